Background: an optimization exercise with open tools, aiming at small area, a short achievable clock period and few clock cycles per item. Do not read the settings as production practice.
RTL that was checked went through simulation tests only; none was proved equivalent to the original.
The runs stand in the order in which they began. Some may have run side by side, so a run need not build on the results above it, and the first need not be the original design.
The series may have gaps, and a smaller design here may also do less where the tests do not look.
Only the layout flow was run in runs 6 to 9, 13, 15 to 18, 20, 28 and 29; the RTL was not checked for function there.
No activity file was given, so power comes from the tool's default toggle rates.

==> run.sh <==
#!/bin/bash
# synth_recipe.tcl (not shown) runs the flow's synth.tcl, then flattens the netlist and writes it again
# the make line also repeats each setting of config.mk as NAME=value (left out here)
make -C /OpenROAD-flow-scripts/flow DESIGN_CONFIG=/design/flow/config.mk WORK_HOME=/design/flow/orfs CLKGATE_MAP_FILE= SYNTH_SCRIPT=/design/flow/synth_recipe.tcl finish
==> config.mk <==
export PLATFORM = sky130hd
export DESIGN_NAME = mul_top
export DESIGN_NICKNAME = mul_top
export VERILOG_FILES = /design/flow/design.v
export SDC_FILE = /design/flow/constraint.sdc
export NUM_CORES = 4
export LEC_CHECK = 0
export CAP_MARGIN = 20
export CORE_MARGIN = 2
export CORE_UTILIZATION = 40
export SLEW_MARGIN = 20
==> constraint.sdc <==
create_clock -name core_clock -period 5.0 [get_ports {clk}]
set_input_delay 1.0000 -clock core_clock [delete_from_list [all_inputs] [get_ports {clk}]]
set_output_delay 1.0000 -clock core_clock [all_outputs]
set_load 0.01 [all_outputs]
==> design.v <==
`timescale 1ns/1ps
`default_nettype none
module booth_pp_gen
(
  input  wire                clk,
  input  wire                rst_n,
  input  wire                issue_valid,    
  input  wire [31:0] x,          
  input  wire [31:0] y,          
  output logic               pp_valid,
  output logic [16:0][63:0] pp_table
);
  logic [34:0] xa;     
  logic [16:0] neg;    
  logic [16:0] one;    
  logic [16:0] two;    
  always_comb
  begin
    xa = {2'b00, x, 1'b0};
    for (int k = 0; k < 17; k++)
    begin
      case (xa[2*k+2 -: 3])
        3'b000,
        3'b111:  {neg[k], two[k], one[k]} = 3'b0_0_0;   
        3'b001,
        3'b010:  {neg[k], two[k], one[k]} = 3'b0_0_1;   
        3'b011:  {neg[k], two[k], one[k]} = 3'b0_1_0;   
        3'b100:  {neg[k], two[k], one[k]} = 3'b1_1_0;   
        3'b101,
        3'b110:  {neg[k], two[k], one[k]} = 3'b1_0_1;   
        default: {neg[k], two[k], one[k]} = 3'b0_0_0;
      endcase
    end
  end
  logic [32:0]        mag;     
  logic [32:0]        pp;      
  logic [67:0]        wide;    
  logic [16:0][63:0] pp_d;
  always_comb
  begin
    pp_d = '0;
    for (int k = 0; k < 17; k++)
    begin
      case ({two[k], one[k]})
        2'b10:   mag = {y, 1'b0};
        2'b01:   mag = {1'b0, y};
        default: mag = '0;
      endcase
      pp = neg[k] ? ~mag : mag;
      wide = '0;
      wide[2*k +: 33] = pp;           
      if (k == 0)
      begin
        wide[33 +: 3] = {~neg[0], neg[0], neg[0]};
      end
      else
      begin
        wide[2*k+33] = ~neg[k];       
        wide[2*k+34] = 1'b1;          
        wide[2*k-2]  = neg[k-1];      
      end
      pp_d[k] = wide[63:0];           
    end
  end
  always_ff @(posedge clk or negedge rst_n)
  begin
    if (!rst_n)
      pp_valid <= 1'b0;
    else
      pp_valid <= issue_valid;
  end
  always_ff @(posedge clk)
  begin
    if (issue_valid)
      pp_table <= pp_d;
  end
endmodule
`default_nettype wire
`timescale 1ns/1ps
`default_nettype none
module csa_tree
(
  input  wire                clk,
  input  wire                rst_n,
  input  wire                pp_valid,
  input  wire [16:0][63:0] pp_table,    
  output logic               prod_valid,
  output logic [63:0]  prod
);
  function automatic logic [127:0] csa32
  (
    input logic [63:0] a,
    input logic [63:0] b,
    input logic [63:0] c
  );
    logic [63:0] s;
    logic [63:0] cy;
    s  = a ^ b ^ c;
    cy = ((a & b) | (a & c) | (b & c)) << 1;    
    csa32 = {s, cy};
  endfunction
  function automatic logic [127:0] csa42
  (
    input logic [63:0] a,
    input logic [63:0] b,
    input logic [63:0] c,
    input logic [63:0] d
  );
    logic [127:0] lo;
    logic [127:0] hi;
    lo = csa32(b, c, d);
    hi = csa32(a, lo[127:64], lo[63:0]);    
    csa42 = hi;
  endfunction
  logic [3:0][127:0] lvl1;    
  logic [1:0][127:0] lvl2;    
  always_comb
  begin
    for (int i = 0; i < 4; i++)
    begin
      lvl1[i] = csa42(pp_table[4*i], pp_table[4*i+1],
                      pp_table[4*i+2], pp_table[4*i+3]);
    end
    for (int i = 0; i < 2; i++)
    begin
      lvl2[i] = csa42(lvl1[2*i][127:64], lvl1[2*i][63:0],
                      lvl1[2*i+1][127:64], lvl1[2*i+1][63:0]);
    end
  end
  logic [4:0][63:0] s2_row;
  logic             s2_valid;
  always_ff @(posedge clk or negedge rst_n)
  begin
    if (!rst_n)
      s2_valid <= 1'b0;
    else
      s2_valid <= pp_valid;
  end
  always_ff @(posedge clk)
  begin
    if (pp_valid)
    begin
      s2_row[0] <= lvl2[0][127:64];
      s2_row[1] <= lvl2[0][63:0];
      s2_row[2] <= lvl2[1][127:64];
      s2_row[3] <= lvl2[1][63:0];
      s2_row[4] <= pp_table[16];    
    end
  end
  logic [127:0] lvl3;
  logic [127:0] lvl4;
  logic [63:0]  sum_d;
  always_comb
  begin
    lvl3  = csa42(s2_row[0], s2_row[1], s2_row[2], s2_row[3]);
    lvl4  = csa32(lvl3[127:64], lvl3[63:0], s2_row[4]);    
    sum_d = lvl4[127:64] + lvl4[63:0];                     
  end
  always_ff @(posedge clk or negedge rst_n)
  begin
    if (!rst_n)
      prod_valid <= 1'b0;
    else
      prod_valid <= s2_valid;
  end
  always_ff @(posedge clk)
  begin
    if (s2_valid)
      prod <= sum_d;
  end
endmodule
`default_nettype wire
`timescale 1ns/1ps
`default_nettype none
module mul_ctrl
(
  input  wire                          clk,
  input  wire                          rst_n,
  input  wire [5-1:0]    awaddr,
  input  wire                          awvalid,
  output logic                         awready,
  input  wire [31:0]                   wdata,
  input  wire                          wvalid,
  output logic                         wready,
  output logic                         bvalid,
  output logic [1:0]           bresp,
  input  wire                          bready,
  input  wire [5-1:0]    araddr,
  input  wire                          arvalid,
  output logic                         arready,
  output logic                         rvalid,
  output logic [31:0]                  rdata,
  output logic [1:0]           rresp,
  input  wire                          rready,
  output logic                         issue_valid,
  output logic [31:0]            x,
  output logic [31:0]            y,
  input  wire                          prod_valid,
  input  wire [63:0]       prod
);
  logic                       aw_w_rdy;    
  logic                       wr_en;       
  logic                       wr_hit;      
  logic                       ar_rdy;
  logic                       rd_en;
  logic [31:0]                rd_word;
  logic [1:0]         rd_resp;
  logic [3-1:0] inflight;    
  logic                       busy;
  logic                       done;        
  logic [63:0]          prod_q;      
  logic [31:0]                count;
  assign awready = aw_w_rdy;
  assign wready  = aw_w_rdy;
  assign wr_en   = aw_w_rdy & awvalid & wvalid;
  always_comb
  begin
    case (awaddr)
      5'h00,
      5'h04,
      5'h08,
      5'h0C,
      5'h10,
      5'h14: wr_hit = 1'b1;    
      default:        wr_hit = 1'b0;
    endcase
  end
  always_ff @(posedge clk or negedge rst_n)
  begin
    if (!rst_n)
    begin
      aw_w_rdy    <= 1'b0;
      bvalid      <= 1'b0;
      bresp       <= 2'b00;
      issue_valid <= 1'b0;
      x           <= '0;
      y           <= '0;
    end
    else
    begin
      aw_w_rdy    <= ~aw_w_rdy & awvalid & wvalid & ~bvalid;
      issue_valid <= wr_en & (awaddr == 5'h08) & wdata[0];
      if (wr_en)
      begin
        bvalid <= 1'b1;
        bresp  <= wr_hit ? 2'b00 : 2'b10;
        if (awaddr == 5'h00)
          x <= wdata;
        if (awaddr == 5'h04)
          y <= wdata;
      end
      else if (bvalid && bready)
        bvalid <= 1'b0;
    end
  end
  assign arready = ar_rdy;
  assign rd_en   = ar_rdy & arvalid;
  always_comb
  begin
    rd_word = '0;
    rd_resp = 2'b00;
    case (araddr)
      5'h00:       rd_word = x;
      5'h04:       rd_word = y;
      5'h08:    rd_word = {30'd0, done, busy};
      5'h0C: rd_word = prod_q[31:0];
      5'h10: rd_word = prod_q[63:32];
      5'h14:   rd_word = count;
      default:          rd_resp = 2'b10;    
    endcase
  end
  always_ff @(posedge clk or negedge rst_n)
  begin
    if (!rst_n)
    begin
      ar_rdy <= 1'b0;
      rvalid <= 1'b0;
      rdata  <= '0;
      rresp  <= 2'b00;
    end
    else
    begin
      ar_rdy <= ~ar_rdy & arvalid & ~rvalid;
      if (rd_en)
      begin
        rvalid <= 1'b1;
        rdata  <= rd_word;    
        rresp  <= rd_resp;
      end
      else if (rvalid && rready)
        rvalid <= 1'b0;
    end
  end
  assign busy = issue_valid | (|inflight);
  always_ff @(posedge clk or negedge rst_n)
  begin
    if (!rst_n)
    begin
      inflight <= '0;
      done     <= 1'b0;
      prod_q   <= '0;
      count    <= '0;
    end
    else
    begin
      inflight <= {inflight[3-2:0], issue_valid};
      if (rd_en && araddr == 5'h08)
        done <= 1'b0;                    
      if (prod_valid)
      begin
        prod_q <= prod;                  
        count  <= count + 32'd1;
        done   <= 1'b1;                  
      end
    end
  end
endmodule
`default_nettype wire
`timescale 1ns/1ps
`default_nettype none
module mul_top
(
  input  wire                          clk,
  input  wire                          rst_n,
  input  wire [5-1:0]    awaddr,
  input  wire                          awvalid,
  output logic                         awready,
  input  wire [31:0]                   wdata,
  input  wire                          wvalid,
  output logic                         wready,
  output logic                         bvalid,
  output logic [1:0]           bresp,
  input  wire                          bready,
  input  wire [5-1:0]    araddr,
  input  wire                          arvalid,
  output logic                         arready,
  output logic                         rvalid,
  output logic [31:0]                  rdata,
  output logic [1:0]           rresp,
  input  wire                          rready
);
  logic               issue_valid;
  logic [31:0]  x;
  logic [31:0]  y;
  logic               pp_valid;      
  logic [16:0][63:0] pp_table;
  logic               prod_valid;    
  logic [63:0]  prod;
  mul_ctrl i_ctrl
  (
    .clk         (clk),
    .rst_n       (rst_n),
    .awaddr      (awaddr),
    .awvalid     (awvalid),
    .awready     (awready),
    .wdata       (wdata),
    .wvalid      (wvalid),
    .wready      (wready),
    .bvalid      (bvalid),
    .bresp       (bresp),
    .bready      (bready),
    .araddr      (araddr),
    .arvalid     (arvalid),
    .arready     (arready),
    .rvalid      (rvalid),
    .rdata       (rdata),
    .rresp       (rresp),
    .rready      (rready),
    .issue_valid (issue_valid),
    .x           (x),
    .y           (y),
    .prod_valid  (prod_valid),
    .prod        (prod)
  );
  booth_pp_gen i_booth
  (
    .clk         (clk),
    .rst_n       (rst_n),
    .issue_valid (issue_valid),
    .x           (x),
    .y           (y),
    .pp_valid    (pp_valid),
    .pp_table    (pp_table)
  );
  csa_tree i_tree
  (
    .clk         (clk),
    .rst_n       (rst_n),
    .pp_valid    (pp_valid),
    .pp_table    (pp_table),
    .prod_valid  (prod_valid),
    .prod        (prod)
  );
endmodule
`default_nettype wire
==> results of run 1 <==
cell usage in the layout, fill, tap and decap left out, types with 15 or more instances in the layout:
cell type / synthesis / final
dfrtp_1: 203 / 193
a22o_1: 98 / 98
mux2_2: 113 / 113
clkdlybuf4s50_1: 0 / 86
fa_1: 470 / 470
and3_1: 15 / 15
buf_4: 3 / 77
nand4_1: 17 / 17
xnor2_1: 538 / 538
nand3_1: 30 / 30
a221o_1: 19 / 19
nor2_1: 511 / 511
o21ai_0: 84 / 84
ha_1: 301 / 271
clkbuf_1: 380 / 36
a22oi_1: 483 / 483
clkinv_1: 0 / 20
a21o_1: 34 / 34
a21oi_1: 81 / 81
edfxtp_1: 880 / 880
ha_2: 0 / 30
nand2_1: 144 / 144
mux2i_1: 23 / 23
inv_1: 880 / 880
xor2_1: 51 / 51
and2_1: 35 / 35
clkbuf_16: 0 / 122
clkinv_2: 0 / 19
sequential cells by signal, indices dropped and copies added (netlist names), 32 cells and up:
register,flops
i_ctrl.rdata,32
i_tree.s2_row,224
i_ctrl.count,32
i_ctrl.prod_q,64
i_ctrl.x,32
i_booth.pp_table,592
i_tree.prod,64
i_ctrl.y,32
stage by stage:
stage / hold WS (ns) / utilization (%) / area (µm²) / worst slack, ns / setup TNS [ns]
after floorplan: 0.400 / - / 66200 / -0.0652 / -0.0652
final: 0.102 / 44.4 / 73000 / 0.284 / 0
after detailed placement: 0.405 / 42.0 / 69100 / 0.126 / 0
after global routing: 0.0954 / 44.4 / 73000 / 0.0493 / 0
after CTS: 0.0605 / 44.3 / 73000 / 0.146 / 0
after global placement: 0.401 / 42.0 / 69100 / 0.186 / 0
worst max-delay path by stage:
stage | start | endpoint | slack, ns | cells after the start
6_report | i_tree.s2_row[104] | i_tree.prod[58] | 0.28 | 17
3_3_place_gp | i_tree.s2_row[96] | i_tree.prod[59] | 0.19 | 17
2_1_floorplan | i_ctrl.issue_valid | i_ctrl.rdata[0] | -0.07 | 5
3_5_place_dp | i_tree.s2_row[96] | i_tree.prod[63] | 0.13 | 17
5_1_grt | i_tree.s2_row[104] | i_tree.prod[58] | 0.05 | 17
4_1_cts | i_tree.s2_row[96] | i_tree.prod[63] | 0.15 | 17
power by group:
group	total (mW)	internal, mW	leakage (nW)	switching [mW]
Combinational	2.45	0.647	15.9	1.80
Sequential	9.97	9.88	10.5	0.0916
Clock	8.91	5.06	1.91	3.85
kinds of logic after synthesis:
logic type / share of synthesized area [%]
buf+inv: 7.40
flops: 47.6
compound gates: 9.65
simple gates: 5.40
fa+ha+maj: 19.9
xor+xnor: 7.79
mux: 2.27
other cells: 0.00566
routing by layer:
layer | part of all wire (%) | GRT usage, %
met5 | 0.0096 | 0
met4 | 2.6 | 6.57
met1 | 42 | 32.7
met3 | 9.1 | 4.47
met2 | 46 | 36.8
what timing repair did:
| action | CTS | global route |
|---|---|---|
| endpoints found under the setup margin | 0 | 6 |
| endpoints found under the hold margin | 0 | 0 |
| gates resized for setup | 0 | 4 |
area by class of cell:
class                   count  area (µm²)  area share (%)
clock inverters            59         577           0.790
clock buffers             168        3330            4.55
multi-input cells        3199       30000            41.1
well taps                2189        2740            3.75
inverters                 880        3300            4.52
diodes                      2        5.00         0.00685
repair buffers            170        1570            2.15
flip-flops and latches   1083       31500            43.2
==> flow_summary.toml, run 1 <==
[outcome]
status = "no timing/DRC/antenna violations"

[floorplan]
core-area_um2 = 165000
die_x_um = 411
die_h_um = 411
start_util_pct = 40.2
dieArea_um2 = 169000
rows = 149
io_pins = 90

[power]
vdd_drop_max_mv = 0.309
leakage_nw = 28.3
finalPower_mw = 21.3
pwr_density_cell_nw_per_um2 = 292

[synthesis]
netlist_area_um2 = 66200
ys_seq_area_share_pct = 47.6
yosys_warnings = 3
synth.area.top_cells = "edfxtp_1, fa_1, dfrtp_1, xnor2_1, ha_1"
synth_commonest_cells = "edfxtp_1, inv_1, xnor2_1, nor2_1, a22oi_1"
synth_cells = 5580
synth.distinct_cells = 74
ys_ff_latch = 1083
synth_top_area_cell = "edfxtp_1"
synth_top_area_share_pct = 39.9
synth_edf_count = 880
synth_ff_type = "edfxtp_1"
syn_avg_cell_area_um2 = 11.9
ys_async_sr_fraction_pct = 18.7

[clock_tree]
cts_sinks = 1083
cts_tree = "built"
htreeDepth = 3
cts_setup_buffers = 0
cts-buffers-inserted = 119
hold_buffers = 0
clk_pin_slew_ns = 0.06
clock_path_buffers = 3
clk_root_buffer_cell = "clkbuf_16"
insertion_delay_ns = 0.77

[critical_path]
worst-endpoint-arrival_ns = 5.21
crit_top_cell = "inv_1"
rrSetupSlack_ns = 0.28
slowest_stage = "fa_1"
critical_path_class = "reg -> reg"
r2r_start = "i_tree.s2_row[104]"
ff2ff_path_depth = 17
path_max_fanout = 7
crit_path_end_kind = "flip-flop"
rr_endpoint = "i_tree.prod[58]"
path_cells = "inv_1, fa_1, inv_1, fa_1, inv_1, fa_1, inv_1, ha_1, and3_1, and3_1, and3_1, a22oi_1, nand2_1, o31ai_2, o21ai_2, a21boi_0, xnor2_1"
crit_path_start_kind = "flip-flop"
cp_slowest_stage_delay_ns = 0.53
crit_required_ns = 5.50
path_buf_inv = 4
crit_family = "adder cells"

[drt]
vias = 42700
drc = 0
via_per_inst = 5.51
ant_nets = 0
post_drt_wl_per_cell_um = 25.4
first_pass_iters = 6
drt_iter0_markers = 4758
drt-total-wl_um = 197000

[run]
maxCapViolCount = 0

[sta]
finalCritPeriodShare_pct = 94.3
fin_skew_ns = 0.0518
setup_viol = 0
fmax_mhz = 212
slew_viol_final = 0
hold_viol = 0
relSlewSlack_pct = 19.2
worstMarginPinSlew_ns = 1.21
rsz0062_at_grt = "no"
period_needed_ns = 4.72

[cells_and_area]
fillers = 14900
nNetsFinal = 6273
fin_cells = 7750
synthToLayoutAreaGrowth_pct = 10.3
drive_above_1_share_pct = 8.17

[placed_design]
place_inst = 7521
place_congestion = 0.894
hpwl_um = 126000
portBuffers = 87

[min_path]
hold_path.class = "in -> async"

[global_route]
grt_pass1_wl_um = 292000
grtUsageTotal_pct = 23.3
overflow = 0
grt_pass1_vias = 43500
antenna_found_initial = 6
grt_start_max_net_pins = 171
Testbench counts, summed over its fixed seeds: cycles 67,200, ops 3,200.
==> run 2, diff against run 1 <==
==> design.v (replaced) <==
`timescale 1ns/1ps
`default_nettype none
module mul_top
(
  input  wire                          clk,
  input  wire                          rst_n,
  input  wire [5-1:0]    awaddr,
  input  wire                          awvalid,
  output logic                         awready,
  input  wire [31:0]                   wdata,
  input  wire                          wvalid,
  output logic                         wready,
  output logic                         bvalid,
  output logic [1:0]           bresp,
  input  wire                          bready,
  input  wire [5-1:0]    araddr,
  input  wire                          arvalid,
  output logic                         arready,
  output logic                         rvalid,
  output logic [31:0]                  rdata,
  output logic [1:0]           rresp,
  input  wire                          rready
);
  logic [31:0] x;           
  logic        xv;          
  logic [31:0] y;           
  logic [32:0] s;           
  logic [32:0] c;           
  logic        cin;         
  logic [31:0] p_lo;        
  logic        pv;          
  logic [3:0]  dq;          
  logic        running;     
  logic [2:0]  cnt;         
  logic        done;        
  logic [31:0] count;
  logic        bv;
  logic        berr;
  logic        rpend;
  logic        rerr;
  logic        sel_x, sel_y, sel_ctrl, sel_lo, sel_hi, sel_cnt;
  logic wr_en;
  logic wr_hit;
  logic start;
  logic x_we;
  logic y_we;
  assign awready = ~running & ~bv;
  assign wready  = awready;
  assign wr_en   = awready & awvalid & wvalid;
  always_comb
  begin
    case (awaddr)
      5'h00,
      5'h04,
      5'h08,
      5'h0C,
      5'h10,
      5'h14: wr_hit = 1'b1;
      default:        wr_hit = 1'b0;
    endcase
  end
  assign x_we  = wr_en & (awaddr == 5'h00);
  assign y_we  = wr_en & (awaddr == 5'h04);
  assign start = wr_en & (awaddr == 5'h08) & wdata[0];
  assign bvalid = bv;
  assign bresp  = {berr, 1'b0};
  always_ff @(posedge clk or negedge rst_n)
  begin
    if (!rst_n)
    begin
      bv <= 1'b0;
      xv <= 1'b0;
      y  <= '0;
    end
    else
    begin
      if (wr_en)
        bv <= 1'b1;
      else if (bready)
        bv <= 1'b0;
      if (x_we)
        xv <= 1'b1;
      if (y_we)
        y <= wdata;
    end
  end
  always_ff @(posedge clk)
  begin
    if (wr_en)
      berr <= ~wr_hit;
    if (x_we)
      x <= wdata;
  end
  logic rd_en;
  logic near_end;
  assign near_end = (cnt == 3'd6) | (cnt == 3'd7) | (cnt == 3'd0);
  assign arready  = ~rpend & (~running | near_end);
  assign rd_en    = arready & arvalid;
  assign rvalid   = rpend & (sel_ctrl | ~running);
  assign rresp    = {rerr, 1'b0};
  always_ff @(posedge clk or negedge rst_n)
  begin
    if (!rst_n)
      rpend <= 1'b0;
    else if (rd_en)
      rpend <= 1'b1;
    else if (rvalid & rready)
      rpend <= 1'b0;
  end
  always_ff @(posedge clk)
  begin
    if (rd_en)
    begin
      sel_x    <= (araddr == 5'h00) & xv;
      sel_y    <= (araddr == 5'h04);
      sel_ctrl <= (araddr == 5'h08);
      sel_lo   <= (araddr == 5'h0C) & pv;
      sel_hi   <= (araddr == 5'h10) & pv;
      sel_cnt  <= (araddr == 5'h14);
      rerr     <= ~((araddr == 5'h00) | (araddr == 5'h04) |
                    (araddr == 5'h08) | (araddr == 5'h0C) |
                    (araddr == 5'h10) | (araddr == 5'h14));
    end
  end
  assign rdata = ({32{sel_x}}   & x)
               | ({32{sel_y}}   & y)
               | ({32{sel_lo}}  & p_lo)
               | ({32{sel_hi}}  & s[31:0])
               | ({32{sel_cnt}} & count)
               | {30'd0, sel_ctrl & done, 1'b0};
  function automatic logic [36:0] maj3(input logic [36:0] a, input logic [36:0] b,
                                       input logic [36:0] d);
    maj3 = (a & b) | (a & d) | (b & d);
  endfunction
  logic        step;        
  logic        fin;         
  logic [32:0] s_in;
  logic [36:0] r0, r1, r2, r3, r4, r5;
  logic [36:0] a1, b1, a2, b2, a3, b3, a4, b4;
  logic [4:0]  low;
  logic [32:0] hi_sum;
  assign step = start | (running & (cnt != 3'd0));
  assign fin  = running & (cnt == 3'd0);
  assign s_in = s & {33{running}};
  always_comb
  begin
    r0 = {5'd0, y & {32{dq[0]}}};
    r1 = {4'd0, y & {32{dq[1]}}, 1'd0};
    r2 = {3'd0, y & {32{dq[2]}}, 2'd0};
    r3 = {2'd0, y & {32{dq[3]}}, 3'd0};
    r4 = {4'd0, s_in};
    r5 = {4'd0, c};
    a1 = r0 ^ r1 ^ r2;
    b1 = maj3(r0, r1, r2) << 1;
    a2 = r3 ^ r4 ^ r5;
    b2 = maj3(r3, r4, r5) << 1;
    a3 = a1 ^ b1 ^ a2;
    b3 = maj3(a1, b1, a2) << 1;
    a4 = a3 ^ b3 ^ b2;
    b4 = maj3(a3, b3, b2) << 1;
    low    = {1'b0, a4[3:0]} + {1'b0, b4[3:0]} + {4'd0, cin};
    hi_sum = s + c + {32'd0, cin};
  end
  always_ff @(posedge clk or negedge rst_n)
  begin
    if (!rst_n)
    begin
      running <= 1'b0;
      cnt     <= 3'd0;
      pv      <= 1'b0;
      done    <= 1'b0;
      dq      <= 4'd0;
      count   <= '0;
    end
    else
    begin
      if (start)
      begin
        running <= 1'b1;
        pv      <= 1'b1;
        done    <= 1'b1;
      end
      else if (fin)
        running <= 1'b0;
      if (step)
        cnt <= cnt + 3'd1;
      if (x_we)
        dq <= wdata[3:0];
      else if (step)
        dq <= x[4*(cnt+3'd1) +: 4] & {4{xv}};
      if (fin)
        count <= count + 32'd1;
      if (rvalid & rready & sel_ctrl)
        done <= 1'b0;
    end
  end
  always_ff @(posedge clk)
  begin
    c   <= step ? b4[36:4] : 33'd0;
    cin <= step & low[4];
    if (step)
    begin
      s    <= a4[36:4];
      p_lo <= {low[3:0], p_lo[31:4]};
    end
    else if (fin)
      s    <= {1'b0, hi_sum[31:0]};
  end
endmodule
`default_nettype wire
==> run 2 against run 1 <==
Effect of this change: still clean on timing, DRC and antenna; worst setup slack better by 0.99 ns; clock skew down 0.030 ns; synthesized area down 78%; cell area down 77%; via count down 75%; register-to-register slack better by 1.1 ns; fmax up 26%; first-iteration DRC count down 80%; die area down 78%; routed wire length down 79%; sequential power down 78%; flip-flop and latch count down 869; largest cell class is now multi-input gates.
==> flow_summary.toml, run 2 <==
[outcome]
status = "no timing/DRC/antenna violations"

[critical_path]
crit_family = "buffers and inverters"
rr_endpoint = "p_lo[31]"
crit_path_start_kind = "flip-flop"
cp_slowest_stage_delay_ns = 0.86
path_max_fanout = 19
crit_required_ns = 4.00
ff2ff_path_depth = 8
crit_cells = 4
slowest_stage = "edfxtp_1"
rrSetupSlack_ns = 1.42
crit_path_end_kind = "output port"
cp-endpoint = "rdata[11]"
critical_path_class = "reg -> out"
path_cells = "buf_4, a222oi_1, nand2_1, clkdlybuf4s50_1"
critPathLaunch = "sel_hi"
path_buf_inv = 2
r2r_start = "dq[3]"
worst-endpoint-arrival_ns = 2.73

[sta]
relSlewSlack_pct = 34.3
setup_tns_ns = 0
period_needed_ns = 3.73
setup_viol = 0
rsz0062_at_grt = "no"
fmax_mhz = 268
setup_slack_ns = 1.27
worstMarginPinSlew_ns = 0.983
slew_viol_final = 0
fin_skew_ns = 0.0214
hold_viol = 0
finalCritPeriodShare_pct = 74.6

[placed_design]
place_inst = 1878
dpl_cell_area_um2 = 15700
place_congestion = 0.887
place_ws_ns = 1.08
portBuffers = 87
hpwl_um = 30200

[synthesis]
netlist_area_um2 = 14300
yosys_warnings = 1
synth_commonest_cells = "nand2_1, inv_1, fa_1, edfxtp_1, dfrtp_1"
ys_seq_area_share_pct = 39.8
synth.area.top_cells = "edfxtp_1, fa_1, dfrtp_1, nand2_1, dfxtp_1"
ys_async_sr_fraction_pct = 36.0
synth_edf_count = 104
synth.distinct_cells = 73
synth_cells = 1376
ys_ff_latch = 214
synth_ff_type = "edfxtp_1"
syn_avg_cell_area_um2 = 10.4
synth_top_area_cell = "edfxtp_1"
synth_top_area_share_pct = 21.8
synth_most_common_cell = "nand2_1"

[clock_tree]
cts-buffers-inserted = 24
hold_buffers = 0
cts_sinks = 214
htreeDepth = 1
cts_resized = 0
clk_root_buffer_cell = "clkbuf_16"
insertion_delay_ns = 0.54
cts_tree = "built"
clk_pin_slew_ns = 0.06
clock_path_buffers = 3
cts_setup_buffers = 0

[drt]
post_drt_wl_per_cell_um = 21.4
vias = 10600
drt_iter0_markers = 972
via_per_inst = 5.52
first_pass_iters = 7
ant_nets = 0
drc = 0
drt-total-wl_um = 41100

[global_route]
overflow = 0
grt_pass1_wl_um = 64700
use_met1_pct = 30.0
antenna_found_initial = 0
top_usage_layer = "met2"
gr-usage-met2_pct = 37.6
grt_start_max_net_pins = 61
use_met3_pct = 3.10
grt_pass1_vias = 10800
grtUsageTotal_pct = 22.2

[floorplan]
die_x_um = 193
die_h_um = 193
core-area_um2 = 35400
io_pins = 90
dieArea_um2 = 37400
rows = 69
start_util_pct = 40.5

[power]
finalPower_mw = 5.28
leakage_nw = 6.75
vdd_drop_max_mv = 0.302
pwr_density_cell_nw_per_um2 = 320

[cells_and_area]
final_cell_area_um2 = 16500
antenna_cells = 0
synthToLayoutAreaGrowth_pct = 15.0
final_cell_mix = "nand2_1, inv_1, fa_1"
layout_commonest_cell = "nand2_1"
multi_input_area_um2 = 7820
fin_cells = 1922
regArea_um2 = 5710
drive_above_1_share_pct = 6.98
fillers = 3307
nNetsFinal = 1665

[min_path]
hold_path.class = "in -> async"

[run]
maxCapViolCount = 0
-- run 2: cell count changes after synthesis, sizes merged, moves of 345 or more --
cell,delta
edfxtp,-776
a22oi,-449
inv,-738
fa,-345
nor2,-476
xnor2,-505
-- run 2: area by class of cell --
class,instances,area share (%)
Tap cell,461,3.50
Multi-Input combinational cell,956,47.4
Clock inverter,11,0.948
Clock buffer,33,4.10
Timing Repair Buffer,105,6.16
Inverter,142,3.25
Sequential cell,214,34.6
-- run 2: worst min path at each step --
stage / startpoint / to / slack, ns / cells past startpoint
6_report: rst_n / rpend / 0.41 / 1
5_1_grt: rst_n / rpend / 0.45 / 1
4_1_cts: rst_n / rpend / 0.43 / 1
3_5_place_dp: p_lo[15] / p_lo[11] / 0.43 / 0
3_3_place_gp: p_lo[15] / p_lo[11] / 0.43 / 0
2_1_floorplan: p_lo[30] / p_lo[26] / 0.43 / 0
-- run 2: per-layer routing --
| layer | vias up | part of all wire [%] |
|---|---|---|
| met5 | - | 0 |
| met4 | 0 | 2.3 |
| met3 | 56 | 6.9 |
| met2 | 411 | 49 |
| met1 | 5324 | 42 |
| li1 | 4826 | - |
-- run 2: stage by stage --
stage | util, % | hold slack [ns]
5_1_grt | 46.6 | 0.446
3_3_place_gp | 44.2 | 0.435
3_5_place_dp | 44.2 | 0.434
4_1_cts | 46.6 | 0.428
2_1_floorplan | - | 0.427
6_report | 46.6 | 0.414
-- run 2: cell families after synthesis --
family | synth area share [%]
compound gates | 11.0
xor+xnor | 3.54
fa+ha+maj | 21.6
buf+inv | 5.78
flops | 39.8
mux | 3.63
other cells | 0.0262
simple gates | 14.6
-- run 2: power by group --
part | switching, mW | total, mW | internal [mW]
Sequential | 0.266 | 2.22 | 1.95
Combinational | 0.665 | 1.16 | 0.494
Clock | 0.753 | 1.90 | 1.15
Testbench counts for the RTL of run 2, summed over its fixed seeds: cycles 51,200, ops 3,200.
==> run 3, diff against run 2 <==
--- a/design.v
+++ b/design.v
@@ -26,5 +26,3 @@
   logic [31:0] y;           
-  logic [32:0] s;           
-  logic [32:0] c;           
-  logic        cin;         
+  logic [31:0] s;           
   logic [31:0] p_lo;        
@@ -95,3 +93,3 @@
   logic near_end;
-  assign near_end = (cnt == 3'd6) | (cnt == 3'd7) | (cnt == 3'd0);
+  assign near_end = (cnt == 3'd5) | (cnt == 3'd6) | (cnt == 3'd7);
   assign arready  = ~rpend & (~running | near_end);
@@ -127,7 +125,7 @@
                | ({32{sel_lo}}  & p_lo)
-               | ({32{sel_hi}}  & s[31:0])
+               | ({32{sel_hi}}  & s)
                | ({32{sel_cnt}} & count)
                | {30'd0, sel_ctrl & done, 1'b0};
-  function automatic logic [36:0] maj3(input logic [36:0] a, input logic [36:0] b,
-                                       input logic [36:0] d);
+  function automatic logic [35:0] maj3(input logic [35:0] a, input logic [35:0] b,
+                                       input logic [35:0] d);
     maj3 = (a & b) | (a & d) | (b & d);
@@ -135,29 +133,22 @@
   logic        step;        
-  logic        fin;         
-  logic [32:0] s_in;
-  logic [36:0] r0, r1, r2, r3, r4, r5;
-  logic [36:0] a1, b1, a2, b2, a3, b3, a4, b4;
-  logic [4:0]  low;
-  logic [32:0] hi_sum;
-  assign step = start | (running & (cnt != 3'd0));
-  assign fin  = running & (cnt == 3'd0);
-  assign s_in = s & {33{running}};
+  logic [31:0] s_in;
+  logic [35:0] r0, r1, r2, r3, r4;
+  logic [35:0] a1, b1, a2, b2, a3, b3;
+  logic [35:0] acc;
+  assign step = start | running;
+  assign s_in = s & {32{running}};
   always_comb
   begin
-    r0 = {5'd0, y & {32{dq[0]}}};
-    r1 = {4'd0, y & {32{dq[1]}}, 1'd0};
-    r2 = {3'd0, y & {32{dq[2]}}, 2'd0};
-    r3 = {2'd0, y & {32{dq[3]}}, 3'd0};
+    r0 = {4'd0, y & {32{dq[0]}}};
+    r1 = {3'd0, y & {32{dq[1]}}, 1'd0};
+    r2 = {2'd0, y & {32{dq[2]}}, 2'd0};
+    r3 = {1'd0, y & {32{dq[3]}}, 3'd0};
     r4 = {4'd0, s_in};
-    r5 = {4'd0, c};
     a1 = r0 ^ r1 ^ r2;
     b1 = maj3(r0, r1, r2) << 1;
-    a2 = r3 ^ r4 ^ r5;
-    b2 = maj3(r3, r4, r5) << 1;
-    a3 = a1 ^ b1 ^ a2;
-    b3 = maj3(a1, b1, a2) << 1;
-    a4 = a3 ^ b3 ^ b2;
-    b4 = maj3(a3, b3, b2) << 1;
-    low    = {1'b0, a4[3:0]} + {1'b0, b4[3:0]} + {4'd0, cin};
-    hi_sum = s + c + {32'd0, cin};
+    a2 = a1 ^ b1 ^ r3;
+    b2 = maj3(a1, b1, r3) << 1;
+    a3 = a2 ^ b2 ^ r4;
+    b3 = maj3(a2, b2, r4) << 1;
+    acc = a3 + b3;
   end
@@ -182,3 +173,3 @@
       end
-      else if (fin)
+      else if (running & (cnt == 3'd7))
         running <= 1'b0;
@@ -190,3 +181,3 @@
         dq <= x[4*(cnt+3'd1) +: 4] & {4{xv}};
-      if (fin)
+      if (running & (cnt == 3'd7))
         count <= count + 32'd1;
@@ -198,11 +189,7 @@
   begin
-    c   <= step ? b4[36:4] : 33'd0;
-    cin <= step & low[4];
     if (step)
     begin
-      s    <= a4[36:4];
-      p_lo <= {low[3:0], p_lo[31:4]};
+      s    <= acc[35:4];
+      p_lo <= {acc[3:0], p_lo[31:4]};
     end
-    else if (fin)
-      s    <= {1'b0, hi_sum[31:0]};
   end
==> run 3 against run 2 <==
Effect of this change: largest power group unchanged; synthesized area is 16% lower; register-to-register slack worse by 1.2 ns; via count is 16% lower; clock skew is 0.0041 ns lower; synthesized cell count is 20% lower; largest cell class unchanged; combinational power is 34% higher; cell area is 15% lower; first-iteration DRC count is 8.7% higher; count of clock-buffer cells in the layout is 16 lower; worst setup slack worse by 1.0 ns.
==> flow_summary.toml, run 3 <==
[synthesis]
syn_avg_cell_area_um2 = 10.9
netlist_area_um2 = 12100
synth.area.top_cells = "edfxtp_1, dfrtp_1, fa_1, nand2_1, ha_1"
synth_edf_count = 104
synth_ff_type = "edfxtp_1"
synth_top_area_cell = "edfxtp_1"
synth_most_common_cell = "nand2_1"
synth_top_area_share_pct = 25.9
synth.distinct_cells = 67
synth_commonest_cells = "nand2_1, edfxtp_1, fa_1, dfrtp_1, inv_1"
ys_ff_latch = 181
ys_async_sr_fraction_pct = 42.5
synth_cells = 1106
yosys_warnings = 1
ys_seq_area_share_pct = 41.8

[sta]
slew_viol_final = 0
setup_tns_ns = 0
fmax_mhz = 211
relSlewSlack_pct = 29.7
rsz0062_at_grt = "no"
hold_viol = 0
hold_ws_ns = 0.454
setup_slack_ns = 0.269
setup_viol = 0
period_needed_ns = 4.73
worstMarginPinSlew_ns = 1.06
fin_skew_ns = 0.0173
finalCritPeriodShare_pct = 94.6

[drt]
vias = 8957
via_per_inst = 5.65
drt-total-wl_um = 33500
drc = 0
post_drt_wl_per_cell_um = 21.1
ant_nets = 0
first_pass_iters = 7
drt_iter0_markers = 1057

[placed_design]
place_ws_ns = 0.273
place_congestion = 0.884
portBuffers = 87
hpwl_um = 24800

[cells_and_area]
layout_commonest_cell = "nand2_1"
nNetsFinal = 1368
drive_above_1_share_pct = 8.89
final_cell_mix = "nand2_1, edfxtp_1, fa_1"
fillers = 2734
synthToLayoutAreaGrowth_pct = 15.9

[global_route]
grtUsageTotal_pct = 22.2
grt_start_max_net_pins = 53
grt_pass1_vias = 8952
overflow = 0
antenna_found_initial = 0
grt_pass1_wl_um = 52500

[clock_tree]
hold_buffers = 0
clk_root_buffer_cell = "clkbuf_16"
cts-buffers-inserted = 17
insertion_delay_ns = 0.45
cts_sinks = 181
htreeDepth = 4
clk_pin_slew_ns = 0.09
clock_path_buffers = 2
cts_tree = "built"

[outcome]
status = "no timing/DRC/antenna violations"

[floorplan]
die_h_um = 178
die_x_um = 178
rows = 63
start_util_pct = 40.7
core-area_um2 = 29700
dieArea_um2 = 31600
io_pins = 90

[critical_path]
crit_path_start_kind = "flip-flop"
r2r_start = "dq[0]"
crit_required_ns = 5.21
crit_path_end_kind = "flip-flop"
critPathLaunch = "dq[0]"
path_max_fanout = 13
critical_path_class = "reg -> reg"
worst-endpoint-arrival_ns = 4.94

[min_path]
hold_start = "p_lo[6]"
hold_path.class = "reg -> reg"

[run]
maxCapViolCount = 0

[power]
leakage_nw = 5.57
pwr_density_cell_nw_per_um2 = 358
vdd_drop_max_mv = 0.234
run 3: cell count changes in the layout (fill, tap and decap cells not counted), sizes merged, moves of 16 or more:
cell	delta
nand2	-47
o21ai	-16
fa	-34
inv	-57
dfxtp	-33
clkbuf	-16
and2	-25
run 3: kinds of logic after synthesis:
| logic type | synth area share, % |
|---|---|
| flops | 41.8 |
| fa+ha+maj | 20.1 |
| xor+xnor | 4.50 |
| compound gates | 12.2 |
| other cells | 0.0310 |
| simple gates | 13.0 |
| mux | 4.15 |
| buf+inv | 4.25 |
run 3: what timing repair did:
item,in CTS,in global routing
gates resized for setup,0,1
setup buffers,0,0
endpoints found under the setup margin,0,1
run 3: per-stage QoR:
step / power (mW) / utilization (%) / cell area [µm²] / cells
2_1_floorplan: 2.96 / - / 12100 / 1107
3_3_place_gp: 3.63 / 45.1 / 13400 / 1551
3_5_place_dp: 3.64 / 45.1 / 13400 / 1551
4_1_cts: 5.05 / 47.1 / 14000 / 1583
5_1_grt: 5.29 / 47.1 / 14000 / 1583
6_report: 5.01 / 47.1 / 14000 / 1584
run 3: power breakdown:
| group | total (mW) | internal (mW) | switching [mW] |
|---|---|---|---|
| registers | 2.06 | 1.80 | 0.266 |
| clock network | 1.40 | 0.720 | 0.681 |
| logic | 1.55 | 0.658 | 0.892 |
| total | 5.01 | 3.17 | 1.84 |
run 3: critical path, stage by stage, from the launching register on:
cell      delay (ns)
dfrtp_1         0.44
buf_4           0.25
nand2_1         0.11
fa_1            0.52
fa_1            0.52
fa_1            0.54
inv_1           0.04
ha_1            0.35
a21oi_1         0.30
o221ai_1        0.19
a221o_1         0.35
a31o_2          0.26
a221oi_4        0.31
o221ai_2        0.16
xor2_1          0.15
run 3: final timing paths:
check,endpoint,slack [ns],cells past startpoint
setup reg to reg,s[29],0.27,14
hold / removal,p_lo[2],0.45,0
max in group asynchronous,dq[0],3.47,2
setup / recovery,s[29],0.27,14
hold reg to reg,p_lo[2],0.45,0
min in group asynchronous,y[11],0.63,1
run 3: area by class of cell:
| cell class | count | area, µm² | area share, % |
|---|---|---|---|
| multi-input cells | 795 | 6530 | 46.6 |
| flip-flops and latches | 181 | 5050 | 36.1 |
| repair buffers | 107 | 1030 | 7.36 |
| well taps | 390 | 488 | 3.48 |
| clock buffers | 17 | 425 | 3.04 |
| inverters | 78 | 293 | 2.09 |
| clock inverters | 15 | 185 | 1.32 |
| diodes | 1 | 2.50 | 0.0179 |
run 3: layer usage:
layer | up-vias | wire [µm] | GRT usage (%) | part of all wire [%]
met5 | - | 0 | 0 | 0
met4 | 0 | 760 | 6.52 | 2.3
met3 | 43 | 2690 | 4.33 | 8.0
met2 | 396 | 15400 | 34.2 | 46
met1 | 4466 | 14700 | 31.6 | 44
li1 | 4052 | - | - | -
Testbench counts for the RTL of run 3, summed over its fixed seeds: cycles 48,000, ops 3,200.
==> run 4, diff against run 3 <==
==> design.v: back to that of run 2 <==
--- a/config.mk
+++ b/config.mk
@@ -7,2 +7,3 @@
 export LEC_CHECK = 0
+export ABC_CLOCK_PERIOD_IN_PS = 2500
 export CAP_MARGIN = 20
@@ -10,2 +11,3 @@
 export CORE_UTILIZATION = 40
+export SETUP_SLACK_MARGIN = 2.2
 export SLEW_MARGIN = 20
==> run 4 against run 3 <==
Effect of this change: final cell count increased by 26%; combinational power rose by 14%; sequential power up 5%; cell area grew 29%; die area rose by 18%; sequential share of layout area is 4.4 points lower; critical path depth fell by 8; first-iteration DRC count up 10%; fmax rose by 57%; critical path type is now reg -> out; critical endpoint is now rdata[15]; largest cell class unchanged; largest power group unchanged.
==> flow_summary.toml, run 4 <==
[outcome]
status = "no timing/DRC/antenna violations"

[placed_design]
hpwl_um = 30400
place_congestion = 0.886
portBuffers = 87
dpl_cell_area_um2 = 15700
place_ws_ns = 1.08

[synthesis]
ys_ff_latch = 214
syn_avg_cell_area_um2 = 10.4
synth_cells = 1376
synth_top_area_cell = "edfxtp_1"
synth_top_area_share_pct = 21.8
yosys_warnings = 1
synth_edf_count = 104
netlist_area_um2 = 14300
synth_commonest_cells = "nand2_1, inv_1, fa_1, edfxtp_1, dfrtp_1"
synth.distinct_cells = 73
synth_ff_type = "edfxtp_1"
synth.area.top_cells = "edfxtp_1, fa_1, dfrtp_1, nand2_1, dfxtp_1"
synth_most_common_cell = "nand2_1"
ys_seq_area_share_pct = 39.8
ys_async_sr_fraction_pct = 36.0

[drt]
drt_iter0_markers = 1163
drc = 0
first_pass_iters = 7
ant_nets = 0
vias = 11200
drt-total-wl_um = 45400
via_per_inst = 5.61
post_drt_wl_per_cell_um = 22.7

[sta]
setup_viol = 0
fin_skew_ns = 0.0214
fmax_mhz = 331
relSlewSlack_pct = 52.7
period_needed_ns = 3.02
hold_viol = 0
slew_viol_final = 0
setup_tns_ns = 0
rsz0062_at_grt = "yes"
finalCritPeriodShare_pct = 60.4
worstMarginPinSlew_ns = 0.709
setup_slack_ns = 1.98

[floorplan]
start_util_pct = 40.5
die_x_um = 193
rows = 69
die_h_um = 193
io_pins = 90
dieArea_um2 = 37400
core-area_um2 = 35400

[power]
vdd_drop_max_mv = 0.195
finalPower_mw = 5.91
pwr_density_cell_nw_per_um2 = 326
leakage_nw = 7.60

[cells_and_area]
drive_above_1_share_pct = 21.6
final_cell_mix = "nand2_1, inv_1, fa_1"
final_cell_area_um2 = 18100
multi_input_area_um2 = 8400
nNetsFinal = 1741
synthToLayoutAreaGrowth_pct = 26.4
fillers = 3139
layout_commonest_cell = "nand2_1"
regArea_um2 = 5730
antenna_cells = 0

[min_path]
hold_start = "p_lo[19]"
hold_path.class = "reg -> reg"

[run]
maxCapViolCount = 0

[clock_tree]
clk_pin_slew_ns = 0.07
cts-buffers-inserted = 26
hold_buffers = 0
insertion_delay_ns = 0.54
clock_path_buffers = 3
cts_sinks = 214
cts_tree = "built"
htreeDepth = 1
clk_root_buffer_cell = "clkbuf_16"

[critical_path]
crit_path_end_kind = "output port"
crit_required_ns = 4.00
path_buf_inv = 4
path_cells = "buf_6, buf_12, buf_4, a222oi_1, nand2_1, buf_2"
critical_path_class = "reg -> out"
path_max_fanout = 16
crit_path_start_kind = "flip-flop"
worst-endpoint-arrival_ns = 2.02
critPathLaunch = "sel_x"
cp_slowest_stage_delay_ns = 0.43
r2r_start = "dq[0]"
crit_family = "buffers and inverters"
slowest_stage = "edfxtp_1"

[global_route]
grt_pass1_vias = 11700
grt_start_max_net_pins = 49
grtUsageTotal_pct = 23.8
antenna_found_initial = 1
overflow = 0
grt_pass1_wl_um = 69100
run 4: cell types whose count changed after synthesis, moves of 8 or more:
cell     change
xnor2_1     -12
nand3_1     +10
a21o_1       -9
o21ai_0     +16
xor2_1       +8
fa_1        +34
inv_1       +64
and2_1      +24
nand2_1     +46
nor2_1       +8
dfxtp_1     +33
run 4: final timing paths:
| path | slack [ns] | depth (start not counted) | endpoint |
|---|---|---|---|
| max | 1.98 | 6 | rdata[15] |
| min | 0.46 | 0 | p_lo[15] |
| max reg2reg | 2.04 | 8 | p_lo[31] |
| min reg2reg | 0.46 | 0 | p_lo[15] |
| max in group asynchronous | 3.55 | 2 | y[16] |
| min in group asynchronous | 0.51 | 1 | pv |
run 4: repair_timing:
item	CTS	global route
setup buffers	39	23
resized for setup	254	150
setup endpoints to repair	216	132
pin swaps	117	137
gates cloned	7	6
run 4: report_power, final:
part / internal [mW] / switching (mW)
Combinational: 0.804 / 0.970
Clock: 1.18 / 0.802
Sequential: 1.97 / 0.188
Total: 3.95 / 1.96
run 4: metal layers:
metal  GRT usage, %  up-vias  wire length, µm
met5              0        -               12
met4           7.41        2             1420
met3           3.57       75             3140
met2           39.4      436            21800
met1           32.4     5723            19100
li1               -     4990                -
run 4: layout make-up:
| class | count | area share (%) |
|---|---|---|
| multi-input combinational | 957 | 46.4 |
| sequential | 214 | 31.6 |
| timing repair buffer | 176 | 10.6 |
| clock buffer | 35 | 4.23 |
| tap | 461 | 3.18 |
| inverter | 142 | 3.09 |
| clock inverter | 13 | 0.739 |
| timing repair inverter | 2 | 0.124 |
run 4: metrics by stage:
step | cells | hold WS, ns | utilization [%]
after global routing | 2000 | 0.474 | 51.2
after floorplan | 1377 | 0.427 | -
after detailed placement | 1877 | 0.444 | 44.3
after global placement | 1877 | 0.439 | 44.3
final | 2000 | 0.464 | 51.2
after CTS | 1971 | 0.463 | 48.9
run 4: logic make-up after synthesis:
family	synth area share (%)
compound gates	11.0
xor+xnor	3.54
fa+ha+maj	21.6
buf+inv	5.78
flops	39.8
mux	3.63
other cells	0.0262
simple gates	14.6
Testbench counts for the RTL of run 4, summed over its fixed seeds: cycles 51,200, ops 3,200.
==> run 5, diff against run 4 <==
==> design.v: back to that of run 3 <==
==> run 5 against run 4 <==
Effect of this change: sequential share of layout area is 0.096 points higher; worst setup slack worse by 1.4 ns; sequential power is 6% lower; fmax is 31% lower; still clean; critical endpoint is now s[29]; clock power is 33% lower; critical path depth is 8 higher; synthesized area is 16% lower; routed wire length is 16% lower; die area is 15% lower; largest power group is now combinational logic.
==> flow_summary.toml, run 5 <==
[cells_and_area]
multi_input_area_um2 = 7440
utilization_pct = 53.7
regArea_um2 = 5060
drive_above_1_share_pct = 30.9
nNetsFinal = 1482
layout_commonest_cell = "nand2_1"
synthToLayoutAreaGrowth_pct = 32.1
antenna_cells = 0
fillers = 2522
final_cell_mix = "nand2_1, edfxtp_1, fa_1"

[floorplan]
start_util_pct = 40.7
core-area_um2 = 29700
die_h_um = 178
io_pins = 90
rows = 63
dieArea_um2 = 31600
die_x_um = 178

[clock_tree]
cts_tree = "built"
htreeDepth = 4
cts_sinks = 181
insertion_delay_ns = 0.45
clk_root_buffer_cell = "clkbuf_16"
clock_path_buffers = 2
clk_pin_slew_ns = 0.08
cts-buffers-inserted = 17

[placed_design]
hpwl_um = 25500
portBuffers = 87
place_congestion = 0.868

[critical_path]
crit_required_ns = 5.20
cp_slowest_stage_delay_ns = 0.55
path_cells = "buf_12, nand2_1, fa_1, fa_1, fa_1, inv_1, ha_4, and3_4, a221oi_4, o2bb2ai_4, a31o_4, a221oi_4, o221ai_2, xor2_1"
critical_path_class = "reg -> reg"
crit_path_start_kind = "flip-flop"
worst-endpoint-arrival_ns = 4.59
path_max_fanout = 7
crit_top_cell = "fa_1"
slowest_stage = "fa_1"
path_buf_inv = 2
crit_path_end_kind = "flip-flop"
crit_family = "adder cells"

[drt]
drc = 0
first_pass_iters = 7
drt-total-wl_um = 38200
vias = 9661
ant_nets = 0
post_drt_wl_per_cell_um = 22.5
drt_iter0_markers = 1019
via_per_inst = 5.69

[outcome]
status = "no timing/DRC/antenna violations"

[synthesis]
ys_ff_latch = 181
netlist_area_um2 = 12100
synth.area.top_cells = "edfxtp_1, dfrtp_1, fa_1, nand2_1, ha_1"
ys_seq_area_share_pct = 41.8
syn_avg_cell_area_um2 = 10.9
synth.distinct_cells = 67
synth_commonest_cells = "nand2_1, edfxtp_1, fa_1, dfrtp_1, inv_1"
synth_top_area_cell = "edfxtp_1"
synth_most_common_cell = "nand2_1"
synth_edf_count = 104
yosys_warnings = 1
synth_top_area_share_pct = 25.9
synth_ff_type = "edfxtp_1"
ys_async_sr_fraction_pct = 42.5
synth_cells = 1106

[sta]
rsz0062_at_grt = "yes"
finalCritPeriodShare_pct = 87.7
hold_viol = 0
slew_viol_final = 0
worstMarginPinSlew_ns = 0.669
period_needed_ns = 4.38
fmax_mhz = 228
setup_tns_ns = 0
fin_skew_ns = 0.0143
setup_viol = 0
relSlewSlack_pct = 55.4

[power]
seqPwrFrac_pct = 35.9
combPwrFrac_pct = 40.5
power.switching_mw = 2.12
vdd_drop_max_mv = 0.265
pwr_density_cell_nw_per_um2 = 355
leakage_nw = 6.43
power.share.clock_pct = 23.7
p_int_mw = 3.54
swShare_pct = 37.5

[global_route]
grt_pass1_vias = 9519
grt_pass1_wl_um = 57000
overflow = 0
grtUsageTotal_pct = 24.2
grt_start_max_net_pins = 45
antenna_found_initial = 0

[min_path]
hold_path.class = "reg -> reg"

[run]
maxCapViolCount = 0
run 5: cell count changes in the layout (fill, tap and decap cells not counted), sizes merged, moves of 9 or more:
cell    change
inv        -58
nand2      -47
buf        +46
fa         -34
dfxtp      -33
and2       -25
clkbuf     -17
o21ai      -16
xnor2      +12
nand3      -10
a21o        +9
run 5: power groups by stage:
stage,clock (mW),sequential [mW],combinational [mW]
global placement,0,2.11,1.64
floorplan,0,1.93,1.17
finish,1.34,2.03,2.29
CTS,1.35,2.01,2.03
detailed placement,0,2.11,1.65
global route,1.41,2.04,2.46
run 5: cell families after synthesis:
family,synth area share [%]
compound gates,12.2
buf+inv,4.25
fa+ha+maj,20.1
mux,4.15
xor+xnor,4.50
simple gates,13.0
other cells,0.0310
flops,41.8
run 5: repair_timing:
action / in CTS / in global routing
endpoints found under the setup margin: 150 / 145
resized for setup: 231 / 132
pin swaps: 99 / 130
setup buffers: 62 / 39
hold buffers: 0 / 0
gates cloned: 6 / 2
run 5: stage by stage:
step	power [mW]	cell area, µm²	worst slack [ns]	hold slack [ns]	cells
final	5.66	16000	0.617	0.441	1697
after global routing	5.91	16000	0.480	0.446	1697
after CTS	5.39	15200	0.663	0.437	1656
after detailed placement	3.76	13700	0.121	0.433	1556
after global placement	3.75	13700	0.197	0.436	1556
after floorplan	3.09	12500	0.811	0.427	1107
run 5: cell type report:
type	count	area share [%]
Multi-Input combinational cell	795	46.6
Sequential cell	181	31.7
Timing Repair Buffer	219	13.0
Tap cell	390	3.06
Clock buffer	17	2.66
Inverter	78	2.00
Clock inverter	15	0.862
Timing Repair inverter	2	0.110
run 5: worst paths after layout:
| check | slack (ns) | from | end | cells after the start |
|---|---|---|---|---|
| max reg2reg | 0.62 | dq[2] | s[29] | 14 |
| min | 0.44 | p_lo[17] | p_lo[13] | 0 |
| min reg2reg | 0.44 | p_lo[17] | p_lo[13] | 0 |
| max in group asynchronous | 3.37 | rst_n | dq[1] | 2 |
| max | 0.62 | dq[2] | s[29] | 14 |
| min in group asynchronous | 0.49 | rst_n | y[16] | 1 |
run 5: metal layers:
| layer | global-route usage [%] | vias up | wire length, µm |
|---|---|---|---|
| li1 | - | 4269 | - |
| met1 | 33.9 | 4938 | 16000 |
| met2 | 39.2 | 396 | 18400 |
| met3 | 4.07 | 58 | 2870 |
| met4 | 5.87 | 0 | 892 |
| met5 | 0 | - | 0 |
run 5: worst register-to-register path, cell delays in order (launching register included):
cell and delay [ns]:
dfrtp_2 0.46, buf_12 0.17, nand2_1 0.09, fa_1 0.54, fa_1 0.53, fa_1 0.55
inv_1 0.06, ha_4 0.25, and3_4 0.17, a221oi_4 0.31, o2bb2ai_4 0.14, a31o_4 0.27
a221oi_4 0.32, o221ai_2 0.14, xor2_1 0.15
Testbench counts for the RTL of run 5, summed over its fixed seeds: cycles 48,000, ops 3,200.
==> run 6, diff against run 5 <==
--- a/design.v
+++ b/design.v
@@ -26,6 +26,9 @@
   logic [31:0] y;           
-  logic [31:0] s;           
+  logic [32:0] s;           
+  logic [32:0] c;           
+  logic        cin;         
   logic [31:0] p_lo;        
   logic        pv;          
-  logic [3:0]  dq;          
+  logic [2:0]  da, db;      
+  logic [33:0] y3;          
   logic        running;     
@@ -93,3 +96,3 @@
   logic near_end;
-  assign near_end = (cnt == 3'd5) | (cnt == 3'd6) | (cnt == 3'd7);
+  assign near_end = (cnt == 3'd6) | (cnt == 3'd7) | (cnt == 3'd0);
   assign arready  = ~rpend & (~running | near_end);
@@ -125,7 +128,7 @@
                | ({32{sel_lo}}  & p_lo)
-               | ({32{sel_hi}}  & s)
+               | ({32{sel_hi}}  & s[31:0])
                | ({32{sel_cnt}} & count)
                | {30'd0, sel_ctrl & done, 1'b0};
-  function automatic logic [35:0] maj3(input logic [35:0] a, input logic [35:0] b,
-                                       input logic [35:0] d);
+  function automatic logic [36:0] maj3(input logic [36:0] a, input logic [36:0] b,
+                                       input logic [36:0] d);
     maj3 = (a & b) | (a & d) | (b & d);
@@ -133,22 +136,32 @@
   logic        step;        
-  logic [31:0] s_in;
-  logic [35:0] r0, r1, r2, r3, r4;
-  logic [35:0] a1, b1, a2, b2, a3, b3;
-  logic [35:0] acc;
-  assign step = start | running;
-  assign s_in = s & {32{running}};
+  logic        fin;         
+  logic [32:0] s_in;
+  logic [36:0] r0, r1, r2, r3;
+  logic [36:0] a1, b1, a4, b4;
+  logic [3:0]  dn;          
+  logic [4:0]  low;
+  logic [32:0] hi_sum;
+  assign step = start | (running & (cnt != 3'd0));
+  assign fin  = running & (cnt == 3'd0);
+  assign s_in = s & {33{running}};
+  assign dn   = x_we ? wdata[3:0] : (x[4*(cnt+3'd1) +: 4] & {4{xv}});
+  function automatic logic [2:0] onehot3(input logic [1:0] d);
+    onehot3 = {d == 2'd3, d == 2'd2, d == 2'd1};
+  endfunction
+  always_ff @(posedge clk)
+    y3 <= {1'b0, y, 1'b0} + {2'd0, y};
   always_comb
   begin
-    r0 = {4'd0, y & {32{dq[0]}}};
-    r1 = {3'd0, y & {32{dq[1]}}, 1'd0};
-    r2 = {2'd0, y & {32{dq[2]}}, 2'd0};
-    r3 = {1'd0, y & {32{dq[3]}}, 3'd0};
-    r4 = {4'd0, s_in};
+    r0 = {3'd0, ({34{da[0]}} & {2'd0, y}) | ({34{da[1]}} & {1'd0, y, 1'd0})
+              | ({34{da[2]}} & y3)};
+    r1 = {1'd0, ({34{db[0]}} & {2'd0, y}) | ({34{db[1]}} & {1'd0, y, 1'd0})
+              | ({34{db[2]}} & y3), 2'd0};
+    r2 = {4'd0, s_in};
+    r3 = {4'd0, c};
     a1 = r0 ^ r1 ^ r2;
     b1 = maj3(r0, r1, r2) << 1;
-    a2 = a1 ^ b1 ^ r3;
-    b2 = maj3(a1, b1, r3) << 1;
-    a3 = a2 ^ b2 ^ r4;
-    b3 = maj3(a2, b2, r4) << 1;
-    acc = a3 + b3;
+    a4 = a1 ^ b1 ^ r3;
+    b4 = maj3(a1, b1, r3) << 1;
+    low    = {1'b0, a4[3:0]} + {1'b0, b4[3:0]} + {4'd0, cin};
+    hi_sum = s + c + {32'd0, cin};
   end
@@ -162,3 +175,4 @@
       done    <= 1'b0;
-      dq      <= 4'd0;
+      da      <= 3'd0;
+      db      <= 3'd0;
       count   <= '0;
@@ -173,3 +187,3 @@
       end
-      else if (running & (cnt == 3'd7))
+      else if (fin)
         running <= 1'b0;
@@ -177,8 +191,8 @@
         cnt <= cnt + 3'd1;
-      if (x_we)
-        dq <= wdata[3:0];
-      else if (step)
-        dq <= x[4*(cnt+3'd1) +: 4] & {4{xv}};
-      if (running & (cnt == 3'd7))
-        count <= count + 32'd1;
+      if (x_we | step)
+      begin
+        da <= onehot3(dn[1:0]);
+        db <= onehot3(dn[3:2]);
+      end
+      count <= count + {31'd0, fin};
       if (rvalid & rready & sel_ctrl)
@@ -189,7 +203,11 @@
   begin
+    c   <= step ? b4[36:4] : 33'd0;
+    cin <= step & low[4];
     if (step)
     begin
-      s    <= acc[35:4];
-      p_lo <= {acc[3:0], p_lo[31:4]};
-    end
+      s    <= a4[36:4];
+      p_lo <= {low[3:0], p_lo[31:4]};
+    end
+    else if (fin)
+      s    <= {1'b0, hi_sum[31:0]};
   end
==> run 6 against run 5 <==
Effect of this change: register-to-register slack better by 1.3 ns; total power up 20%; utilization down 2.4 points.
==> flow_summary.toml, run 6 <==
[floorplan]
io_pins = 90
core-area_um2 = 37700
die_h_um = 200
start_util_pct = 40.6
dieArea_um2 = 39800
die_x_um = 200
rows = 71

[drt]
via_per_inst = 6.01
post_drt_wl_per_cell_um = 24.0
drc = 0
ant_nets = 0
first_pass_iters = 9
vias = 12700
drt-total-wl_um = 50700
drt_iter0_markers = 1872

[critical_path]
crit_path_end_kind = "output port"
worst-endpoint-arrival_ns = 2.06
crit_required_ns = 4.00
path_max_fanout = 6
crit_path_start_kind = "flip-flop"
critical_path_class = "reg -> out"

[cells_and_area]
largest_reg_flops = 34
fillers = 3380
nNetsFinal = 1775
antenna_cells = 0
synthToLayoutAreaGrowth_pct = 26.4
final_cell_mix = "nand2_1, edfxtp_1, a222oi_1"
final_cell_area_um2 = 19300
drive_above_1_share_pct = 21.4
top_register = "y3"
regArea_um2 = 6460
utilization_pct = 51.3
multi_input_area_um2 = 8910
layout_commonest_cell = "nand2_1"

[synthesis]
synth_commonest_cells = "nand2_1, edfxtp_1, a222oi_1, inv_1, ha_1"
synth_top_area_cell = "edfxtp_1"
synth_top_area_share_pct = 20.4
ys_seq_area_share_pct = 42.1
synth_edf_count = 104
synth_most_common_cell = "nand2_1"
synth_cells = 1431
synth.distinct_cells = 82
netlist_area_um2 = 15300
ys_ff_latch = 250
synth.area.top_cells = "edfxtp_1, dfrtp_1, dfxtp_1, fa_1, ha_1"
ys_async_sr_fraction_pct = 31.6
synth_ff_type = "edfxtp_1"
syn_avg_cell_area_um2 = 10.7
yosys_warnings = 1

[sta]
relSlewSlack_pct = 58.1
fin_skew_ns = 0.0148
slew_viol_final = 0
setup_viol = 0
setup_tns_ns = 0
hold_viol = 0
rsz0062_at_grt = "yes"
finalCritPeriodShare_pct = 61.2
fmax_mhz = 327
period_needed_ns = 3.06
worstMarginPinSlew_ns = 0.629

[clock_tree]
clock_path_buffers = 3
insertion_delay_ns = 0.57
hold_buffers = 0
cts-buffers-inserted = 29
cts_sinks = 250
clk_root_buffer_cell = "clkbuf_16"
htreeDepth = 1
cts_tree = "built"
clk_pin_slew_ns = 0.06

[global_route]
overflow = 0
grtUsageTotal_pct = 25.4
grt_pass1_vias = 12700
grt_pass1_wl_um = 76100
grt_start_max_net_pins = 47
antenna_found_initial = 1

[power]
leakage_nw = 8.35
vdd_drop_max_mv = 0.224
pwr_density_cell_nw_per_um2 = 350
finalPower_mw = 6.77

[outcome]
status = "no timing/DRC/antenna violations"

[placed_design]
place_congestion = 0.914
dpl_cell_area_um2 = 16700
portBuffers = 87
hpwl_um = 34200

[run]
maxCapViolCount = 0

[min_path]
hold_path.class = "in -> async"
==> run 6: cell types whose count changed after synthesis, sizes merged, moves of 15 or more <==
cell / previous run / this run
a222oi: 31 / 93
nand3: 14 / 37
xor2: 17 / 32
nor2: 30 / 49
ha: 48 / 81
fa: 91 / 65
a21o: 16 / 35
o21ai: 33 / 50
nand2: 224 / 155
a21oi: 39 / 67
inv: 78 / 93
clkbuf: 43 / 64
dfxtp: 0 / 67
==> run 6: through the flow <==
stage          setup slack, ns  hold slack [ns]  instances
3_3_place_gp             0.955            0.439       1972
6_report                  1.94            0.392       2113
4_1_cts                   1.91            0.409       2095
5_1_grt                   1.84            0.432       2113
2_1_floorplan             2.21            0.427       1432
3_5_place_dp             0.882            0.438       1972
==> run 6: what timing repair did <==
item | 4_1_cts | 5_1_grt
pin swaps | 89 | 68
gates cloned | 12 | 1
setup buffers | 58 | 17
gates resized for setup | 267 | 78
setup endpoints to repair | 270 | 83
==> run 6: area by class of cell <==
| class | instances | area share (%) |
|---|---|---|
| Clock buffer | 48 | 4.39 |
| Sequential cell | 250 | 33.5 |
| Timing Repair Buffer | 195 | 10.6 |
| Clock inverter | 5 | 0.110 |
| Inverter | 93 | 1.89 |
| Timing Repair inverter | 2 | 0.0906 |
| Tap cell | 511 | 3.31 |
| Multi-Input combinational cell | 1009 | 46.1 |
==> run 6: final timing paths <==
path | endpoint | cells after the start | slack (ns) | from
worst max-delay path | rdata[26] | 5 | 1.94 | sel_hi
worst min-delay path | pv | 1 | 0.39 | rst_n
worst max register to register | s[22] | 10 | 1.95 | s[0]
worst min register to register | p_lo[12] | 0 | 0.46 | p_lo[16]
max in group asynchronous | da[1] | 2 | 3.54 | rst_n
min in group core_clock | p_lo[12] | 0 | 0.46 | p_lo[16]
==> run 6: power breakdown <==
| group | internal (mW) | leakage, nW | switching (mW) |
|---|---|---|---|
| clock network | 1.14 | 0.422 | 0.867 |
| logic | 0.932 | 5.38 | 1.20 |
| registers | 2.36 | 2.54 | 0.265 |
| total | 4.44 | 8.35 | 2.33 |
==> run 6: cell families after synthesis <==
kind of cell / synth area share [%]
compound gates: 18.5
simple gates: 11.4
flops: 42.1
buf+inv: 4.44
fa+ha+maj: 15.1
xor+xnor: 4.75
mux: 3.58
other cells: 0.0245
==> run 6: critical path: stages (launching register included) <==
cell	delay, ns
edfxtp_1	0.41
buf_6	0.17
buf_16	0.16
a222oi_1	0.37
nand2_1	0.19
buf_2	0.18
==> run 6: metal layers <==
layer / global-route usage (%) / vias up / wire (µm)
met3: 4.93 / 121 / 4370
met5: 0 / - / 14
met4: 9.14 / 2 / 1900
met1: 33.8 / 6289 / 20600
met2: 41.3 / 649 / 23800
li1: - / 5640 / -
==> run 7, diff against run 6 <==
--- a/design.v
+++ b/design.v
@@ -31,5 +31,6 @@
   logic        pv;          
-  logic [2:0]  da, db;      
-  logic [33:0] y3;          
+  logic [3:0]  dq;          
   logic        running;     
+  logic        hib;         
+  logic        h16;         
   logic [2:0]  cnt;         
@@ -47,3 +48,3 @@
   logic y_we;
-  assign awready = ~running & ~bv;
+  assign awready = ~running & ~hib & ~bv;
   assign wready  = awready;
@@ -96,6 +97,8 @@
   logic near_end;
-  assign near_end = (cnt == 3'd6) | (cnt == 3'd7) | (cnt == 3'd0);
+  assign near_end = (cnt == 3'd5) | (cnt == 3'd6) | (cnt == 3'd7) | (cnt == 3'd0);
   assign arready  = ~rpend & (~running | near_end);
   assign rd_en    = arready & arvalid;
-  assign rvalid   = rpend & (sel_ctrl | ~running);
+  assign rvalid   = rpend & ~(sel_lo & running & (cnt != 3'd0))
+                          & ~(sel_hi & (running | hib))
+                          & ~(sel_cnt & running);
   assign rresp    = {rerr, 1'b0};
@@ -110,5 +113,15 @@
   end
-  always_ff @(posedge clk)
-  begin
-    if (rd_en)
+  always_ff @(posedge clk or negedge rst_n)
+  begin
+    if (!rst_n)
+    begin
+      sel_x    <= 1'b0;
+      sel_y    <= 1'b0;
+      sel_ctrl <= 1'b0;
+      sel_lo   <= 1'b0;
+      sel_hi   <= 1'b0;
+      sel_cnt  <= 1'b0;
+      rerr     <= 1'b0;
+    end
+    else if (rd_en)
     begin
@@ -138,7 +151,7 @@
   logic [32:0] s_in;
-  logic [36:0] r0, r1, r2, r3;
-  logic [36:0] a1, b1, a4, b4;
-  logic [3:0]  dn;          
+  logic [36:0] r0, r1, r2, r3, r4, r5;
+  logic [36:0] a1, b1, a2, b2, a3, b3, a4, b4;
   logic [4:0]  low;
-  logic [32:0] hi_sum;
+  logic [16:0] hi_lo;       
+  logic [16:0] hi_hi;       
   assign step = start | (running & (cnt != 3'd0));
@@ -146,22 +159,21 @@
   assign s_in = s & {33{running}};
-  assign dn   = x_we ? wdata[3:0] : (x[4*(cnt+3'd1) +: 4] & {4{xv}});
-  function automatic logic [2:0] onehot3(input logic [1:0] d);
-    onehot3 = {d == 2'd3, d == 2'd2, d == 2'd1};
-  endfunction
-  always_ff @(posedge clk)
-    y3 <= {1'b0, y, 1'b0} + {2'd0, y};
   always_comb
   begin
-    r0 = {3'd0, ({34{da[0]}} & {2'd0, y}) | ({34{da[1]}} & {1'd0, y, 1'd0})
-              | ({34{da[2]}} & y3)};
-    r1 = {1'd0, ({34{db[0]}} & {2'd0, y}) | ({34{db[1]}} & {1'd0, y, 1'd0})
-              | ({34{db[2]}} & y3), 2'd0};
-    r2 = {4'd0, s_in};
-    r3 = {4'd0, c};
+    r0 = {5'd0, y & {32{dq[0]}}};
+    r1 = {4'd0, y & {32{dq[1]}}, 1'd0};
+    r2 = {3'd0, y & {32{dq[2]}}, 2'd0};
+    r3 = {2'd0, y & {32{dq[3]}}, 3'd0};
+    r4 = {4'd0, s_in};
+    r5 = {4'd0, c};
     a1 = r0 ^ r1 ^ r2;
     b1 = maj3(r0, r1, r2) << 1;
-    a4 = a1 ^ b1 ^ r3;
-    b4 = maj3(a1, b1, r3) << 1;
+    a2 = r3 ^ r4 ^ r5;
+    b2 = maj3(r3, r4, r5) << 1;
+    a3 = a1 ^ b1 ^ a2;
+    b3 = maj3(a1, b1, a2) << 1;
+    a4 = a3 ^ b3 ^ b2;
+    b4 = maj3(a3, b3, b2) << 1;
     low    = {1'b0, a4[3:0]} + {1'b0, b4[3:0]} + {4'd0, cin};
-    hi_sum = s + c + {32'd0, cin};
+    hi_lo  = {1'b0, s[15:0]} + {1'b0, c[15:0]} + {16'd0, cin};
+    hi_hi  = s[32:16] + c[32:16] + {16'd0, h16};
   end
@@ -172,2 +184,3 @@
       running <= 1'b0;
+      hib     <= 1'b0;
       cnt     <= 3'd0;
@@ -175,4 +188,3 @@
       done    <= 1'b0;
-      da      <= 3'd0;
-      db      <= 3'd0;
+      dq      <= 4'd0;
       count   <= '0;
@@ -189,9 +201,9 @@
         running <= 1'b0;
+      hib <= fin;
       if (step)
         cnt <= cnt + 3'd1;
-      if (x_we | step)
-      begin
-        da <= onehot3(dn[1:0]);
-        db <= onehot3(dn[3:2]);
-      end
+      if (x_we)
+        dq <= wdata[3:0];
+      else if (step)
+        dq <= x[4*(cnt+3'd1) +: 4] & {4{xv}};
       count <= count + {31'd0, fin};
@@ -203,4 +215,5 @@
   begin
-    c   <= step ? b4[36:4] : 33'd0;
-    cin <= step & low[4];
+    c   <= step ? b4[36:4] : (c & {33{running}});
+    cin <= step ? low[4] : (cin & running);
+    h16 <= hi_lo[16];
     if (step)
@@ -210,4 +223,9 @@
     end
-    else if (fin)
-      s    <= {1'b0, hi_sum[31:0]};
+    else
+    begin
+      if (fin)
+        s[15:0]  <= hi_lo[15:0];
+      if (hib)
+        s[32:16] <= hi_hi;
+    end
   end
==> run 7 against run 6 <==
Effect of this change: clock skew fell by 0.0026 ns; hold slack improved by 0.067 ns; routed wire length fell by 14%; die area fell by 5.7%; non-clock buffer count fell by 34; global-route usage fell by 2.4 points; sequential power fell by 17%; critical endpoint is now p_lo[31]; largest power group unchanged.
==> flow_summary.toml, run 7 <==
[placed_design]
hpwl_um = 29500
portBuffers = 87
place_congestion = 0.892

[critical_path]
crit_family = "adder cells"
rrSetupSlack_ns = 2.08
crit_required_ns = 5.32
crit_path_start_kind = "flip-flop"
path_buf_inv = 3
slowest_stage = "fa_1"
crit_path_end_kind = "flip-flop"
worst-endpoint-arrival_ns = 3.25
cp_slowest_stage_delay_ns = 0.55
r2r_start = "running"
rr_endpoint = "p_lo[31]"
critical_path_class = "reg -> reg"
path_max_fanout = 7
path_cells = "buf_12, and2_4, ha_4, inv_2, fa_1, fa_1, inv_2, ha_4, a31oi_1, xnor2_1"
ff2ff_path_depth = 10

[sta]
relSlewSlack_pct = 41.4
rsz0062_at_grt = "yes"
setup_tns_ns = 0
period_needed_ns = 2.92
fmax_mhz = 342
hold_viol = 0
hold_ws_ns = 0.459
worstMarginPinSlew_ns = 0.879
slew_viol_final = 0
finalCritPeriodShare_pct = 58.5
fin_skew_ns = 0.0122
setup_viol = 0

[synthesis]
synth_comb_area_leader = "adder cells"
synth.area.top_cells = "edfxtp_1, fa_1, dfrtp_1, nand2_1, dfxtp_1"
synth.distinct_cells = 68
synth_top_area_cell = "edfxtp_1"
syn_avg_cell_area_um2 = 10.7
synth_edf_count = 98
yosys.area_share.adder_pct = 22.2
synth_top_area_share_pct = 20.4
ys_async_sr_fraction_pct = 39.0
yosys_warnings = 1
ys_seq_area_share_pct = 40.1
synth_commonest_cells = "nand2_1, inv_1, fa_1, edfxtp_1, dfrtp_1"
netlist_area_um2 = 14400
synth_cells = 1347
synth_most_common_cell = "nand2_1"
synthMuxAreaShare_pct = 4.09
synth-simple-area-share_pct = 11.8
synth-xor-area-share_pct = 3.35
ys_ff_latch = 218
synth_ff_type = "edfxtp_1"
synth_compound_area_share_pct = 12.3

[drt]
ant_nets = 0
vias = 11000
post_drt_wl_per_cell_um = 22.3
drt-total-wl_um = 43600
via_per_inst = 5.62
drc = 0
first_pass_iters = 6
drt_iter0_markers = 1091

[clock_tree]
cts_tree = "built"
cts_sinks = 218
hold_buffers = 0
htreeDepth = 1
clock_path_buffers = 3
insertion_delay_ns = 0.57
clk_pin_slew_ns = 0.06
cts-buffers-inserted = 28
clk_root_buffer_cell = "clkbuf_16"

[floorplan]
die_x_um = 194
rows = 69
start_util_pct = 40.6
io_pins = 90
core-area_um2 = 35500
die_h_um = 194
dieArea_um2 = 37500

[min_path]
hold_end = "p_lo[15]"
hold_depth = 0
hold_path.class = "reg -> reg"
hold_start = "p_lo[19]"

[global_route]
overflow = 0
grt_start_max_net_pins = 85
grt_pass1_vias = 11000
grtUsageTotal_pct = 23.1
grt_pass1_wl_um = 66500
antenna_found_initial = 0

[cells_and_area]
drive_above_1_share_pct = 19.4
reg_top3 = "c x33, s x33"
nNetsFinal = 1696
layout_commonest_cell = "nand2_1"
synthToLayoutAreaGrowth_pct = 22.1
antenna_cells = 0
final_cell_mix = "nand2_1, inv_1, fa_1"

[run]
maxCapViolCount = 0

[power]
vdd_drop_max_mv = 0.251
leakage_nw = 7.37
pwr_density_cell_nw_per_um2 = 315

[outcome]
status = "no timing/DRC/antenna violations"
## run 7: cell types whose count changed in the layout (fill, tap and decap cells not counted), moves of 26 or more
cell	before	now
inv_1	88	144
a22o_1	5	32
dfxtp_1	67	35
fa_1	61	120
a222oi_1	93	31
and2_1	37	11
nand2_1	149	233
## run 7: final cells by class
| class | count | area [µm²] |
|---|---|---|
| Multi-Input combinational cell | 905 | 8030 |
| Tap cell | 461 | 577 |
| Timing Repair Buffer | 161 | 1650 |
| Inverter | 155 | 594 |
| Clock inverter | 11 | 128 |
| Sequential cell | 218 | 5810 |
| Fill cell | 3198 | 17900 |
| Clock buffer | 41 | 791 |
## run 7: worst max-delay path by stage
stage	startpoint	to	slack (ns)	depth (start not counted)
after floorplan	dq[2]	p_lo[31]	2.16	8
after global placement	awaddr[3]	s[7]	1.45	7
after detailed placement	awaddr[3]	s[6]	1.40	7
after CTS	sel_cnt	rdata[13]	2.03	4
after global routing	sel_cnt	rvalid	2.00	6
final	running	p_lo[31]	2.08	10
## run 7: cells by family after synthesis
family | count (synthesis)
other | 1
buffers and inverters | 225
flip-flops | 218
AO/OA/AOI/OAI | 240
AND/OR/NAND/NOR | 381
XOR/XNOR | 55
adder cells (fa/ha/maj) | 178
multiplexers | 49
## run 7: metrics by stage
step / utilization, % / instances / power (mW) / instance area [µm²] / setup slack (ns)
2_1_floorplan: - / 1348 / 2.75 / 14500 / 2.16
3_3_place_gp: 44.3 / 1843 / 3.14 / 15700 / 1.45
3_5_place_dp: 44.3 / 1843 / 3.16 / 15700 / 1.40
4_1_cts: 48.4 / 1930 / 5.38 / 17200 / 2.03
5_1_grt: 49.5 / 1952 / 5.76 / 17600 / 2.00
6_report: 49.5 / 1952 / 5.54 / 17600 / 2.08
## run 7: timing repair
| action | in CTS | in global routing |
|---|---|---|
| pin swaps | 71 | 117 |
| cloned | 2 | 3 |
| setup buffers | 33 | 19 |
| resized for setup | 180 | 112 |
| setup endpoints to repair | 186 | 114 |
## run 7: where the power goes
| group | switching [mW] | internal [mW] | total (mW) | leakage, nW |
|---|---|---|---|---|
| Combinational | 0.718 | 0.608 | 1.33 | 4.62 |
| Clock | 0.801 | 1.24 | 2.04 | 0.453 |
| Sequential | 0.178 | 1.99 | 2.17 | 2.29 |
| Total | 1.70 | 3.84 | 5.54 | 7.37 |
## run 7: routing by layer
layer / vias up / track usage (%) / wire length (µm)
met1: 5570 / 31.7 / 18200
met3: 76 / 4.17 / 3390
met2: 443 / 37.2 / 20800
li1: 4883 / - / -
met5: - / 0 / 0
met4: 0 / 7.35 / 1230
==> run 8, diff against run 7 <==
--- a/design.v
+++ b/design.v
@@ -31,3 +31,4 @@
   logic        pv;          
-  logic [3:0]  dq;          
+  logic [2:0]  da, db;      
+  logic [33:0] y3;          
   logic        running;     
@@ -151,4 +152,5 @@
   logic [32:0] s_in;
-  logic [36:0] r0, r1, r2, r3, r4, r5;
-  logic [36:0] a1, b1, a2, b2, a3, b3, a4, b4;
+  logic [36:0] r0, r1, r2, r3;
+  logic [36:0] a1, b1, a4, b4;
+  logic [3:0]  dn;          
   logic [4:0]  low;
@@ -159,18 +161,20 @@
   assign s_in = s & {33{running}};
+  assign dn   = x_we ? wdata[3:0] : (x[4*(cnt+3'd1) +: 4] & {4{xv}});
+  function automatic logic [2:0] onehot3(input logic [1:0] d);
+    onehot3 = {d == 2'd3, d == 2'd2, d == 2'd1};
+  endfunction
+  always_ff @(posedge clk)
+    y3 <= {1'b0, y, 1'b0} + {2'd0, y};
   always_comb
   begin
-    r0 = {5'd0, y & {32{dq[0]}}};
-    r1 = {4'd0, y & {32{dq[1]}}, 1'd0};
-    r2 = {3'd0, y & {32{dq[2]}}, 2'd0};
-    r3 = {2'd0, y & {32{dq[3]}}, 3'd0};
-    r4 = {4'd0, s_in};
-    r5 = {4'd0, c};
+    r0 = {3'd0, ({34{da[0]}} & {2'd0, y}) | ({34{da[1]}} & {1'd0, y, 1'd0})
+              | ({34{da[2]}} & y3)};
+    r1 = {1'd0, ({34{db[0]}} & {2'd0, y}) | ({34{db[1]}} & {1'd0, y, 1'd0})
+              | ({34{db[2]}} & y3), 2'd0};
+    r2 = {4'd0, s_in};
+    r3 = {4'd0, c};
     a1 = r0 ^ r1 ^ r2;
     b1 = maj3(r0, r1, r2) << 1;
-    a2 = r3 ^ r4 ^ r5;
-    b2 = maj3(r3, r4, r5) << 1;
-    a3 = a1 ^ b1 ^ a2;
-    b3 = maj3(a1, b1, a2) << 1;
-    a4 = a3 ^ b3 ^ b2;
-    b4 = maj3(a3, b3, b2) << 1;
+    a4 = a1 ^ b1 ^ r3;
+    b4 = maj3(a1, b1, r3) << 1;
     low    = {1'b0, a4[3:0]} + {1'b0, b4[3:0]} + {4'd0, cin};
@@ -188,3 +192,4 @@
       done    <= 1'b0;
-      dq      <= 4'd0;
+      da      <= 3'd0;
+      db      <= 3'd0;
       count   <= '0;
@@ -204,6 +209,7 @@
         cnt <= cnt + 3'd1;
-      if (x_we)
-        dq <= wdata[3:0];
-      else if (step)
-        dq <= x[4*(cnt+3'd1) +: 4] & {4{xv}};
+      if (x_we | step)
+      begin
+        da <= onehot3(dn[1:0]);
+        db <= onehot3(dn[3:2]);
+      end
       count <= count + {31'd0, fin};
==> run 8 against run 7 <==
Effect of this change: critical path type is now reg -> out; critical path depth shrank 6; fmax shrank 1.5%; largest cell class unchanged; highest routed layer unchanged; sequential power grew 23%; worst setup slack lost 0.045 ns; combinational power grew 29%; sequential share of layout area grew 2.4 points; largest power group unchanged; register-to-register slack gained 0.12 ns; clock skew shrank 0.0011 ns; count of clock-buffer cells in the layout shrank 4; synthesized area grew 6.2%; synthesized cell count grew 5.0%; clock power grew 13%.
==> flow_summary.toml, run 8 <==
[sta]
worstMarginPinSlew_ns = 0.885
relSlewSlack_pct = 41.0
rsz0062_at_grt = "yes"
setup_tns_ns = 0
period_needed_ns = 2.97
fin_skew_ns = 0.0111
slew_viol_final = 0
fmax_mhz = 337
finalCritPeriodShare_pct = 59.4
setup_viol = 0
hold_viol = 0

[cells_and_area]
synthToLayoutAreaGrowth_pct = 20.6
fillers = 3449
reg_top3 = "y3 x34, c x33, s x33"
largest_reg_flops = 34
antenna_cells = 0
final_cell_mix = "nand2_1, inv_1, edfxtp_1"
multi_input_area_um2 = 8350
regArea_um2 = 6540
layout_commonest_cell = "nand2_1"
drive_above_1_share_pct = 17.4
utilization_pct = 49.0
top_register = "y3"
nNetsFinal = 1722

[critical_path]
critical_path_class = "reg -> out"
path_max_fanout = 10
r2r_start = "da[1]"
rr_endpoint = "p_lo[31]"
cp-endpoint = "rdata[18]"
ff2ff_path_depth = 8
critPathLaunch = "sel_x"
worst-endpoint-arrival_ns = 1.97
crit_required_ns = 4.00
crit_path_start_kind = "flip-flop"
crit_path_end_kind = "output port"
rrSetupSlack_ns = 2.20

[clock_tree]
clk_pin_slew_ns = 0.07
insertion_delay_ns = 0.55
htreeDepth = 1
cts-buffers-inserted = 28
hold_buffers = 0
clock_path_buffers = 3
cts_sinks = 254
clk_root_buffer_cell = "clkbuf_16"
cts_tree = "built"

[power]
pwr_density_cell_nw_per_um2 = 362
vdd_drop_max_mv = 0.274
leakage_nw = 8.23

[floorplan]
io_pins = 90
dieArea_um2 = 39800
core-area_um2 = 37700
die_h_um = 199
start_util_pct = 40.6
die_x_um = 199
rows = 71

[synthesis]
synth_ff_type = "edfxtp_1"
synth_most_common_cell = "nand2_1"
ys_seq_area_share_pct = 42.5
ys_ff_latch = 254
ys_async_sr_fraction_pct = 34.3
yosys_warnings = 1
netlist_area_um2 = 15300
synth_cells = 1415
synth_top_area_share_pct = 19.3
synth.area.top_cells = "edfxtp_1, dfrtp_1, dfxtp_1, fa_1, ha_1"
syn_avg_cell_area_um2 = 10.8
synth_edf_count = 98
synth_top_area_cell = "edfxtp_1"
synth_commonest_cells = "nand2_1, inv_1, edfxtp_1, a222oi_1, dfrtp_1"
synth.distinct_cells = 67

[drt]
drc = 0
drt_iter0_markers = 1461
via_per_inst = 5.90
drt-total-wl_um = 46900
first_pass_iters = 9
post_drt_wl_per_cell_um = 22.8
ant_nets = 0
vias = 12100

[min_path]
hold_depth = 0
hold_path.class = "reg -> reg"
hold_start = "p_lo[21]"

[placed_design]
hpwl_um = 33200
portBuffers = 87
place_congestion = 0.892

[global_route]
grt_pass1_wl_um = 70800
grt_start_max_net_pins = 56
grtUsageTotal_pct = 23.4
antenna_found_initial = 0
overflow = 0
grt_pass1_vias = 11900

[run]
maxCapViolCount = 0

[outcome]
status = "no timing/DRC/antenna violations"
==> run 8: cell types whose count changed in the layout (fill, tap and decap cells not counted), sizes merged, moves of 31 or more <==
cell    delta
a21oi     +31
ha        +31
fa        -60
nand2    -115
inv       -52
dfxtp     +34
a222oi    +62
==> run 8: worst min-delay path by stage <==
stage	end	slack (ns)
after floorplan	p_lo[26]	0.43
after global placement	p_lo[1]	0.44
after detailed placement	p_lo[7]	0.44
after CTS	p_lo[17]	0.46
after global routing	p_lo[17]	0.47
final	p_lo[17]	0.46
==> run 8: worst max-delay path: stages, from the launching register on <==
cell and delay, ns:
dfrtp_4 0.53, buf_12 0.17, a222oi_1 0.35, nand2_1 0.19, buf_2 0.18
==> run 8: area by class of cell <==
cell class / instances / area share [%]
Clock buffer: 37 / 4.27
Clock inverter: 15 / 1.27
Inverter: 102 / 2.23
Timing Repair Buffer: 155 / 8.05
Tap cell: 511 / 3.47
Multi-Input combinational cell: 983 / 45.3
Sequential cell: 254 / 35.4
==> run 8: logic make-up (layout without fill, tap and decap cells) <==
family / after synthesis / count (layout) / share of synthesized area [%]
AOI/OAI and AO/OA: 398 / 398 / 19.5
xor gates and xnor gates: 90 / 90 / 5.16
other: 1 / 2 / 0.0245
and+or+nand+nor: 304 / 304 / 9.30
adders and majority gates: 149 / 149 / 15.6
muxes: 40 / 40 / 3.23
DFF: 254 / 254 / 42.5
buffers and inverters: 179 / 309 / 4.70
==> run 8: layer usage <==
metal | global-route usage, % | part of all wire [%] | up-vias
met2 | 37.4 | 45 | 543
li1 | - | - | 5486
met5 | 0 | 0 | -
met4 | 6.78 | 2.7 | 0
met1 | 33.2 | 44 | 6040
met3 | 3.09 | 7.8 | 71
==> run 8: power breakdown <==
group          switching (mW)  internal [mW]
combinational           0.968          0.739
sequential              0.272           2.39
clock                   0.887           1.42
total                    2.13           4.55
==> run 8: what timing repair did <==
action	in CTS	in global routing
gates cloned	0	2
setup endpoints to repair	177	94
setup buffers	37	10
pin swaps	68	91
gates resized for setup	196	56
==> run 8: stage by stage <==
| step | area (µm²) | power (mW) | hold WS [ns] | instances | setup slack, ns |
|---|---|---|---|---|---|
| 6_report | 18400 | 6.67 | 0.460 | 2057 | 2.03 |
| 5_1_grt | 18400 | 6.95 | 0.469 | 2057 | 2.00 |
| 4_1_cts | 18200 | 6.57 | 0.461 | 2045 | 2.02 |
| 3_5_place_dp | 16700 | 4.14 | 0.442 | 1956 | 1.23 |
| 3_3_place_gp | 16700 | 4.12 | 0.445 | 1956 | 1.29 |
| 2_1_floorplan | 15300 | 3.59 | 0.427 | 1416 | 2.19 |
==> run 9, diff against run 8 <==
--- a/design.v
+++ b/design.v
@@ -31,4 +31,3 @@
   logic        pv;          
-  logic [2:0]  da, db;      
-  logic [33:0] y3;          
+  logic [3:0]  dq;          
   logic        running;     
@@ -152,5 +151,4 @@
   logic [32:0] s_in;
-  logic [36:0] r0, r1, r2, r3;
-  logic [36:0] a1, b1, a4, b4;
-  logic [3:0]  dn;          
+  logic [36:0] r0, r1, r2, r3, r4, r5;
+  logic [36:0] a1, b1, a2, b2, a3, b3, a4, b4;
   logic [4:0]  low;
@@ -161,20 +159,18 @@
   assign s_in = s & {33{running}};
-  assign dn   = x_we ? wdata[3:0] : (x[4*(cnt+3'd1) +: 4] & {4{xv}});
-  function automatic logic [2:0] onehot3(input logic [1:0] d);
-    onehot3 = {d == 2'd3, d == 2'd2, d == 2'd1};
-  endfunction
-  always_ff @(posedge clk)
-    y3 <= {1'b0, y, 1'b0} + {2'd0, y};
   always_comb
   begin
-    r0 = {3'd0, ({34{da[0]}} & {2'd0, y}) | ({34{da[1]}} & {1'd0, y, 1'd0})
-              | ({34{da[2]}} & y3)};
-    r1 = {1'd0, ({34{db[0]}} & {2'd0, y}) | ({34{db[1]}} & {1'd0, y, 1'd0})
-              | ({34{db[2]}} & y3), 2'd0};
-    r2 = {4'd0, s_in};
-    r3 = {4'd0, c};
+    r0 = {5'd0, y & {32{dq[0]}}};
+    r1 = {4'd0, y & {32{dq[1]}}, 1'd0};
+    r2 = {3'd0, y & {32{dq[2]}}, 2'd0};
+    r3 = {2'd0, y & {32{dq[3]}}, 3'd0};
+    r4 = {4'd0, s_in};
+    r5 = {4'd0, c};
     a1 = r0 ^ r1 ^ r2;
     b1 = maj3(r0, r1, r2) << 1;
-    a4 = a1 ^ b1 ^ r3;
-    b4 = maj3(a1, b1, r3) << 1;
+    a2 = r3 ^ r4 ^ r5;
+    b2 = maj3(r3, r4, r5) << 1;
+    a3 = a1 ^ b1 ^ a2;
+    b3 = maj3(a1, b1, a2) << 1;
+    a4 = a3 ^ b3 ^ b2;
+    b4 = maj3(a3, b3, b2) << 1;
     low    = {1'b0, a4[3:0]} + {1'b0, b4[3:0]} + {4'd0, cin};
@@ -192,4 +188,3 @@
       done    <= 1'b0;
-      da      <= 3'd0;
-      db      <= 3'd0;
+      dq      <= 4'd0;
       count   <= '0;
@@ -209,7 +204,6 @@
         cnt <= cnt + 3'd1;
-      if (x_we | step)
-      begin
-        da <= onehot3(dn[1:0]);
-        db <= onehot3(dn[3:2]);
-      end
+      if (x_we)
+        dq <= wdata[3:0];
+      else if (step)
+        dq <= x[4*(cnt+3'd1) +: 4] & {4{xv}};
       count <= count + {31'd0, fin};
--- a/config.mk
+++ b/config.mk
@@ -11,2 +11,3 @@
 export CORE_UTILIZATION = 40
+export CTS_BUF_LIST = sky130_fd_sc_hd__clkbuf_4 sky130_fd_sc_hd__clkbuf_8
 export SETUP_SLACK_MARGIN = 2.2
==> run 9 against run 8 <==
Effect of this change: die area is 5.7% lower; register-to-register slack worse by 0.17 ns; clock power is about 20% lower; combinational power is 19% lower; fmax hardly changed; hold slack better by 0.013 ns; cell area is 3.5% lower; routed wire length is 4.5% lower; critical endpoint is now p_lo[31]; largest cell class unchanged; highest routed layer is now met5.
==> flow_summary.toml, run 9 <==
[outcome]
status = "no timing/DRC/antenna violations"

[global_route]
grt_start_max_net_pins = 85
grt_pass1_vias = 11300
overflow = 0
antenna_found_initial = 2
grt_pass1_wl_um = 67400
grtUsageTotal_pct = 23.6

[cells_and_area]
layout_commonest_cell = "nand2_1"
fin_cells = 1982
drive_above_1_share_pct = 23.8
reg_top3 = "c x33, s x33"
synthToLayoutAreaGrowth_pct = 23.6
final_cell_mix = "nand2_1, inv_1, fa_1"
fillers = 3158
nNetsFinal = 1716

[placed_design]
place_ws_ns = 1.40
portBuffers = 87
hpwl_um = 29500
place_inst = 1843
place_congestion = 0.892

[critical_path]
critical_path_class = "reg -> reg"
worst-endpoint-arrival_ns = 3.29
crit_required_ns = 5.32
path_max_fanout = 4
crit_path_end_kind = "flip-flop"
crit_path_start_kind = "flip-flop"

[clock_tree]
clock_path_buffers = 3
insertion_delay_ns = 0.58
clk_root_buffer_cell = "clkbuf_8"
hold_buffers = 0
clk_pin_slew_ns = 0.06
cts-buffers-inserted = 41
cts_tree = "built"
htreeDepth = 2
cts_sinks = 218

[drt]
first_pass_iters = 6
drt-total-wl_um = 44700
ant_nets = 0
drt_iter0_markers = 1102
drc = 0
via_per_inst = 5.64
vias = 11200
post_drt_wl_per_cell_um = 22.6

[sta]
setup_viol = 0
worstMarginPinSlew_ns = 0.873
fin_skew_ns = 0.0245
setup_slack_ns = 2.03
finalCritPeriodShare_pct = 59.4
hold_ws_ns = 0.473
slew_viol_final = 0
period_needed_ns = 2.97
relSlewSlack_pct = 41.8
rsz0062_at_grt = "yes"
setup_tns_ns = 0
fmax_mhz = 336
hold_viol = 0

[power]
leakage_nw = 7.53
vdd_drop_max_mv = 0.223
pwr_density_cell_nw_per_um2 = 302

[synthesis]
synth_top_area_cell = "edfxtp_1"
syn_avg_cell_area_um2 = 10.7
synth_commonest_cells = "nand2_1, inv_1, fa_1, edfxtp_1, dfrtp_1"
synth_most_common_cell = "nand2_1"
synth_edf_count = 98
netlist_area_um2 = 14400
ys_async_sr_fraction_pct = 39.0
ys_ff_latch = 218
synth_ff_type = "edfxtp_1"
synth.area.top_cells = "edfxtp_1, fa_1, dfrtp_1, nand2_1, dfxtp_1"
synth.distinct_cells = 68
yosys_warnings = 1
ys_seq_area_share_pct = 40.1
synth_top_area_share_pct = 20.4
synth_cells = 1347

[min_path]
hold_path.class = "reg -> reg"

[floorplan]
start_util_pct = 40.6
die_h_um = 194
core-area_um2 = 35500
dieArea_um2 = 37500
io_pins = 90
die_x_um = 194
rows = 69

[run]
maxCapViolCount = 0
-- run 9: cells by family after synthesis --
group           after synthesis  synth area share (%)
flops                       218                  40.1
buf+inv                     225                  6.15
compound gates              240                  12.3
other cells                   1                0.0261
fa+ha+maj                   178                  22.2
mux                          49                  4.09
xor+xnor                     55                  3.35
simple gates                381                  11.8
-- run 9: worst paths after layout --
| kind | startpoint | end | slack, ns | cells after the start |
|---|---|---|---|---|
| worst max-delay path | running | p_lo[31] | 2.03 | 10 |
| worst min-delay path | p_lo[19] | p_lo[15] | 0.47 | 0 |
| worst max register to register | running | p_lo[31] | 2.03 | 10 |
| worst min register to register | p_lo[19] | p_lo[15] | 0.47 | 0 |
| max in group asynchronous | rst_n | running | 3.48 | 2 |
| min in group asynchronous | rst_n | rerr | 0.54 | 1 |
-- run 9: worst max-delay path: stages, from the launching register on --
cell	delay, ns
dfrtp_4	0.54
clkbuf_16	0.20
and2_4	0.15
ha_4	0.25
inv_2	0.03
fa_1	0.46
fa_1	0.53
inv_2	0.05
ha_4	0.29
a31oi_4	0.08
xnor2_1	0.13
-- run 9: area by class of cell --
type	instances	area [µm²]	share of cell area, %
Antenna cell	1	2.50	0.0141
Clock buffer	61	746	4.19
Clock inverter	13	92.6	0.520
Inverter	155	589	3.31
Multi-Input combinational cell	905	8210	46.1
Sequential cell	218	5810	32.6
Tap cell	461	577	3.24
Timing Repair Buffer	168	1770	9.95
-- run 9: what timing repair did --
action,in CTS,in global routing
setup endpoints to repair,186,88
endpoints found under the hold margin,0,0
pin swaps,113,114
setup buffers,34,21
gates resized for setup,210,141
gates cloned,4,4
-- run 9: metal layers --
metal	part of all wire [%]	vias to the layer above	track usage (%)	wire length, µm
met5	0.016	-	0	7
met3	8.8	123	5.76	3940
li1	-	4936	-	-
met1	40	5621	31.1	18100
met4	4.8	2	12.1	2140
met2	46	501	36.2	20600
-- run 9: through the flow --
step / power (mW) / utilization, % / instance area (µm²)
after detailed placement: 3.16 / 44.3 / 15700
after CTS: 5.19 / 48.6 / 17200
after global placement: 3.14 / 44.3 / 15700
final: 5.38 / 50.1 / 17800
after floorplan: 2.75 / - / 14500
after global routing: 5.61 / 50.1 / 17800
-- run 9: where the power goes --
part / total (mW) / switching (mW) / internal [mW]
Clock: 1.83 / 0.817 / 1.01
Sequential: 2.17 / 0.176 / 1.99
Combinational: 1.39 / 0.762 / 0.626
Total: 5.38 / 1.75 / 3.62
==> run 10, diff against run 9 <==
--- a/design.v
+++ b/design.v
@@ -26,2 +26,3 @@
   logic [31:0] y;           
+  logic        yv;          
   logic [32:0] s;           
@@ -33,2 +34,3 @@
   logic        running;     
+  logic        acc;         
   logic        hib;         
@@ -74,3 +76,3 @@
       xv <= 1'b0;
-      y  <= '0;
+      yv <= 1'b0;
     end
@@ -85,3 +87,3 @@
       if (y_we)
-        y <= wdata;
+        yv <= 1'b1;
     end
@@ -94,2 +96,4 @@
       x <= wdata;
+    if (y_we)
+      y <= wdata;
   end
@@ -128,3 +132,3 @@
       sel_x    <= (araddr == 5'h00) & xv;
-      sel_y    <= (araddr == 5'h04);
+      sel_y    <= (araddr == 5'h04) & yv;
       sel_ctrl <= (araddr == 5'h08);
@@ -158,3 +162,3 @@
   assign fin  = running & (cnt == 3'd0);
-  assign s_in = s & {33{running}};
+  assign s_in = s & {33{acc}};
   always_comb
@@ -184,2 +188,3 @@
       running <= 1'b0;
+      acc     <= 1'b0;
       hib     <= 1'b0;
@@ -193,2 +198,6 @@
     begin
+      if (start)
+        acc <= 1'b1;
+      else if (cnt == 3'd7)
+        acc <= 1'b0;
       if (start)
@@ -205,5 +214,7 @@
       if (x_we)
-        dq <= wdata[3:0];
+        dq <= wdata[3:0] & {4{yv}};
+      else if (y_we)
+        dq <= x[3:0] & {4{xv}};
       else if (step)
-        dq <= x[4*(cnt+3'd1) +: 4] & {4{xv}};
+        dq <= x[4*(cnt+3'd1) +: 4] & {4{xv & yv}};
       count <= count + {31'd0, fin};
--- a/config.mk
+++ b/config.mk
@@ -11,3 +11,2 @@
 export CORE_UTILIZATION = 40
-export CTS_BUF_LIST = sky130_fd_sc_hd__clkbuf_4 sky130_fd_sc_hd__clkbuf_8
 export SETUP_SLACK_MARGIN = 2.2
==> run 10 against run 9 <==
Effect of this change: largest power group unchanged; hold slack got worse by 0.019 ns; synthesized area shrank 1.2%; total power decreased by 2.7%; die area down 1.2%; combinational power down 12%; worst setup slack lost 0.053 ns; non-clock buffer count up 10; largest cell class unchanged; cell area is essentially flat; still clean; flip-flop and latch count is 2 higher.
==> flow_summary.toml, run 10 <==
[outcome]
status = "no timing/DRC/antenna violations"

[critical_path]
cp_slowest_stage_delay_ns = 0.56
worst-endpoint-arrival_ns = 2.02
path_max_fanout = 7
path_buf_inv = 2
critical_path_class = "reg -> out"
crit_required_ns = 4.00
slowest_stage = "dfrtp_4"
crit_family = "flip-flops"
crit_path_start_kind = "flip-flop"
crit_path_end_kind = "output port"
path_cells = "buf_8, a222oi_1, nand2_1, buf_2"

[global_route]
grt_pass1_wl_um = 63900
antenna_found_initial = 1
overflow = 0
grt_pass1_vias = 10900
grt_start_max_net_pins = 56
grtUsageTotal_pct = 23.1

[power]
combPwrFrac_pct = 23.5
swShare_pct = 30.0
power.switching_mw = 1.57
leakage_nw = 7.29
vdd_drop_max_mv = 0.282
pwr_density_cell_nw_per_um2 = 294
p_int_mw = 3.66
seqPwrFrac_pct = 40.8
power.share.clock_pct = 35.7

[clock_tree]
clock_path_buffers = 3
clk_pin_slew_ns = 0.06
hold_buffers = 0
insertion_delay_ns = 0.54
clk_root_buffer_cell = "clkbuf_16"
cts_tree = "built"
cts_sinks = 220
cts-buffers-inserted = 26
htreeDepth = 1

[sta]
setup_slack_ns = 1.98
setup_tns_ns = 0
relSlewSlack_pct = 44.6
hold_viol = 0
setup_viol = 0
finalCritPeriodShare_pct = 60.5
fmax_mhz = 331
period_needed_ns = 3.02
slew_viol_final = 0
worstMarginPinSlew_ns = 0.830
fin_skew_ns = 0.0230
rsz0062_at_grt = "yes"

[cells_and_area]
reg_top3 = "c x33, s x33"
fillers = 3133
final_cell_mix = "nand2_1, inv_1, edfxtp_1"
drive_above_1_share_pct = 20.5
final_cell_area_um2 = 17800
nNetsFinal = 1680
utilization_pct = 50.4
synthToLayoutAreaGrowth_pct = 25.0
layout_commonest_cell = "nand2_1"
antenna_cells = 0

[placed_design]
portBuffers = 87
dpl_cell_area_um2 = 15500
hpwl_um = 29100
place_congestion = 0.843
place_ws_ns = 1.24

[synthesis]
synth_commonest_cells = "nand2_1, inv_1, edfxtp_1, fa_1, dfrtp_1"
netlist_area_um2 = 14200
syn_avg_cell_area_um2 = 10.9
ys_async_sr_fraction_pct = 25.0
synth.distinct_cells = 65
synth_ff_type = "edfxtp_1"
yosys_warnings = 1
synth_cells = 1307
ys_ff_latch = 220
synth_most_common_cell = "nand2_1"
synth_top_area_cell = "edfxtp_1"
synth_edf_count = 130
synth_top_area_share_pct = 27.4
synth.area.top_cells = "edfxtp_1, fa_1, dfrtp_1, nand2_1, dfxtp_1"
ys_seq_area_share_pct = 42.1

[drt]
post_drt_wl_per_cell_um = 22.8
drt_iter0_markers = 1011
drt-total-wl_um = 44100
vias = 10900
drc = 0
first_pass_iters = 8
ant_nets = 0
via_per_inst = 5.65

[floorplan]
die_x_um = 193
rows = 69
io_pins = 90
dieArea_um2 = 37100
core-area_um2 = 35300
die_h_um = 193
start_util_pct = 40.3

[run]
maxCapViolCount = 0

[min_path]
hold_path.class = "reg -> reg"
==> run 10: power groups by stage <==
stage | logic (mW) | registers [mW] | clock network, mW
after floorplan | 0.630 | 2.11 | 0
after global placement | 0.874 | 2.20 | 0
after detailed placement | 0.884 | 2.20 | 0
after CTS | 1.08 | 2.13 | 1.89
after global routing | 1.35 | 2.14 | 1.97
final | 1.23 | 2.14 | 1.87
==> run 10: layout make-up <==
class                      count  area [µm²]  area share, %
sequential                   220        6020           33.8
tap                          461         577           3.24
clock inverter                17         149          0.837
timing repair buffer         178        1960           11.0
multi-input combinational    879        7810           43.9
clock buffer                  31         691           3.88
inverter                     148         571           3.21
==> run 10: path summary, 6_finish.rpt <==
kind,start,depth (start not counted),slack (ns),endpoint
min in group asynchronous,rst_n,2,0.64,sel_ctrl
worst min-delay path,p_lo[15],0,0.45,p_lo[11]
worst max register to register,dq[0],10,2.10,s[23]
worst max-delay path,sel_x,4,1.98,rdata[4]
worst min register to register,p_lo[15],0,0.45,p_lo[11]
max in group asynchronous,rst_n,2,3.71,cnt[0]
==> run 10: cell families after synthesis <==
family / count (synthesis) / share of synthesized area (%)
other: 1 / 0.0264
adders and majority gates: 178 / 22.5
muxes: 9 / 1.02
AOI/OAI and AO/OA: 250 / 12.7
buffers and inverters: 210 / 6.18
DFF: 220 / 42.1
xor gates and xnor gates: 59 / 3.63
and+or+nand+nor: 380 / 11.9
==> run 10: through the flow <==
stage                     std cells  hold slack, ns  power, mW
final                          1934           0.454       5.23
after global routing           1934           0.474       5.46
after CTS                      1904           0.451       5.10
after detailed placement       1809           0.448       3.09
after global placement         1809           0.437       3.08
after floorplan                1308           0.427       2.74
==> run 10: routing by layer <==
layer | track usage [%] | vias up | part of all wire [%]
met5 | 0 | - | 0
met4 | 8.51 | 0 | 4.2
met3 | 4.18 | 103 | 8.6
met2 | 37.6 | 537 | 48
met1 | 30.9 | 5470 | 40
li1 | - | 4823 | -
==> run 10: what timing repair did <==
action,CTS,global route
setup buffers,44,19
cloned,3,11
endpoints found under the setup margin,193,107
pin swaps,62,108
gates resized for setup,202,148
Testbench counts for the RTL of run 10, summed over its fixed seeds: cycles 48,000, ops 3,200.
==> run 11, diff against run 10 <==
==> flow/run.sh (new file) <==
#!/bin/bash
# Standard ORFS layout (standard.sh, standard synthesis unchanged),
# with two changes to how the layout is made: plain buf_2 cells as the port
# buffers, and clock tree synthesis without dummy loads.
# Each step's full output goes to its own log in this folder.
set -euo pipefail
export BUFFER_PORTS_ARGS="-buffer_cell sky130_fd_sc_hd__buf_2"
export CTS_ARGS="-sink_clustering_enable -repair_clock_nets -dont_use_dummy_load"
bash standard.sh synth > synth.log 2>&1
bash standard.sh floorplan > floorplan.log 2>&1
bash standard.sh place > place.log 2>&1
bash standard.sh cts > cts.log 2>&1
bash standard.sh route > route.log 2>&1
bash standard.sh finish > finish.log 2>&1
==> standard.sh (new file) <==
#!/bin/bash
# synth_recipe.tcl (not shown) runs the flow's synth.tcl, then flattens the netlist and writes it again
# the make line also repeats each setting of config.mk as NAME=value (left out here)
make -C /OpenROAD-flow-scripts/flow DESIGN_CONFIG=/design/flow/config.mk WORK_HOME=/design/flow/orfs CLKGATE_MAP_FILE= SYNTH_SCRIPT=/design/flow/synth_recipe.tcl "${@:-finish}"
removed: run.sh
==> run 11 against run 10 <==
Effect of this change: first-iteration DRC count decreased by 9.5%; worst setup slack improved by 0.18 ns; die area stayed put; via count shrank 4.9%; total power down 9.9%; flip-flop and latch count unchanged; global-route usage shrank 1.3 points; synthesized area unchanged; utilization is 4.4 points lower; fmax increased by 6.3%; critical path depth rose by 4; routed wire length decreased by 11%.
==> flow_summary.toml, run 11 <==
[synthesis]
yosys_warnings = 1
synth_cells = 1307
netlist_area_um2 = 14200
synth_most_common_cell = "nand2_1"
ys_async_sr_fraction_pct = 25.0
synth.distinct_cells = 65
synth_commonest_cells = "nand2_1, inv_1, edfxtp_1, fa_1, dfrtp_1"
synth_ff_type = "edfxtp_1"
syn_avg_cell_area_um2 = 10.9
synth_top_area_cell = "edfxtp_1"
synth.area.top_cells = "edfxtp_1, fa_1, dfrtp_1, nand2_1, dfxtp_1"
synth_edf_count = 130
ys_seq_area_share_pct = 42.1
ys_ff_latch = 220
synth_top_area_share_pct = 27.4

[floorplan]
io_pins = 90
die_h_um = 193
core-area_um2 = 35300
die_x_um = 193
start_util_pct = 40.3
dieArea_um2 = 37100
rows = 69

[drt]
drt-total-wl_um = 39400
ant_nets = 0
drc = 0
via_per_inst = 5.57
first_pass_iters = 6
vias = 10400
drt_iter0_markers = 915
post_drt_wl_per_cell_um = 21.1

[sta]
fmax_mhz = 351
slew_viol_final = 0
setup_viol = 0
hold_ws_ns = 0.455
relSlewSlack_pct = 33.3
period_needed_ns = 2.85
fin_skew_ns = 0.0253
hold_viol = 0
setup_tns_ns = 0
worstMarginPinSlew_ns = 1.00
rsz0062_at_grt = "yes"
finalCritPeriodShare_pct = 56.9

[placed_design]
hpwl_um = 28900
place_congestion = 0.895
portBuffers = 87

[critical_path]
crit_required_ns = 5.27
critPathLaunch = "y[1]"
path_max_fanout = 5
r2r_start = "y[1]"
crit_path_end_kind = "flip-flop"
worst-endpoint-arrival_ns = 3.12
critical_path_class = "reg -> reg"
crit_path_start_kind = "flip-flop"

[clock_tree]
clk_pin_slew_ns = 0.06
clock_path_buffers = 3
cts_tree = "built"
clk_root_buffer_cell = "clkbuf_16"
hold_buffers = 0
cts-buffers-inserted = 26
htreeDepth = 1
insertion_delay_ns = 0.53
cts_sinks = 220

[power]
power.share.clock_pct = 33.8
seqPwrFrac_pct = 45.1
p_int_mw = 3.35
power.switching_mw = 1.37
vdd_drop_max_mv = 0.233
leakage_nw = 6.67
swShare_pct = 29.1
combPwrFrac_pct = 21.1
finalPower_mw = 4.72
pwr_density_cell_nw_per_um2 = 291

[global_route]
grtUsageTotal_pct = 21.7
grt_pass1_vias = 10600
grt_pass1_wl_um = 61400
antenna_found_initial = 0
overflow = 0
grt_start_max_net_pins = 63

[cells_and_area]
drive_above_1_share_pct = 15.8
final_cell_mix = "nand2_1, inv_1, edfxtp_1"
antenna_cells = 0
layout_commonest_cell = "nand2_1"
nNetsFinal = 1633
reg_top3 = "c x33, s x33"
synthToLayoutAreaGrowth_pct = 14.0

[outcome]
status = "no timing/DRC/antenna violations"

[min_path]
hold_path.class = "reg -> reg"
hold_start = "p_lo[16]"

[run]
maxCapViolCount = 0
-- run 11: worst max-delay path: stages (launching register included) --
cell and delay [ns]:
edfxtp_1 0.49, nand2_2 0.09, fa_1 0.52, fa_1 0.43, fa_1 0.52, inv_2 0.05
ha_4 0.27, a31oi_2 0.08, xnor2_1 0.14
-- run 11: routing by layer --
| layer | GRT usage [%] | vias to the layer above | wire, µm |
|---|---|---|---|
| met5 | 0 | - | 0 |
| met4 | 6.34 | 0 | 1000 |
| met3 | 2.75 | 50 | 2670 |
| met2 | 36.4 | 362 | 19100 |
| met1 | 29.6 | 5284 | 16600 |
| li1 | - | 4697 | - |
-- run 11: final timing paths --
check	cells past startpoint	endpoint	slack, ns
setup / recovery	8	p_lo[31]	2.15
hold / removal	0	p_lo[12]	0.46
setup reg to reg	8	p_lo[31]	2.15
hold reg to reg	0	p_lo[12]	0.46
max in group asynchronous	2	dq[3]	3.76
min in group asynchronous	2	sel_x	0.62
-- run 11: power by group through the flow --
stage,Sequential [mW],Combinational [mW],Clock (mW)
2_1_floorplan,2.11,0.630,0
3_3_place_gp,2.19,0.802,0
3_5_place_dp,2.19,0.821,0
4_1_cts,2.12,0.966,1.62
5_1_grt,2.13,1.12,1.69
6_report,2.13,0.996,1.59
-- run 11: final cells by class --
class,count,area (µm²)
Timing Repair Buffer,132,901
Multi-Input combinational cell,878,7520
Clock buffer,26,651
Inverter,148,563
Sequential cell,220,6010
Fill cell,3281,19100
Tap cell,461,577
-- run 11: cells by family (layout without fill, tap and decap cells) --
group           count (synthesis)  after routing  share of synthesized area, %
simple gates                  380            380                          11.9
compound gates                250            250                          12.7
flops                         220            220                          42.1
buf+inv                       210            306                          6.18
fa+ha+maj                     178            178                          22.5
xor+xnor                       59             59                          3.63
mux                             9              9                          1.02
other cells                     1              2                        0.0264
-- run 11: per-stage QoR --
step                      setup slack [ns]  utilization [%]  instance area, µm²  std cells
after global placement                1.60             42.7               15100       1811
after global routing                  2.06             45.9               16200       1865
after floorplan                       2.16                -               14300       1308
final                                 2.15             45.9               16200       1865
after detailed placement              1.61             42.7               15100       1811
after CTS                             2.17             45.5               16100       1859
-- run 11: repair_timing --
item                                    CTS  global route
resized for setup                        53            24
endpoints found under the setup margin  156            88
setup buffers                            22             6
cloned                                    0             0
pin swaps                                16            38
==> run 12, diff against run 11 <==
==> flow/run.sh (replaced) <==
#!/bin/bash
# Standard ORFS layout (standard.sh, standard synthesis unchanged),
# with two changes to how the layout is made: plain buf_1 cells as the port
# buffers, and clock tree synthesis with clkbuf_8 buffers and without dummy loads.
# Each step's full output goes to its own log in this folder.
set -euo pipefail
export BUFFER_PORTS_ARGS="-buffer_cell sky130_fd_sc_hd__buf_1"
export CTS_ARGS="-sink_clustering_enable -repair_clock_nets -dont_use_dummy_load -buf_list sky130_fd_sc_hd__clkbuf_8"
bash standard.sh synth > synth.log 2>&1
bash standard.sh floorplan > floorplan.log 2>&1
bash standard.sh place > place.log 2>&1
bash standard.sh cts > cts.log 2>&1
bash standard.sh route > route.log 2>&1
bash standard.sh finish > finish.log 2>&1
==> run 12 against run 11 <==
Effect of this change: sequential power about the same; utilization increased by 0.45 points; count of clock-buffer cells in the layout increased by 14; sequential share of layout area decreased by 0.35 points; critical path depth unchanged; worst setup slack got worse by 0.0052 ns; critical path type unchanged; clock power decreased by 13%; flip-flop and latch count unchanged; largest cell class unchanged; synthesized area unchanged.
==> flow_summary.toml, run 12 <==
[global_route]
overflow = 0
grt_pass1_vias = 10500
grtUsageTotal_pct = 21.9
antenna_found_initial = 0
grt_start_max_net_pins = 74
grt_pass1_wl_um = 61100

[synthesis]
yosys_warnings = 1
ys_async_sr_fraction_pct = 25.0
yosys.area_share.adder_pct = 22.5
synth_ff_type = "edfxtp_1"
synth_commonest_cells = "nand2_1, inv_1, edfxtp_1, fa_1, dfrtp_1"
netlist_area_um2 = 14200
synth-xor-area-share_pct = 3.63
synth_compound_area_share_pct = 12.7
synth_comb_area_leader = "adder cells"
synth_most_common_cell = "nand2_1"
ys_seq_area_share_pct = 42.1
synth_top_area_cell = "edfxtp_1"
synthMuxAreaShare_pct = 1.02
synth_cells = 1307
syn_avg_cell_area_um2 = 10.9
synth.distinct_cells = 65
synth.area.top_cells = "edfxtp_1, fa_1, dfrtp_1, nand2_1, dfxtp_1"
synth_edf_count = 130
synth_top_area_share_pct = 27.4
synth-simple-area-share_pct = 11.9
ys_ff_latch = 220

[power]
p_int_mw = 3.18
pwr_density_cell_nw_per_um2 = 282
vdd_drop_max_mv = 0.183
seqPwrFrac_pct = 46.5
leakage_nw = 6.57
power.share.clock_pct = 29.9
finalPower_mw = 4.61
combPwrFrac_pct = 23.6
swShare_pct = 30.9
power.switching_mw = 1.43

[cells_and_area]
layout_commonest_cell = "nand2_1"
final_cell_mix = "nand2_1, inv_1, edfxtp_1"
antenna_cells = 0
synthToLayoutAreaGrowth_pct = 15.1
nNetsFinal = 1654
drive_above_1_share_pct = 14.4
reg_top3 = "c x33, s x33"

[clock_tree]
cts_tree = "built"
insertion_delay_ns = 0.56
clock_path_buffers = 3
htreeDepth = 2
clk_pin_slew_ns = 0.05
cts-buffers-inserted = 40
clk_root_buffer_cell = "clkbuf_8"
cts_sinks = 220

[run]
maxCapViolCount = 0

[critical_path]
crit_required_ns = 5.27
crit_family = "adder cells"
rrSetupSlack_ns = 2.15
crit_path_end_kind = "flip-flop"
cp_slowest_stage_delay_ns = 0.55
worst-endpoint-arrival_ns = 3.13
r2r_start = "dq[2]"
crit_path_start_kind = "flip-flop"
path_max_fanout = 5
crit_top_cell = "fa_1"
critical_path_class = "reg -> reg"
ff2ff_path_depth = 8
path_buf_inv = 1
rr_endpoint = "p_lo[31]"
path_cells = "nand2_4, fa_1, fa_1, fa_1, inv_2, ha_4, a31oi_2, xnor2_1"
critPathLaunch = "dq[2]"
slowest_stage = "fa_1"

[sta]
worstMarginPinSlew_ns = 0.967
setup_viol = 0
finalCritPeriodShare_pct = 57.0
period_needed_ns = 2.85
fmax_mhz = 351
fin_skew_ns = 0.0610
slew_viol_final = 0
setup_tns_ns = 0
rsz0062_at_grt = "yes"
relSlewSlack_pct = 35.5
hold_viol = 0

[drt]
via_per_inst = 5.58
vias = 10500
drt-total-wl_um = 41300
first_pass_iters = 6
drc = 0
post_drt_wl_per_cell_um = 21.9
ant_nets = 0
drt_iter0_markers = 958

[placed_design]
portBuffers = 87
hpwl_um = 29100
place_congestion = 0.885

[floorplan]
io_pins = 90
rows = 69
core-area_um2 = 35300
die_h_um = 193
die_x_um = 193
dieArea_um2 = 37100
start_util_pct = 40.3

[min_path]
hold_start = "p_lo[16]"
hold_depth = 0
hold_path.class = "reg -> reg"
hold_end = "p_lo[12]"

[outcome]
status = "no timing/DRC/antenna violations"
[run 12: cell type report]
cell class | count | area [µm²]
clock buffer | 40 | 551
fill | 3242 | 18900
inverter | 148 | 568
multi-input combinational | 878 | 7640
sequential | 220 | 6010
tap | 461 | 577
timing repair buffer | 139 | 1040
[run 12: cell families after synthesis]
group / Yosys count
adders and majority gates: 178
buffers and inverters: 210
DFF: 220
and+or+nand+nor: 380
muxes: 9
xor gates and xnor gates: 59
AOI/OAI and AO/OA: 250
other: 1
[run 12: power by group through the flow]
stage          registers (mW)  logic (mW)  clock network (mW)
2_1_floorplan            2.11       0.630                   0
3_3_place_gp             2.20       0.802                   0
3_5_place_dp             2.20       0.822                   0
4_1_cts                  2.12       0.951                1.41
5_1_grt                  2.15        1.21                1.49
6_report                 2.14        1.09                1.38
[run 12: worst max path at each step]
stage	end	slack, ns	cells after the start
4_1_cts	arready	2.15	6
2_1_floorplan	dq[0]	2.16	6
6_report	p_lo[31]	2.15	8
3_5_place_dp	s[27]	1.57	8
3_3_place_gp	s[27]	1.68	8
5_1_grt	p_lo[31]	2.04	8
[run 12: timing repair]
item                       CTS  global route
setup endpoints to repair  159            88
gates cloned                 0             8
setup buffers               19            10
pin swaps                   30           107
hold endpoints to repair     0             0
hold buffers                 0             0
gates resized for setup     50           109
[run 12: metrics by stage]
stage | cells | worst slack (ns) | area, µm² | hold WS [ns] | utilization, %
finish | 1886 | 2.15 | 16400 | 0.407 | 46.4
global route | 1886 | 2.04 | 16400 | 0.413 | 46.4
CTS | 1868 | 2.15 | 15800 | 0.406 | 44.8
detailed placement | 1809 | 1.57 | 15000 | 0.439 | 42.4
global placement | 1809 | 1.68 | 15000 | 0.434 | 42.4
floorplan | 1308 | 2.16 | 14300 | 0.427 | -
[run 12: per-layer routing]
metal | part of all wire, % | track usage, % | vias to the layer above
met5 | 0 | 0 | -
met1 | 42 | 29.8 | 5263
met3 | 7.6 | 3.47 | 86
li1 | - | - | 4740
met2 | 47 | 35.6 | 443
met4 | 3.3 | 7.84 | 0
==> run 13, diff against run 12 <==
--- a/design.v
+++ b/design.v
@@ -32,3 +32,4 @@
   logic        pv;          
-  logic [3:0]  dq;          
+  logic [2:0]  da, db;      
+  logic [33:0] y3;          
   logic        running;     
@@ -155,4 +156,5 @@
   logic [32:0] s_in;
-  logic [36:0] r0, r1, r2, r3, r4, r5;
-  logic [36:0] a1, b1, a2, b2, a3, b3, a4, b4;
+  logic [36:0] r0, r1, r2, r3;
+  logic [36:0] a1, b1, a4, b4;
+  logic [3:0]  dn;          
   logic [4:0]  low;
@@ -163,18 +165,22 @@
   assign s_in = s & {33{acc}};
+  assign dn   = x_we ? (wdata[3:0] & {4{yv}})
+              : y_we ? (x[3:0] & {4{xv}})
+              : (x[4*(cnt+3'd1) +: 4] & {4{xv & yv}});
+  function automatic logic [2:0] onehot3(input logic [1:0] d);
+    onehot3 = {d == 2'd3, d == 2'd2, d == 2'd1};
+  endfunction
+  always_ff @(posedge clk)
+    y3 <= {1'b0, y, 1'b0} + {2'd0, y};
   always_comb
   begin
-    r0 = {5'd0, y & {32{dq[0]}}};
-    r1 = {4'd0, y & {32{dq[1]}}, 1'd0};
-    r2 = {3'd0, y & {32{dq[2]}}, 2'd0};
-    r3 = {2'd0, y & {32{dq[3]}}, 3'd0};
-    r4 = {4'd0, s_in};
-    r5 = {4'd0, c};
+    r0 = {3'd0, ({34{da[0]}} & {2'd0, y}) | ({34{da[1]}} & {1'd0, y, 1'd0})
+              | ({34{da[2]}} & y3)};
+    r1 = {1'd0, ({34{db[0]}} & {2'd0, y}) | ({34{db[1]}} & {1'd0, y, 1'd0})
+              | ({34{db[2]}} & y3), 2'd0};
+    r2 = {4'd0, s_in};
+    r3 = {4'd0, c};
     a1 = r0 ^ r1 ^ r2;
     b1 = maj3(r0, r1, r2) << 1;
-    a2 = r3 ^ r4 ^ r5;
-    b2 = maj3(r3, r4, r5) << 1;
-    a3 = a1 ^ b1 ^ a2;
-    b3 = maj3(a1, b1, a2) << 1;
-    a4 = a3 ^ b3 ^ b2;
-    b4 = maj3(a3, b3, b2) << 1;
+    a4 = a1 ^ b1 ^ r3;
+    b4 = maj3(a1, b1, r3) << 1;
     low    = {1'b0, a4[3:0]} + {1'b0, b4[3:0]} + {4'd0, cin};
@@ -193,3 +199,4 @@
       done    <= 1'b0;
-      dq      <= 4'd0;
+      da      <= 3'd0;
+      db      <= 3'd0;
       count   <= '0;
@@ -213,8 +220,7 @@
         cnt <= cnt + 3'd1;
-      if (x_we)
-        dq <= wdata[3:0] & {4{yv}};
-      else if (y_we)
-        dq <= x[3:0] & {4{xv}};
-      else if (step)
-        dq <= x[4*(cnt+3'd1) +: 4] & {4{xv & yv}};
+      if (x_we | y_we | step)
+      begin
+        da <= onehot3(dn[1:0]);
+        db <= onehot3(dn[3:2]);
+      end
       count <= count + {31'd0, fin};
==> flow/run.sh (replaced) <==
#!/bin/bash
# Standard ORFS layout (standard.sh, standard synthesis unchanged),
# with two changes to how the layout is made: plain buf_2 cells as the port
# buffers, and clock tree synthesis without dummy loads.
# Each step's full output goes to its own log in this folder.
set -euo pipefail
export BUFFER_PORTS_ARGS="-buffer_cell sky130_fd_sc_hd__buf_2"
export CTS_ARGS="-sink_clustering_enable -repair_clock_nets -dont_use_dummy_load"
bash standard.sh synth > synth.log 2>&1
bash standard.sh floorplan > floorplan.log 2>&1
bash standard.sh place > place.log 2>&1
bash standard.sh cts > cts.log 2>&1
bash standard.sh route > route.log 2>&1
bash standard.sh finish > finish.log 2>&1
==> run 13 against run 12 <==
Effect of this change: still clean; synthesized cell count grew 5.1%; sequential power up 16%; utilization grew 0.14 points; combinational power grew 83%; clock power is 28% higher; synthesized area increased by 6.5%; via count rose by 11%; final cell count rose by 5.2%; critical endpoint is now arready.
==> flow_summary.toml, run 13 <==
[floorplan]
rows = 71
core-area_um2 = 37500
io_pins = 90
start_util_pct = 40.4
die_x_um = 199
dieArea_um2 = 39400
die_h_um = 199

[power]
leakage_nw = 7.61
power.switching_mw = 2.08
combPwrFrac_pct = 32.0
power.share.clock_pct = 28.4
vdd_drop_max_mv = 0.231
seqPwrFrac_pct = 39.7
pwr_density_cell_nw_per_um2 = 358
p_int_mw = 4.17
swShare_pct = 33.3

[cells_and_area]
utilization_pct = 46.5
antenna_cells = 0
drive_above_1_share_pct = 18.2
nNetsFinal = 1674
synthToLayoutAreaGrowth_pct = 15.1
final_cell_area_um2 = 17400
final_cell_mix = "nand2_1, edfxtp_1, a222oi_1"
largest_reg_flops = 34
reg_top3 = "y3 x34, c x33, s x33"
top_register = "y3"

[clock_tree]
hold_buffers = 0
clk_pin_slew_ns = 0.06
clk_root_buffer_cell = "clkbuf_16"
cts_tree = "built"
htreeDepth = 1
insertion_delay_ns = 0.56
cts-buffers-inserted = 28
clock_path_buffers = 3
cts_sinks = 256

[critical_path]
path_cells = "ha_4, or3_1, o21ai_1, a31oi_2, buf_2"
slowest_stage = "dfrtp_4"
path_max_fanout = 5
crit_family = "flip-flops"
crit_path_end_kind = "output port"
worst-endpoint-arrival_ns = 1.97
crit_path_start_kind = "flip-flop"
rrSetupSlack_ns = 2.14
critical_path_class = "reg -> out"
crit_required_ns = 4.00
cp_slowest_stage_delay_ns = 0.53
path_buf_inv = 1

[synthesis]
synth.distinct_cells = 71
ys_ff_latch = 256
synth_compound_area_share_pct = 19.1
yosys.area_share.adder_pct = 15.7
synth-simple-area-share_pct = 10.2
ys_seq_area_share_pct = 44.3
yosys_warnings = 1
syn_avg_cell_area_um2 = 11.0
synth_top_area_share_pct = 25.8
synth-xor-area-share_pct = 5.03
synth_cells = 1374
synth_top_area_cell = "edfxtp_1"
synth_commonest_cells = "edfxtp_1, nand2_1, a222oi_1, inv_1, ha_1"
synth_edf_count = 130
synth_comb_area_leader = "compound AO/OA/AOI/OAI gates"
synthMuxAreaShare_pct = 1.21
ys_async_sr_fraction_pct = 22.3
synth.area.top_cells = "edfxtp_1, dfrtp_1, dfxtp_1, fa_1, ha_1"
netlist_area_um2 = 15100
synth_ff_type = "edfxtp_1"

[sta]
period_needed_ns = 2.97
fmax_mhz = 337
hold_viol = 0
rsz0062_at_grt = "yes"
setup_tns_ns = 0
relSlewSlack_pct = 27.6
setup_slack_ns = 2.03
fin_skew_ns = 0.0210
finalCritPeriodShare_pct = 59.4
slew_viol_final = 0
worstMarginPinSlew_ns = 1.08
hold_ws_ns = 0.459
setup_viol = 0

[placed_design]
place_ws_ns = 1.67
portBuffers = 87
hpwl_um = 31800
dpl_cell_area_um2 = 16100
place_congestion = 0.876

[min_path]
hold_path.class = "reg -> reg"

[global_route]
grt_start_max_net_pins = 63
overflow = 0
grt_pass1_wl_um = 67300
grt_pass1_vias = 11300
antenna_found_initial = 0
grtUsageTotal_pct = 22.5

[outcome]
status = "no timing/DRC/antenna violations"

[drt]
post_drt_wl_per_cell_um = 22.7
via_per_inst = 5.89
dr_wl_met2_um = 20700
first_pass_iters = 11
vias = 11700
ant_nets = 0
drc = 0
drt-met1-wl_um = 19000
drt-total-wl_um = 45000
wl_met3_um = 3680
drt_iter0_markers = 1504
routed.top_layer = "met4"

[run]
maxCapViolCount = 0
## run 13: changes by cell type after synthesis, moves of 15 or more
cell | before | now
nand2_1 | 259 | 130
a222oi_1 | 31 | 93
fa_1 | 129 | 69
inv_1 | 146 | 91
dfxtp_1 | 35 | 69
ha_1 | 49 | 80
nor2_1 | 23 | 53
a21oi_1 | 28 | 52
and2_1 | 15 | 38
xnor2_1 | 36 | 56
o21ai_1 | 9 | 24
## run 13: stage by stage
stage               total power [mW]  cells
floorplan                       3.79   1375
global placement                4.30   1914
detailed placement              4.33   1914
CTS                             6.23   1970
global route                    6.59   1985
finish                          6.25   1985
## run 13: path summary, 6_finish.rpt
path,from,end,depth (start not counted)
worst max-delay path,cnt[0],arready,5
worst min-delay path,p_lo[6],p_lo[2],0
worst max register to register,s[16],s[32],10
worst min register to register,p_lo[6],p_lo[2],0
max in group asynchronous,rst_n,sel_y,2
min in group asynchronous,rst_n,count[2],1
## run 13: final cells by class
class | instances | area [µm²]
sequential | 256 | 6740
inverter | 94 | 360
timing repair buffer | 145 | 962
multi-input combinational | 951 | 8040
tap | 511 | 639
clock buffer | 28 | 701
fill | 3489 | 20000
## run 13: metal layers
metal | vias up | global-route usage, %
met5 | - | 0
met4 | 0 | 7.60
met3 | 79 | 5.05
met2 | 473 | 35.6
met1 | 5834 | 30.4
li1 | 5307 | -
## run 13: power by group through the flow
| stage | registers (mW) | clock network, mW | logic, mW |
|---|---|---|---|
| 2_1_floorplan | 2.42 | 0 | 1.37 |
| 3_3_place_gp | 2.62 | 0 | 1.69 |
| 3_5_place_dp | 2.63 | 0 | 1.70 |
| 4_1_cts | 2.49 | 1.79 | 1.95 |
| 5_1_grt | 2.49 | 1.87 | 2.23 |
| 6_report | 2.48 | 1.77 | 2.00 |
## run 13: what timing repair did
action	CTS	global route
pin swaps	28	55
setup endpoints to repair	104	73
cloned	0	0
setup buffers	28	15
resized for setup	46	40
## run 13: cells by family (layout without fill, tap and decap cells)
family,Yosys count,count (layout)
flip-flops,256,256
adder cells (fa/ha/maj),149,149
AO/OA/AOI/OAI,380,380
multiplexers,13,13
buffers and inverters,168,267
AND/OR/NAND/NOR,320,320
XOR/XNOR,87,87
other,1,2
## run 13: worst reg2reg max path: cells and delay by family, from the launching register on
family / cells / cell delay, ns
compound gates: 5 / 1.05
fa+ha+maj: 2 / 0.74
flops: 1 / 0.41
simple gates: 2 / 0.26
xor+xnor: 1 / 0.15
==> run 14, diff against run 13 <==
--- a/design.v
+++ b/design.v
@@ -32,4 +32,3 @@
   logic        pv;          
-  logic [2:0]  da, db;      
-  logic [33:0] y3;          
+  logic [3:0]  dq;          
   logic        running;     
@@ -156,5 +155,4 @@
   logic [32:0] s_in;
-  logic [36:0] r0, r1, r2, r3;
-  logic [36:0] a1, b1, a4, b4;
-  logic [3:0]  dn;          
+  logic [36:0] r0, r1, r2, r3, r4, r5;
+  logic [36:0] a1, b1, a2, b2, a3, b3, a4, b4;
   logic [4:0]  low;
@@ -165,22 +163,18 @@
   assign s_in = s & {33{acc}};
-  assign dn   = x_we ? (wdata[3:0] & {4{yv}})
-              : y_we ? (x[3:0] & {4{xv}})
-              : (x[4*(cnt+3'd1) +: 4] & {4{xv & yv}});
-  function automatic logic [2:0] onehot3(input logic [1:0] d);
-    onehot3 = {d == 2'd3, d == 2'd2, d == 2'd1};
-  endfunction
-  always_ff @(posedge clk)
-    y3 <= {1'b0, y, 1'b0} + {2'd0, y};
   always_comb
   begin
-    r0 = {3'd0, ({34{da[0]}} & {2'd0, y}) | ({34{da[1]}} & {1'd0, y, 1'd0})
-              | ({34{da[2]}} & y3)};
-    r1 = {1'd0, ({34{db[0]}} & {2'd0, y}) | ({34{db[1]}} & {1'd0, y, 1'd0})
-              | ({34{db[2]}} & y3), 2'd0};
-    r2 = {4'd0, s_in};
-    r3 = {4'd0, c};
+    r0 = {5'd0, y & {32{dq[0]}}};
+    r1 = {4'd0, y & {32{dq[1]}}, 1'd0};
+    r2 = {3'd0, y & {32{dq[2]}}, 2'd0};
+    r3 = {2'd0, y & {32{dq[3]}}, 3'd0};
+    r4 = {4'd0, s_in};
+    r5 = {4'd0, c};
     a1 = r0 ^ r1 ^ r2;
     b1 = maj3(r0, r1, r2) << 1;
-    a4 = a1 ^ b1 ^ r3;
-    b4 = maj3(a1, b1, r3) << 1;
+    a2 = r3 ^ r4 ^ r5;
+    b2 = maj3(r3, r4, r5) << 1;
+    a3 = a1 ^ b1 ^ a2;
+    b3 = maj3(a1, b1, a2) << 1;
+    a4 = a3 ^ b3 ^ b2;
+    b4 = maj3(a3, b3, b2) << 1;
     low    = {1'b0, a4[3:0]} + {1'b0, b4[3:0]} + {4'd0, cin};
@@ -199,4 +193,3 @@
       done    <= 1'b0;
-      da      <= 3'd0;
-      db      <= 3'd0;
+      dq      <= 4'd0;
       count   <= '0;
@@ -220,7 +213,8 @@
         cnt <= cnt + 3'd1;
-      if (x_we | y_we | step)
-      begin
-        da <= onehot3(dn[1:0]);
-        db <= onehot3(dn[3:2]);
-      end
+      if (x_we)
+        dq <= wdata[3:0] & {4{yv}};
+      else if (y_we)
+        dq <= x[3:0] & {4{xv}};
+      else if (step)
+        dq <= x[4*(cnt+3'd1) +: 4] & {4{xv & yv}};
       count <= count + {31'd0, fin};
--- a/config.mk
+++ b/config.mk
@@ -11,3 +11,3 @@
 export CORE_UTILIZATION = 40
-export SETUP_SLACK_MARGIN = 2.2
+export SETUP_SLACK_MARGIN = 2.6
 export SLEW_MARGIN = 20
==> run 14 against run 13 <==
Effect of this change: worst setup slack gained 0.034 ns; synthesized area is 6.1% lower; highest routed layer unchanged; count of clock-buffer cells in the layout fell by 2; still clean on timing, DRC and antenna.
==> flow_summary.toml, run 14 <==
[synthesis]
synth_cells = 1307
yosys_warnings = 1
synth_top_area_cell = "edfxtp_1"
netlist_area_um2 = 14200
synth.area.top_cells = "edfxtp_1, fa_1, dfrtp_1, nand2_1, dfxtp_1"
ys_seq_area_share_pct = 42.1
syn_avg_cell_area_um2 = 10.9
synth_edf_count = 130
synth_top_area_share_pct = 27.4
synth_most_common_cell = "nand2_1"
ys_ff_latch = 220
ys_async_sr_fraction_pct = 25.0
synth_ff_type = "edfxtp_1"
synth.distinct_cells = 65
synth_commonest_cells = "nand2_1, inv_1, edfxtp_1, fa_1, dfrtp_1"

[drt]
first_pass_iters = 10
vias = 10900
via_per_inst = 5.66
post_drt_wl_per_cell_um = 22.5
ant_nets = 0
drt-total-wl_um = 43200
drt_iter0_markers = 1062
drc = 0

[placed_design]
place_congestion = 0.847
portBuffers = 87
hpwl_um = 28800

[sta]
worstMarginPinSlew_ns = 0.771
fmax_mhz = 341
relSlewSlack_pct = 48.6
setup_tns_ns = 0
setup_viol = 0
slew_viol_final = 0
hold_viol = 0
rsz0062_at_grt = "yes"
finalCritPeriodShare_pct = 58.7
fin_skew_ns = 0.0295
period_needed_ns = 2.93

[floorplan]
rows = 69
start_util_pct = 40.3
core-area_um2 = 35300
dieArea_um2 = 37100
die_h_um = 193
io_pins = 90
die_x_um = 193

[power]
p_int_mw = 3.52
power.share.clock_pct = 31.7
combPwrFrac_pct = 25.9
pwr_density_cell_nw_per_um2 = 284
power.switching_mw = 1.52
vdd_drop_max_mv = 0.221
swShare_pct = 30.2
seqPwrFrac_pct = 42.4
leakage_nw = 7.38

[global_route]
grt_pass1_wl_um = 64200
grtUsageTotal_pct = 23.2
antenna_found_initial = 0
grt_pass1_vias = 10900
grt_start_max_net_pins = 56
overflow = 0

[cells_and_area]
nNetsFinal = 1687
drive_above_1_share_pct = 30.5
antenna_cells = 0
layout_commonest_cell = "nand2_1"
reg_top3 = "c x33, s x33"
synthToLayoutAreaGrowth_pct = 25.0
utilization_pct = 50.3
fillers = 3108
final_cell_mix = "nand2_1, edfxtp_1, inv_1"
multi_input_area_um2 = 8270
regArea_um2 = 6010

[critical_path]
worst-endpoint-arrival_ns = 3.23
crit_top_cell = "fa_1"
path_cells = "nand2_1, fa_1, fa_1, fa_1, inv_2, ha_4, a31oi_4, xnor2_1"
crit_path_end_kind = "flip-flop"
slowest_stage = "fa_1"
cp_slowest_stage_delay_ns = 0.57
path_max_fanout = 3
crit_required_ns = 5.29
critical_path_class = "reg -> reg"
crit_path_start_kind = "flip-flop"

[clock_tree]
clk_pin_slew_ns = 0.06
cts_sinks = 220
cts_tree = "built"
clock_path_buffers = 3
cts-buffers-inserted = 26
insertion_delay_ns = 0.54
clk_root_buffer_cell = "clkbuf_16"
htreeDepth = 1

[outcome]
status = "no timing/DRC/antenna violations"

[min_path]
hold_path.class = "reg -> reg"

[run]
maxCapViolCount = 0
## run 14: area by class of cell
type                       count  share of cell area, %
clock buffer                  26                   3.66
timing repair buffer         181                   9.44
inverter                     148                   3.24
sequential                   220                   33.8
multi-input combinational    882                   46.6
tap                          461                   3.25
timing repair inverter         1                 0.0493
## run 14: worst paths after layout
kind,startpoint,to,slack (ns),depth (start not counted)
worst min-delay path,p_lo[17],p_lo[13],0.45,0
max in group asynchronous,rst_n,cnt[0],3.77,2
min in group asynchronous,rst_n,pv,0.62,2
worst min register to register,p_lo[17],p_lo[13],0.45,0
worst max register to register,y[2],p_lo[31],2.07,8
worst max-delay path,y[2],p_lo[31],2.07,8
## run 14: logic make-up (layout without fill, tap and decap cells)
group	after synthesis	after routing	share of synthesized area (%)
buffers and inverters	210	356	6.18
flip-flops	220	220	42.1
adder cells (fa/ha/maj)	178	178	22.5
AO/OA/AOI/OAI	250	250	12.7
multiplexers	9	9	1.02
AND/OR/NAND/NOR	380	384	11.9
other	1	2	0.0264
XOR/XNOR	59	59	3.63
## run 14: power groups by stage
stage | clock network [mW] | logic [mW] | registers (mW)
detailed placement | 0 | 0.858 | 2.20
finish | 1.60 | 1.30 | 2.14
global route | 1.70 | 1.42 | 2.14
CTS | 1.63 | 1.15 | 2.12
global placement | 0 | 0.846 | 2.19
floorplan | 0 | 0.676 | 2.11
## run 14: repair_timing
item / CTS / global route
setup buffers: 42 / 26
cloned: 13 / 3
pin swaps: 134 / 61
gates resized for setup: 212 / 87
hold buffers: 0 / 0
endpoints found under the setup margin: 233 / 144
## run 14: through the flow
step	cell area (µm²)	worst slack (ns)	std cells	power [mW]	hold slack, ns
after detailed placement	15200	1.45	1809	3.05	0.443
after global routing	17800	2.03	1919	5.25	0.471
after CTS	17200	2.10	1890	4.90	0.447
after global placement	15200	1.51	1809	3.04	0.443
after floorplan	14600	2.17	1308	2.79	0.427
final	17800	2.07	1919	5.04	0.450
## run 14: critical path, delay by kind of cell (launching register included)
family                   cells  cell delay [ns]
AO/OA/AOI/OAI                1             0.08
XOR/XNOR                     1             0.14
adder cells (fa/ha/maj)      4             1.88
buffers and inverters        1             0.05
flip-flops                   1             0.42
AND/OR/NAND/NOR              1             0.11
## run 14: metal layers
layer / track usage, % / part of all wire, %
met1: 30.7 / 41
met2: 40.1 / 49
met3: 2.96 / 7.0
met4: 6.31 / 3.2
met5: 0 / 0
Testbench counts for the RTL of run 14, summed over its fixed seeds: cycles 48,000, ops 3,200.
==> run 15, diff against run 14 <==
--- a/design.v
+++ b/design.v
@@ -32,3 +32,4 @@
   logic        pv;          
-  logic [3:0]  dq;          
+  logic [2:0]  da, db;      
+  logic [33:0] y3;          
   logic        running;     
@@ -42,3 +43,8 @@
   logic        berr;
+  logic        step;        
+  logic        fin;         
   logic        rpend;
+  logic        aw_q;        
+  logic        ar_q;        
+  logic        rv_q;        
   logic        rerr;
@@ -50,3 +56,3 @@
   logic y_we;
-  assign awready = ~running & ~hib & ~bv;
+  assign awready = aw_q;
   assign wready  = awready;
@@ -100,9 +106,5 @@
   logic rd_en;
-  logic near_end;
-  assign near_end = (cnt == 3'd5) | (cnt == 3'd6) | (cnt == 3'd7) | (cnt == 3'd0);
-  assign arready  = ~rpend & (~running | near_end);
+  assign arready  = ar_q;
   assign rd_en    = arready & arvalid;
-  assign rvalid   = rpend & ~(sel_lo & running & (cnt != 3'd0))
-                          & ~(sel_hi & (running | hib))
-                          & ~(sel_cnt & running);
+  assign rvalid   = rv_q;
   assign rresp    = {rerr, 1'b0};
@@ -140,2 +142,37 @@
                     (araddr == 5'h10) | (araddr == 5'h14));
+    end
+  end
+  logic       running_n;
+  logic       hib_n;
+  logic [2:0] cnt_n;
+  logic       bv_n;
+  logic       rpend_n;
+  logic       sel_lo_n;
+  logic       sel_hi_n;
+  logic       sel_cnt_n;
+  logic       near_end_n;
+  assign running_n  = start | (running & ~fin);
+  assign hib_n      = fin;
+  assign cnt_n      = step ? cnt + 3'd1 : cnt;
+  assign bv_n       = wr_en | (bv & ~bready);
+  assign rpend_n    = rd_en | (rpend & ~(rvalid & rready));
+  assign sel_lo_n   = rd_en ? ((araddr == 5'h0C) & pv) : sel_lo;
+  assign sel_hi_n   = rd_en ? ((araddr == 5'h10) & pv) : sel_hi;
+  assign sel_cnt_n  = rd_en ? (araddr == 5'h14) : sel_cnt;
+  assign near_end_n = (cnt_n == 3'd5) | (cnt_n == 3'd6) | (cnt_n == 3'd7) | (cnt_n == 3'd0);
+  always_ff @(posedge clk or negedge rst_n)
+  begin
+    if (!rst_n)
+    begin
+      aw_q <= 1'b1;
+      ar_q <= 1'b1;
+      rv_q <= 1'b0;
+    end
+    else
+    begin
+      aw_q <= ~running_n & ~hib_n & ~bv_n;
+      ar_q <= ~rpend_n & (~running_n | near_end_n);
+      rv_q <= rpend_n & ~(sel_lo_n & running_n & (cnt_n != 3'd0))
+                      & ~(sel_hi_n & (running_n | hib_n))
+                      & ~(sel_cnt_n & running_n);
     end
@@ -152,7 +189,6 @@
   endfunction
-  logic        step;        
-  logic        fin;         
   logic [32:0] s_in;
-  logic [36:0] r0, r1, r2, r3, r4, r5;
-  logic [36:0] a1, b1, a2, b2, a3, b3, a4, b4;
+  logic [36:0] r0, r1, r2, r3;
+  logic [36:0] a1, b1, a4, b4;
+  logic [3:0]  dn;          
   logic [4:0]  low;
@@ -160,2 +196,18 @@
   logic [16:0] hi_hi;       
+  logic [17:0] hi_hi_c;
+  pfx_add #(.N(16)) i_hi_lo
+  (
+    .a   (s[15:0]),
+    .b   (c[15:0]),
+    .cin (cin),
+    .sum (hi_lo)
+  );
+  pfx_add #(.N(17)) i_hi_hi
+  (
+    .a   (s[32:16]),
+    .b   (c[32:16]),
+    .cin (h16),
+    .sum (hi_hi_c)
+  );
+  assign hi_hi = hi_hi_c[16:0];
   assign step = start | (running & (cnt != 3'd0));
@@ -163,21 +215,31 @@
   assign s_in = s & {33{acc}};
+  assign dn   = x_we ? (wdata[3:0] & {4{yv}})
+              : y_we ? (x[3:0] & {4{xv}})
+              : (x[4*(cnt+3'd1) +: 4] & {4{xv & yv}});
+  function automatic logic [2:0] onehot3(input logic [1:0] d);
+    onehot3 = {d == 2'd3, d == 2'd2, d == 2'd1};
+  endfunction
+  logic [34:0] y3_sum;
+  pfx_add #(.N(34)) i_y3
+  (
+    .a   ({1'b0, y, 1'b0}),
+    .b   ({2'd0, y}),
+    .cin (1'b0),
+    .sum (y3_sum)
+  );
+  always_ff @(posedge clk)
+    y3 <= y3_sum[33:0];
   always_comb
   begin
-    r0 = {5'd0, y & {32{dq[0]}}};
-    r1 = {4'd0, y & {32{dq[1]}}, 1'd0};
-    r2 = {3'd0, y & {32{dq[2]}}, 2'd0};
-    r3 = {2'd0, y & {32{dq[3]}}, 3'd0};
-    r4 = {4'd0, s_in};
-    r5 = {4'd0, c};
+    r0 = {3'd0, ({34{da[0]}} & {2'd0, y}) | ({34{da[1]}} & {1'd0, y, 1'd0})
+              | ({34{da[2]}} & y3)};
+    r1 = {1'd0, ({34{db[0]}} & {2'd0, y}) | ({34{db[1]}} & {1'd0, y, 1'd0})
+              | ({34{db[2]}} & y3), 2'd0};
+    r2 = {4'd0, s_in};
+    r3 = {4'd0, c};
     a1 = r0 ^ r1 ^ r2;
     b1 = maj3(r0, r1, r2) << 1;
-    a2 = r3 ^ r4 ^ r5;
-    b2 = maj3(r3, r4, r5) << 1;
-    a3 = a1 ^ b1 ^ a2;
-    b3 = maj3(a1, b1, a2) << 1;
-    a4 = a3 ^ b3 ^ b2;
-    b4 = maj3(a3, b3, b2) << 1;
+    a4 = a1 ^ b1 ^ r3;
+    b4 = maj3(a1, b1, r3) << 1;
     low    = {1'b0, a4[3:0]} + {1'b0, b4[3:0]} + {4'd0, cin};
-    hi_lo  = {1'b0, s[15:0]} + {1'b0, c[15:0]} + {16'd0, cin};
-    hi_hi  = s[32:16] + c[32:16] + {16'd0, h16};
   end
@@ -193,3 +255,4 @@
       done    <= 1'b0;
-      dq      <= 4'd0;
+      da      <= 3'd0;
+      db      <= 3'd0;
       count   <= '0;
@@ -213,8 +276,7 @@
         cnt <= cnt + 3'd1;
-      if (x_we)
-        dq <= wdata[3:0] & {4{yv}};
-      else if (y_we)
-        dq <= x[3:0] & {4{xv}};
-      else if (step)
-        dq <= x[4*(cnt+3'd1) +: 4] & {4{xv & yv}};
+      if (x_we | y_we | step)
+      begin
+        da <= onehot3(dn[1:0]);
+        db <= onehot3(dn[3:2]);
+      end
       count <= count + {31'd0, fin};
@@ -243,2 +305,41 @@
 endmodule
+module pfx_add #(parameter int N = 16)
+(
+  input  wire [N-1:0] a,
+  input  wire [N-1:0] b,
+  input  wire         cin,
+  output logic [N:0]  sum
+);
+  localparam int L = $clog2(N);
+  logic [N-1:0] g [L+1];    
+  logic [N-1:0] p [L+1];    
+  logic [N-1:0] hp;         
+  always_comb
+  begin
+    hp   = a ^ b;
+    g[0] = a & b;
+    p[0] = hp;
+    g[0][0] = (a[0] & b[0]) | (hp[0] & cin);
+    for (int l = 0; l < L; l++)
+    begin
+      for (int i = 0; i < N; i++)
+      begin
+        if ((i >> l) % 2 == 1)
+        begin
+          g[l+1][i] = g[l][i] | (p[l][i] & g[l][((i >> l) << l) - 1]);
+          p[l+1][i] = p[l][i] & p[l][((i >> l) << l) - 1];
+        end
+        else
+        begin
+          g[l+1][i] = g[l][i];
+          p[l+1][i] = p[l][i];
+        end
+      end
+    end
+    sum[0] = hp[0] ^ cin;
+    for (int i = 1; i < N; i++)
+      sum[i] = hp[i] ^ g[L][i-1];
+    sum[N] = g[L][N-1];
+  end
+endmodule
 `default_nettype wire
--- a/config.mk
+++ b/config.mk
@@ -11,3 +11,3 @@
 export CORE_UTILIZATION = 40
-export SETUP_SLACK_MARGIN = 2.6
+export SETUP_SLACK_MARGIN = 2.2
 export SLEW_MARGIN = 20
==> run 15 against run 14 <==
Effect of this change: largest power group unchanged; via count grew 4.9%; register-to-register slack got worse by 0.07 ns; global-route usage hardly changed; still clean on timing, DRC and antenna; critical path type unchanged; total power grew 0.76%; sequential power up 14%; largest cell class unchanged.
==> flow_summary.toml, run 15 <==
[sta]
setup_viol = 0
rsz0062_at_grt = "yes"
relSlewSlack_pct = 39.4
fmax_mhz = 333
setup_tns_ns = 0
period_needed_ns = 3.01
finalCritPeriodShare_pct = 60.1
setup_slack_ns = 1.99
slew_viol_final = 0
fin_skew_ns = 0.0276
worstMarginPinSlew_ns = 0.908
hold_viol = 0

[drt]
vias = 11400
first_pass_iters = 9
dr_wl_met2_um = 21500
routed.top_layer = "met4"
wl_met3_um = 3640
post_drt_wl_per_cell_um = 23.7
drt_iter0_markers = 1545
via_per_inst = 5.99
ant_nets = 0
drt-total-wl_um = 45100
drt-met1-wl_um = 18600
drc = 0

[critical_path]
crit_path_start_kind = "flip-flop"
cp_slowest_stage_delay_ns = 0.57
crit_path_end_kind = "flip-flop"
critical_path_class = "reg -> reg"
worst-endpoint-arrival_ns = 3.46
crit_required_ns = 5.46
critPathLaunch = "da[1]"
slowest_stage = "fa_1"
crit_top_cell = "fa_1"
r2r_start = "da[1]"
path_max_fanout = 3
path_cells = "buf_12, a222oi_1, inv_1, fa_1, fa_1, ha_4, nor2b_1, o21a_1, o21ai_1, nand2_1"

[global_route]
overflow = 0
grt_start_max_net_pins = 59
grtUsageTotal_pct = 23.1
grt_pass1_vias = 11300
grt_pass1_wl_um = 67800
antenna_found_initial = 0

[cells_and_area]
final_cell_mix = "nand2_1, edfxtp_1, inv_1"
top_register = "y3"
fin_cells = 1900
largest_reg_flops = 34
reg_top3 = "y3 x34, c x33, s x33"
drive_above_1_share_pct = 21.2
synthToLayoutAreaGrowth_pct = 18.4
antenna_cells = 0
regArea_um2 = 6830
multi_input_area_um2 = 7600
nNetsFinal = 1636
layout_commonest_cell = "nand2_1"
fillers = 3253
utilization_pct = 47.9

[clock_tree]
insertion_delay_ns = 0.57
hold_buffers = 0
cts-buffers-inserted = 30
clk_root_buffer_cell = "clkbuf_16"
cts_sinks = 259
cts_tree = "built"
htreeDepth = 1
clock_path_buffers = 3
clk_pin_slew_ns = 0.06

[synthesis]
ys_async_sr_fraction_pct = 23.2
synth_top_area_cell = "edfxtp_1"
netlist_area_um2 = 14800
synth_commonest_cells = "nand2_1, edfxtp_1, inv_1, a222oi_1, fa_1"
ys_ff_latch = 259
synth_cells = 1294
ys_seq_area_share_pct = 46.0
synth.area.top_cells = "edfxtp_1, fa_1, dfrtp_1, dfxtp_1, a222oi_1"
yosys_warnings = 10
syn_avg_cell_area_um2 = 11.4
synth_most_common_cell = "nand2_1"
synth_ff_type = "edfxtp_1"
synth_edf_count = 130
synth_top_area_share_pct = 26.4
synth.distinct_cells = 62

[floorplan]
die_h_um = 196
io_pins = 90
start_util_pct = 40.4
die_x_um = 196
rows = 70
dieArea_um2 = 38500
core-area_um2 = 36500

[placed_design]
place_ws_ns = 1.41
hpwl_um = 30600
portBuffers = 87
place_inst = 1796
place_congestion = 0.889

[outcome]
status = "no timing/DRC/antenna violations"

[min_path]
hold_path.class = "in -> async"

[power]
vdd_drop_max_mv = 0.256
leakage_nw = 7.56
pwr_density_cell_nw_per_um2 = 290

[run]
maxCapViolCount = 0
[run 15: what timing repair did]
item                       in CTS  in global routing
setup buffers                  44                 25
pin swaps                      81                 34
gates cloned                    4                  1
setup endpoints to repair     146                139
resized for setup              72                 39
[run 15: layout make-up]
| class | instances | share of cell area [%] |
|---|---|---|
| clock buffer | 30 | 4.29 |
| inverter | 111 | 2.38 |
| multi-input combinational | 854 | 43.5 |
| sequential | 259 | 39.1 |
| tap | 468 | 3.35 |
| timing repair buffer | 178 | 7.44 |
[run 15: layer usage]
metal / up-vias / GRT usage [%]
li1: 5069 / -
met1: 5703 / 31.4
met2: 542 / 38.1
met3: 76 / 3.64
met4: 0 / 7.41
met5: - / 0
[run 15: worst max-delay path, delay by kind of cell (launching register included)]
family	cells	cell delay [ns]
adder cells (fa/ha/maj)	3	1.27
AO/OA/AOI/OAI	3	0.67
flip-flops	1	0.52
buffers and inverters	2	0.25
AND/OR/NAND/NOR	2	0.18
[run 15: kinds of logic (layout without fill, tap and decap cells)]
logic type,count (synthesis),count (layout),share of synthesized area (%)
AOI/OAI and AO/OA,327,329,17.7
xor gates and xnor gates,74,74,4.39
adders and majority gates,153,153,16.9
buffers and inverters,184,319,4.94
DFF,259,259,46.0
muxes,10,10,1.03
other,1,2,0.0254
and+or+nand+nor,286,286,9.03
[run 15: stage by stage]
step / power, mW / hold WS (ns) / instance area [µm²]
global placement: 3.16 / 0.442 / 15700
CTS: 5.07 / 0.207 / 17100
global route: 5.26 / 0.215 / 17500
floorplan: 2.92 / 0.427 / 14800
detailed placement: 3.17 / 0.436 / 15700
finish: 5.08 / 0.220 / 17500
[run 15: path summary, 6_finish.rpt]
kind | end | slack [ns] | depth (start not counted)
max | cin | 1.99 | 10
min | bv | 0.22 | 1
max reg2reg | cin | 1.99 | 10
min reg2reg | p_lo[10] | 0.45 | 0
max in group asynchronous | sel_cnt | 3.73 | 2
min in group core_clock | p_lo[10] | 0.45 | 0
[run 15: where the power goes]
part           internal [mW]  total (mW)  switching, mW  leakage, nW
Sequential              2.34        2.43         0.0906         2.53
Clock                   1.04        1.86          0.819        0.370
Combinational          0.314       0.791          0.477         4.66
==> run 16, diff against run 15 <==
--- a/design.v
+++ b/design.v
@@ -32,4 +32,3 @@
   logic        pv;          
-  logic [2:0]  da, db;      
-  logic [33:0] y3;          
+  logic [3:0]  dq;          
   logic        running;     
@@ -190,5 +189,4 @@
   logic [32:0] s_in;
-  logic [36:0] r0, r1, r2, r3;
-  logic [36:0] a1, b1, a4, b4;
-  logic [3:0]  dn;          
+  logic [36:0] r0, r1, r2, r3, r4, r5;
+  logic [36:0] a1, b1, a2, b2, a3, b3, a4, b4;
   logic [4:0]  low;
@@ -215,30 +213,18 @@
   assign s_in = s & {33{acc}};
-  assign dn   = x_we ? (wdata[3:0] & {4{yv}})
-              : y_we ? (x[3:0] & {4{xv}})
-              : (x[4*(cnt+3'd1) +: 4] & {4{xv & yv}});
-  function automatic logic [2:0] onehot3(input logic [1:0] d);
-    onehot3 = {d == 2'd3, d == 2'd2, d == 2'd1};
-  endfunction
-  logic [34:0] y3_sum;
-  pfx_add #(.N(34)) i_y3
-  (
-    .a   ({1'b0, y, 1'b0}),
-    .b   ({2'd0, y}),
-    .cin (1'b0),
-    .sum (y3_sum)
-  );
-  always_ff @(posedge clk)
-    y3 <= y3_sum[33:0];
   always_comb
   begin
-    r0 = {3'd0, ({34{da[0]}} & {2'd0, y}) | ({34{da[1]}} & {1'd0, y, 1'd0})
-              | ({34{da[2]}} & y3)};
-    r1 = {1'd0, ({34{db[0]}} & {2'd0, y}) | ({34{db[1]}} & {1'd0, y, 1'd0})
-              | ({34{db[2]}} & y3), 2'd0};
-    r2 = {4'd0, s_in};
-    r3 = {4'd0, c};
+    r0 = {5'd0, y & {32{dq[0]}}};
+    r1 = {4'd0, y & {32{dq[1]}}, 1'd0};
+    r2 = {3'd0, y & {32{dq[2]}}, 2'd0};
+    r3 = {2'd0, y & {32{dq[3]}}, 3'd0};
+    r4 = {4'd0, s_in};
+    r5 = {4'd0, c};
     a1 = r0 ^ r1 ^ r2;
     b1 = maj3(r0, r1, r2) << 1;
-    a4 = a1 ^ b1 ^ r3;
-    b4 = maj3(a1, b1, r3) << 1;
+    a2 = r3 ^ r4 ^ r5;
+    b2 = maj3(r3, r4, r5) << 1;
+    a3 = a1 ^ b1 ^ a2;
+    b3 = maj3(a1, b1, a2) << 1;
+    a4 = a3 ^ b3 ^ b2;
+    b4 = maj3(a3, b3, b2) << 1;
     low    = {1'b0, a4[3:0]} + {1'b0, b4[3:0]} + {4'd0, cin};
@@ -255,4 +241,3 @@
       done    <= 1'b0;
-      da      <= 3'd0;
-      db      <= 3'd0;
+      dq      <= 4'd0;
       count   <= '0;
@@ -276,7 +261,8 @@
         cnt <= cnt + 3'd1;
-      if (x_we | y_we | step)
-      begin
-        da <= onehot3(dn[1:0]);
-        db <= onehot3(dn[3:2]);
-      end
+      if (x_we)
+        dq <= wdata[3:0] & {4{yv}};
+      else if (y_we)
+        dq <= x[3:0] & {4{xv}};
+      else if (step)
+        dq <= x[4*(cnt+3'd1) +: 4] & {4{xv & yv}};
       count <= count + {31'd0, fin};
==> run 16 against run 15 <==
Effect of this change: clock skew grew 0.018 ns; fmax is 1.6% higher; first-iteration DRC count down 28%; synthesized area decreased by 4.4%; utilization increased by 0.89 points; clock power fell by 11%; count of clock-buffer cells in the layout shrank 3; critical path type is now reg -> out; critical endpoint is now rdata[18]; largest power group unchanged; highest routed layer is now met5.
==> flow_summary.toml, run 16 <==
[critical_path]
ff2ff_path_depth = 8
cp_slowest_stage_delay_ns = 0.53
critical_path_class = "reg -> out"
worst-endpoint-arrival_ns = 1.96
r2r_start = "y[0]"
critPathLaunch = "sel_x"
crit_path_start_kind = "flip-flop"
path_max_fanout = 16
crit_required_ns = 4.00
crit_path_end_kind = "output port"
path_cells = "buf_12, a222oi_1, nand2_1, buf_2"
slowest_stage = "dfrtp_4"

[sta]
hold_viol = 0
fmax_mhz = 338
relSlewSlack_pct = 45.6
period_needed_ns = 2.96
setup_tns_ns = 0
slew_viol_final = 0
setup_slack_ns = 2.04
fin_skew_ns = 0.0460
rsz0062_at_grt = "yes"
setup_viol = 0
finalCritPeriodShare_pct = 59.2
worstMarginPinSlew_ns = 0.817

[synthesis]
netlist_area_um2 = 14100
synth_ff_type = "edfxtp_1"
synth_edf_count = 130
synth.area.top_cells = "edfxtp_1, fa_1, dfrtp_1, nand2_1, dfxtp_1"
syn_avg_cell_area_um2 = 11.0
ys_async_sr_fraction_pct = 26.0
ys_ff_latch = 223
yosys_warnings = 7
synth_cells = 1278
synth_top_area_share_pct = 27.6
synth_top_area_cell = "edfxtp_1"
ys_seq_area_share_pct = 42.9
synth_most_common_cell = "nand2_1"
synth_commonest_cells = "nand2_1, inv_1, fa_1, edfxtp_1, dfrtp_1"
synth.distinct_cells = 67

[global_route]
grt_pass1_wl_um = 63400
antenna_found_initial = 1
grt_pass1_vias = 10900
grtUsageTotal_pct = 22.8
grt_start_max_net_pins = 64
overflow = 0

[cells_and_area]
drive_above_1_share_pct = 21.7
layout_commonest_cell = "nand2_1"
nNetsFinal = 1636
antenna_cells = 0
final_cell_mix = "nand2_1, inv_1, edfxtp_1"
utilization_pct = 48.8
synthToLayoutAreaGrowth_pct = 19.6
reg_top3 = "c x33, s x33"

[min_path]
hold_depth = 0
hold_start = "p_lo[12]"
hold_path.class = "reg -> reg"

[floorplan]
dieArea_um2 = 36800
core-area_um2 = 34600
start_util_pct = 40.8
io_pins = 90
die_h_um = 192
rows = 68
die_x_um = 192

[placed_design]
portBuffers = 87
hpwl_um = 28500
place_ws_ns = 1.35
place_congestion = 0.877

[drt]
via_per_inst = 5.68
first_pass_iters = 7
ant_nets = 0
drc = 0
post_drt_wl_per_cell_um = 22.1
vias = 10600
drt_iter0_markers = 1112
drt-total-wl_um = 41100

[clock_tree]
htreeDepth = 1
clock_path_buffers = 3
clk_pin_slew_ns = 0.06
cts-buffers-inserted = 27
cts_tree = "built"
clk_root_buffer_cell = "clkbuf_16"
cts_sinks = 223
insertion_delay_ns = 0.55

[power]
vdd_drop_max_mv = 0.258
pwr_density_cell_nw_per_um2 = 299
leakage_nw = 7.08

[run]
maxCapViolCount = 0

[outcome]
status = "no timing/DRC/antenna violations"
==> run 16: worst max-delay path, delay by kind of cell (launching register included) <==
family | cells | cell delay [ns]
buf+inv | 2 | 0.34
flops | 1 | 0.53
compound gates | 1 | 0.34
simple gates | 1 | 0.18
==> run 16: what timing repair did <==
action	CTS	global route
setup endpoints to repair	234	73
gates resized for setup	93	96
cloned	2	2
pin swaps	86	100
hold buffers	0	0
setup buffers	37	12
==> run 16: final timing paths <==
check / end / slack [ns]
setup reg to reg: p_lo[31] / 2.06
min in group asynchronous: bv / 0.60
hold / removal: p_lo[8] / 0.44
max in group asynchronous: dq[0] / 3.79
setup / recovery: rdata[18] / 2.04
hold reg to reg: p_lo[8] / 0.44
==> run 16: stage by stage <==
stage,total power [mW],area (µm²),cells,hold WS [ns]
2_1_floorplan,2.77,14200,1279,0.427
3_3_place_gp,3.09,15000,1778,0.447
3_5_place_dp,3.10,15000,1778,0.442
4_1_cts,4.99,16400,1844,0.443
5_1_grt,5.32,16900,1860,0.457
6_report,5.05,16900,1860,0.437
==> run 16: layer usage <==
| metal | GRT usage [%] | vias to the layer above | routed length, µm |
|---|---|---|---|
| met5 | 0 | - | 14 |
| met4 | 8.17 | 2 | 1500 |
| met3 | 4.53 | 94 | 3530 |
| met2 | 35.4 | 483 | 18800 |
| met1 | 31.9 | 5346 | 17300 |
| li1 | - | 4633 | - |
==> run 16: kinds of logic (layout without fill, tap and decap cells) <==
kind of cell               count (synthesis)  after routing  synth area share [%]
AOI/OAI and AO/OA                        219            219                  11.8
DFF                                      223            223                  42.9
xor gates and xnor gates                  45             45                  2.79
buffers and inverters                    218            344                  6.09
adders and majority gates                180            180                  23.1
muxes                                      9              9                 0.992
and+or+nand+nor                          383            383                  12.3
other                                      1              2                0.0266
==> run 16: power by group <==
part           total [mW]  leakage (nW)  switching (mW)  internal [mW]
Sequential           2.05          2.22          0.0568           2.00
Clock                1.66         0.333           0.726          0.939
Combinational        1.33          4.53           0.735          0.600
Total                5.05          7.08            1.52           3.53
==> run 16: final cells by class <==
type,instances,area (µm²)
fillers,3102,17700
repair buffers,160,1380
well taps,455,569
flip-flops and latches,223,6090
multi-input cells,838,7570
inverters,157,606
clock buffers,27,676
==> run 17, diff against run 16 <==
--- a/design.v
+++ b/design.v
@@ -32,3 +32,4 @@
   logic        pv;          
-  logic [3:0]  dq;          
+  logic [2:0]  da, db;      
+  logic [33:0] y3;          
   logic        running;     
@@ -48,2 +49,3 @@
   logic        rv_q;        
+  logic [31:0] rdq;         
   logic        rerr;
@@ -142,2 +144,11 @@
     end
+    else if (rvalid & rready)
+    begin
+      sel_x    <= 1'b0;
+      sel_y    <= 1'b0;
+      sel_ctrl <= 1'b0;
+      sel_lo   <= 1'b0;
+      sel_hi   <= 1'b0;
+      sel_cnt  <= 1'b0;
+    end
   end
@@ -150,4 +161,4 @@
   logic       sel_hi_n;
-  logic       sel_cnt_n;
   logic       near_end_n;
+  logic       rdq_acc;
   assign running_n  = start | (running & ~fin);
@@ -157,5 +168,6 @@
   assign rpend_n    = rd_en | (rpend & ~(rvalid & rready));
-  assign sel_lo_n   = rd_en ? ((araddr == 5'h0C) & pv) : sel_lo;
-  assign sel_hi_n   = rd_en ? ((araddr == 5'h10) & pv) : sel_hi;
-  assign sel_cnt_n  = rd_en ? (araddr == 5'h14) : sel_cnt;
+  assign sel_lo_n   = rd_en ? ((araddr == 5'h0C) & pv) : (sel_lo & ~(rvalid & rready));
+  assign sel_hi_n   = rd_en ? ((araddr == 5'h10) & pv) : (sel_hi & ~(rvalid & rready));
+  assign rdq_acc    = rd_en & ((araddr == 5'h00) | (araddr == 5'h04) |
+                               (araddr == 5'h14));
   assign near_end_n = (cnt_n == 3'd5) | (cnt_n == 3'd6) | (cnt_n == 3'd7) | (cnt_n == 3'd0);
@@ -173,12 +185,14 @@
       ar_q <= ~rpend_n & (~running_n | near_end_n);
-      rv_q <= rpend_n & ~(sel_lo_n & running_n & (cnt_n != 3'd0))
-                      & ~(sel_hi_n & (running_n | hib_n))
-                      & ~(sel_cnt_n & running_n);
+      rv_q <= rpend_n & ~rdq_acc
+                      & ~(sel_lo_n & running_n & (cnt_n != 3'd0))
+                      & ~(sel_hi_n & (running_n | hib_n));
     end
   end
-  assign rdata = ({32{sel_x}}   & x)
-               | ({32{sel_y}}   & y)
-               | ({32{sel_lo}}  & p_lo)
+  always_ff @(posedge clk)
+    rdq <= ({32{sel_x}}   & x)
+         | ({32{sel_y}}   & y)
+         | ({32{sel_cnt}} & count);
+  assign rdata = ({32{sel_lo}}  & p_lo)
                | ({32{sel_hi}}  & s[31:0])
-               | ({32{sel_cnt}} & count)
+               | rdq
                | {30'd0, sel_ctrl & done, 1'b0};
@@ -189,4 +203,5 @@
   logic [32:0] s_in;
-  logic [36:0] r0, r1, r2, r3, r4, r5;
-  logic [36:0] a1, b1, a2, b2, a3, b3, a4, b4;
+  logic [36:0] r0, r1, r2, r3;
+  logic [36:0] a1, b1, a4, b4;
+  logic [3:0]  dn;          
   logic [4:0]  low;
@@ -213,18 +228,30 @@
   assign s_in = s & {33{acc}};
+  assign dn   = x_we ? (wdata[3:0] & {4{yv}})
+              : y_we ? (x[3:0] & {4{xv}})
+              : (x[4*(cnt+3'd1) +: 4] & {4{xv & yv}});
+  function automatic logic [2:0] onehot3(input logic [1:0] d);
+    onehot3 = {d == 2'd3, d == 2'd2, d == 2'd1};
+  endfunction
+  logic [34:0] y3_sum;
+  pfx_add #(.N(34)) i_y3
+  (
+    .a   ({1'b0, y, 1'b0}),
+    .b   ({2'd0, y}),
+    .cin (1'b0),
+    .sum (y3_sum)
+  );
+  always_ff @(posedge clk)
+    y3 <= y3_sum[33:0];
   always_comb
   begin
-    r0 = {5'd0, y & {32{dq[0]}}};
-    r1 = {4'd0, y & {32{dq[1]}}, 1'd0};
-    r2 = {3'd0, y & {32{dq[2]}}, 2'd0};
-    r3 = {2'd0, y & {32{dq[3]}}, 3'd0};
-    r4 = {4'd0, s_in};
-    r5 = {4'd0, c};
+    r0 = {3'd0, ({34{da[0]}} & {2'd0, y}) | ({34{da[1]}} & {1'd0, y, 1'd0})
+              | ({34{da[2]}} & y3)};
+    r1 = {1'd0, ({34{db[0]}} & {2'd0, y}) | ({34{db[1]}} & {1'd0, y, 1'd0})
+              | ({34{db[2]}} & y3), 2'd0};
+    r2 = {4'd0, s_in};
+    r3 = {4'd0, c};
     a1 = r0 ^ r1 ^ r2;
     b1 = maj3(r0, r1, r2) << 1;
-    a2 = r3 ^ r4 ^ r5;
-    b2 = maj3(r3, r4, r5) << 1;
-    a3 = a1 ^ b1 ^ a2;
-    b3 = maj3(a1, b1, a2) << 1;
-    a4 = a3 ^ b3 ^ b2;
-    b4 = maj3(a3, b3, b2) << 1;
+    a4 = a1 ^ b1 ^ r3;
+    b4 = maj3(a1, b1, r3) << 1;
     low    = {1'b0, a4[3:0]} + {1'b0, b4[3:0]} + {4'd0, cin};
@@ -241,3 +268,4 @@
       done    <= 1'b0;
-      dq      <= 4'd0;
+      da      <= 3'd0;
+      db      <= 3'd0;
       count   <= '0;
@@ -261,9 +289,8 @@
         cnt <= cnt + 3'd1;
-      if (x_we)
-        dq <= wdata[3:0] & {4{yv}};
-      else if (y_we)
-        dq <= x[3:0] & {4{xv}};
-      else if (step)
-        dq <= x[4*(cnt+3'd1) +: 4] & {4{xv & yv}};
-      count <= count + {31'd0, fin};
+      if (x_we | y_we | step)
+      begin
+        da <= onehot3(dn[1:0]);
+        db <= onehot3(dn[3:2]);
+      end
+      count <= count + {31'd0, running & (cnt == 3'd1)};
       if (rvalid & rready & sel_ctrl)
==> run 17 against run 16 <==
Effect of this change: worst setup slack worse by 0.00084 ns; die area increased by 9.5%; synthesized area grew 9.7%; hold slack improved by 0.013 ns; fmax is essentially flat; total power rose by 5.7%; clock skew decreased by 0.012 ns; combinational power shrank 46%.
==> flow_summary.toml, run 17 <==
[outcome]
status = "no timing/DRC/antenna violations"

[cells_and_area]
drive_above_1_share_pct = 19.7
fillers = 3437
final_cell_mix = "inv_1, edfxtp_1, nand2_1"
fin_cells = 1983
synthToLayoutAreaGrowth_pct = 17.5
antenna_cells = 0
regArea_um2 = 7450
reg_top3 = "y3 x34, c x33, s x33"
largest_reg_flops = 34
multi_input_area_um2 = 7540
nNetsFinal = 1670
layout_commonest_cell = "inv_1"
top_register = "y3"

[global_route]
antenna_found_initial = 0
grt_pass1_vias = 11400
overflow = 0
grtUsageTotal_pct = 21.0
grt_pass1_wl_um = 66300
grt_start_max_net_pins = 87

[power]
leakage_nw = 8.01
pwr_density_cell_nw_per_um2 = 293
vdd_drop_max_mv = 0.269

[floorplan]
start_util_pct = 40.3
io_pins = 90
die_h_um = 201
core-area_um2 = 38500
rows = 72
dieArea_um2 = 40300
die_x_um = 201

[drt]
drt_iter0_markers = 1173
drc = 0
ant_nets = 0
drt-total-wl_um = 43200
via_per_inst = 5.80
first_pass_iters = 11
post_drt_wl_per_cell_um = 21.8
vias = 11500

[clock_tree]
clk_root_buffer_cell = "clkbuf_16"
clock_path_buffers = 3
cts-buffers-inserted = 31
cts_tree = "built"
hold_buffers = 0
insertion_delay_ns = 0.58
htreeDepth = 1
cts_sinks = 291
clk_pin_slew_ns = 0.06

[sta]
slew_viol_final = 0
setup_viol = 0
finalCritPeriodShare_pct = 59.2
setup_tns_ns = 0
hold_viol = 0
worstMarginPinSlew_ns = 0.919
fin_skew_ns = 0.0343
hold_ws_ns = 0.450
rsz0062_at_grt = "yes"
fmax_mhz = 338
period_needed_ns = 2.96
relSlewSlack_pct = 38.8
setup_slack_ns = 2.04

[synthesis]
synth_commonest_cells = "inv_1, edfxtp_1, nand2_1, dfxtp_1, a222oi_1"
synth_edf_count = 130
syn_avg_cell_area_um2 = 11.6
yosys.area_share.adder_pct = 16.2
ys_seq_area_share_pct = 48.0
synth.distinct_cells = 66
synth-simple-area-share_pct = 8.09
synth.area.top_cells = "edfxtp_1, dfxtp_1, fa_1, dfrtp_1, ha_1"
netlist_area_um2 = 15500
ys_ff_latch = 291
synth_top_area_cell = "edfxtp_1"
yosys_warnings = 10
synth_ff_type = "edfxtp_1"
synth_compound_area_share_pct = 17.2
synthMuxAreaShare_pct = 0.840
synth_comb_area_leader = "compound AO/OA/AOI/OAI gates"
ys_async_sr_fraction_pct = 20.6
synth-xor-area-share_pct = 4.07
synth_cells = 1332
synth_top_area_share_pct = 25.2
synth_most_common_cell = "inv_1"

[critical_path]
crit_path_end_kind = "flip-flop"
path_max_fanout = 3
crit_path_start_kind = "flip-flop"
worst-endpoint-arrival_ns = 3.29
crit_required_ns = 5.33
critical_path_class = "reg -> reg"

[min_path]
hold_path.class = "reg -> reg"

[placed_design]
place_inst = 1876
place_ws_ns = 1.27
hpwl_um = 30600
place_congestion = 0.869
portBuffers = 87

[run]
maxCapViolCount = 0
[run 17: power by group]
part	switching (mW)	leakage [nW]	internal (mW)
registers	0.0917	2.80	2.58
logic	0.422	4.82	0.298
clock network	0.872	0.382	1.08
total	1.39	8.01	3.95
[run 17: worst max-delay path, cell delays in order (launching register included)]
cell and delay, ns:
edfxtp_1 0.43, inv_2 0.08, fa_2 0.19, inv_2 0.04
fa_2 0.35, a21o_1 0.17, a21o_1 0.19, a2111o_1 0.43
nand3_2 0.13, a21boi_2 0.09, or3_4 0.39, a31o_4 0.23
[run 17: final timing paths]
kind / from / to / slack (ns) / depth (start not counted)
setup / recovery: s[16] / s[29] / 2.04 / 11
hold / removal: p_lo[4] / p_lo[0] / 0.45 / 0
setup reg to reg: s[16] / s[29] / 2.04 / 11
hold reg to reg: p_lo[4] / p_lo[0] / 0.45 / 0
max in group asynchronous: rst_n / db[0] / 3.80 / 2
min in group asynchronous: rst_n / count[10] / 0.59 / 2
[run 17: routing by layer]
| metal | wire (µm) | part of all wire, % | track usage (%) |
|---|---|---|---|
| met1 | 18400 | 43 | 29.2 |
| met2 | 20000 | 46 | 33.7 |
| met3 | 3140 | 7.3 | 2.74 |
| met4 | 1650 | 3.8 | 7.54 |
| met5 | 0 | 0 | 0 |
[run 17: area by class of cell]
type | instances | area share (%)
Multi-Input combinational cell | 821 | 41.4
Inverter | 147 | 3.07
Timing Repair Buffer | 175 | 6.78
Clock buffer | 31 | 4.26
Tap cell | 518 | 3.56
Sequential cell | 291 | 40.9
[run 17: timing repair]
action                                 4_1_cts  5_1_grt
setup endpoints to repair                   99       58
gates cloned                                 0        3
endpoints found under the hold margin        0        0
pin swaps                                   37       34
gates resized for setup                     53       47
setup buffers                               43       30
[run 17: kinds of logic (layout without fill, tap and decap cells)]
kind of cell	Yosys count	after routing
compound gates	326	326
fa+ha+maj	154	154
simple gates	259	259
xor+xnor	72	72
flops	291	291
buf+inv	221	353
other cells	1	2
mux	8	8
[run 17: through the flow]
| stage | instance area (µm²) | utilization, % | power [mW] |
|---|---|---|---|
| 3_5_place_dp | 16400 | 42.6 | 3.37 |
| 6_report | 18200 | 47.3 | 5.34 |
| 5_1_grt | 18200 | 47.3 | 5.54 |
| 2_1_floorplan | 15500 | - | 3.14 |
| 3_3_place_gp | 16400 | 42.6 | 3.36 |
| 4_1_cts | 17700 | 46.1 | 5.33 |
==> run 18, diff against run 17 <==
--- a/config.mk
+++ b/config.mk
@@ -7,3 +7,3 @@
 export LEC_CHECK = 0
-export ABC_CLOCK_PERIOD_IN_PS = 2500
+export ABC_CLOCK_PERIOD_IN_PS = 1800
 export CAP_MARGIN = 20
==> run 18 against run 17 <==
Effect of this change: critical path depth unchanged; routed wire length unchanged; count of clock-buffer cells in the layout unchanged; worst setup slack unchanged; still clean; fmax unchanged; combinational power about the same; global-route usage unchanged; cell area unchanged; critical path type unchanged; via count unchanged.
==> flow_summary.toml, run 18 <==
[synthesis]
synth_cells = 1332
synth_commonest_cells = "inv_1, edfxtp_1, nand2_1, dfxtp_1, a222oi_1"
ys_seq_area_share_pct = 48.0
synth_comb_area_leader = "compound AO/OA/AOI/OAI gates"
synthMuxAreaShare_pct = 0.840
ys_ff_latch = 291
synth_most_common_cell = "inv_1"
syn_avg_cell_area_um2 = 11.6
yosys_warnings = 10
synth_edf_count = 130
netlist_area_um2 = 15500
synth_top_area_share_pct = 25.2
ys_async_sr_fraction_pct = 20.6
synth_ff_type = "edfxtp_1"
synth-xor-area-share_pct = 4.07
synth_compound_area_share_pct = 17.2
synth.distinct_cells = 66
yosys.area_share.adder_pct = 16.2
synth-simple-area-share_pct = 8.09
synth_top_area_cell = "edfxtp_1"
synth.area.top_cells = "edfxtp_1, dfxtp_1, fa_1, dfrtp_1, ha_1"

[cells_and_area]
top_register = "y3"
regArea_um2 = 7450
reg_top3 = "y3 x34, c x33, s x33"
layout_commonest_cell = "inv_1"
synthToLayoutAreaGrowth_pct = 17.5
final_cell_area_um2 = 18200
drive_above_1_share_pct = 19.7
multi_input_area_um2 = 7540
final_cell_mix = "inv_1, edfxtp_1, nand2_1"
antenna_cells = 0
nNetsFinal = 1670
largest_reg_flops = 34
fillers = 3437

[clock_tree]
cts-buffers-inserted = 31
cts_tree = "built"
clk_pin_slew_ns = 0.06
cts_sinks = 291
insertion_delay_ns = 0.58
clock_path_buffers = 3
hold_buffers = 0
clk_root_buffer_cell = "clkbuf_16"
htreeDepth = 1

[min_path]
hold_path.class = "reg -> reg"

[power]
p_int_mw = 3.95
pwr_density_cell_nw_per_um2 = 293
power.switching_mw = 1.39
seqPwrFrac_pct = 50.0
leakage_nw = 8.01
power.share.clock_pct = 36.5
swShare_pct = 26.0
vdd_drop_max_mv = 0.269
combPwrFrac_pct = 13.5

[placed_design]
place_congestion = 0.869
hpwl_um = 30600
portBuffers = 87
dpl_cell_area_um2 = 16400
place_ws_ns = 1.27

[floorplan]
core-area_um2 = 38500
rows = 72
die_x_um = 201
io_pins = 90
start_util_pct = 40.3
die_h_um = 201
dieArea_um2 = 40300

[drt]
drt-total-wl_um = 43200
first_pass_iters = 11
post_drt_wl_per_cell_um = 21.8
vias = 11500
via_per_inst = 5.80
ant_nets = 0
drc = 0
drt_iter0_markers = 1173

[critical_path]
critical_path_class = "reg -> reg"
crit_path_end_kind = "flip-flop"
path_max_fanout = 3
worst-endpoint-arrival_ns = 3.29
crit_required_ns = 5.33
crit_path_start_kind = "flip-flop"

[sta]
setup_viol = 0
fin_skew_ns = 0.0343
rsz0062_at_grt = "yes"
finalCritPeriodShare_pct = 59.2
worstMarginPinSlew_ns = 0.919
slew_viol_final = 0
fmax_mhz = 338
hold_viol = 0
relSlewSlack_pct = 38.8
setup_tns_ns = 0
period_needed_ns = 2.96
setup_slack_ns = 2.04
hold_ws_ns = 0.450

[global_route]
grtUsageTotal_pct = 21.0
overflow = 0
grt_pass1_wl_um = 66300
antenna_found_initial = 0
grt_pass1_vias = 11400
grt_start_max_net_pins = 87

[run]
maxCapViolCount = 0

[outcome]
status = "no timing/DRC/antenna violations"
-- run 18: worst paths after layout --
| kind | to | start | slack, ns | cells after the start |
|---|---|---|---|---|
| setup reg to reg | s[29] | s[16] | 2.04 | 11 |
| hold / removal | p_lo[0] | p_lo[4] | 0.45 | 0 |
| min in group asynchronous | count[10] | rst_n | 0.59 | 2 |
| hold reg to reg | p_lo[0] | p_lo[4] | 0.45 | 0 |
| max in group asynchronous | db[0] | rst_n | 3.80 | 2 |
| setup / recovery | s[29] | s[16] | 2.04 | 11 |
-- run 18: kinds of logic after synthesis --
group | count (synthesis)
buffers and inverters | 221
flip-flops | 291
other | 1
XOR/XNOR | 72
adder cells (fa/ha/maj) | 154
multiplexers | 8
AO/OA/AOI/OAI | 326
AND/OR/NAND/NOR | 259
-- run 18: through the flow --
step	power, mW	util [%]	instances
2_1_floorplan	3.14	-	1333
3_3_place_gp	3.36	42.6	1876
3_5_place_dp	3.37	42.6	1876
4_1_cts	5.33	46.1	1950
5_1_grt	5.54	47.3	1983
6_report	5.34	47.3	1983
-- run 18: cell type report --
cell class | instances | share of cell area, %
Multi-Input combinational cell | 821 | 41.4
Sequential cell | 291 | 40.9
Timing Repair Buffer | 175 | 6.78
Clock buffer | 31 | 4.26
Tap cell | 518 | 3.56
Inverter | 147 | 3.07
-- run 18: power groups by stage --
stage,clock (mW),combinational (mW),sequential (mW)
2_1_floorplan,0,0.475,2.67
3_3_place_gp,0,0.619,2.74
3_5_place_dp,0,0.633,2.74
4_1_cts,1.98,0.666,2.69
5_1_grt,2.06,0.797,2.68
6_report,1.95,0.720,2.67
-- run 18: timing repair --
item,in CTS,in global routing
gates resized for setup,53,47
hold endpoints to repair,0,0
setup buffers,43,30
pin swaps,37,34
endpoints found under the setup margin,99,58
gates cloned,0,3
-- run 18: critical path, stage by stage, from the launching register on --
cell and delay [ns]:
edfxtp_1 0.43, inv_2 0.08, fa_2 0.19, inv_2 0.04, fa_2 0.35, a21o_1 0.17
a21o_1 0.19, a2111o_1 0.43, nand3_2 0.13, a21boi_2 0.09, or3_4 0.39, a31o_4 0.23
-- run 18: per-layer routing --
metal  share of wire (%)  routed length [µm]  vias up  global-route usage, %
li1                    -                   -     5193                      -
met1                  43               18400     5707                   29.2
met2                  46               20000      500                   33.7
met5                   0                   0        -                      0
met3                 7.3                3140      106                   2.74
met4                 3.8                1650        0                   7.54
==> run 19, diff against run 18 <==
==> design.v: back to that of run 10 <==
--- a/config.mk
+++ b/config.mk
@@ -7,6 +7,7 @@
 export LEC_CHECK = 0
-export ABC_CLOCK_PERIOD_IN_PS = 1800
+export ABC_CLOCK_PERIOD_IN_PS = 2500
 export CAP_MARGIN = 20
 export CORE_MARGIN = 2
-export CORE_UTILIZATION = 40
+export CORE_UTILIZATION = 60
+export PLACE_DENSITY = 0.75
 export SETUP_SLACK_MARGIN = 2.2
==> run 19 against run 18 <==
Effect of this change: total power fell by 11%; cell area fell by 11%; clock skew fell by 0.012 ns; critical path type is now reg -> out; largest cell class unchanged; highest routed layer unchanged.
==> flow_summary.toml, run 19 <==
[power]
pwr_density_cell_nw_per_um2 = 292
leakage_nw = 6.72
swShare_pct = 30.0
power.switching_mw = 1.42
seqPwrFrac_pct = 45.0
p_int_mw = 3.33
vdd_drop_max_mv = 0.259
power.share.clock_pct = 31.9
finalPower_mw = 4.75
combPwrFrac_pct = 23.1

[sta]
period_needed_ns = 2.86
setup_slack_ns = 2.14
hold_viol = 0
slew_viol_final = 0
fmax_mhz = 349
relSlewSlack_pct = 48.7
rsz0062_at_grt = "yes"
setup_tns_ns = 0
setup_viol = 0
fin_skew_ns = 0.0226
finalCritPeriodShare_pct = 57.3
worstMarginPinSlew_ns = 0.770

[synthesis]
synth.area.top_cells = "edfxtp_1, fa_1, dfrtp_1, nand2_1, dfxtp_1"
synth.distinct_cells = 65
synth_cells = 1307
synth_edf_count = 130
synth_top_area_share_pct = 27.4
yosys_warnings = 1
synth_commonest_cells = "nand2_1, inv_1, edfxtp_1, fa_1, dfrtp_1"
ys_seq_area_share_pct = 42.1
synth_most_common_cell = "nand2_1"
ys_async_sr_fraction_pct = 25.0
syn_avg_cell_area_um2 = 10.9
ys_ff_latch = 220
synth_ff_type = "edfxtp_1"
synth_top_area_cell = "edfxtp_1"
netlist_area_um2 = 14200

[outcome]
status = "no timing/DRC/antenna violations"

[placed_design]
place_ws_ns = 1.60
portBuffers = 87
hpwl_um = 26900
dpl_cell_area_um2 = 14900
place_congestion = 0.952

[floorplan]
dieArea_um2 = 25000
die_x_um = 158
core-area_um2 = 23400
start_util_pct = 60.8
rows = 56
io_pins = 90
die_h_um = 158

[cells_and_area]
synthToLayoutAreaGrowth_pct = 14.4
final_cell_area_um2 = 16300
antenna_cells = 0
nNetsFinal = 1638
drive_above_1_share_pct = 17.0
reg_top3 = "c x33, s x33"
final_cell_mix = "nand2_1, inv_1, edfxtp_1"
layout_commonest_cell = "nand2_1"

[critical_path]
slowest_stage = "dfrtp_4"
path_cells = "buf_12, a222oi_1, nand2_1, buf_2"
cp_slowest_stage_delay_ns = 0.53
crit_required_ns = 4.00
crit_path_end_kind = "output port"
path_buf_inv = 2
worst-endpoint-arrival_ns = 1.86
r2r_start = "dq[1]"
rr_endpoint = "p_lo[31]"
critical_path_class = "reg -> out"
ff2ff_path_depth = 8
path_max_fanout = 10
rrSetupSlack_ns = 2.14
crit_family = "flip-flops"
crit_path_start_kind = "flip-flop"

[global_route]
overflow = 0
grtUsageTotal_pct = 31.9
grt_pass1_vias = 10900
grt_pass1_wl_um = 60000
grt_start_max_net_pins = 83
antenna_found_initial = 0

[clock_tree]
cts_sinks = 220
hold_buffers = 0
insertion_delay_ns = 0.52
cts-buffers-inserted = 24
clk_pin_slew_ns = 0.06
clk_root_buffer_cell = "clkbuf_16"
htreeDepth = 1
cts_tree = "built"
clock_path_buffers = 3

[min_path]
hold_end = "p_lo[18]"
hold_start = "p_lo[22]"
hold_depth = 0
hold_path.class = "reg -> reg"

[drt]
first_pass_iters = 8
ant_nets = 0
post_drt_wl_per_cell_um = 23.2
drc = 0
vias = 10900
drt_iter0_markers = 1297
drt-total-wl_um = 40000
via_per_inst = 6.31

[run]
maxCapViolCount = 0
[run 19: cell count changes in the layout (fill, tap and decap cells not counted), moves of 8 or more]
cell,delta
a21oi_1,-12
nor2_1,-13
fa_1,+53
a222oi_1,-63
buf_12,+11
a221o_1,-31
nand2_1,+147
dfxtp_1,-65
clkbuf_16,-8
a22oi_1,+35
ha_1,-27
buf_4,-44
[run 19: worst register-to-register path: stages, from the launching register on]
cell and delay [ns]:
dfrtp_4 0.50, nand2_4 0.07, fa_1 0.56, fa_1 0.43, fa_1 0.50, inv_2 0.05
ha_4 0.30, a31oi_4 0.09, xnor2_1 0.13
[run 19: repair_timing]
| item | in CTS | in global routing |
|---|---|---|
| setup buffers | 26 | 12 |
| resized for setup | 49 | 61 |
| cloned | 0 | 2 |
| pin swaps | 46 | 52 |
| endpoints found under the setup margin | 168 | 85 |
[run 19: power groups by stage]
stage | Sequential, mW | Clock [mW] | Combinational [mW]
global route | 2.15 | 1.59 | 1.20
global placement | 2.20 | 0 | 0.782
finish | 2.14 | 1.51 | 1.10
detailed placement | 2.20 | 0 | 0.808
CTS | 2.12 | 1.52 | 0.962
floorplan | 2.11 | 0 | 0.630
[run 19: cell families after synthesis]
family                     Yosys count  synth area share [%]
AOI/OAI and AO/OA                  250                  12.7
adders and majority gates          178                  22.5
buffers and inverters              210                  6.18
muxes                                9                  1.02
xor gates and xnor gates            59                  3.63
other                                1                0.0264
and+or+nand+nor                    380                  11.9
DFF                                220                  42.1
[run 19: worst max path at each step]
stage | startpoint | end | slack [ns] | cells after the start
global route | dq[1] | s[27] | 2.07 | 9
global placement | awaddr[4] | s[5] | 1.67 | 7
finish | sel_x | rdata[26] | 2.14 | 4
floorplan | awaddr[4] | dq[0] | 2.16 | 6
detailed placement | awaddr[4] | dq[1] | 1.60 | 7
CTS | cnt[0] | arready | 2.13 | 5
[run 19: through the flow]
step	hold slack (ns)	util (%)	instances
global placement	0.435	63.5	1664
global route	0.472	69.5	1728
CTS	0.465	67.8	1714
finish	0.470	69.5	1728
floorplan	0.427	-	1308
detailed placement	0.447	63.5	1664
[run 19: final cells by class]
| class | count | area, µm² |
|---|---|---|
| inverters | 148 | 561 |
| repair buffers | 139 | 1080 |
| multi-input cells | 878 | 7610 |
| well taps | 319 | 399 |
| flip-flops and latches | 220 | 6020 |
| clock buffers | 24 | 601 |
| fillers | 1727 | 7130 |
[run 19: metal layers]
metal  vias to the layer above  part of all wire, %  GRT usage [%]
li1                       4714                    -              -
met1                      5431                   37           42.1
met2                       652                   49           54.7
met3                       110                  9.8           4.54
met4                         0                  3.8           10.6
met5                         -                    0              0
Testbench counts for the RTL of run 19, summed over its fixed seeds: cycles 48,000, ops 3,200.
==> run 20, diff against run 19 <==
==> design.v: back to that of run 16 <==
==> run 20 against run 19 <==
Effect of this change: synthesized area is 0.71% lower; largest cell class unchanged; global-route usage is 0.45 points lower; routed wire length is 2.1% lower; flip-flop and latch count is 3 higher; total power is 2.5% higher; via count is 1.7% lower; fmax is 3.1% lower.
==> flow_summary.toml, run 20 <==
[outcome]
status = "no timing/DRC/antenna violations"

[global_route]
grt_start_max_net_pins = 62
grt_pass1_wl_um = 59100
antenna_found_initial = 0
grt_pass1_vias = 10900
overflow = 0
grtUsageTotal_pct = 31.4

[floorplan]
die_x_um = 157
start_util_pct = 60.7
rows = 56
dieArea_um2 = 24800
io_pins = 90
core-area_um2 = 23300
die_h_um = 157

[power]
finalPower_mw = 4.87
pwr_density_cell_nw_per_um2 = 297
vdd_drop_max_mv = 0.236
leakage_nw = 6.89

[clock_tree]
insertion_delay_ns = 0.52
clk_pin_slew_ns = 0.06
cts-buffers-inserted = 25
clk_root_buffer_cell = "clkbuf_16"
cts_sinks = 223
clock_path_buffers = 3
htreeDepth = 1
cts_tree = "built"

[synthesis]
synth.area.top_cells = "edfxtp_1, fa_1, dfrtp_1, nand2_1, dfxtp_1"
ys_seq_area_share_pct = 42.9
synth_top_area_cell = "edfxtp_1"
netlist_area_um2 = 14100
synth_commonest_cells = "nand2_1, inv_1, fa_1, edfxtp_1, dfrtp_1"
synth.distinct_cells = 67
yosys_warnings = 7
syn_avg_cell_area_um2 = 11.0
ys_ff_latch = 223
synth_edf_count = 130
synth_cells = 1278
synth_top_area_share_pct = 27.6
ys_async_sr_fraction_pct = 26.0
synth_ff_type = "edfxtp_1"
synth_most_common_cell = "nand2_1"

[cells_and_area]
layout_commonest_cell = "nand2_1"
drive_above_1_share_pct = 19.0
nNetsFinal = 1629
antenna_cells = 0
final_cell_mix = "nand2_1, inv_1, edfxtp_1"
synthToLayoutAreaGrowth_pct = 16.1
reg_top3 = "c x33, s x33"

[critical_path]
crit_required_ns = 5.13
critical_path_class = "in -> reg"
r2r_start = "dq[1]"
crit_path_start_kind = "input pin"
worst-endpoint-arrival_ns = 3.09
critPathLaunch = "awaddr[4]"
path_max_fanout = 16
crit_path_end_kind = "flip-flop"

[sta]
slew_viol_final = 0
setup_tns_ns = 0
hold_viol = 0
setup_viol = 0
period_needed_ns = 2.95
relSlewSlack_pct = 20.6
worstMarginPinSlew_ns = 1.19
finalCritPeriodShare_pct = 59.1
fmax_mhz = 338
rsz0062_at_grt = "yes"
fin_skew_ns = 0.0187
setup_slack_ns = 2.05

[placed_design]
place_ws_ns = 1.55
place_congestion = 0.853
portBuffers = 87
hpwl_um = 26000

[drt]
drt-total-wl_um = 39200
post_drt_wl_per_cell_um = 22.8
vias = 10700
via_per_inst = 6.24
first_pass_iters = 8
drt_iter0_markers = 1372
ant_nets = 0
drc = 0

[min_path]
hold_path.class = "reg -> reg"
hold_start = "p_lo[16]"

[run]
maxCapViolCount = 0
[run 20: changes by cell type in the layout (fill, tap and decap cells not counted), moves of 6 or more]
cell | before | now
nor3b_1 | 0 | 8
inv_1 | 139 | 151
nor2_1 | 23 | 33
buf_4 | 28 | 37
nand2_1 | 252 | 222
a21oi_1 | 26 | 19
a21o_1 | 18 | 6
nand4_1 | 14 | 6
nand2_2 | 6 | 16
a32o_1 | 0 | 6
xnor2_1 | 36 | 25
[run 20: what timing repair did]
item,4_1_cts,5_1_grt
pin swaps,70,65
hold buffers,0,0
gates cloned,1,5
endpoints found under the setup margin,208,126
gates resized for setup,45,68
setup buffers,34,15
[run 20: metrics by stage]
step                utilization [%]  instance area, µm²  instances  hold WS [ns]
floorplan                         -               14200       1279         0.427
global placement               63.8               14800       1637         0.437
detailed placement             63.8               14800       1637         0.444
CTS                            68.5               15900       1697         0.461
global route                   70.5               16400       1717         0.473
finish                         70.5               16400       1717         0.457
[run 20: logic make-up (layout without fill, tap and decap cells)]
| logic type | Yosys count | count (layout) | share of synthesized area [%] |
|---|---|---|---|
| buf+inv | 218 | 336 | 6.09 |
| compound gates | 219 | 219 | 11.8 |
| flops | 223 | 223 | 42.9 |
| mux | 9 | 9 | 0.992 |
| other cells | 1 | 2 | 0.0266 |
| simple gates | 383 | 384 | 12.3 |
| xor+xnor | 45 | 45 | 2.79 |
| fa+ha+maj | 180 | 180 | 23.1 |
[run 20: metal layers]
metal / wire [µm] / track usage, % / up-vias
met5: 0 / 0 / -
met2: 18600 / 50.6 / 629
met3: 4090 / 6.36 / 95
met1: 15400 / 43.2 / 5366
li1: - / - / 4629
met4: 1180 / 10.7 / 0
[run 20: critical path, cell delays in order]
cell and delay [ns]:
buf_2 0.11, or3_4 0.40, or3_1 0.57, nor2_2 1.00
[run 20: final timing paths]
path                            end  cells past startpoint  slack, ns
max                           x[14]                      4       2.05
min                        p_lo[12]                      0       0.46
max reg2reg                   s[15]                      8       2.11
min reg2reg                p_lo[12]                      0       0.46
max in group asynchronous     dq[2]                      2       3.80
min in group asynchronous      rerr                      2       0.63
[run 20: cell type report]
| type | instances | area (µm²) |
|---|---|---|
| multi-input combinational | 839 | 7420 |
| timing repair buffer | 154 | 1270 |
| sequential | 223 | 6090 |
| tap | 319 | 399 |
| inverter | 157 | 594 |
| clock buffer | 25 | 626 |
| fill | 1667 | 6860 |
[run 20: report_power, final]
part,internal [mW],total (mW),switching [mW]
logic,0.555,1.26,0.701
clock network,0.872,1.56,0.686
registers,2.00,2.05,0.0567
total,3.42,4.87,1.44
==> run 21, diff against run 20 <==
==> design.v: back to that of run 10 <==
--- a/flow/run.sh
+++ b/flow/run.sh
@@ -3,3 +3,3 @@
 # with two changes to how the layout is made: plain buf_2 cells as the port
-# buffers, and clock tree synthesis without dummy loads.
+# buffers, and clock tree synthesis with larger sink clusters and without dummy loads.
 # Each step's full output goes to its own log in this folder.
@@ -7,3 +7,3 @@
 export BUFFER_PORTS_ARGS="-buffer_cell sky130_fd_sc_hd__buf_2"
-export CTS_ARGS="-sink_clustering_enable -repair_clock_nets -dont_use_dummy_load"
+export CTS_ARGS="-sink_clustering_enable -repair_clock_nets -dont_use_dummy_load -sink_clustering_size 30 -sink_clustering_max_diameter 150"
 bash standard.sh synth > synth.log 2>&1
--- a/config.mk
+++ b/config.mk
@@ -10,4 +10,3 @@
 export CORE_MARGIN = 2
-export CORE_UTILIZATION = 60
-export PLACE_DENSITY = 0.75
+export CORE_UTILIZATION = 40
 export SETUP_SLACK_MARGIN = 2.2
==> run 21 against run 20 <==
Effect of this change: hold slack gained 0.012 ns; final cell count grew 8.6%; critical endpoint is now p_lo[31]; still clean on timing, DRC and antenna; cell area shrank 1.4%; synthesized area grew 0.72%; die area grew 50%; utilization shrank 25 points.
==> flow_summary.toml, run 21 <==
[outcome]
status = "no timing/DRC/antenna violations"

[min_path]
hold_depth = 0
hold_end = "p_lo[12]"
hold_path.class = "reg -> reg"
hold_start = "p_lo[16]"

[synthesis]
syn_avg_cell_area_um2 = 10.9
ys_async_sr_fraction_pct = 25.0
synth_top_area_share_pct = 27.4
ys_ff_latch = 220
synth_top_area_cell = "edfxtp_1"
ys_seq_area_share_pct = 42.1
netlist_area_um2 = 14200
synth_cells = 1307
synth.area.top_cells = "edfxtp_1, fa_1, dfrtp_1, nand2_1, dfxtp_1"
synth_commonest_cells = "nand2_1, inv_1, edfxtp_1, fa_1, dfrtp_1"
yosys_warnings = 1
synth_edf_count = 130
synth_ff_type = "edfxtp_1"
synth.distinct_cells = 65
synth_most_common_cell = "nand2_1"

[clock_tree]
cts-buffers-inserted = 11
cts_tree = "built"
insertion_delay_ns = 0.49
clock_path_buffers = 3
clk_root_buffer_cell = "clkbuf_16"
hold_buffers = 0
clk_pin_slew_ns = 0.12
htreeDepth = 1
cts_sinks = 220

[sta]
period_needed_ns = 2.87
relSlewSlack_pct = 31.1
rsz0062_at_grt = "yes"
worstMarginPinSlew_ns = 1.03
hold_ws_ns = 0.469
setup_viol = 0
hold_viol = 0
finalCritPeriodShare_pct = 57.5
fin_skew_ns = 0.0632
setup_tns_ns = 0
fmax_mhz = 348
slew_viol_final = 0

[drt]
ant_nets = 0
post_drt_wl_per_cell_um = 21.6
drt-total-wl_um = 40300
drc = 0
vias = 10500
first_pass_iters = 6
via_per_inst = 5.61
drt_iter0_markers = 1021

[cells_and_area]
synthToLayoutAreaGrowth_pct = 13.7
drive_above_1_share_pct = 17.9
final_cell_mix = "nand2_1, inv_1, edfxtp_1"
utilization_pct = 45.8
final_cell_area_um2 = 16200
fillers = 3287
reg_top3 = "c x33, s x33"
nNetsFinal = 1631
layout_commonest_cell = "nand2_1"

[global_route]
grt_start_max_net_pins = 63
grtUsageTotal_pct = 21.5
grt_pass1_vias = 10600
overflow = 0
antenna_found_initial = 0
grt_pass1_wl_um = 61000

[placed_design]
hpwl_um = 28900
portBuffers = 87
dpl_cell_area_um2 = 15100
place_congestion = 0.895

[power]
leakage_nw = 6.63
pwr_density_cell_nw_per_um2 = 259
finalPower_mw = 4.19
vdd_drop_max_mv = 0.271

[critical_path]
crit_required_ns = 5.26
cp_slowest_stage_delay_ns = 0.57
crit_top_cell = "fa_1"
path_max_fanout = 6
worst-endpoint-arrival_ns = 3.13
crit_path_start_kind = "flip-flop"
ff2ff_path_depth = 7
rr_endpoint = "p_lo[31]"
rrSetupSlack_ns = 2.13
slowest_stage = "dfrtp_4"
crit_path_end_kind = "flip-flop"
r2r_start = "dq[3]"
critical_path_class = "reg -> reg"
path_cells = "nand2_1, fa_1, fa_1, inv_1, fa_1, ha_4, xnor2_1"

[floorplan]
start_util_pct = 40.3
io_pins = 90
die_h_um = 193
dieArea_um2 = 37100
die_x_um = 193
rows = 69
core-area_um2 = 35300

[run]
maxCapViolCount = 0
-- run 21: metal layers --
metal  routed length (µm)  global-route usage (%)
met2                19900                    36.6
met1                17200                    29.5
met5                    0                       0
met3                 2240                    2.18
met4                  936                    5.78
-- run 21: what timing repair did --
item,CTS,global route
endpoints found under the setup margin,154,93
cloned,0,4
gates resized for setup,52,87
pin swaps,10,94
setup buffers,23,14
-- run 21: worst max-delay path, delay by kind of cell (launching register included) --
kind                       cells  cell delay (ns)
DFF                            1             0.57
and+or+nand+nor                1             0.11
adders and majority gates      4             1.77
buffers and inverters          1             0.06
xor gates and xnor gates       1             0.12
-- run 21: how the worst max path moves through the flow --
| stage | from | end | slack, ns | cells after the start |
|---|---|---|---|---|
| 6_report | dq[3] | p_lo[31] | 2.13 | 7 |
| 2_1_floorplan | awaddr[4] | dq[0] | 2.16 | 6 |
| 4_1_cts | y[1] | p_lo[31] | 2.15 | 7 |
| 5_1_grt | dq[2] | p_lo[31] | 2.05 | 8 |
| 3_3_place_gp | dq[1] | p_lo[31] | 1.60 | 10 |
| 3_5_place_dp | dq[1] | p_lo[31] | 1.61 | 10 |
-- run 21: power by group --
| part | switching (mW) | internal, mW |
|---|---|---|
| combinational | 0.613 | 0.456 |
| sequential | 0.103 | 2.03 |
| clock | 0.587 | 0.401 |
| total | 1.30 | 2.88 |
-- run 21: logic make-up after synthesis --
logic type | Yosys count | synth area share [%]
and+or+nand+nor | 380 | 11.9
AOI/OAI and AO/OA | 250 | 12.7
DFF | 220 | 42.1
buffers and inverters | 210 | 6.18
adders and majority gates | 178 | 22.5
xor gates and xnor gates | 59 | 3.63
muxes | 9 | 1.02
other | 1 | 0.0264
-- run 21: area by class of cell --
type / count / area, µm² / share of cell area [%]
Timing Repair Buffer: 145 / 1130 / 6.99
Sequential cell: 220 / 6010 / 37.1
Antenna cell: 1 / 2.50 / 0.0155
Inverter: 148 / 568 / 3.51
Multi-Input combinational cell: 878 / 7610 / 47.1
Tap cell: 461 / 577 / 3.57
Clock buffer: 11 / 275 / 1.70
-- run 21: per-stage QoR --
| step | std cells | worst slack, ns |
|---|---|---|
| floorplan | 1308 | 2.16 |
| global placement | 1811 | 1.60 |
| detailed placement | 1811 | 1.61 |
| CTS | 1845 | 2.15 |
| global route | 1863 | 2.05 |
| finish | 1864 | 2.13 |
Testbench counts for the RTL of run 21, summed over its fixed seeds: cycles 48,000, ops 3,200.
==> run 22, diff against run 21 <==
==> flow/run.sh (replaced) <==
#!/bin/bash
# Standard ORFS layout (standard.sh, standard synthesis unchanged),
# with two changes to how the layout is made: plain buf_2 cells as the port
# buffers, and clock tree synthesis without dummy loads.
# Each step's full output goes to its own log in this folder.
set -euo pipefail
export BUFFER_PORTS_ARGS="-buffer_cell sky130_fd_sc_hd__buf_2"
export CTS_ARGS="-sink_clustering_enable -repair_clock_nets -dont_use_dummy_load"
bash standard.sh synth > synth.log 2>&1
bash standard.sh floorplan > floorplan.log 2>&1
bash standard.sh place > place.log 2>&1
bash standard.sh cts > cts.log 2>&1
bash standard.sh route > route.log 2>&1
bash standard.sh finish > finish.log 2>&1
--- a/config.mk
+++ b/config.mk
@@ -7,3 +7,2 @@
 export LEC_CHECK = 0
-export ABC_CLOCK_PERIOD_IN_PS = 2500
 export CAP_MARGIN = 20
@@ -11,3 +10,3 @@
 export CORE_UTILIZATION = 40
-export SETUP_SLACK_MARGIN = 2.2
+export SETUP_SLACK_MARGIN = 2.4
 export SLEW_MARGIN = 20
==> run 22 against run 21 <==
Effect of this change: cell area increased by 3.4%; via count increased by 0.98%; still clean; critical endpoint unchanged; critical path depth increased by 1; count of clock-buffer cells in the layout increased by 15.
==> flow_summary.toml, run 22 <==
[outcome]
status = "no timing/DRC/antenna violations"

[clock_tree]
cts-buffers-inserted = 26
clock_path_buffers = 3
cts_tree = "built"
cts_sinks = 220
clk_root_buffer_cell = "clkbuf_16"
htreeDepth = 1
insertion_delay_ns = 0.53
clk_pin_slew_ns = 0.06

[synthesis]
synth.area.top_cells = "edfxtp_1, fa_1, dfrtp_1, nand2_1, dfxtp_1"
yosys_warnings = 1
ys_seq_area_share_pct = 42.1
synth.distinct_cells = 65
syn_avg_cell_area_um2 = 10.9
synth_commonest_cells = "nand2_1, inv_1, edfxtp_1, fa_1, dfrtp_1"
synth_most_common_cell = "nand2_1"
synth_cells = 1307
synth_top_area_cell = "edfxtp_1"
synth_ff_type = "edfxtp_1"
synth_top_area_share_pct = 27.4
ys_ff_latch = 220
ys_async_sr_fraction_pct = 25.0
synth_edf_count = 130
netlist_area_um2 = 14200

[critical_path]
crit_path_end_kind = "flip-flop"
critPathLaunch = "dq[0]"
crit_path_start_kind = "flip-flop"
path_max_fanout = 3
rrSetupSlack_ns = 2.12
crit_required_ns = 5.28
critical_path_class = "reg -> reg"
r2r_start = "dq[0]"
worst-endpoint-arrival_ns = 3.15

[cells_and_area]
nNetsFinal = 1640
antenna_cells = 0
drive_above_1_share_pct = 21.0
utilization_pct = 47.4
reg_top3 = "c x33, s x33"
synthToLayoutAreaGrowth_pct = 17.6
fin_cells = 1872
regArea_um2 = 6010
fillers = 3188
final_cell_mix = "nand2_1, inv_1, edfxtp_1"
multi_input_area_um2 = 7840
layout_commonest_cell = "nand2_1"
final_cell_area_um2 = 16700

[sta]
rsz0062_at_grt = "yes"
worstMarginPinSlew_ns = 0.827
hold_viol = 0
relSlewSlack_pct = 44.7
fin_skew_ns = 0.0276
period_needed_ns = 2.88
setup_slack_ns = 2.12
finalCritPeriodShare_pct = 57.5
setup_tns_ns = 0
setup_viol = 0
hold_ws_ns = 0.430
fmax_mhz = 348
slew_viol_final = 0

[drt]
vias = 10600
drt_iter0_markers = 996
drt-total-wl_um = 40600
via_per_inst = 5.65
post_drt_wl_per_cell_um = 21.7
drc = 0
first_pass_iters = 8
ant_nets = 0

[global_route]
grtUsageTotal_pct = 22.3
grt_start_max_net_pins = 56
grt_pass1_wl_um = 62500
overflow = 0
antenna_found_initial = 0
grt_pass1_vias = 10800

[floorplan]
die_x_um = 193
io_pins = 90
core-area_um2 = 35300
start_util_pct = 40.3
rows = 69
die_h_um = 193
dieArea_um2 = 37100

[power]
swShare_pct = 29.9
power.share.clock_pct = 33.1
pwr_density_cell_nw_per_um2 = 288
p_int_mw = 3.38
power.switching_mw = 1.44
combPwrFrac_pct = 22.5
finalPower_mw = 4.82
vdd_drop_max_mv = 0.247
leakage_nw = 6.84
seqPwrFrac_pct = 44.4

[placed_design]
dpl_cell_area_um2 = 15100
place_congestion = 0.856
hpwl_um = 29100
place_ws_ns = 1.36
portBuffers = 87
place_inst = 1809

[min_path]
hold_start = "p_lo[20]"
hold_path.class = "reg -> reg"

[run]
maxCapViolCount = 0
run 22: cell types whose count changed in the layout (fill, tap and decap cells not counted), moves of 3 or more:
| cell | change |
|---|---|
| fa_1 | -16 |
| fa_2 | +16 |
| clkbuf_16 | +11 |
| nand2_1 | -11 |
| nand2_4 | +10 |
| buf_4 | -5 |
| buf_12 | +4 |
| a22oi_1 | -3 |
| a22oi_2 | +3 |
| nor2_2 | -3 |
run 22: worst paths after layout:
path,end,cells past startpoint
worst max-delay path,p_lo[31],8
worst min-delay path,p_lo[16],0
worst max register to register,p_lo[31],8
worst min register to register,p_lo[16],0
max in group asynchronous,cnt[0],2
min in group asynchronous,bv,2
run 22: area by class of cell:
type	count	share of cell area [%]
Clock buffer	26	3.89
Inverter	148	3.43
Timing Repair inverter	1	0.0524
Sequential cell	220	35.9
Timing Repair Buffer	138	6.33
Multi-Input combinational cell	878	46.9
Tap cell	461	3.45
run 22: kinds of logic (layout without fill, tap and decap cells):
family                     after synthesis  in the layout  share of synthesized area, %
muxes                                    9              9                          1.02
adders and majority gates              178            178                          22.5
xor gates and xnor gates                59             59                          3.63
DFF                                    220            220                          42.1
and+or+nand+nor                        380            380                          11.9
AOI/OAI and AO/OA                      250            250                          12.7
buffers and inverters                  210            313                          6.18
other                                    1              2                        0.0264
run 22: power by group through the flow:
stage | clock [mW] | sequential [mW] | combinational [mW]
detailed placement | 0 | 2.19 | 0.848
global placement | 0 | 2.19 | 0.832
CTS | 1.63 | 2.12 | 1.02
global route | 1.69 | 2.14 | 1.20
finish | 1.59 | 2.14 | 1.09
floorplan | 0 | 2.11 | 0.640
run 22: what timing repair did:
item	4_1_cts	5_1_grt
resized for setup	106	84
pin swaps	98	55
endpoints found under the setup margin	186	119
hold buffers	0	0
cloned	2	0
setup buffers	30	5
run 22: routing by layer:
metal  wire length, µm  track usage (%)  vias up
li1                  -                -     4706
met1             17200             30.4     5365
met2             19500             37.0      415
met3              2540             2.86       83
met4              1450             7.66        0
met5                 0                0        -
run 22: worst max-delay path, cell delays in order (launching register included):
cell     delay, ns
dfrtp_4       0.54
buf_6         0.15
nand2_1       0.06
fa_1          0.43
fa_1          0.48
inv_1         0.06
fa_1          0.56
ha_4          0.23
xnor2_1       0.12
==> run 23, diff against run 22 <==
--- a/config.mk
+++ b/config.mk
@@ -10,3 +10,3 @@
 export CORE_UTILIZATION = 40
-export SETUP_SLACK_MARGIN = 2.4
+export SETUP_SLACK_MARGIN = 2.0
 export SLEW_MARGIN = 20
==> run 23 against run 22 <==
Effect of this change: synthesized cell count is the same; via count shrank 1.8%; die area is the same; still clean; flip-flop and latch count is the same; worst setup slack lost 0.089 ns; non-clock buffer count shrank 10; highest routed layer unchanged; count of clock-buffer cells in the layout grew 1; synthesized area is the same; global-route usage shrank 0.54 points.
==> flow_summary.toml, run 23 <==
[outcome]
status = "no timing/DRC/antenna violations"

[critical_path]
critical_path_class = "reg -> out"
cp_slowest_stage_delay_ns = 0.47
path_max_fanout = 22
path_buf_inv = 2
path_cells = "buf_6, a222oi_1, nand2_1, buf_2"
crit_path_end_kind = "output port"
crit_path_start_kind = "flip-flop"
worst-endpoint-arrival_ns = 1.96
crit_cells = 4
slowest_stage = "a222oi_1"
ff2ff_path_depth = 8
crit_required_ns = 4.00
crit_family = "compound AO/OA/AOI/OAI gates"

[drt]
drt_iter0_markers = 951
drc = 0
vias = 10400
first_pass_iters = 5
ant_nets = 0
via_per_inst = 5.57
drt-met1-wl_um = 16800
drt-total-wl_um = 39400
routed.top_layer = "met4"
dr_wl_met2_um = 18800
wl_met3_um = 2770
post_drt_wl_per_cell_um = 21.2

[synthesis]
synth_edf_count = 130
syn_avg_cell_area_um2 = 10.9
yosys_warnings = 1
netlist_area_um2 = 14200
synth_ff_type = "edfxtp_1"
synth_cells = 1307
ys_async_sr_fraction_pct = 25.0
synth_commonest_cells = "nand2_1, inv_1, edfxtp_1, fa_1, dfrtp_1"
synth_most_common_cell = "nand2_1"
ys_ff_latch = 220
synth_top_area_share_pct = 27.4
synth.distinct_cells = 65
ys_seq_area_share_pct = 42.1
synth_top_area_cell = "edfxtp_1"
synth.area.top_cells = "edfxtp_1, fa_1, dfrtp_1, nand2_1, dfxtp_1"

[global_route]
overflow = 0
antenna_found_initial = 0
grt_start_max_net_pins = 65
grt_pass1_vias = 10500
grt_pass1_wl_um = 61000
grtUsageTotal_pct = 21.8

[placed_design]
place_congestion = 0.923
hpwl_um = 29100
portBuffers = 87

[power]
vdd_drop_max_mv = 0.247
leakage_nw = 6.66
pwr_density_cell_nw_per_um2 = 293

[clock_tree]
clk_root_buffer_cell = "clkbuf_16"
insertion_delay_ns = 0.55
htreeDepth = 1
cts-buffers-inserted = 27
clk_pin_slew_ns = 0.06
clock_path_buffers = 3
cts_sinks = 220
hold_buffers = 0
cts_tree = "built"

[floorplan]
dieArea_um2 = 37100
io_pins = 90
start_util_pct = 40.3
die_h_um = 193
core-area_um2 = 35300
die_x_um = 193
rows = 69

[sta]
fin_skew_ns = 0.0577
relSlewSlack_pct = 36.6
fmax_mhz = 337
setup_viol = 0
period_needed_ns = 2.96
hold_viol = 0
finalCritPeriodShare_pct = 59.3
setup_tns_ns = 0
slew_viol_final = 0
worstMarginPinSlew_ns = 0.951
rsz0062_at_grt = "no"

[cells_and_area]
final_cell_mix = "nand2_1, inv_1, edfxtp_1"
nNetsFinal = 1630
layout_commonest_cell = "nand2_1"
drive_above_1_share_pct = 14.1
utilization_pct = 45.5
reg_top3 = "c x33, s x33"
antenna_cells = 0
synthToLayoutAreaGrowth_pct = 12.9

[run]
maxCapViolCount = 0

[min_path]
hold_depth = 0
hold_path.class = "reg -> reg"
-- run 23: cell counts after synthesis --
Identical to the previous run, type by type.
-- run 23: kinds of logic (layout without fill, tap and decap cells) --
logic type | after synthesis | after routing | share of synthesized area (%)
simple gates | 380 | 380 | 11.9
fa+ha+maj | 178 | 178 | 22.5
compound gates | 250 | 250 | 12.7
buf+inv | 210 | 303 | 6.18
other cells | 1 | 2 | 0.0264
flops | 220 | 220 | 42.1
mux | 9 | 9 | 1.02
xor+xnor | 59 | 59 | 3.63
-- run 23: final cells by class --
| class | count | area (µm²) |
|---|---|---|
| Fill cell | 3289 | 19200 |
| Multi-Input combinational cell | 878 | 7440 |
| Sequential cell | 220 | 6000 |
| Timing Repair Buffer | 128 | 800 |
| Clock buffer | 27 | 676 |
| Tap cell | 461 | 577 |
| Inverter | 148 | 571 |
-- run 23: timing repair --
action,in CTS,in global routing
pin swaps,3,6
cloned,0,0
endpoints found under the setup margin,100,61
setup buffers,8,15
gates resized for setup,27,15
-- run 23: stage by stage --
| step | worst slack, ns | power, mW | hold slack (ns) | cells | instance area, µm² |
|---|---|---|---|---|---|
| final | 2.04 | 4.70 | 0.442 | 1862 | 16100 |
| after global routing | 2.00 | 4.92 | 0.446 | 1862 | 16100 |
| after floorplan | 2.02 | 2.73 | 0.427 | 1308 | 14200 |
| after global placement | 1.42 | 3.01 | 0.442 | 1812 | 15100 |
| after detailed placement | 1.34 | 3.03 | 0.435 | 1812 | 15100 |
| after CTS | 1.99 | 4.69 | 0.442 | 1847 | 15900 |
-- run 23: final timing paths --
kind	startpoint	end	slack (ns)
max in group asynchronous	rst_n	dq[3]	3.83
worst max-delay path	sel_x	rdata[25]	2.04
worst max register to register	dq[2]	p_lo[31]	2.07
min in group asynchronous	rst_n	bv	0.59
worst min-delay path	p_lo[21]	p_lo[17]	0.44
worst min register to register	p_lo[21]	p_lo[17]	0.44
-- run 23: layer usage --
layer,vias to the layer above,global-route usage [%]
li1,4690,-
met5,-,0
met3,60,3.31
met4,0,6.11
met1,5199,30.2
met2,431,35.8
-- run 23: where the power goes --
part | internal (mW) | switching, mW
logic | 0.365 | 0.581
clock network | 0.937 | 0.698
registers | 2.03 | 0.0913
==> run 24, diff against run 23 <==
--- a/flow/run.sh
+++ b/flow/run.sh
@@ -3,3 +3,3 @@
 # with two changes to how the layout is made: plain buf_2 cells as the port
-# buffers, and clock tree synthesis without dummy loads.
+# buffers, and clock tree synthesis with larger sink clusters and without dummy loads.
 # Each step's full output goes to its own log in this folder.
@@ -7,3 +7,3 @@
 export BUFFER_PORTS_ARGS="-buffer_cell sky130_fd_sc_hd__buf_2"
-export CTS_ARGS="-sink_clustering_enable -repair_clock_nets -dont_use_dummy_load"
+export CTS_ARGS="-sink_clustering_enable -repair_clock_nets -dont_use_dummy_load -sink_clustering_size 20 -sink_clustering_max_diameter 100"
 bash standard.sh synth > synth.log 2>&1
--- a/config.mk
+++ b/config.mk
@@ -7,2 +7,3 @@
 export LEC_CHECK = 0
+export ABC_CLOCK_PERIOD_IN_PS = 2500
 export CAP_MARGIN = 20
@@ -10,3 +11,3 @@
 export CORE_UTILIZATION = 40
-export SETUP_SLACK_MARGIN = 2.0
+export SETUP_SLACK_MARGIN = 2.2
 export SLEW_MARGIN = 20
==> run 24 against run 23 <==
Effect of this change: critical endpoint is now p_lo[31]; register-to-register slack improved by 0.05 ns; global-route usage fell by 0.16 points; routed wire length rose by 0.54%; combinational power rose by 6%; sequential share of layout area barely moved; largest power group unchanged; non-clock buffer count rose by 9.
==> flow_summary.toml, run 24 <==
[outcome]
status = "no timing/DRC/antenna violations"

[drt]
vias = 10400
via_per_inst = 5.58
drc = 0
post_drt_wl_per_cell_um = 21.3
drt-total-wl_um = 39600
ant_nets = 0
drt_iter0_markers = 1025
first_pass_iters = 7

[sta]
fmax_mhz = 347
fin_skew_ns = 0.0607
relSlewSlack_pct = 32.2
period_needed_ns = 2.88
setup_slack_ns = 2.12
worstMarginPinSlew_ns = 1.02
hold_viol = 0
slew_viol_final = 0
finalCritPeriodShare_pct = 57.6
setup_tns_ns = 0
setup_viol = 0
rsz0062_at_grt = "yes"

[power]
pwr_density_cell_nw_per_um2 = 266
vdd_drop_max_mv = 0.225
leakage_nw = 6.61

[synthesis]
ys_async_sr_fraction_pct = 25.0
netlist_area_um2 = 14200
ys_ff_latch = 220
ys_seq_area_share_pct = 42.1
synth_edf_count = 130
synth_most_common_cell = "nand2_1"
synth.area.top_cells = "edfxtp_1, fa_1, dfrtp_1, nand2_1, dfxtp_1"
synth_ff_type = "edfxtp_1"
synth_top_area_share_pct = 27.4
synth.distinct_cells = 65
synth_cells = 1307
synth_top_area_cell = "edfxtp_1"
synth_commonest_cells = "nand2_1, inv_1, edfxtp_1, fa_1, dfrtp_1"
syn_avg_cell_area_um2 = 10.9
yosys_warnings = 1

[clock_tree]
clk_root_buffer_cell = "clkbuf_16"
clock_path_buffers = 3
insertion_delay_ns = 0.50
cts-buffers-inserted = 15
hold_buffers = 0
cts_tree = "built"
cts_sinks = 220
clk_pin_slew_ns = 0.09
htreeDepth = 1

[floorplan]
die_x_um = 193
rows = 69
start_util_pct = 40.3
core-area_um2 = 35300
die_h_um = 193
io_pins = 90
dieArea_um2 = 37100

[min_path]
hold_path.class = "reg -> reg"
hold_depth = 0

[global_route]
grtUsageTotal_pct = 21.7
grt_pass1_wl_um = 61000
antenna_found_initial = 0
grt_start_max_net_pins = 63
overflow = 0
grt_pass1_vias = 10600

[placed_design]
portBuffers = 87
place_congestion = 0.895
hpwl_um = 28900
place_ws_ns = 1.61

[critical_path]
crit_path_end_kind = "flip-flop"
path_max_fanout = 5
ff2ff_path_depth = 7
critical_path_class = "reg -> reg"
crit_path_start_kind = "flip-flop"
crit_required_ns = 5.26
worst-endpoint-arrival_ns = 3.14

[cells_and_area]
fillers = 3320
drive_above_1_share_pct = 16.1
nNetsFinal = 1627
synthToLayoutAreaGrowth_pct = 13.0
layout_commonest_cell = "nand2_1"
antenna_cells = 0
final_cell_mix = "nand2_1, inv_1, edfxtp_1"
reg_top3 = "c x33, s x33"

[run]
maxCapViolCount = 0
[run 24: cell counts after synthesis]
Identical to the previous run, type by type.
[run 24: cell families (layout without fill, tap and decap cells)]
kind of cell,Yosys count,count (layout),share of synthesized area (%)
simple gates,380,380,11.9
compound gates,250,250,12.7
flops,220,220,42.1
buf+inv,210,300,6.18
fa+ha+maj,178,178,22.5
xor+xnor,59,59,3.63
mux,9,9,1.02
other cells,1,2,0.0264
[run 24: cell type report]
type | instances | area (µm²) | share of cell area (%)
Multi-Input combinational cell | 878 | 7560 | 47.1
Tap cell | 461 | 577 | 3.59
Clock buffer | 15 | 375 | 2.34
Sequential cell | 220 | 6000 | 37.4
Timing Repair Buffer | 137 | 983 | 6.12
Inverter | 148 | 563 | 3.50
[run 24: through the flow]
step / instance area [µm²] / power [mW] / hold WS (ns) / utilization [%] / instances
after floorplan: 14300 / 2.74 / 0.427 / - / 1308
final: 16100 / 4.28 / 0.427 / 45.5 / 1859
after global routing: 16100 / 4.50 / 0.433 / 45.5 / 1859
after global placement: 15100 / 2.99 / 0.434 / 42.7 / 1811
after CTS: 15800 / 4.25 / 0.430 / 44.7 / 1846
after detailed placement: 15100 / 3.01 / 0.442 / 42.7 / 1811
[run 24: worst paths after layout]
path / endpoint / from / slack, ns
max reg2reg: p_lo[31] / dq[3] / 2.12
min in group asynchronous: sel_y / rst_n / 0.64
max in group asynchronous: dq[0] / rst_n / 3.76
min: p_lo[12] / p_lo[16] / 0.43
min reg2reg: p_lo[12] / p_lo[16] / 0.43
max: p_lo[31] / dq[3] / 2.12
[run 24: power by group]
group | switching [mW] | internal (mW)
combinational | 0.585 | 0.416
clock | 0.617 | 0.537
sequential | 0.0977 | 2.02
total | 1.30 | 2.98
[run 24: worst max-delay path, stage by stage, from the launching register on]
cell,delay [ns]
dfrtp_4,0.57
nand2_1,0.11
fa_1,0.44
fa_1,0.55
inv_1,0.06
fa_1,0.55
ha_4,0.23
xnor2_1,0.12
[run 24: metal layers]
| layer | GRT usage [%] | up-vias | part of all wire [%] |
|---|---|---|---|
| li1 | - | 4681 | - |
| met1 | 29.6 | 5243 | 42 |
| met2 | 36.8 | 399 | 49 |
| met3 | 2.47 | 53 | 6.6 |
| met4 | 5.34 | 0 | 2.6 |
| met5 | 0 | - | 0 |
[run 24: what timing repair did]
action | 4_1_cts | 5_1_grt
setup buffers | 20 | 11
cloned | 0 | 2
pin swaps | 10 | 58
gates resized for setup | 53 | 43
endpoints found under the setup margin | 150 | 89
==> run 25, diff against run 24 <==
==> flow/run.sh (replaced) <==
#!/bin/bash
# Standard ORFS layout (standard.sh, standard synthesis unchanged),
# with two changes to how the layout is made: plain buf_2 cells as the port
# buffers, and clock tree synthesis without dummy loads.
# Each step's full output goes to its own log in this folder.
set -euo pipefail
export BUFFER_PORTS_ARGS="-buffer_cell sky130_fd_sc_hd__buf_2"
export CTS_ARGS="-sink_clustering_enable -repair_clock_nets -dont_use_dummy_load"
bash standard.sh synth > synth.log 2>&1
bash standard.sh floorplan > floorplan.log 2>&1
bash standard.sh place > place.log 2>&1
bash standard.sh cts > cts.log 2>&1
bash standard.sh route > route.log 2>&1
bash standard.sh finish > finish.log 2>&1
--- a/config.mk
+++ b/config.mk
@@ -13 +13,2 @@
 export SLEW_MARGIN = 20
+export TNS_END_PERCENT = 100
==> run 25 against run 24 <==
Effect of this change: critical path depth increased by 1; cell area increased by 0.95%; via count increased by 0.16%; hold slack improved by 0.028 ns; combinational power about the same; sequential power about the same; non-clock buffer count decreased by 5; flip-flop and latch count unchanged; routed wire length decreased by 0.64%; die area unchanged; critical endpoint unchanged.
==> flow_summary.toml, run 25 <==
[sta]
fin_skew_ns = 0.0253
worstMarginPinSlew_ns = 1.00
setup_tns_ns = 0
slew_viol_final = 0
hold_ws_ns = 0.455
hold_viol = 0
period_needed_ns = 2.85
setup_viol = 0
finalCritPeriodShare_pct = 56.9
fmax_mhz = 351
rsz0062_at_grt = "yes"
setup_slack_ns = 2.15
relSlewSlack_pct = 33.3

[clock_tree]
cts-buffers-inserted = 26
clock_path_buffers = 3
cts_tree = "built"
insertion_delay_ns = 0.53
clk_pin_slew_ns = 0.06
hold_buffers = 0
clk_root_buffer_cell = "clkbuf_16"
htreeDepth = 1
cts_sinks = 220

[critical_path]
cp_slowest_stage_delay_ns = 0.52
path_max_fanout = 5
worst-endpoint-arrival_ns = 3.12
critical_path_class = "reg -> reg"
path_cells = "nand2_2, fa_1, fa_1, fa_1, inv_2, ha_4, a31oi_2, xnor2_1"
crit_required_ns = 5.27
crit_top_cell = "fa_1"
crit_path_end_kind = "flip-flop"
crit_path_start_kind = "flip-flop"
slowest_stage = "fa_1"

[synthesis]
synth_comb_area_leader = "adder cells"
synth_most_common_cell = "nand2_1"
synth_commonest_cells = "nand2_1, inv_1, edfxtp_1, fa_1, dfrtp_1"
synth.area.top_cells = "edfxtp_1, fa_1, dfrtp_1, nand2_1, dfxtp_1"
synth_cells = 1307
synth_edf_count = 130
ys_async_sr_fraction_pct = 25.0
netlist_area_um2 = 14200
syn_avg_cell_area_um2 = 10.9
synth_compound_area_share_pct = 12.7
ys_ff_latch = 220
synth-xor-area-share_pct = 3.63
synth_top_area_cell = "edfxtp_1"
ys_seq_area_share_pct = 42.1
synth.distinct_cells = 65
synth-simple-area-share_pct = 11.9
yosys_warnings = 1
synth_top_area_share_pct = 27.4
synth_ff_type = "edfxtp_1"
yosys.area_share.adder_pct = 22.5
synthMuxAreaShare_pct = 1.02

[drt]
drt-total-wl_um = 39400
via_per_inst = 5.57
vias = 10400
ant_nets = 0
first_pass_iters = 6
drc = 0
drt_iter0_markers = 915
post_drt_wl_per_cell_um = 21.1

[cells_and_area]
drive_above_1_share_pct = 15.8
fillers = 3281
final_cell_area_um2 = 16200
final_cell_mix = "nand2_1, inv_1, edfxtp_1"
reg_top3 = "c x33, s x33"
antenna_cells = 0
nNetsFinal = 1633
synthToLayoutAreaGrowth_pct = 14.0
layout_commonest_cell = "nand2_1"

[placed_design]
place_ws_ns = 1.61
hpwl_um = 28900
place_congestion = 0.895
portBuffers = 87
dpl_cell_area_um2 = 15100

[global_route]
grt_start_max_net_pins = 63
grtUsageTotal_pct = 21.7
grt_pass1_vias = 10600
grt_pass1_wl_um = 61400
antenna_found_initial = 0
overflow = 0

[power]
vdd_drop_max_mv = 0.233
finalPower_mw = 4.72
leakage_nw = 6.67
pwr_density_cell_nw_per_um2 = 291

[run]
maxCapViolCount = 0

[floorplan]
io_pins = 90
dieArea_um2 = 37100
die_x_um = 193
core-area_um2 = 35300
die_h_um = 193
start_util_pct = 40.3
rows = 69

[min_path]
hold_path.class = "reg -> reg"

[outcome]
status = "no timing/DRC/antenna violations"
-- run 25: cell counts after synthesis --
Identical to the previous run, type by type.
-- run 25: logic make-up (layout without fill, tap and decap cells) --
family | count (synthesis) | after routing
xor gates and xnor gates | 59 | 59
buffers and inverters | 210 | 306
other | 1 | 2
adders and majority gates | 178 | 178
AOI/OAI and AO/OA | 250 | 250
and+or+nand+nor | 380 | 380
DFF | 220 | 220
muxes | 9 | 9
-- run 25: through the flow --
stage / util, % / cells
final: 45.9 / 1865
after global routing: 45.9 / 1865
after CTS: 45.5 / 1859
after detailed placement: 42.7 / 1811
after global placement: 42.7 / 1811
after floorplan: - / 1308
-- run 25: critical path: cells and delay by family, from the launching register on --
family                     cells  cell delay [ns]
xor gates and xnor gates       1             0.14
AOI/OAI and AO/OA              1             0.08
and+or+nand+nor                1             0.09
DFF                            1             0.49
buffers and inverters          1             0.05
adders and majority gates      4             1.74
-- run 25: cell type report --
class | count | area (µm²) | area share, %
clock buffers | 26 | 651 | 4.01
inverters | 148 | 563 | 3.47
multi-input cells | 878 | 7520 | 46.4
flip-flops and latches | 220 | 6010 | 37.0
well taps | 461 | 577 | 3.56
repair buffers | 132 | 901 | 5.56
-- run 25: path summary, 6_finish.rpt --
check / startpoint / to / slack (ns) / depth (start not counted)
setup reg to reg: y[1] / p_lo[31] / 2.15 / 8
hold reg to reg: p_lo[16] / p_lo[12] / 0.46 / 0
setup / recovery: y[1] / p_lo[31] / 2.15 / 8
max in group asynchronous: rst_n / dq[3] / 3.76 / 2
min in group asynchronous: rst_n / sel_x / 0.62 / 2
hold / removal: p_lo[16] / p_lo[12] / 0.46 / 0
-- run 25: where the power goes --
part,internal (mW),switching (mW)
sequential,2.03,0.0960
clock,0.905,0.689
combinational,0.410,0.586
total,3.35,1.37
-- run 25: routing by layer --
| layer | track usage (%) | vias up | share of wire [%] |
|---|---|---|---|
| li1 | - | 4697 | - |
| met4 | 6.34 | 0 | 2.5 |
| met3 | 2.75 | 50 | 6.8 |
| met1 | 29.6 | 5284 | 42 |
| met2 | 36.4 | 362 | 48 |
| met5 | 0 | - | 0 |
-- run 25: repair_timing --
action,in CTS,in global routing
setup buffers,22,6
setup endpoints to repair,156,88
pin swaps,16,38
gates resized for setup,53,24
==> run 26, diff against run 25 <==
--- a/config.mk
+++ b/config.mk
@@ -7,3 +7,3 @@
 export LEC_CHECK = 0
-export ABC_CLOCK_PERIOD_IN_PS = 2500
+export ABC_AREA = 1
 export CAP_MARGIN = 20
@@ -13,2 +13 @@
 export SLEW_MARGIN = 20
-export TNS_END_PERCENT = 100
==> run 26 against run 25 <==
Effect of this change: routed wire length up 20%; clock skew up 0.021 ns; critical path type is now reg -> out; final cell count up 26%; still clean on timing, DRC and antenna; cell area up 14%; synthesized cell count up 32%; first-iteration DRC count up 28%; critical endpoint is now rdata[3]; total power up 19%; combinational power up 100%; largest power group is now combinational logic.
==> flow_summary.toml, run 26 <==
[run]
maxCapViolCount = 0

[cells_and_area]
nNetsFinal = 2104
layout_commonest_cell = "nand2_1"
reg_top3 = "c x33, s x33"
synthToLayoutAreaGrowth_pct = 22.9
utilization_pct = 49.5
drive_above_1_share_pct = 20.5
final_cell_area_um2 = 18500
antenna_cells = 0
final_cell_mix = "nand2_1, inv_1, edfxtp_1"

[synthesis]
netlist_area_um2 = 15000
synth_top_area_cell = "edfxtp_1"
synth_top_area_share_pct = 26.0
synth_commonest_cells = "nand2_1, inv_1, edfxtp_1, fa_1, nand3_1"
ys_ff_latch = 220
synth_ff_type = "edfxtp_1"
ys_seq_area_share_pct = 39.8
synth_edf_count = 130
synth_most_common_cell = "nand2_1"
synth.area.top_cells = "edfxtp_1, fa_1, nand2_1, dfrtp_1, inv_1"
yosys_warnings = 1
synth.distinct_cells = 41
syn_avg_cell_area_um2 = 8.69
ys_async_sr_fraction_pct = 25.0
synth_cells = 1730

[global_route]
grt_pass1_wl_um = 70300
overflow = 0
antenna_found_initial = 0
grtUsageTotal_pct = 23.8
grt_start_max_net_pins = 65
grt_pass1_vias = 12200

[placed_design]
dpl_cell_area_um2 = 16000
portBuffers = 87
hpwl_um = 34300
place_congestion = 0.948
place_ws_ns = 1.42

[sta]
setup_slack_ns = 2.05
worstMarginPinSlew_ns = 0.871
rsz0062_at_grt = "yes"
fin_skew_ns = 0.0466
finalCritPeriodShare_pct = 59.0
period_needed_ns = 2.95
hold_viol = 0
setup_viol = 0
relSlewSlack_pct = 41.8
fmax_mhz = 339
setup_tns_ns = 0
slew_viol_final = 0

[drt]
drt-total-wl_um = 47100
first_pass_iters = 6
via_per_inst = 5.25
drc = 0
drt_iter0_markers = 1173
post_drt_wl_per_cell_um = 20.1
vias = 12300
ant_nets = 0

[clock_tree]
hold_buffers = 0
cts_tree = "built"
clock_path_buffers = 3
insertion_delay_ns = 0.54
clk_pin_slew_ns = 0.06
clk_root_buffer_cell = "clkbuf_16"
cts_sinks = 220
htreeDepth = 1
cts-buffers-inserted = 25

[critical_path]
crit_path_start_kind = "flip-flop"
slowest_stage = "dfrtp_4"
cp_slowest_stage_delay_ns = 0.57
worst-endpoint-arrival_ns = 1.95
critical_path_class = "reg -> out"
crit_path_end_kind = "output port"
path_cells = "buf_12, buf_6, a221oi_2, o21ai_1, buf_2"
path_max_fanout = 7
crit_required_ns = 4.00

[floorplan]
io_pins = 90
die_x_um = 198
core-area_um2 = 37300
die_h_um = 198
rows = 71
dieArea_um2 = 39200
start_util_pct = 40.3

[power]
p_int_mw = 3.69
seqPwrFrac_pct = 36.0
finalPower_mw = 5.61
vdd_drop_max_mv = 0.266
power.switching_mw = 1.92
swShare_pct = 34.3
power.share.clock_pct = 27.9
pwr_density_cell_nw_per_um2 = 304
combPwrFrac_pct = 36.2
leakage_nw = 8.42

[min_path]
hold_path.class = "reg -> reg"

[outcome]
status = "no timing/DRC/antenna violations"
-- run 26: changes by cell type after synthesis, moves of 35 or more --
cell,before,now
a21oi_1,28,63
a22oi_1,38,0
inv_1,146,263
nand2_1,259,573
nand3_1,18,88
nor2_1,23,64
o21ai_0,41,86
-- run 26: critical path, delay by kind of cell (launching register included) --
| kind | cells | cell delay, ns |
|---|---|---|
| DFF | 1 | 0.57 |
| buffers and inverters | 3 | 0.46 |
| AOI/OAI and AO/OA | 2 | 0.38 |
-- run 26: power by group through the flow --
stage	Sequential [mW]	Combinational (mW)	Clock (mW)
6_report	2.02	2.03	1.56
5_1_grt	2.02	2.25	1.65
4_1_cts	2.01	1.90	1.59
3_5_place_dp	2.09	1.57	0
3_3_place_gp	2.09	1.54	0
2_1_floorplan	2.01	1.11	0
-- run 26: layout make-up --
cell class,instances,area [µm²]
Sequential cell,220,6010
Inverter,267,1020
Tap cell,474,593
Timing Repair Buffer,180,1740
Clock buffer,25,626
Multi-Input combinational cell,1183,8500
Fill cell,3473,18800
-- run 26: worst paths after layout --
path,from,to,slack (ns),cells after the start
setup / recovery,sel_hi,rdata[3],2.05,5
hold reg to reg,p_lo[12],p_lo[8],0.45,0
setup reg to reg,acc,s[20],2.06,10
hold / removal,p_lo[12],p_lo[8],0.45,0
max in group asynchronous,rst_n,dq[0],3.80,2
min in group asynchronous,rst_n,count[2],0.60,2
-- run 26: metal layers --
metal / wire length (µm) / global-route usage (%) / vias to the layer above / share of wire [%]
li1: - / - / 5760 / -
met1: 20000 / 31.9 / 6006 / 42
met2: 21900 / 38.8 / 468 / 47
met3: 3090 / 3.58 / 98 / 6.6
met4: 2120 / 9.94 / 0 / 4.5
met5: 0 / 0 / - / 0
-- run 26: stage by stage --
| step | cells | hold slack, ns |
|---|---|---|
| 2_1_floorplan | 1731 | 0.427 |
| 3_3_place_gp | 2247 | 0.436 |
| 3_5_place_dp | 2248 | 0.433 |
| 4_1_cts | 2321 | 0.417 |
| 5_1_grt | 2349 | 0.457 |
| 6_report | 2349 | 0.450 |
-- run 26: cells by family after synthesis --
group / after synthesis / synth area share, %
flip-flops: 220 / 39.8
AO/OA/AOI/OAI: 181 / 6.57
buffers and inverters: 328 / 8.60
XOR/XNOR: 46 / 2.68
adder cells (fa/ha/maj): 178 / 21.3
other: 1 / 0.0249
AND/OR/NAND/NOR: 776 / 21.1
-- run 26: what timing repair did --
item	4_1_cts	5_1_grt
setup endpoints to repair	172	86
resized for setup	159	160
pin swaps	89	114
gates cloned	5	4
setup buffers	43	24
==> run 27, diff against run 26 <==
--- a/config.mk
+++ b/config.mk
@@ -11,3 +11,3 @@
 export CORE_UTILIZATION = 40
-export SETUP_SLACK_MARGIN = 2.2
+export SETUP_SLACK_MARGIN = 2.5
 export SLEW_MARGIN = 20
==> run 27 against run 26 <==
Effect of this change: still clean on timing, DRC and antenna; utilization is 2.1 points higher; via count is 1.5% higher; combinational power is 15% higher.
==> flow_summary.toml, run 27 <==
[global_route]
grt_pass1_wl_um = 71500
grt_start_max_net_pins = 64
grt_pass1_vias = 12400
antenna_found_initial = 0
overflow = 0
grtUsageTotal_pct = 24.1

[floorplan]
dieArea_um2 = 39200
io_pins = 90
core-area_um2 = 37300
die_h_um = 198
start_util_pct = 40.3
rows = 71
die_x_um = 198

[cells_and_area]
antenna_cells = 0
nNetsFinal = 2116
fillers = 3360
reg_top3 = "c x33, s x33"
layout_commonest_cell = "nand2_1"
drive_above_1_share_pct = 27.8
synthToLayoutAreaGrowth_pct = 28.1
final_cell_mix = "nand2_1, inv_1, edfxtp_1"

[synthesis]
synth.distinct_cells = 41
ys_async_sr_fraction_pct = 25.0
synth_ff_type = "edfxtp_1"
synth.area.top_cells = "edfxtp_1, fa_1, nand2_1, dfrtp_1, inv_1"
ys_ff_latch = 220
synth_edf_count = 130
synth_top_area_share_pct = 26.0
synth_cells = 1730
ys_seq_area_share_pct = 39.8
yosys_warnings = 1
synth_most_common_cell = "nand2_1"
synth_commonest_cells = "nand2_1, inv_1, edfxtp_1, fa_1, nand3_1"
synth_top_area_cell = "edfxtp_1"
syn_avg_cell_area_um2 = 8.69
netlist_area_um2 = 15000

[critical_path]
crit_path_end_kind = "flip-flop"
crit_path_start_kind = "flip-flop"
r2r_start = "y[0]"
rrSetupSlack_ns = 2.03
critical_path_class = "reg -> reg"
worst-endpoint-arrival_ns = 3.26
rr_endpoint = "p_lo[31]"
ff2ff_path_depth = 9
crit_required_ns = 5.29
path_max_fanout = 3

[sta]
setup_viol = 0
relSlewSlack_pct = 41.7
fin_skew_ns = 0.0334
worstMarginPinSlew_ns = 0.873
period_needed_ns = 2.97
fmax_mhz = 336
slew_viol_final = 0
setup_tns_ns = 0
hold_viol = 0
finalCritPeriodShare_pct = 59.5
rsz0062_at_grt = "yes"
setup_slack_ns = 2.03

[drt]
first_pass_iters = 5
drt-met1-wl_um = 20200
post_drt_wl_per_cell_um = 20.3
via_per_inst = 5.30
drc = 0
drt_iter0_markers = 1246
routed.top_layer = "met4"
wl_met3_um = 3470
dr_wl_met2_um = 22400
vias = 12500
ant_nets = 0
drt-total-wl_um = 47900

[clock_tree]
clk_pin_slew_ns = 0.06
htreeDepth = 1
cts_tree = "built"
cts_sinks = 220
insertion_delay_ns = 0.54
clock_path_buffers = 3
clk_root_buffer_cell = "clkbuf_16"
cts-buffers-inserted = 26

[placed_design]
hpwl_um = 33000
place_ws_ns = 1.58
portBuffers = 87
place_congestion = 0.941

[power]
pwr_density_cell_nw_per_um2 = 310
vdd_drop_max_mv = 0.239
leakage_nw = 8.60

[run]
maxCapViolCount = 0

[min_path]
hold_path.class = "reg -> reg"
hold_end = "p_lo[22]"
hold_start = "p_lo[26]"
hold_depth = 0

[outcome]
status = "no timing/DRC/antenna violations"
run 27: worst max-delay path by stage:
| stage | depth (start not counted) | startpoint | slack, ns | endpoint |
|---|---|---|---|---|
| 6_report | 9 | y[0] | 2.03 | p_lo[31] |
| 5_1_grt | 9 | y[1] | 1.91 | p_lo[31] |
| 4_1_cts | 6 | sel_hi | 2.06 | rdata[17] |
| 3_5_place_dp | 8 | dq[3] | 1.58 | s[21] |
| 3_3_place_gp | 8 | dq[3] | 1.64 | s[21] |
| 2_1_floorplan | 11 | dq[1] | 2.10 | p_lo[31] |
run 27: logic make-up after synthesis:
family          count (synthesis)  synth area share, %
fa+ha+maj                     178                 21.3
simple gates                  776                 21.1
buf+inv                       328                 8.60
xor+xnor                       46                 2.68
flops                         220                 39.8
compound gates                181                 6.57
other cells                     1               0.0249
run 27: metal layers:
metal  up-vias  GRT usage, %
li1       5767             -
met1      6146          33.1
met2       511          39.8
met3        94          2.88
met4         0          7.91
met5         -             0
run 27: cell type report:
cell class,count,area (µm²),share of cell area (%)
Clock buffer,26,651,3.38
Inverter,267,1030,5.37
Timing Repair inverter,1,7.51,0.0390
Timing Repair Buffer,188,1890,9.83
Sequential cell,220,6010,31.2
Multi-Input combinational cell,1185,9070,47.1
Tap cell,474,593,3.08
run 27: repair_timing:
| action | in CTS | in global routing |
|---|---|---|
| gates resized for setup | 278 | 227 |
| setup buffers | 49 | 24 |
| setup endpoints to repair | 190 | 148 |
| cloned | 12 | 5 |
| pin swaps | 79 | 83 |
| hold buffers | 0 | 0 |
run 27: report_power, final:
part,internal (mW),switching (mW),leakage (nW)
Clock,0.904,0.710,0.320
Sequential,1.97,0.0546,2.17
Combinational,1.04,1.29,6.11
Total,3.91,2.05,8.60
run 27: metrics by stage:
step / instance area [µm²] / cells / hold WS (ns) / util, % / power (mW)
final: 19300 / 2361 / 0.451 / 51.6 / 5.96
after global routing: 19300 / 2361 / 0.456 / 51.6 / 6.27
after CTS: 18200 / 2332 / 0.449 / 48.7 / 5.74
after detailed placement: 16000 / 2245 / 0.444 / 42.9 / 3.64
after global placement: 16000 / 2245 / 0.436 / 42.9 / 3.61
after floorplan: 15400 / 1731 / 0.427 / - / 3.20
run 27: critical path, cell delays in order (launching register included):
cell and delay (ns):
edfxtp_1 0.46, nand2_2 0.09, fa_1 0.57, fa_1 0.44, fa_1 0.54, inv_2 0.06
ha_4 0.25, nand3_2 0.05, nand2_1 0.07, xor2_1 0.18
==> run 28, diff against run 27 <==
--- a/design.v
+++ b/design.v
@@ -168,3 +168,3 @@
     r2 = {3'd0, y & {32{dq[2]}}, 2'd0};
-    r3 = {2'd0, y & {32{dq[3]}}, 3'd0};
+    r3 = {2'd0, y & {32{dq[3]}}, 2'd0, cin};    
     r4 = {4'd0, s_in};
@@ -179,3 +179,3 @@
     b4 = maj3(a3, b3, b2) << 1;
-    low    = {1'b0, a4[3:0]} + {1'b0, b4[3:0]} + {4'd0, cin};
+    low    = {1'b0, a4[3:0]} + {1'b0, b4[3:0]};
     hi_lo  = {1'b0, s[15:0]} + {1'b0, c[15:0]} + {16'd0, cin};
--- a/config.mk
+++ b/config.mk
@@ -7,3 +7,3 @@
 export LEC_CHECK = 0
-export ABC_AREA = 1
+export ABC_CLOCK_PERIOD_IN_PS = 2500
 export CAP_MARGIN = 20
@@ -11,3 +11,3 @@
 export CORE_UTILIZATION = 40
-export SETUP_SLACK_MARGIN = 2.5
+export SETUP_SLACK_MARGIN = 2.2
 export SLEW_MARGIN = 20
==> run 28 against run 27 <==
Effect of this change: clock power is essentially flat; still clean on timing, DRC and antenna; count of clock-buffer cells in the layout is the same; critical path depth shrank 2; hold slack gained 0.0078 ns; sequential power grew 5%; critical endpoint unchanged; via count shrank 16%; global-route usage shrank 1.2 points; register-to-register slack lost 0.05 ns; synthesized area shrank 6.1%.
==> flow_summary.toml, run 28 <==
[critical_path]
crit_path_start_kind = "flip-flop"
crit_required_ns = 5.27
worst-endpoint-arrival_ns = 3.29
critical_path_class = "reg -> reg"
r2r_start = "dq[3]"
path_max_fanout = 3
crit_path_end_kind = "flip-flop"
critPathLaunch = "dq[3]"

[drt]
vias = 10500
post_drt_wl_per_cell_um = 23.1
drc = 0
first_pass_iters = 6
ant_nets = 0
drt-total-wl_um = 42700
drt_iter0_markers = 1103
via_per_inst = 5.65

[clock_tree]
insertion_delay_ns = 0.53
cts-buffers-inserted = 26
cts_tree = "built"
htreeDepth = 1
clock_path_buffers = 3
clk_root_buffer_cell = "clkbuf_16"
cts_sinks = 220
clk_pin_slew_ns = 0.06
hold_buffers = 0

[floorplan]
core-area_um2 = 34600
rows = 68
start_util_pct = 40.8
die_h_um = 192
io_pins = 90
dieArea_um2 = 36800
die_x_um = 192

[global_route]
grt_start_max_net_pins = 61
grtUsageTotal_pct = 22.9
overflow = 0
antenna_found_initial = 2
grt_pass1_wl_um = 63000
grt_pass1_vias = 10700

[outcome]
status = "no timing/DRC/antenna violations"

[sta]
setup_slack_ns = 1.98
finalCritPeriodShare_pct = 60.4
slew_viol_final = 0
setup_viol = 0
rsz0062_at_grt = "yes"
relSlewSlack_pct = 44.4
setup_tns_ns = 0
worstMarginPinSlew_ns = 0.834
fmax_mhz = 331
period_needed_ns = 3.02
fin_skew_ns = 0.0197
hold_viol = 0

[run]
maxCapViolCount = 0

[cells_and_area]
layout_commonest_cell = "nand2_1"
fillers = 3077
final_cell_mix = "nand2_1, edfxtp_1, fa_1"
nNetsFinal = 1622
reg_top3 = "c x33, s x33"
antenna_cells = 0
fin_cells = 1850
drive_above_1_share_pct = 24.7
synthToLayoutAreaGrowth_pct = 19.2
final_cell_area_um2 = 16800

[synthesis]
synth_commonest_cells = "nand2_1, fa_1, edfxtp_1, inv_1, and2_1"
netlist_area_um2 = 14100
synth.distinct_cells = 65
ys_seq_area_share_pct = 42.3
synth_top_area_share_pct = 27.6
synth_top_area_cell = "edfxtp_1"
synth_ff_type = "edfxtp_1"
ys_ff_latch = 220
syn_avg_cell_area_um2 = 11.1
synth_cells = 1269
synth.area.top_cells = "edfxtp_1, fa_1, dfrtp_1, nand2_1, dfxtp_1"
yosys_warnings = 1
ys_async_sr_fraction_pct = 25.0
synth_edf_count = 130
synth_most_common_cell = "nand2_1"

[power]
p_int_mw = 3.44
pwr_density_cell_nw_per_um2 = 291
seqPwrFrac_pct = 43.4
swShare_pct = 29.9
combPwrFrac_pct = 24.2
leakage_nw = 6.99
power.switching_mw = 1.46
vdd_drop_max_mv = 0.268
power.share.clock_pct = 32.4

[min_path]
hold_start = "p_lo[11]"
hold_path.class = "reg -> reg"

[placed_design]
hpwl_um = 28600
place_ws_ns = 1.42
portBuffers = 87
place_congestion = 0.868
place_inst = 1765
dpl_cell_area_um2 = 15000
-- run 28: critical path: stages, from the launching register on --
cell	delay [ns]
dfrtp_4	0.51
and2_4	0.16
fa_1	0.52
inv_2	0.05
fa_1	0.56
inv_2	0.04
fa_1	0.49
fa_2	0.43
-- run 28: worst paths after layout --
kind / to / cells past startpoint / slack [ns]
setup / recovery: p_lo[31] / 7 / 1.98
hold / removal: p_lo[7] / 0 / 0.46
setup reg to reg: p_lo[31] / 7 / 1.98
hold reg to reg: p_lo[7] / 0 / 0.46
max in group asynchronous: sel_lo / 2 / 3.77
min in group asynchronous: done / 2 / 0.64
-- run 28: metrics by stage --
stage          hold WS, ns  power [mW]  util [%]
2_1_floorplan        0.427        2.73         -
5_1_grt              0.464        5.12      48.6
4_1_cts              0.454        4.80      47.3
3_3_place_gp         0.455        3.01      43.3
3_5_place_dp         0.446        3.03      43.3
6_report             0.458        4.90      48.6
-- run 28: logic make-up (layout without fill, tap and decap cells) --
kind of cell,after synthesis,after routing,synth area share (%)
mux,10,10,1.10
simple gates,398,399,13.6
flops,220,220,42.3
compound gates,232,232,12.0
other cells,1,2,0.0265
buf+inv,178,302,5.11
xor+xnor,54,54,3.35
fa+ha+maj,176,176,22.6
-- run 28: timing repair --
item,in CTS,in global routing
pin swaps,84,99
setup buffers,38,14
gates cloned,2,5
setup endpoints to repair,159,92
resized for setup,95,107
-- run 28: layer usage --
layer / global-route usage [%] / vias up / part of all wire (%)
met4: 8.67 / 2 / 4.1
li1: - / 4664 / -
met3: 3.64 / 102 / 8.5
met5: 0 / - / 0.019
met2: 37.3 / 412 / 47
met1: 30.9 / 5273 / 40
-- run 28: power groups by stage --
stage                     combinational [mW]  clock (mW)  sequential (mW)
after global routing                    1.30        1.68             2.13
after detailed placement               0.828           0             2.20
after global placement                 0.811           0             2.20
after floorplan                        0.625           0             2.10
after CTS                               1.06        1.61             2.12
final                                   1.19        1.59             2.13
-- run 28: area by class of cell --
class	instances	area (µm²)	share of cell area, %
clock buffers	26	651	3.86
inverters	118	452	2.68
multi-input cells	873	7810	46.4
flip-flops and latches	220	6020	35.7
well taps	455	569	3.38
repair buffers	158	1340	7.96
==> run 29, diff against run 28 <==
--- a/design.v
+++ b/design.v
@@ -193,3 +193,2 @@
       done    <= 1'b0;
-      dq      <= 4'd0;
       count   <= '0;
@@ -213,8 +212,2 @@
         cnt <= cnt + 3'd1;
-      if (x_we)
-        dq <= wdata[3:0] & {4{yv}};
-      else if (y_we)
-        dq <= x[3:0] & {4{xv}};
-      else if (step)
-        dq <= x[4*(cnt+3'd1) +: 4] & {4{xv & yv}};
       count <= count + {31'd0, fin};
@@ -226,2 +219,4 @@
   begin
+    dq  <= (start | running) ? (x[4*(cnt+3'd1) +: 4] & {4{xv & yv}})
+         : ((x_we ? wdata[3:0] : x[3:0]) & {4{(xv | x_we) & (yv | y_we)}});
     c   <= step ? b4[36:4] : (c & {33{running}});
==> run 29 against run 28 <==
Effect of this change: sequential share of layout area is 0.41 points higher; flip-flop and latch count stayed put; first-iteration DRC count is 12% lower; hold slack worse by 0.012 ns; worst setup slack better by 0.015 ns; routed wire length is 2.3% lower; utilization is 0.72 points lower; critical path depth stayed put; critical endpoint unchanged; largest power group unchanged.
==> flow_summary.toml, run 29 <==
[synthesis]
ys_async_sr_fraction_pct = 23.2
synth_edf_count = 130
synth_compound_area_share_pct = 12.2
yosys.area_share.adder_pct = 22.6
synth_top_area_share_pct = 27.7
synth-xor-area-share_pct = 3.48
synth_ff_type = "edfxtp_1"
synth.distinct_cells = 61
syn_avg_cell_area_um2 = 11.4
synth_comb_area_leader = "adder cells"
synth-simple-area-share_pct = 12.4
netlist_area_um2 = 14100
yosys_warnings = 1
synth_cells = 1237
synthMuxAreaShare_pct = 2.09
ys_seq_area_share_pct = 42.3
synth_most_common_cell = "nand2_1"
ys_ff_latch = 220
synth_top_area_cell = "edfxtp_1"
synth.area.top_cells = "edfxtp_1, fa_1, dfrtp_1, dfxtp_1, nand2_1"
synth_commonest_cells = "nand2_1, fa_1, edfxtp_1, inv_1, and2_1"

[critical_path]
worst-endpoint-arrival_ns = 3.29
path_max_fanout = 7
path_cells = "and2_4, fa_1, inv_1, fa_1, inv_2, fa_1, fa_2"
crit_required_ns = 5.28
crit_family = "adder cells"
cp_slowest_stage_delay_ns = 0.56
critical_path_class = "reg -> reg"
crit_path_start_kind = "flip-flop"
path_buf_inv = 2
crit_top_cell = "fa_1"
slowest_stage = "dfrtp_4"
crit_path_end_kind = "flip-flop"

[clock_tree]
cts_sinks = 220
insertion_delay_ns = 0.54
hold_buffers = 0
clk_root_buffer_cell = "clkbuf_16"
cts_tree = "built"
clk_pin_slew_ns = 0.06
clock_path_buffers = 3
cts-buffers-inserted = 24
htreeDepth = 1

[floorplan]
rows = 68
die_h_um = 192
start_util_pct = 40.7
core-area_um2 = 34600
die_x_um = 192
dieArea_um2 = 36800
io_pins = 90

[global_route]
use_met1_pct = 31.4
antenna_found_initial = 1
top_usage_layer = "met2"
grt_pass1_wl_um = 62300
gr-usage-met2_pct = 36.0
grtUsageTotal_pct = 22.6
grt_start_max_net_pins = 52
grt_pass1_vias = 10300
use_met3_pct = 4.39
overflow = 0

[sta]
setup_tns_ns = 0
hold_viol = 0
relSlewSlack_pct = 31.7
setup_viol = 0
worstMarginPinSlew_ns = 1.02
period_needed_ns = 3.01
fmax_mhz = 333
hold_ws_ns = 0.447
slew_viol_final = 0
fin_skew_ns = 0.0251
finalCritPeriodShare_pct = 60.1
rsz0062_at_grt = "yes"

[drt]
via_per_inst = 5.72
drt_iter0_markers = 973
vias = 10400
first_pass_iters = 6
post_drt_wl_per_cell_um = 22.9
drc = 0
drt-total-wl_um = 41700
ant_nets = 0

[power]
leakage_nw = 6.88
vdd_drop_max_mv = 0.230
pwr_density_cell_nw_per_um2 = 240
finalPower_mw = 3.98

[cells_and_area]
drive_above_1_share_pct = 25.1
utilization_pct = 47.9
nNetsFinal = 1591
final_cell_area_um2 = 16600
layout_commonest_cell = "nand2_1"
antenna_cells = 0
final_cell_mix = "nand2_1, edfxtp_1, fa_1"
reg_top3 = "c x33, s x33"
synthToLayoutAreaGrowth_pct = 17.7

[placed_design]
hpwl_um = 29500
portBuffers = 87
dpl_cell_area_um2 = 15000
place_congestion = 0.880

[run]
maxCapViolCount = 0

[outcome]
status = "no timing/DRC/antenna violations"

[min_path]
hold_path.class = "reg -> reg"
[run 29: power breakdown]
| group | leakage, nW | switching [mW] | internal, mW | total, mW |
|---|---|---|---|---|
| logic | 4.42 | 0.253 | 0.214 | 0.467 |
| registers | 2.17 | 0.0352 | 1.94 | 1.98 |
| clock network | 0.296 | 0.699 | 0.839 | 1.54 |
[run 29: kinds of logic (layout without fill, tap and decap cells)]
logic type,Yosys count,count (layout)
and+or+nand+nor,356,356
AOI/OAI and AO/OA,232,232
DFF,220,220
adders and majority gates,176,176
buffers and inverters,173,299
xor gates and xnor gates,56,56
muxes,23,23
other,1,2
[run 29: layout make-up]
cell class | instances | area (µm²)
inverters | 115 | 442
fillers | 3191 | 18000
multi-input cells | 845 | 7770
clock buffers | 24 | 601
well taps | 455 | 569
flip-flops and latches | 220 | 6000
repair buffers | 160 | 1210
[run 29: path summary, 6_finish.rpt]
kind	start	end	slack, ns	depth (start not counted)
setup / recovery	acc	p_lo[31]	1.99	7
hold / removal	p_lo[23]	p_lo[19]	0.45	0
setup reg to reg	acc	p_lo[31]	1.99	7
hold reg to reg	p_lo[23]	p_lo[19]	0.45	0
max in group asynchronous	rst_n	cnt[0]	3.88	2
min in group asynchronous	rst_n	count[2]	0.58	2
[run 29: what timing repair did]
action,in CTS,in global routing
resized for setup,78,99
cloned,1,3
endpoints found under the hold margin,0,0
setup buffers,48,5
pin swaps,70,81
endpoints found under the setup margin,112,95
[run 29: through the flow]
stage | worst slack (ns) | cells
floorplan | 2.05 | 1238
global placement | 1.47 | 1738
detailed placement | 1.39 | 1738
CTS | 2.01 | 1811
global route | 1.94 | 1819
finish | 1.99 | 1819
[run 29: layer usage]
layer  wire [µm]  vias up
met4        1240        2
met1       17100     5265
met2       19600      488
met3        3730       77
met5          13        -
li1            -     4579

## static timing again, ports no longer ideal
The flow's constraints put no driver on any port. The routed layouts listed below were extracted and timed again, unchanged, in two steps.
Step 1 assumes that a clkbuf_16 drives the clock port and a buf_2 every other input.
Step 2 adds t to the input delays and takes it off the output delays; t is the mean of the earliest and latest rising clock arrival at the registers after step 1. Input paths then give back, and output paths get back, about the clock's delay inside the block.
a / b / c = no drivers / after step 1 / after step 2; a / b = the first two.
run | t, ns | setup slack, ns | worst setup path after step 2 | latest minus earliest clock arrival (ns)
run 1 | 0.823 | 0.284 / 0.284 / 0.284 | register to register | 0.052 / 0.052
run 2 | 0.588 | 1.270 / 1.215 / 1.086 | input to register | 0.022 / 0.022
run 3 | 0.489 | 0.269 / 0.269 / 0.269 | register to register | 0.019 / 0.019
run 4 | 0.587 | 1.978 / 1.925 / 1.726 | input to register | 0.022 / 0.021
run 5 | 0.490 | 0.617 / 0.617 / 0.617 | register to register | 0.014 / 0.014
run 6 | 0.617 | 1.942 / 1.884 / 1.640 | input to register | 0.016 / 0.016
run 7 | 0.613 | 2.075 / 2.025 / 1.651 | input to register | 0.012 / 0.012
run 8 | 0.596 | 2.030 / 1.980 / 1.729 | input to register | 0.012 / 0.012
run 9 | 0.617 | 2.028 / 2.005 / 1.666 | input to register | 0.025 / 0.025
run 10 | 0.581 | 1.975 / 1.925 / 1.736 | input to register | 0.025 / 0.025
run 11 | 0.565 | 2.153 / 2.153 / 1.806 | input to register | 0.027 / 0.028
run 12 | 0.578 | 2.148 / 2.111 / 1.687 | input to register | 0.066 / 0.066
run 13 | 0.599 | 2.032 / 1.980 / 1.793 | input to register | 0.022 / 0.021
run 14 | 0.580 | 2.066 / 2.066 / 2.066 | register to register | 0.030 / 0.030
run 15 | 0.613 | 1.995 / 1.958 / 1.805 | input to register | 0.028 / 0.028
run 16 | 0.574 | 2.042 / 1.991 / 1.716 | input to register | 0.047 / 0.046
run 17 | 0.618 | 2.041 / 2.041 / 1.728 | input to register | 0.034 / 0.034
run 18 | 0.618 | 2.041 / 2.041 / 1.728 | input to register | 0.034 / 0.034
run 19 | 0.564 | 2.137 / 2.085 / 1.819 | input to register | 0.022 / 0.022
run 20 | 0.561 | 2.046 / 2.059 / 1.512 | input to register | 0.020 / 0.019
run 21 | 0.510 | 2.127 / 2.127 / 1.856 | input to register | 0.064 / 0.063
run 22 | 0.563 | 2.124 / 2.124 / 1.840 | input to register | 0.027 / 0.028
run 23 | 0.573 | 2.036 / 1.986 / 1.666 | input to register | 0.057 / 0.058
run 24 | 0.520 | 2.122 / 2.122 / 1.806 | input to register | 0.060 / 0.060
run 25 | 0.565 | 2.153 / 2.153 / 1.806 | input to register | 0.027 / 0.028
run 26 | 0.571 | 2.050 / 1.997 / 1.857 | input to register | 0.047 / 0.047
run 27 | 0.578 | 2.027 / 1.974 / 2.027 | register to register | 0.034 / 0.034
run 28 | 0.573 | 1.978 / 1.978 / 1.632 | input to register | 0.023 / 0.022
run 29 | 0.573 | 1.993 / 1.975 / 1.861 | input to register | 0.026 / 0.026
After both steps setup and hold are still met in every run listed. For run 20, which loses most, drivers alone change the setup slack by +0.013 ns; drivers and shift together by -0.534 ns.
